Background: an optimization exercise with open tools, aiming at small area, a short achievable clock period and few clock cycles per item. Do not read the settings as production practice. At most, simulation tests tie the RTL to the original design; equivalence was not proved. Runs are listed by start time; runs that overlapped did not see each other's results, and the first one shown may already differ from the original design. Not every run is shown, and edits may drop behaviour that the tests do not exercise. No functional check of the RTL was part of runs 3 to 8, 10 to 12, 15 and 17. No activity file was given, so power comes from the tool's default toggle rates.

<file path="flow/design.v">
package pet_pkg;
  localparam int CoordW = 16;
  localparam int TimeW  = 32;
  localparam int OpW    = 3;
  localparam int CfgIdxW = 3;
  localparam int CfgDataW = 16;
  localparam int MulW = 32;
  localparam int NumW = 50;
  localparam int DenW = 23;
  localparam logic [OpW-1:0] OP_DOWN    = 3'd0;
  localparam logic [OpW-1:0] OP_UP      = 3'd1;
  localparam logic [OpW-1:0] OP_MOVE    = 3'd2;
  localparam logic [OpW-1:0] OP_GESTURE = 3'd3;
  localparam logic [CfgIdxW-1:0] REG_TAP_RADIUS     = 3'd0;
  localparam logic [CfgIdxW-1:0] REG_TAP_RADIUS_MIN = 3'd1;
  localparam logic [CfgIdxW-1:0] REG_SHRINK_PERIOD  = 3'd2;
  localparam logic [CfgIdxW-1:0] REG_SHRINK_PERCENT = 3'd3;
  localparam logic [CfgIdxW-1:0] REG_MAX_MOVE_RATE  = 3'd4;
  localparam logic [CfgIdxW-1:0] REG_MAX_GEST_RATE  = 3'd5;
  localparam logic [9:0] RATE_SCALE    = 10'd1000;
  localparam logic [6:0] PERCENT_SCALE = 7'd100;
  typedef struct packed {
    logic            start;
    logic [NumW-1:0] num;
    logic [DenW-1:0] den;
  } div_req_t;
  typedef struct packed {
    logic            done;
    logic [NumW-1:0] quo;
  } div_rsp_t;
endpackage
module pet_mul (
  input  logic                         clk,
  input  logic [pet_pkg::MulW-1:0]     a,
  input  logic [pet_pkg::MulW-1:0]     b,
  output logic [2*pet_pkg::MulW-1:0]   p
);
  always_ff @(posedge clk) begin
    p <= a * b;
  end
endmodule
module pet_div (
  input  logic              clk,
  input  logic              rst,
  input  pet_pkg::div_req_t req,
  output pet_pkg::div_rsp_t rsp
);
  localparam int NumW = pet_pkg::NumW;
  localparam int DenW = pet_pkg::DenW;
  localparam int CntW = $clog2(NumW);
  logic            busy;
  logic            done;
  logic [CntW-1:0] count;
  logic [NumW-1:0] quo;
  logic [DenW-1:0] rem;
  logic [DenW-1:0] den;
  logic [DenW:0]   rem_sh;
  logic [DenW:0]   rem_diff;
  logic            ge;
  logic [DenW-1:0] rem_next;
  assign rem_sh   = {rem, quo[NumW-1]};
  assign ge       = rem_sh >= {1'b0, den};
  assign rem_diff = rem_sh - {1'b0, den};
  assign rem_next = ge ? rem_diff[DenW-1:0] : rem_sh[DenW-1:0];
  always_ff @(posedge clk) begin
    if (rst) begin
      busy <= 1'b0;
      done <= 1'b0;
    end else begin
      done <= 1'b0;
      if (req.start) begin
        busy <= 1'b1;
      end else if (busy && count == CntW'(NumW - 1)) begin
        busy <= 1'b0;
        done <= 1'b1;
      end
    end
  end
  always_ff @(posedge clk) begin
    if (req.start) begin
      count <= '0;
      quo   <= req.num;
      rem   <= '0;
      den   <= req.den;
    end else if (busy) begin
      count <= count + 1'b1;
      quo   <= {quo[NumW-2:0], ge};
      rem   <= rem_next;
    end
  end
  assign rsp.done = done;
  assign rsp.quo  = quo;
endmodule
module pen_event_throttle_core (
  input  logic        clk,
  input  logic        rst,
  input  logic        s_tvalid,
  output logic        s_tready,
  input  logic [63:0] s_tdata,    
  input  logic [2:0]  s_tuser,    
  output logic        m_tvalid,
  input  logic        m_tready,
  output logic [31:0] m_tdata,    
  output logic        m_tuser,    
  input  logic        cfg_valid,
  output logic        cfg_ready,
  input  logic [2:0]  cfg_index,
  input  logic [15:0] cfg_data
);
  localparam int MulW = pet_pkg::MulW;
  localparam int NumW = pet_pkg::NumW;
  localparam logic [3:0] S_IDLE  = 4'd0;
  localparam logic [3:0] S_DEC   = 4'd1;
  localparam logic [3:0] S_RATE  = 4'd2;
  localparam logic [3:0] S_RCMP  = 4'd3;
  localparam logic [3:0] S_RP    = 4'd4;
  localparam logic [3:0] S_NUM   = 4'd5;
  localparam logic [3:0] S_DEN   = 4'd6;
  localparam logic [3:0] S_DIVGO = 4'd7;
  localparam logic [3:0] S_DIV   = 4'd8;
  localparam logic [3:0] S_R2    = 4'd9;
  localparam logic [3:0] S_DX    = 4'd10;
  localparam logic [3:0] S_DY    = 4'd11;
  localparam logic [3:0] S_CMP   = 4'd12;
  localparam logic [3:0] S_OUT   = 4'd13;
  logic [3:0] state;
  logic [11:0] tap_radius;
  logic [11:0] tap_radius_min;
  logic [15:0] shrink_period_ms;
  logic [6:0]  shrink_percent;
  logic [9:0]  max_move_rate_hz;
  logic [9:0]  max_gesture_rate_hz;
  logic        tap_tracking;
  logic [15:0] last_move_x;
  logic [15:0] last_move_y;
  logic [31:0] last_move_time;
  logic [31:0] last_down_time;
  logic [15:0] last_gesture_x;
  logic [15:0] last_gesture_y;
  logic [31:0] last_gesture_time;
  logic [2:0]  op;
  logic [15:0] x;
  logic [15:0] y;
  logic [31:0] t;
  logic            drop;
  logic [11:0]     radius;
  logic [NumW-1:0] num;
  logic [23:0]     radius_sq;
  logic [31:0]     dx_sq;
  logic            out_drop;
  logic [15:0]     out_x;
  logic [15:0]     out_y;
  logic [MulW-1:0]   mul_a;
  logic [MulW-1:0]   mul_b;
  logic [2*MulW-1:0] mul_p;
  pet_pkg::div_req_t div_req;
  pet_pkg::div_rsp_t div_rsp;
  logic [31:0] delta_move;
  logic [31:0] delta_gest;
  logic [31:0] touch;
  logic [31:0] delta_sel;
  logic [10:0] rate_lim;
  logic        touch_long;
  logic [15:0] period_eff;
  logic [15:0] mag_dx;
  logic [15:0] mag_dy;
  logic        gest_near;
  logic        same_pos;
  logic        move_rate_hit;
  logic        gest_rate_hit;
  logic [11:0] rad_diff;
  logic [11:0] radius_shrunk;
  logic [32:0] dist_sq;
  logic        out_free;
  function automatic logic [15:0] abs_diff(input logic [15:0] a, input logic [15:0] b);
    logic signed [16:0] d;
    logic [16:0]        m;
    d = $signed({a[15], a}) - $signed({b[15], b});
    m = d[16] ? 17'(-d) : 17'(d);
    abs_diff = m[15:0];
  endfunction
  function automatic logic rate_hit(input logic [31:0] d);
    rate_hit = !d[31] && d != 32'd0 && d <= {22'd0, pet_pkg::RATE_SCALE};
  endfunction
  assign delta_move = t - last_move_time;
  assign delta_gest = t - last_gesture_time;
  assign touch      = t - last_down_time;
  assign touch_long = !touch[31] && touch[30:0] > {15'd0, shrink_period_ms};
  assign period_eff = (shrink_period_ms == 16'd0) ? 16'd1 : shrink_period_ms;
  assign mag_dx     = abs_diff(last_move_x, x);
  assign mag_dy     = abs_diff(last_move_y, y);
  assign gest_near  = abs_diff(last_gesture_x, x) < {4'd0, tap_radius} &&
                      abs_diff(last_gesture_y, y) < {4'd0, tap_radius};
  assign same_pos   = x == last_move_x && y == last_move_y;
  assign move_rate_hit = rate_hit(delta_move);
  assign gest_rate_hit = rate_hit(delta_gest);
  assign delta_sel  = (op == pet_pkg::OP_MOVE) ? delta_move : delta_gest;
  assign rate_lim   = (op == pet_pkg::OP_MOVE) ? ({1'b0, max_move_rate_hz} + 11'd1)
                                               : ({1'b0, max_gesture_rate_hz} + 11'd1);
  assign rad_diff   = tap_radius - div_rsp.quo[11:0];
  assign radius_shrunk = (div_rsp.quo >= {{(NumW-12){1'b0}}, tap_radius} ||
                          rad_diff < tap_radius_min) ? tap_radius_min : rad_diff;
  assign dist_sq    = {1'b0, dx_sq} + {1'b0, mul_p[31:0]};
  assign out_free   = !m_tvalid || m_tready;
  always_comb begin
    mul_a = '0;
    mul_b = '0;
    case (state)
      S_RATE: begin
        mul_a = {22'd0, delta_sel[9:0]};
        mul_b = {21'd0, rate_lim};
      end
      S_RP: begin
        mul_a = {20'd0, tap_radius};
        mul_b = {25'd0, shrink_percent};
      end
      S_NUM: begin
        mul_a = {13'd0, mul_p[18:0]};
        mul_b = {1'b0, touch[30:0]};
      end
      S_DEN: begin
        mul_a = {16'd0, period_eff};
        mul_b = {25'd0, pet_pkg::PERCENT_SCALE};
      end
      S_R2: begin
        mul_a = {20'd0, radius};
        mul_b = {20'd0, radius};
      end
      S_DX: begin
        mul_a = {16'd0, mag_dx};
        mul_b = {16'd0, mag_dx};
      end
      S_DY: begin
        mul_a = {16'd0, mag_dy};
        mul_b = {16'd0, mag_dy};
      end
      default: begin
        mul_a = '0;
        mul_b = '0;
      end
    endcase
  end
  assign div_req.start = state == S_DIVGO;
  assign div_req.num   = num;
  assign div_req.den   = mul_p[pet_pkg::DenW-1:0];
  pet_mul u_mul (
    .clk (clk),
    .a   (mul_a),
    .b   (mul_b),
    .p   (mul_p)
  );
  pet_div u_div (
    .clk (clk),
    .rst (rst),
    .req (div_req),
    .rsp (div_rsp)
  );
  assign cfg_ready = 1'b1;
  always_ff @(posedge clk) begin
    if (rst) begin
      tap_radius          <= 12'd10;
      tap_radius_min      <= 12'd2;
      shrink_period_ms    <= 16'd100;
      shrink_percent      <= 7'd10;
      max_move_rate_hz    <= 10'd60;
      max_gesture_rate_hz <= 10'd60;
    end else if (cfg_valid) begin
      case (cfg_index)
        pet_pkg::REG_TAP_RADIUS:     tap_radius          <= cfg_data[11:0];
        pet_pkg::REG_TAP_RADIUS_MIN: tap_radius_min      <= cfg_data[11:0];
        pet_pkg::REG_SHRINK_PERIOD:  shrink_period_ms    <= cfg_data;
        pet_pkg::REG_SHRINK_PERCENT: shrink_percent      <= cfg_data[6:0];
        pet_pkg::REG_MAX_MOVE_RATE:  max_move_rate_hz    <= cfg_data[9:0];
        pet_pkg::REG_MAX_GEST_RATE:  max_gesture_rate_hz <= cfg_data[9:0];
        default: begin
        end
      endcase
    end
  end
  always_ff @(posedge clk) begin
    if (rst) begin
      state             <= S_IDLE;
      m_tvalid          <= 1'b0;
      tap_tracking      <= 1'b0;
      last_move_x       <= 16'hFFFF;
      last_move_y       <= 16'hFFFF;
      last_move_time    <= '0;
      last_down_time    <= '0;
      last_gesture_x    <= 16'hFFFF;
      last_gesture_y    <= 16'hFFFF;
      last_gesture_time <= '0;
    end else begin
      if (state == S_OUT && out_free) begin
        m_tvalid <= 1'b1;
      end else if (m_tready) begin
        m_tvalid <= 1'b0;
      end
      case (state)
        S_IDLE: begin
          if (s_tvalid) begin
            state <= S_DEC;
          end
        end
        S_DEC: begin
          case (op)
            pet_pkg::OP_MOVE: begin
              if (tap_tracking) begin
                state <= touch_long ? S_RP : S_R2;
              end else if (same_pos) begin
                state <= S_OUT;
              end else begin
                state <= move_rate_hit ? S_RATE : S_OUT;
              end
            end
            pet_pkg::OP_GESTURE: begin
              state <= gest_rate_hit ? S_RATE : S_OUT;
            end
            default: begin
              state <= S_OUT;
            end
          endcase
        end
        S_RATE:  state <= S_RCMP;
        S_RCMP:  state <= S_OUT;
        S_RP:    state <= S_NUM;
        S_NUM:   state <= S_DEN;
        S_DEN:   state <= S_DIVGO;
        S_DIVGO: state <= S_DIV;
        S_DIV: begin
          if (div_rsp.done) begin
            state <= S_R2;
          end
        end
        S_R2:    state <= S_DX;
        S_DX:    state <= S_DY;
        S_DY:    state <= S_CMP;
        S_CMP:   state <= S_OUT;
        S_OUT: begin
          if (out_free) begin
            state <= S_IDLE;
            case (op)
              pet_pkg::OP_DOWN: begin
                last_move_x    <= x;
                last_move_y    <= y;
                last_down_time <= t;
                last_move_time <= t;
                tap_tracking   <= 1'b1;
              end
              pet_pkg::OP_UP: begin
                last_move_x    <= '0;
                last_move_y    <= '0;
                last_down_time <= '0;
                last_move_time <= '0;
                tap_tracking   <= 1'b0;
              end
              pet_pkg::OP_MOVE: begin
                if (!drop) begin
                  last_move_x    <= x;
                  last_move_y    <= y;
                  last_move_time <= t;
                  tap_tracking   <= 1'b0;
                end
              end
              pet_pkg::OP_GESTURE: begin
                if (!drop) begin
                  last_gesture_x    <= x;
                  last_gesture_y    <= y;
                  last_gesture_time <= t;
                end
              end
              default: begin
              end
            endcase
          end
        end
        default: state <= S_IDLE;
      endcase
    end
  end
  always_ff @(posedge clk) begin
    case (state)
      S_IDLE: begin
        if (s_tvalid) begin
          op <= s_tuser;
          x  <= s_tdata[15:0];
          y  <= s_tdata[31:16];
          t  <= s_tdata[63:32];
        end
      end
      S_DEC: begin
        radius <= tap_radius;
        if (op == pet_pkg::OP_MOVE) begin
          drop <= same_pos;
        end else if (op == pet_pkg::OP_GESTURE) begin
          drop <= gest_near;
        end else begin
          drop <= 1'b0;
        end
      end
      S_RCMP: begin
        drop <= mul_p <= {54'd0, pet_pkg::RATE_SCALE} ||
                (op == pet_pkg::OP_GESTURE && gest_near);
      end
      S_DEN: num <= mul_p[NumW-1:0];
      S_DIV: begin
        if (div_rsp.done) begin
          radius <= radius_shrunk;
        end
      end
      S_DX:  radius_sq <= mul_p[23:0];
      S_DY:  dx_sq <= mul_p[31:0];
      S_CMP: drop <= dist_sq < {9'd0, radius_sq};
      S_OUT: begin
        if (out_free) begin
          out_drop <= drop;
          if (op == pet_pkg::OP_UP && tap_tracking) begin
            out_x <= last_move_x;
            out_y <= last_move_y;
          end else begin
            out_x <= x;
            out_y <= y;
          end
        end
      end
      default: begin
      end
    endcase
  end
  assign s_tready = state == S_IDLE;
  assign m_tdata  = {out_y, out_x};
  assign m_tuser  = out_drop;
endmodule
</file>
<file path="flow/run.sh">
#!/bin/bash
# synth_recipe.tcl (not shown) runs the flow's synth.tcl, then flattens the netlist and writes it again
# the make line also repeats each setting of config.mk as NAME=value (left out here)
make -C /OpenROAD-flow-scripts/flow DESIGN_CONFIG=/design/flow/config.mk WORK_HOME=/design/flow/orfs CLKGATE_MAP_FILE= SYNTH_SCRIPT=/design/flow/synth_recipe.tcl finish
</file>
<file path="flow/config.mk">
export PLATFORM = sky130hd
export DESIGN_NAME = pen_event_throttle_core
export DESIGN_NICKNAME = pen_event_throttle_core
export VERILOG_FILES = /design/flow/design.v
export SDC_FILE = /design/flow/constraint.sdc
export NUM_CORES = 4
export LEC_CHECK = 0
export CAP_MARGIN = 20
export CORE_MARGIN = 2
export CORE_UTILIZATION = 40
export SLEW_MARGIN = 20
</file>
<file path="flow/constraint.sdc">
create_clock -name core_clock -period 12.0 [get_ports {clk}]
set_input_delay 2.4000 -clock core_clock [delete_from_list [all_inputs] [get_ports {clk}]]
set_output_delay 2.4000 -clock core_clock [all_outputs]
set_load 0.01 [all_outputs]
</file>
==> results of run 1 <==
==> path summary, 6_finish.rpt <==
check	start	to	slack [ns]	cells past startpoint
setup / recovery	y[0]	u_mul.p[48]	0.62	37
hold / removal	last_move_time[24]	last_move_time[24]	0.45	2
setup reg to reg	y[0]	u_mul.p[48]	0.62	37
hold reg to reg	last_move_time[24]	last_move_time[24]	0.45	2
==> kinds of logic after synthesis <==
family          synth area share
simple gates              0.1786
flops                     0.2686
xor+xnor                 0.03719
other cells           0.00006690
mux                     0.006384
compound gates            0.1502
fa+ha+maj                 0.2795
buf+inv                  0.07949
==> cell usage after synthesis, types with 89 or more instances <==
library cell | instances | area, um^2
dfxtp_1 | 314 | 6286
nor2_1 | 307 | 1152
edfxtp_1 | 292 | 8768
nor3_1 | 89 | 445.4
and2_1 | 149 | 932.1
nand3_1 | 168 | 840.8
inv_1 | 925 | 3472
xnor2_1 | 138 | 1209
fa_1 | 502 | 10050
nand2_1 | 996 | 3739
clkbuf_1 | 236 | 885.9
a21o_1 | 97 | 728.2
a21oi_1 | 438 | 2192
o21ai_0 | 270 | 1351
xor2_1 | 100 | 875.8
ha_1 | 449 | 5618
==> cell type report <==
| cell class | count | share of cell area |
|---|---|---|
| diodes | 1 | 0.00004027 |
| clock buffers | 93 | 0.03192 |
| clock inverters | 41 | 0.008055 |
| inverters | 928 | 0.05606 |
| multi-input cells | 4676 | 0.5901 |
| flip-flops and latches | 606 | 0.2423 |
| well taps | 1876 | 0.03778 |
| repair buffers | 234 | 0.03373 |
==> flip-flops by register name, summed over array words and instances (netlist names), 23 cells and up <==
| name | count |
|---|---|
| dx_sq | 32 |
| last_down_time | 32 |
| last_gesture_time | 32 |
| last_move_time | 32 |
| num | 50 |
| radius_sq | 24 |
| t | 32 |
| u_div.den | 23 |
| u_div.quo | 50 |
| u_div.rem | 23 |
| u_mul.p | 50 |
==> per-stage QoR <==
step	power [mW]	worst slack, ns	instances	hold WS (ns)
3_5_place_dp	7.485	0.6922	8318	0.4347
3_3_place_gp	7.442	0.8294	8317	0.4220
4_1_cts	9.828	0.5929	8452	0.4508
2_1_floorplan	5.885	2.267	6463	0.4086
5_1_grt	10.49	0.02978	8454	0.4645
6_report	9.852	0.6200	8455	0.4493
==> where the power goes <==
| group | total [mW] | switching (mW) | internal [mW] |
|---|---|---|---|
| Sequential | 2.73 | 0.275 | 2.46 |
| Combinational | 4.82 | 3.13 | 1.69 |
| Clock | 2.30 | 0.966 | 1.34 |
| Total | 9.85 | 4.37 | 5.48 |
==> worst max-delay path: cells and delay by family (launching register included) <==
family                   cells  cell delay [ns]
AO/OA/AOI/OAI               15             4.88
AND/OR/NAND/NOR              6             1.13
adder cells (fa/ha/maj)      9             4.26
XOR/XNOR                     2             0.28
buffers and inverters        5             0.27
flip-flops                   1             0.46
==> layer usage <==
metal	vias to the layer above	wire length [um]
li1	21851	-
met3	304	12360
met2	1433	76070
met5	-	28
met1	22939	79220
met4	4	5569
==> results.json, run 1 <==
{
  "outcome": "no timing/DRC/antenna violations",
  "final_cell_mix": "nand2_1 (992), inv_1 (925), fa_1 (502), ha_1 (449), a21oi_1 (438)",
  "postCtsSetupRepairBufs": 0,
  "met2_usage": 0.3808,
  "postRouteAntennaNets": 0,
  "synth_edf_count": 292,
  "gp_congestion": 0.9442,
  "die_h_um": 378.3,
  "synth.distinct_cells": 99,
  "max_freq_mhz": 87.87,
  "synth-main-ff-cell": "dfxtp_1",
  "final_common_cell": "nand2_1",
  "num_rows": 137,
  "cts_tree": "done",
  "port_buffers": 125,
  "grt-ovfl-total": 0,
  "syn_nets": 7505,
  "min_period_ns": 11.38,
  "yosys_warnings": 3,
  "design_area_um2": 62140,
  "ir_drop_v": 0.0001269,
  "htreeDepth": 3,
  "multi_input_area_um2": 36670,
  "setup_viol": 0,
  "antenna_found_initial": 4,
  "use_met3": 0.04696,
  "relSlewSlack": 0.1995,
  "core_area_um2": 139400,
  "synth_cells": 6463,
  "worst_ep_required_time_ns": 12.61,
  "drc": 0,
  "grt_max_degree": 94,
  "grt_pass1_wl_um": 272100,
  "fin_crit_sh": 0.9483,
  "fin_nets": 7561,
  "clkLatencyLatePin_ns": 0.70,
  "yosysSeqAreaShare": 0.2686,
  "fp.dieW_um": 378.3,
  "fin_skew_ns": 0.02681,
  "regArea_um2": 15050,
  "cpMostUsedCell": "fa_1",
  "fin_util": 0.4459,
  "gr-usage-met1": 0.3418,
  "start_util": 0.4022,
  "cp.arrival_ns": 11.99,
  "hpwlAfterDp_um": 133900,
  "die_area_um2": 143100,
  "wl_per_cell_um": 20.49,
  "cts_buffers": 73,
  "track_usage": 0.2448,
  "drtPass1Iterations": 8,
  "clock-root-buffer": "clkbuf_16",
  "postSynth.asyncResetShare": 0,
  "setup.worst_path.class": "reg -> reg",
  "synth_seq_cells": 606,
  "drt-initial-drc-count": 4066,
  "maxSlewViolCount": 0,
  "avgSynthCellArea_um2": 8.673,
  "hold_buffers": 0,
  "ios": 127,
  "syn_to_final_growth_pct": 10.85,
  "power_density_nw_per_um2": 158.6,
  "layout-drive-gt1-share": 0.04652,
  "busiest_layer": "met2",
  "post_dp_cell_area_um2": 59620,
  "critPathLaunchType": "register",
  "end_kind": "register",
  "finalSetupTns_ns": 0,
  "crit_fanout": 14,
  "vias": 46531,
  "grt_pass1_vias": 46257,
  "cts_resized": 0,
  "maxCapViolCount": 0,
  "finalHoldViolations": 0,
  "leakage_nw": 26.78,
  "min_path_type": "reg -> reg",
  "cts_sinks": 606,
  "vias_per_cell": 5.503,
  "rsz0062_at_grt": "false",
  "tightest_slew_ns": 1.201,
  "max_stage_delay_ns": 0.80,
  "syn_area_um2": 56050,
  "path_clk_slew_ns": 0.06,
  "clockBufferDepth": 3,
  "wirelength_um": 173200,
  "crit_path_top_delay_cell": "a221o_1",
  "fill_cells": 13506
}
Testbench counts, summed over its fixed seeds: cycles 19,517, items 2,459.
==> run 2: changes to the inputs <==
==> flow/design.v (replaced) <==
package pet_pkg;
  localparam int CoordW = 16;
  localparam int TimeW  = 32;
  localparam int OpW    = 3;
  localparam int CfgIdxW = 3;
  localparam int CfgDataW = 16;
  localparam int MulW = 32;
  localparam int NumW = 50;
  localparam int DenW = 23;
  localparam logic [OpW-1:0] OP_DOWN    = 3'd0;
  localparam logic [OpW-1:0] OP_UP      = 3'd1;
  localparam logic [OpW-1:0] OP_MOVE    = 3'd2;
  localparam logic [OpW-1:0] OP_GESTURE = 3'd3;
  localparam logic [CfgIdxW-1:0] REG_TAP_RADIUS     = 3'd0;
  localparam logic [CfgIdxW-1:0] REG_TAP_RADIUS_MIN = 3'd1;
  localparam logic [CfgIdxW-1:0] REG_SHRINK_PERIOD  = 3'd2;
  localparam logic [CfgIdxW-1:0] REG_SHRINK_PERCENT = 3'd3;
  localparam logic [CfgIdxW-1:0] REG_MAX_MOVE_RATE  = 3'd4;
  localparam logic [CfgIdxW-1:0] REG_MAX_GEST_RATE  = 3'd5;
  localparam logic [9:0] RATE_SCALE    = 10'd1000;
  localparam logic [6:0] PERCENT_SCALE = 7'd100;
  typedef struct packed {
    logic            start;
    logic [NumW-1:0] num;
    logic [DenW-1:0] den;
  } div_req_t;
  typedef struct packed {
    logic            done;
    logic [NumW-1:0] quo;
  } div_rsp_t;
endpackage
module pet_mul (
  input  logic                         clk,
  input  logic [pet_pkg::MulW-1:0]     a,
  input  logic [pet_pkg::MulW-1:0]     b,
  output logic [2*pet_pkg::MulW-1:0]   p
);
  always_ff @(posedge clk) begin
    p <= a * b;
  end
endmodule
module pet_div (
  input  logic              clk,
  input  logic              rst,
  input  pet_pkg::div_req_t req,
  output pet_pkg::div_rsp_t rsp
);
  assign rsp.done = 1'b0;
  assign rsp.quo  = '0;
endmodule
module pen_event_throttle_core (
  input  logic        clk,
  input  logic        rst,
  input  logic        s_tvalid,
  output logic        s_tready,
  input  logic [63:0] s_tdata,    
  input  logic [2:0]  s_tuser,    
  output logic        m_tvalid,
  input  logic        m_tready,
  output logic [31:0] m_tdata,    
  output logic        m_tuser,    
  input  logic        cfg_valid,
  output logic        cfg_ready,
  input  logic [2:0]  cfg_index,
  input  logic [15:0] cfg_data
);
  localparam logic [2:0] OP_DOWN = pet_pkg::OP_DOWN;
  localparam logic [2:0] OP_UP   = pet_pkg::OP_UP;
  localparam logic [2:0] OP_MOVE = pet_pkg::OP_MOVE;
  localparam logic [2:0] OP_GEST = pet_pkg::OP_GESTURE;
  function automatic logic [15:0] abs_diff(input logic [15:0] a, input logic [15:0] b);
    logic signed [16:0] d;
    logic [16:0]        m;
    d = $signed({a[15], a}) - $signed({b[15], b});
    m = d[16] ? 17'(-d) : 17'(d);
    abs_diff = m[15:0];
  endfunction
  function automatic logic [3:0] msb12(input logic [11:0] v);
    msb12 = 4'd0;
    for (int i = 1; i < 12; i++) begin
      if (v[i]) msb12 = 4'(i);
    end
  endfunction
  logic [11:0] tap_radius;
  logic [11:0] tap_radius_min;
  logic [11:0] rad_hi;         
  logic [15:0] shrink_period_ms;
  logic [22:0] per_scaled;     
  logic [6:0]  shrink_percent;
  logic [9:0]  move_lim;       
  logic [9:0]  gest_lim;       
  logic        pend_s, pend_m, pend_g;   
  logic        sq_done_s, sq_done_m, sq_done_g;   
  logic [22:0] sq_scaled;
  logic [9:0]  sq_lim;
  assign cfg_ready = 1'b1;
  always_ff @(posedge clk) begin
    if (rst) begin
      tap_radius       <= 12'd10;
      tap_radius_min   <= 12'd2;
      rad_hi           <= 12'd10;
      shrink_period_ms <= 16'd100;
      per_scaled       <= 23'd10000;
      shrink_percent   <= 7'd10;
      move_lim         <= 10'd16;
      gest_lim         <= 10'd16;
      pend_s           <= 1'b0;
      pend_m           <= 1'b0;
      pend_g           <= 1'b0;
    end else begin
      if (sq_done_s) begin
        per_scaled <= sq_scaled;
        pend_s     <= 1'b0;
      end
      if (sq_done_m) begin
        move_lim <= sq_lim;
        pend_m   <= 1'b0;
      end
      if (sq_done_g) begin
        gest_lim <= sq_lim;
        pend_g   <= 1'b0;
      end
      if (cfg_valid) begin
        case (cfg_index)
          pet_pkg::REG_TAP_RADIUS: begin
            tap_radius <= cfg_data[11:0];
            rad_hi     <= (cfg_data[11:0] > tap_radius_min) ? cfg_data[11:0] : tap_radius_min;
          end
          pet_pkg::REG_TAP_RADIUS_MIN: begin
            tap_radius_min <= cfg_data[11:0];
            rad_hi         <= (tap_radius > cfg_data[11:0]) ? tap_radius : cfg_data[11:0];
          end
          pet_pkg::REG_SHRINK_PERIOD: begin
            shrink_period_ms <= cfg_data;
            pend_s           <= 1'b1;
          end
          pet_pkg::REG_SHRINK_PERCENT: shrink_percent <= cfg_data[6:0];
          pet_pkg::REG_MAX_MOVE_RATE: begin
            move_lim <= cfg_data[9:0];    
            pend_m   <= 1'b1;
          end
          pet_pkg::REG_MAX_GEST_RATE: begin
            gest_lim <= cfg_data[9:0];
            pend_g   <= 1'b1;
          end
          default: begin
          end
        endcase
      end
    end
  end
  logic        tracking;
  logic [15:0] lm_x, lm_y;
  logic [31:0] lm_t, ld_t;
  logic [15:0] lg_x, lg_y;
  logic [31:0] lg_t;
  logic        a_v;
  logic [2:0]  a_op;
  logic [15:0] a_x, a_y;
  logic [31:0] a_t;
  logic        e_v;
  logic [2:0]  e_op;
  logic [15:0] e_x, e_y;
  logic [31:0] e_t;
  logic        e_tdrop, e_tslow, e_long, e_tbig;
  logic [11:0] e_adx, e_ady;
  logic [22:0] e_touch;
  logic        o1_v;
  logic [32:0] o1_d;
  logic [32:0] o0_d;
  logic        a_xfer, e_fin, take;
  logic        fwd_down;
  logic [15:0] ref_x, ref_y;
  logic [31:0] ref_t;
  logic [15:0] a_adx, a_ady;
  logic [16:0] a_sum;
  logic [31:0] a_touch;
  logic        a_long, a_keep, a_drop;
  logic [11:0] thr_keep, thr_drop;
  assign fwd_down = e_v && e_op == OP_DOWN;
  assign ref_x    = fwd_down ? e_x : lm_x;
  assign ref_y    = fwd_down ? e_y : lm_y;
  assign ref_t    = fwd_down ? e_t : ld_t;
  assign a_adx    = abs_diff(ref_x, a_x);
  assign a_ady    = abs_diff(ref_y, a_y);
  assign a_sum    = {1'b0, a_adx} + {1'b0, a_ady};
  assign a_touch  = a_t - ref_t;
  assign a_long   = !a_touch[31] && (a_touch[30:16] != 15'd0 || a_touch[15:0] > shrink_period_ms);
  assign thr_keep = a_long ? rad_hi : tap_radius;
  assign thr_drop = a_long ? tap_radius_min : tap_radius;
  assign a_keep   = a_adx >= {4'd0, thr_keep} || a_ady >= {4'd0, thr_keep};
  assign a_drop   = a_sum < {5'd0, thr_drop};
  assign s_tready = !a_v || a_xfer;
  assign a_xfer   = a_v && (!e_v || e_fin);
  always_ff @(posedge clk) begin
    if (rst) begin
      a_v <= 1'b0;
    end else if (s_tvalid && s_tready) begin
      a_v <= 1'b1;
    end else if (a_xfer) begin
      a_v <= 1'b0;
    end
    if (s_tvalid && s_tready) begin
      a_op <= s_tuser;
      a_x  <= s_tdata[15:0];
      a_y  <= s_tdata[31:16];
      a_t  <= s_tdata[63:32];
    end
  end
  always_ff @(posedge clk) begin
    if (rst) begin
      e_v <= 1'b0;
    end else if (a_xfer) begin
      e_v <= 1'b1;
    end else if (e_fin) begin
      e_v <= 1'b0;
    end
    if (a_xfer) begin
      e_op    <= a_op;
      e_x     <= a_x;
      e_y     <= a_y;
      e_t     <= a_t;
      e_tdrop <= a_drop;
      e_tslow <= !a_keep && !a_drop;
      e_long  <= a_long;
      e_tbig  <= a_touch[30:23] != 8'd0;
      e_touch <= a_touch[22:0];
      e_adx   <= a_adx[11:0];
      e_ady   <= a_ady[11:0];
    end
  end
  logic        is_gest;
  logic [31:0] r_last;
  logic [9:0]  r_lim;
  logic [31:0] r_dm1;
  logic        rate_hit_lim, g_near, m_same;
  logic        need_trk, e_drop, e_ready;
  logic        sq_done, sq_res;
  logic [15:0] res_x, res_y;
  assign is_gest      = e_op == OP_GEST;
  assign r_last       = is_gest ? lg_t : lm_t;
  assign r_lim        = is_gest ? gest_lim : move_lim;
  assign r_dm1        = e_t + ~r_last;
  assign rate_hit_lim = r_dm1[31:10] == 22'd0 && r_dm1[9:0] < r_lim;
  assign g_near = abs_diff(lg_x, e_x) < {4'd0, tap_radius} &&
                  abs_diff(lg_y, e_y) < {4'd0, tap_radius};
  assign m_same = e_x == lm_x && e_y == lm_y;
  assign need_trk = e_op == OP_MOVE && tracking && e_tslow;
  always_comb begin
    case (e_op)
      OP_MOVE: e_drop = tracking ? (e_tslow ? sq_res : e_tdrop) : (m_same || rate_hit_lim);
      OP_GEST: e_drop = g_near || rate_hit_lim;
      default: e_drop = 1'b0;
    endcase
  end
  always_comb begin
    case (e_op)
      OP_MOVE: e_ready = tracking ? (!e_tslow || sq_done) : !pend_m;
      OP_GEST: e_ready = !pend_g;
      default: e_ready = 1'b1;
    endcase
  end
  assign e_fin   = e_v && e_ready && !o1_v;
  assign res_x   = (e_op == OP_UP && tracking) ? lm_x : e_x;
  assign res_y   = (e_op == OP_UP && tracking) ? lm_y : e_y;
  always_ff @(posedge clk) begin
    if (rst) begin
      tracking <= 1'b0;
      lm_x     <= 16'hFFFF;
      lm_y     <= 16'hFFFF;
      lm_t     <= '0;
      ld_t     <= '0;
      lg_x     <= 16'hFFFF;
      lg_y     <= 16'hFFFF;
      lg_t     <= '0;
    end else if (e_fin) begin
      case (e_op)
        OP_DOWN: begin
          lm_x     <= e_x;
          lm_y     <= e_y;
          ld_t     <= e_t;
          lm_t     <= e_t;
          tracking <= 1'b1;
        end
        OP_UP: begin
          lm_x     <= '0;
          lm_y     <= '0;
          ld_t     <= '0;
          lm_t     <= '0;
          tracking <= 1'b0;
        end
        OP_MOVE: begin
          if (!e_drop) begin
            lm_x     <= e_x;
            lm_y     <= e_y;
            lm_t     <= e_t;
            tracking <= 1'b0;
          end
        end
        OP_GEST: begin
          if (!e_drop) begin
            lg_x <= e_x;
            lg_y <= e_y;
            lg_t <= e_t;
          end
        end
        default: begin
        end
      endcase
    end
  end
  assign take = m_tvalid && m_tready;
  always_ff @(posedge clk) begin
    if (rst) begin
      m_tvalid <= 1'b0;
      o1_v     <= 1'b0;
    end else begin
      if (!m_tvalid || take) begin
        m_tvalid <= o1_v || e_fin;
      end
      if (take) begin
        o1_v <= 1'b0;
      end else if (m_tvalid && e_fin) begin
        o1_v <= 1'b1;
      end
    end
    if (!m_tvalid || take) begin
      o0_d <= o1_v ? o1_d : {e_drop, res_y, res_x};
    end
    if (m_tvalid && !take && e_fin) begin
      o1_d <= {e_drop, res_y, res_x};
    end
  end
  assign m_tdata = o0_d[31:0];
  assign m_tuser = o0_d[32];
  localparam logic [2:0] PH_IDLE = 3'd0;
  localparam logic [2:0] PH_U    = 3'd1;
  localparam logic [2:0] PH_Q    = 3'd2;
  localparam logic [2:0] PH_KP   = 3'd3;
  localparam logic [2:0] PH_DK   = 3'd4;
  localparam logic [2:0] PH_FIN  = 3'd5;
  localparam logic [1:0] J_TRACK = 2'd0;
  localparam logic [1:0] J_SCALE = 2'd1;
  localparam logic [1:0] J_LIMM  = 2'd2;
  localparam logic [1:0] J_LIMG  = 2'd3;
  localparam logic [1:0] K_R    = 2'd0;
  localparam logic [1:0] K_HI   = 2'd1;
  localparam logic [1:0] K_MIN  = 2'd2;
  localparam logic [1:0] K_Q    = 2'd3;
  localparam logic [11:0] C100  = 12'd100;
  localparam logic [11:0] C1000 = 12'd1000;
  logic [2:0]  sq_ph;
  logic [1:0]  sq_job;
  logic [1:0]  sq_ksrc;
  logic [3:0]  sq_idx;
  logic [22:0] sq_u;
  logic [22:0] sq_rem;
  logic [11:0] sq_q;
  logic [11:0] sq_k;
  logic [26:0] sq_acc;
  logic        job_lim;
  logic [9:0]  lim_raw;
  logic [15:0] per_eff;
  logic [22:0] op_a, op_b, op_m;
  logic        op_bit;
  logic [24:0] x_sum;
  logic [25:0] x_m1, x_m2;
  logic [1:0]  x_c;
  logic [11:0] q_next;
  logic [11:0] k_rq, k_val;
  logic [26:0] acc_next;
  assign job_lim = sq_job == J_LIMM || sq_job == J_LIMG;
  assign lim_raw = (sq_job == J_LIMG) ? gest_lim : move_lim;
  assign per_eff = (shrink_period_ms == 16'd0) ? 16'd1 : shrink_period_ms;
  always_comb begin
    if (sq_ph == PH_U) begin
      op_a   = sq_u;
      op_b   = (sq_job == J_SCALE) ? {7'd0, per_eff} : e_touch;
      op_bit = (sq_job == J_SCALE) ? C100[sq_idx] : shrink_percent[sq_idx[2:0]];
    end else begin
      op_a   = sq_rem;
      op_b   = job_lim ? 23'd1 : sq_u;
      op_bit = job_lim ? C1000[sq_idx] : tap_radius[sq_idx];
    end
  end
  assign op_m  = job_lim ? {12'd0, {1'b0, lim_raw} + 11'd1} : per_scaled;
  assign x_sum = {1'b0, op_a, 1'b0} + (op_bit ? {2'b0, op_b} : 25'd0);
  assign x_m1  = {1'b0, x_sum} - {3'b0, op_m};
  assign x_m2  = {1'b0, x_sum} - {2'b0, op_m, 1'b0};
  assign x_c   = !x_m2[25] ? 2'd2 : !x_m1[25] ? 2'd1 : 2'd0;
  assign q_next = {sq_q[10:0], 1'b0} + {10'd0, x_c};
  assign k_rq = tap_radius - sq_q;
  always_comb begin
    case (sq_ksrc)
      K_R:     k_val = tap_radius;
      K_HI:    k_val = rad_hi;
      K_MIN:   k_val = tap_radius_min;
      default: k_val = (k_rq < tap_radius_min) ? tap_radius_min : k_rq;
    endcase
  end
  assign acc_next = {sq_acc[25:0], 1'b0}
                  + (e_adx[sq_idx] ? {15'd0, e_adx} : 27'd0)
                  + (e_ady[sq_idx] ? {15'd0, e_ady} : 27'd0)
                  - (sq_k[sq_idx]  ? {15'd0, sq_k}  : 27'd0);
  assign sq_done   = sq_ph == PH_FIN;
  assign sq_res    = sq_acc[26];
  assign sq_scaled = x_sum[22:0];
  assign sq_lim    = q_next[9:0];
  assign sq_done_s = sq_ph == PH_U && sq_job == J_SCALE && sq_idx == 4'd0;
  assign sq_done_m = sq_ph == PH_Q && sq_job == J_LIMM && sq_idx == 4'd0;
  assign sq_done_g = sq_ph == PH_Q && sq_job == J_LIMG && sq_idx == 4'd0;
  always_ff @(posedge clk) begin
    if (rst) begin
      sq_ph <= PH_IDLE;
    end else begin
      case (sq_ph)
        PH_IDLE: begin
          sq_u   <= '0;
          sq_rem <= '0;
          sq_q   <= '0;
          if (pend_s) begin
            sq_job <= J_SCALE;
            sq_idx <= 4'd6;
            sq_ph  <= PH_U;
          end else if (pend_m || pend_g) begin
            sq_job <= pend_m ? J_LIMM : J_LIMG;
            sq_idx <= 4'd9;
            sq_ph  <= PH_Q;
          end else if (e_v && need_trk) begin
            sq_job <= J_TRACK;
            if (!e_long) begin
              sq_ksrc <= K_R;
              sq_ph   <= PH_KP;
            end else if (shrink_percent == 7'd0) begin
              sq_ksrc <= K_HI;
              sq_ph   <= PH_KP;
            end else if (e_tbig) begin
              sq_ksrc <= K_MIN;
              sq_ph   <= PH_KP;
            end else begin
              sq_idx <= msb12({5'd0, shrink_percent});
              sq_ph  <= PH_U;
            end
          end
        end
        PH_U: begin
          sq_u   <= x_sum[22:0];
          sq_idx <= sq_idx - 4'd1;
          if (sq_job == J_SCALE) begin
            if (sq_idx == 4'd0) sq_ph <= PH_IDLE;
          end else if (!x_m1[25]) begin
            sq_ksrc <= K_MIN;            
            sq_ph   <= PH_KP;
          end else if (sq_idx == 4'd0) begin
            sq_idx <= msb12(tap_radius);
            sq_ph  <= PH_Q;
          end
        end
        PH_Q: begin
          sq_rem <= (x_c == 2'd2) ? x_m2[22:0] : (x_c == 2'd1) ? x_m1[22:0] : x_sum[22:0];
          sq_q   <= q_next;
          sq_idx <= sq_idx - 4'd1;
          if (sq_idx == 4'd0) begin
            sq_ksrc <= K_Q;
            sq_ph   <= job_lim ? PH_IDLE : PH_KP;
          end
        end
        PH_KP: begin
          sq_k   <= k_val;
          sq_idx <= msb12(e_adx | e_ady | k_val);
          sq_acc <= '0;
          sq_ph  <= PH_DK;
        end
        PH_DK: begin
          sq_acc <= acc_next;
          sq_idx <= sq_idx - 4'd1;
          if (sq_idx == 4'd0) sq_ph <= PH_FIN;
        end
        PH_FIN: begin
          if (e_fin) sq_ph <= PH_IDLE;
        end
        default: sq_ph <= PH_IDLE;
      endcase
      if (cfg_valid && sq_ph != PH_IDLE && sq_job != J_TRACK &&
          ((cfg_index == pet_pkg::REG_SHRINK_PERIOD && sq_job == J_SCALE) ||
           (cfg_index == pet_pkg::REG_MAX_MOVE_RATE && sq_job == J_LIMM) ||
           (cfg_index == pet_pkg::REG_MAX_GEST_RATE && sq_job == J_LIMG))) begin
        sq_ph <= PH_IDLE;
      end
    end
  end
endmodule
==> run 2 against run 1 <==
Still clean. Register-to-register slack improved by 2.1 ns. Count of clock-buffer cells in the layout up 7. First-iteration DRC count shrank 26%. Worst hold slack worse by 0.017 ns. Clock power increased by 3%. Combinational power is 5.0% higher. Total power rose by 2.5%. Flip-flop and latch count rose by 23. Global-route usage fell by 0.96 points. Critical endpoint is now e_tslow. Largest cell class unchanged. Highest routed layer is now met4.
==> results.json, run 2 <==
{
  "drtPass1Iterations": 8,
  "synth.most_common_cell": "nand2_1",
  "hold_depth": 0,
  "fin_nets": 5519,
  "track_usage": 0.2352,
  "avgSynthCellArea_um2": 8.949,
  "whs_ns": 0.4320,
  "relSlewSlack": 0.2269,
  "grt_pass1_vias": 34848,
  "fp.dieW_um": 336.9,
  "cts_sinks": 629,
  "num_rows": 122,
  "die_area_um2": 113500,
  "vias": 36989,
  "fin_crit_sh": 0.7754,
  "synth_seq_cells": 629,
  "cts_buffers": 75,
  "crit_fanout": 31,
  "synth.distinct_cells": 92,
  "power_density_nw_per_um2": 203.0,
  "diodes": 0,
  "cts_tree": "done",
  "tightest_slew_ns": 1.153,
  "drt-initial-drc-count": 3007,
  "max_stage_delay_ns": 0.80,
  "port_buffers": 125,
  "netlist_top_cells_area": "edfxtp_1 (24%), dfxtp_1 (12%), ha_1 (11%), nand2_1 (5.1%), mux2i_1 (5.1%)",
  "synth_top_cell_area_share": 0.2411,
  "core_area_um2": 110400,
  "ios": 127,
  "min_period_ns": 9.305,
  "regArea_um2": 16160,
  "yosys_warnings": 1,
  "clkLatencyLatePin_ns": 0.67,
  "syn_to_final_growth_pct": 12.18,
  "wl_per_cell_um": 20.66,
  "yosysSeqAreaShare": 0.3644,
  "crit_path_top_delay_cell": "nor4_1",
  "grt-ovfl-total": 0,
  "synthTopCellsByCount": "nand2_1 (603), nor2_1 (481), a21oi_1 (414), ha_1 (386), edfxtp_1 (356)",
  "dp.cells": 6417,
  "synth-main-ff-cell": "edfxtp_1",
  "finalHoldViolations": 0,
  "layout-drive-gt1-share": 0.06176,
  "setup_viol": 0,
  "end_kind": "register",
  "yosys.area.top_type": "edfxtp_1",
  "die_h_um": 336.9,
  "clockBufferDepth": 3,
  "maxSlewViolCount": 0,
  "synth_cells": 4954,
  "vias_per_cell": 5.642,
  "cts_resized": 0,
  "postCtsSetupRepairBufs": 0,
  "grt_pass1_wl_um": 207300,
  "finalNonFillerCells": 6556,
  "postRouteAntennaNets": 0,
  "crit_buf_inv": 2,
  "drc": 0,
  "setup.worst_path.class": "reg -> reg",
  "leakage_nw": 19.49,
  "worst_ep_required_time_ns": 12.40,
  "maxCapViolCount": 0,
  "power_mw": 10.09,
  "final_common_cell": "nand2_1",
  "critPathLaunchType": "register",
  "cp.arrival_ns": 9.71,
  "postSynth.asyncResetShare": 0,
  "path_clk_slew_ns": 0.06,
  "max_freq_mhz": 107.5,
  "top_regs": "o0_d (33), o1_d (33)",
  "finalSetupTns_ns": 0,
  "rsz0062_at_grt": "false",
  "outcome": "no timing/DRC/antenna violations",
  "hold_buffers": 0,
  "clock-root-buffer": "clkbuf_16",
  "multi_input_area_um2": 26430,
  "gp_congestion": 0.9664,
  "syn_area_um2": 44330,
  "antenna_found_initial": 1,
  "syn_nets": 5465,
  "fin_skew_ns": 0.03697,
  "wirelength_um": 135500,
  "start_util": 0.4017,
  "ir_drop_v": 0.0001782,
  "min_path_type": "reg -> reg",
  "synth_edf_count": 356,
  "path_delay_family": "simple AND/OR/NAND/NOR gates",
  "grt_max_degree": 84,
  "hpwlAfterDp_um": 101700,
  "final_cell_mix": "nand2_1 (602), nor2_1 (479), a21oi_1 (413), ha_1 (386), edfxtp_1 (356)",
  "htreeDepth": 3,
  "worstSetupPathDepth": 33,
  "r2r_cells": 33,
  "fill_cells": 10599
}
-- run 2: kinds of logic (layout without fill, tap and decap cells) --
family          Yosys count  after routing  share of synthesized area
mux                     310            310                    0.07493
simple gates           1651           1651                     0.1701
flops                   629            629                     0.3644
fa+ha+maj               421            421                     0.1245
other cells               1              1                 0.00008459
compound gates         1185           1185                     0.1692
xor+xnor                278            278                    0.05492
buf+inv                 479            593                    0.04183
-- run 2: final cells by class --
class,instances,area share
clock buffer,100,0.04023
clock inverter,37,0.01062
inverter,275,0.02081
tap,1488,0.03744
sequential,629,0.3249
multi-input combinational,3846,0.5316
timing repair buffer,181,0.03449
-- run 2: final timing paths --
check             to  slack (ns)    start
max reg2reg  e_tslow        2.70  e_op[1]
min          e_op[0]        0.43  a_op[0]
max          e_tslow        2.70  e_op[1]
min reg2reg  e_op[0]        0.43  a_op[0]
-- run 2: stage by stage --
stage	instance area, um^2	util	setup WS, ns
2_1_floorplan	44330	-	1.578
3_3_place_gp	47150	0.4272	2.711
3_5_place_dp	47150	0.4272	2.588
4_1_cts	49680	0.4501	2.483
5_1_grt	49730	0.4506	2.120
6_report	49730	0.4506	2.695
-- run 2: per-layer routing --
layer  track usage  routed length (um)  vias to the layer above
met4       0.07931                4408                        0
met5             0                   0                        -
met2        0.3610               58530                     1125
li1              -                   -                    17882
met3       0.02870                8005                      204
met1        0.3408               64530                    17778
-- run 2: where the power goes --
part	switching [mW]	internal, mW	leakage, nW
sequential	0.148	2.51	5.63
combinational	3.02	2.04	12.7
clock	0.980	1.40	1.21
total	4.15	5.94	19.5
Testbench counts for the RTL of run 2, summed over its fixed seeds: cycles 3,308, items 2,459.
==> run 3: changes to the inputs <==
--- a/flow/design.v
+++ b/flow/design.v
@@ -176,7 +176,7 @@
   logic [16:0] a_sum;
   logic [31:0] a_touch;
   logic        a_long, a_keep, a_drop;
-  logic [11:0] thr_keep, thr_drop;
+  logic        keep_s, keep_l, drop_s, drop_l;
   assign fwd_down = e_v && e_op == OP_DOWN;
   assign ref_x    = fwd_down ? e_x : lm_x;
   assign ref_y    = fwd_down ? e_y : lm_y;
@@ -186,10 +186,12 @@
   assign a_sum    = {1'b0, a_adx} + {1'b0, a_ady};
   assign a_touch  = a_t - ref_t;
   assign a_long   = !a_touch[31] && (a_touch[30:16] != 15'd0 || a_touch[15:0] > shrink_period_ms);
-  assign thr_keep = a_long ? rad_hi : tap_radius;
-  assign thr_drop = a_long ? tap_radius_min : tap_radius;
-  assign a_keep   = a_adx >= {4'd0, thr_keep} || a_ady >= {4'd0, thr_keep};
-  assign a_drop   = a_sum < {5'd0, thr_drop};
+  assign keep_s   = a_adx >= {4'd0, tap_radius} || a_ady >= {4'd0, tap_radius};
+  assign keep_l   = a_adx >= {4'd0, rad_hi} || a_ady >= {4'd0, rad_hi};
+  assign drop_s   = a_sum < {5'd0, tap_radius};
+  assign drop_l   = a_sum < {5'd0, tap_radius_min};
+  assign a_keep   = a_long ? keep_l : keep_s;
+  assign a_drop   = a_long ? drop_l : drop_s;
   assign s_tready = !a_v || a_xfer;
   assign a_xfer   = a_v && (!e_v || e_fin);
   always_ff @(posedge clk) begin
@@ -232,7 +234,9 @@
   logic        is_gest;
   logic [31:0] r_last;
   logic [9:0]  r_lim;
-  logic [31:0] r_dm1;
+  logic [10:0] r_lo;
+  logic [21:0] t_hi_m1;
+  logic        r_hi_ok;
   logic        rate_hit_lim, g_near, m_same;
   logic        need_trk, e_drop, e_ready;
   logic        sq_done, sq_res;
@@ -240,8 +244,10 @@
   assign is_gest      = e_op == OP_GEST;
   assign r_last       = is_gest ? lg_t : lm_t;
   assign r_lim        = is_gest ? gest_lim : move_lim;
-  assign r_dm1        = e_t + ~r_last;
-  assign rate_hit_lim = r_dm1[31:10] == 22'd0 && r_dm1[9:0] < r_lim;
+  assign r_lo         = {1'b0, e_t[9:0]} + {1'b0, ~r_last[9:0]};
+  assign t_hi_m1      = e_t[31:10] - 22'd1;
+  assign r_hi_ok      = r_lo[10] ? (e_t[31:10] == r_last[31:10]) : (t_hi_m1 == r_last[31:10]);
+  assign rate_hit_lim = r_hi_ok && r_lo[9:0] < r_lim;
   assign g_near = abs_diff(lg_x, e_x) < {4'd0, tap_radius} &&
                   abs_diff(lg_y, e_y) < {4'd0, tap_radius};
   assign m_same = e_x == lm_x && e_y == lm_y;
@@ -385,8 +391,8 @@
   end
   assign op_m  = job_lim ? {12'd0, {1'b0, lim_raw} + 11'd1} : per_scaled;
   assign x_sum = {1'b0, op_a, 1'b0} + (op_bit ? {2'b0, op_b} : 25'd0);
-  assign x_m1  = {1'b0, x_sum} - {3'b0, op_m};
-  assign x_m2  = {1'b0, x_sum} - {2'b0, op_m, 1'b0};
+  assign x_m1  = {2'b0, op_a, 1'b0} + (op_bit ? {3'b0, op_b} : 26'd0) - {3'b0, op_m};
+  assign x_m2  = {2'b0, op_a, 1'b0} + (op_bit ? {3'b0, op_b} : 26'd0) - {2'b0, op_m, 1'b0};
   assign x_c   = !x_m2[25] ? 2'd2 : !x_m1[25] ? 2'd1 : 2'd0;
   assign q_next = {sq_q[10:0], 1'b0} + {10'd0, x_c};
   assign k_rq = tap_radius - sq_q;
==> run 3 against run 2 <==
Cell count grew 1.6%. Sequential share of layout area decreased by 0.49 points. Die area grew 1.6%. Critical path depth down 3. Via count up 2.4%. Register-to-register slack better by 0.76 ns. Critical path type unchanged. Highest routed layer is now met5.
==> results.json, run 3 <==
{
  "outcome": "no timing/DRC/antenna violations",
  "critPathLaunchType": "register",
  "finalHoldViolations": 0,
  "grt_pass1_wl_um": 210200,
  "worst_ep_required_time_ns": 12.37,
  "hpwlAfterDp_um": 99210,
  "max_stage_delay_ns": 0.55,
  "cp.arrival_ns": 8.92,
  "htreeDepth": 3,
  "min_period_ns": 8.541,
  "synth.most_common_cell": "nand2_1",
  "path_clk_slew_ns": 0.06,
  "cts_buffers": 77,
  "vias": 37874,
  "fin_nets": 5624,
  "synth.distinct_cells": 96,
  "cts_tree": "done",
  "yosys.area.top_type": "edfxtp_1",
  "port_buffers": 125,
  "top_regs": "o0_d (33), o1_d (33)",
  "hold_buffers": 0,
  "leakage_nw": 19.38,
  "finalNonFillerCells": 6660,
  "min_path_type": "reg -> reg",
  "yosys_warnings": 1,
  "avgSynthCellArea_um2": 8.920,
  "maxCapViolCount": 0,
  "wirelength_um": 135600,
  "crit_path_top_delay_cell": "edfxtp_1",
  "syn_area_um2": 45060,
  "grt_max_degree": 121,
  "fin_crit_sh": 0.7118,
  "fill_cells": 10712,
  "synth_edf_count": 356,
  "grt-ovfl-total": 0,
  "vias_per_cell": 5.687,
  "synth_top_cell_area_share": 0.2372,
  "synth-main-ff-cell": "edfxtp_1",
  "final_cell_mix": "nand2_1 (537), nor2_1 (458), a21oi_1 (452), ha_1 (403), edfxtp_1 (356)",
  "hold_depth": 0,
  "start_util": 0.4017,
  "drc": 0,
  "rsz0062_at_grt": "false",
  "synth_cells": 5052,
  "num_rows": 123,
  "power_density_nw_per_um2": 221.0,
  "max_freq_mhz": 117.1,
  "drtPass1Iterations": 11,
  "reg2reg_to": "e_tslow",
  "holdPathEnd": "e_op[0]",
  "relSlewSlack": 0.2716,
  "crit_fanout": 33,
  "design_area_um2": 50480,
  "hp-start": "a_op[0]",
  "power_mw": 11.16,
  "finalSetupTns_ns": 0,
  "post_dp_cell_area_um2": 47800,
  "grt_pass1_vias": 35894,
  "core_area_um2": 112200,
  "maxSlewViolCount": 0,
  "final_common_cell": "nand2_1",
  "dp.cells": 6515,
  "wl_per_cell_um": 20.36,
  "clockBufferDepth": 3,
  "layout-drive-gt1-share": 0.06531,
  "fp.dieW_um": 339.6,
  "fin_skew_ns": 0.03792,
  "track_usage": 0.2296,
  "ios": 127,
  "diodes": 0,
  "reg2reg_from": "e_op[0]",
  "setup_viol": 0,
  "syn_nets": 5580,
  "tightest_slew_ns": 1.089,
  "r2r_cells": 30,
  "clkLatencyLatePin_ns": 0.67,
  "setup.worst_path.class": "reg -> reg",
  "die_area_um2": 115400,
  "cts_sinks": 629,
  "cts_resized": 0,
  "yosysSeqAreaShare": 0.3585,
  "gp_congestion": 0.9528,
  "r2r_slack_ns": 3.46,
  "synthTopCellsByCount": "nand2_1 (538), nor2_1 (464), a21oi_1 (454), ha_1 (403), edfxtp_1 (356)",
  "antenna_found_initial": 2,
  "syn_to_final_growth_pct": 12.03,
  "postSynth.asyncResetShare": 0,
  "ir_drop_v": 0.0001827,
  "postCtsSetupRepairBufs": 0,
  "end_kind": "register",
  "synth_seq_cells": 629,
  "drt-initial-drc-count": 3627,
  "clock-root-buffer": "clkbuf_16",
  "netlist_top_cells_area": "edfxtp_1 (24%), dfxtp_1 (12%), ha_1 (11%), a21oi_1 (5.0%), nand2_1 (4.5%)",
  "postRouteAntennaNets": 0,
  "die_h_um": 339.6
}
==> run 3: cell types whose count changed in the layout (fill, tap and decap cells not counted), sizes merged, moves of 17 or more <==
cell / before / now
nand2: 603 / 538
nor2: 481 / 464
a211o: 8 / 27
and2: 76 / 35
o211ai: 73 / 35
xor2: 117 / 87
a21oi: 415 / 455
xnor2: 161 / 209
mux2i: 225 / 190
inv: 278 / 299
nand2b: 66 / 116
ha: 386 / 403
nand3: 65 / 168
==> run 3: final cells by class <==
cell class                      instances  area [um^2]  share of cell area
Clock inverter                         37        425.4            0.008426
Inverter                              298         1119             0.02216
Tap cell                             1500         1877             0.03718
Multi-Input combinational cell       3912        27020              0.5353
Sequential cell                       629        16160              0.3200
Timing Repair Buffer                  178         1674             0.03316
Clock buffer                          106         2212             0.04382
==> run 3: cell families (layout without fill, tap and decap cells) <==
| kind of cell | after synthesis | count (layout) | share of synthesized area |
|---|---|---|---|
| AOI/OAI and AO/OA | 1216 | 1216 | 0.1707 |
| xor gates and xnor gates | 297 | 297 | 0.05806 |
| adders and majority gates | 438 | 438 | 0.1272 |
| buffers and inverters | 511 | 619 | 0.04504 |
| DFF | 629 | 629 | 0.3585 |
| muxes | 278 | 278 | 0.06669 |
| other | 1 | 1 | 0.00008322 |
| and+or+nand+nor | 1682 | 1682 | 0.1737 |
==> run 3: worst max path at each step <==
stage / startpoint / endpoint / slack, ns / cells after the start
after floorplan: sq_ph[0] / e_adx[0] / 1.32 / 9
after global placement: sq_idx[0] / gest_lim[9] / 3.55 / 36
after detailed placement: sq_idx[0] / gest_lim[9] / 3.36 / 37
after CTS: sq_idx[0] / gest_lim[9] / 3.32 / 36
after global routing: e_op[0] / e_tslow / 2.89 / 30
final: e_op[0] / e_tslow / 3.46 / 30
==> run 3: per-stage QoR <==
stage / hold WS, ns / util / setup slack, ns
global placement: 0.4051 / 0.4260 / 3.547
finish: 0.4259 / 0.4500 / 3.459
CTS: 0.4293 / 0.4496 / 3.322
detailed placement: 0.4107 / 0.4261 / 3.363
global route: 0.4342 / 0.4500 / 2.889
floorplan: 0.4003 / - / 1.323
==> run 3: worst max-delay path, delay by kind of cell, from the launching register on <==
| kind | cells | cell delay [ns] |
|---|---|---|
| AO/OA/AOI/OAI | 12 | 2.59 |
| AND/OR/NAND/NOR | 9 | 1.99 |
| adder cells (fa/ha/maj) | 4 | 1.33 |
| XOR/XNOR | 2 | 0.79 |
| flip-flops | 1 | 0.55 |
| buffers and inverters | 1 | 0.49 |
| multiplexers | 2 | 0.48 |
==> run 3: routing by layer <==
| layer | vias to the layer above | global-route usage | wire, um |
|---|---|---|---|
| li1 | 18238 | - | - |
| met1 | 18195 | 0.3352 | 64470 |
| met2 | 1238 | 0.3467 | 57660 |
| met3 | 201 | 0.03971 | 9903 |
| met4 | 2 | 0.06508 | 3567 |
| met5 | - | 0 | 9 |
==> run 3: where the power goes <==
| part | internal (mW) | leakage, nW | total [mW] | switching (mW) |
|---|---|---|---|---|
| Combinational | 2.37 | 12.5 | 6.01 | 3.63 |
| Sequential | 2.52 | 5.63 | 2.69 | 0.166 |
| Clock | 1.47 | 1.29 | 2.46 | 0.994 |
==> run 4: changes to the inputs <==
--- a/flow/design.v
+++ b/flow/design.v
@@ -75,6 +75,23 @@
     m = d[16] ? 17'(-d) : 17'(d);
     abs_diff = m[15:0];
   endfunction
+  function automatic logic neg3(input logic [17:0] a, input logic [17:0] b, input logic [17:0] c);
+    logic [17:0] sv, cv, y;
+    sv = a ^ b ^ c;
+    cv = {(a[16:0] & b[16:0]) | (a[16:0] & c[16:0]) | (b[16:0] & c[16:0]), 1'b0};
+    y  = sv + cv;
+    neg3 = y[17];
+  endfunction
+  function automatic logic near(input logic [15:0] a, input logic [15:0] b, input logic [11:0] r);
+    near = !neg3({6'd0, r}, {{2{b[15]}}, b}, ~{{2{a[15]}}, a}) &&
+           !neg3({6'd0, r}, {{2{a[15]}}, a}, ~{{2{b[15]}}, b});
+  endfunction
+  function automatic logic [15:0] abs_diff2(input logic [15:0] a, input logic [15:0] b);
+    logic [16:0] d1, d2;
+    d1 = {a[15], a} - {b[15], b};
+    d2 = {b[15], b} - {a[15], a};
+    abs_diff2 = d1[16] ? d2[15:0] : d1[15:0];
+  endfunction
   function automatic logic [3:0] msb12(input logic [11:0] v);
     msb12 = 4'd0;
     for (int i = 1; i < 12; i++) begin
@@ -169,27 +186,27 @@
   logic [32:0] o1_d;
   logic [32:0] o0_d;
   logic        a_xfer, e_fin, take;
-  logic        fwd_down;
   logic [15:0] ref_x, ref_y;
   logic [31:0] ref_t;
   logic [15:0] a_adx, a_ady;
-  logic [16:0] a_sum;
+  logic [12:0] a_sum;
+  logic        a_far;
   logic [31:0] a_touch;
   logic        a_long, a_keep, a_drop;
   logic        keep_s, keep_l, drop_s, drop_l;
-  assign fwd_down = e_v && e_op == OP_DOWN;
-  assign ref_x    = fwd_down ? e_x : lm_x;
-  assign ref_y    = fwd_down ? e_y : lm_y;
-  assign ref_t    = fwd_down ? e_t : ld_t;
-  assign a_adx    = abs_diff(ref_x, a_x);
-  assign a_ady    = abs_diff(ref_y, a_y);
-  assign a_sum    = {1'b0, a_adx} + {1'b0, a_ady};
+  assign ref_x    = lm_x;
+  assign ref_y    = lm_y;
+  assign ref_t    = ld_t;
+  assign a_adx    = abs_diff2(ref_x, a_x);
+  assign a_ady    = abs_diff2(ref_y, a_y);
+  assign a_far    = a_adx[15:12] != 4'd0 || a_ady[15:12] != 4'd0;
+  assign a_sum    = {1'b0, a_adx[11:0]} + {1'b0, a_ady[11:0]};
   assign a_touch  = a_t - ref_t;
   assign a_long   = !a_touch[31] && (a_touch[30:16] != 15'd0 || a_touch[15:0] > shrink_period_ms);
   assign keep_s   = a_adx >= {4'd0, tap_radius} || a_ady >= {4'd0, tap_radius};
   assign keep_l   = a_adx >= {4'd0, rad_hi} || a_ady >= {4'd0, rad_hi};
-  assign drop_s   = a_sum < {5'd0, tap_radius};
-  assign drop_l   = a_sum < {5'd0, tap_radius_min};
+  assign drop_s   = !a_far && a_sum < {1'b0, tap_radius};
+  assign drop_l   = !a_far && a_sum < {1'b0, tap_radius_min};
   assign a_keep   = a_long ? keep_l : keep_s;
   assign a_drop   = a_long ? drop_l : drop_s;
   assign s_tready = !a_v || a_xfer;
@@ -231,31 +248,27 @@
       e_ady   <= a_ady[11:0];
     end
   end
-  logic        is_gest;
-  logic [31:0] r_last;
-  logic [9:0]  r_lim;
-  logic [10:0] r_lo;
+  logic [10:0] rm_lo, rg_lo;
   logic [21:0] t_hi_m1;
-  logic        r_hi_ok;
-  logic        rate_hit_lim, g_near, m_same;
+  logic        rm_hi_ok, rg_hi_ok;
+  logic        m_rate, g_rate, g_near, m_same;
   logic        need_trk, e_drop, e_ready;
   logic        sq_done, sq_res;
   logic [15:0] res_x, res_y;
-  assign is_gest      = e_op == OP_GEST;
-  assign r_last       = is_gest ? lg_t : lm_t;
-  assign r_lim        = is_gest ? gest_lim : move_lim;
-  assign r_lo         = {1'b0, e_t[9:0]} + {1'b0, ~r_last[9:0]};
-  assign t_hi_m1      = e_t[31:10] - 22'd1;
-  assign r_hi_ok      = r_lo[10] ? (e_t[31:10] == r_last[31:10]) : (t_hi_m1 == r_last[31:10]);
-  assign rate_hit_lim = r_hi_ok && r_lo[9:0] < r_lim;
-  assign g_near = abs_diff(lg_x, e_x) < {4'd0, tap_radius} &&
-                  abs_diff(lg_y, e_y) < {4'd0, tap_radius};
+  assign t_hi_m1  = e_t[31:10] - 22'd1;
+  assign rm_lo    = {1'b0, e_t[9:0]} + {1'b0, ~lm_t[9:0]};
+  assign rm_hi_ok = rm_lo[10] ? (e_t[31:10] == lm_t[31:10]) : (t_hi_m1 == lm_t[31:10]);
+  assign m_rate   = rm_hi_ok && rm_lo[9:0] < move_lim;
+  assign rg_lo    = {1'b0, e_t[9:0]} + {1'b0, ~lg_t[9:0]};
+  assign rg_hi_ok = rg_lo[10] ? (e_t[31:10] == lg_t[31:10]) : (t_hi_m1 == lg_t[31:10]);
+  assign g_rate   = rg_hi_ok && rg_lo[9:0] < gest_lim;
+  assign g_near   = near(lg_x, e_x, tap_radius) && near(lg_y, e_y, tap_radius);
   assign m_same = e_x == lm_x && e_y == lm_y;
   assign need_trk = e_op == OP_MOVE && tracking && e_tslow;
   always_comb begin
     case (e_op)
-      OP_MOVE: e_drop = tracking ? (e_tslow ? sq_res : e_tdrop) : (m_same || rate_hit_lim);
-      OP_GEST: e_drop = g_near || rate_hit_lim;
+      OP_MOVE: e_drop = tracking ? (e_tslow ? sq_res : e_tdrop) : (m_same || m_rate);
+      OP_GEST: e_drop = g_near || g_rate;
       default: e_drop = 1'b0;
     endcase
   end
@@ -279,15 +292,19 @@
       lg_x     <= 16'hFFFF;
       lg_y     <= 16'hFFFF;
       lg_t     <= '0;
+    end else if (a_xfer && a_op == OP_DOWN) begin
+      lm_x     <= a_x;
+      lm_y     <= a_y;
+      ld_t     <= a_t;
+      lm_t     <= a_t;
+      tracking <= 1'b1;
+      if (e_fin && e_op == OP_GEST && !e_drop) begin
+        lg_x <= e_x;
+        lg_y <= e_y;
+        lg_t <= e_t;
+      end
     end else if (e_fin) begin
       case (e_op)
-        OP_DOWN: begin
-          lm_x     <= e_x;
-          lm_y     <= e_y;
-          ld_t     <= e_t;
-          lm_t     <= e_t;
-          tracking <= 1'b1;
-        end
         OP_UP: begin
           lm_x     <= '0;
           lm_y     <= '0;
@@ -391,8 +408,17 @@
   end
   assign op_m  = job_lim ? {12'd0, {1'b0, lim_raw} + 11'd1} : per_scaled;
   assign x_sum = {1'b0, op_a, 1'b0} + (op_bit ? {2'b0, op_b} : 25'd0);
-  assign x_m1  = {2'b0, op_a, 1'b0} + (op_bit ? {3'b0, op_b} : 26'd0) - {3'b0, op_m};
-  assign x_m2  = {2'b0, op_a, 1'b0} + (op_bit ? {3'b0, op_b} : 26'd0) - {2'b0, op_m, 1'b0};
+  logic [25:0] xa, xb, xm1, xm2, xs1, xc1, xs2, xc2;
+  assign xa    = {2'b0, op_a, 1'b0};
+  assign xb    = op_bit ? {3'b0, op_b} : 26'd0;
+  assign xm1   = ~{3'b0, op_m};
+  assign xm2   = ~{2'b0, op_m, 1'b0};
+  assign xs1   = xa ^ xb ^ xm1;
+  assign xc1   = {(xa[24:0] & xb[24:0]) | (xa[24:0] & xm1[24:0]) | (xb[24:0] & xm1[24:0]), 1'b1};
+  assign xs2   = xa ^ xb ^ xm2;
+  assign xc2   = {(xa[24:0] & xb[24:0]) | (xa[24:0] & xm2[24:0]) | (xb[24:0] & xm2[24:0]), 1'b1};
+  assign x_m1  = xs1 + xc1;
+  assign x_m2  = xs2 + xc2;
   assign x_c   = !x_m2[25] ? 2'd2 : !x_m1[25] ? 2'd1 : 2'd0;
   assign q_next = {sq_q[10:0], 1'b0} + {10'd0, x_c};
   assign k_rq = tap_radius - sq_q;
==> run 4 against run 3 <==
First-iteration DRC count rose by 13%. Highest routed layer unchanged. Count of clock-buffer cells in the layout increased by 2. Non-clock buffer count is 5 higher. Via count increased by 3.7%. Routed wire length up 9.1%. Fmax rose by 4.4%. Still clean.
==> results.json, run 4 <==
{
  "die_h_um": 348.6,
  "finalHoldViolations": 0,
  "r2r_slack_ns": 3.82,
  "crit_fanout": 35,
  "final_common_cell": "inv_1",
  "num_rows": 126,
  "cts_tree": "done",
  "port_buffers": 125,
  "r2r_cells": 26,
  "outcome": "no timing/DRC/antenna violations",
  "postSynth.asyncResetShare": 0,
  "holdPathEnd": "rad_hi[6]",
  "synth_edf_count": 356,
  "syn_area_um2": 47510,
  "synth_compound_area_frac": 0.1861,
  "cp.arrival_ns": 8.69,
  "yosys.area_share.simple": 0.1417,
  "synthAdderAreaFrac": 0.1752,
  "clockBufferDepth": 3,
  "htreeDepth": 3,
  "yosysSeqAreaShare": 0.3400,
  "diodes": 0,
  "syn_to_final_growth_pct": 11.11,
  "rsz0062_at_grt": "false",
  "start_util": 0.4029,
  "fill_cells": 11473,
  "tightest_slew_ns": 1.142,
  "synth-main-ff-cell": "edfxtp_1",
  "maxCapViolCount": 0,
  "track_usage": 0.2403,
  "dp.cells": 6730,
  "path_clk_slew_ns": 0.06,
  "cts_resized": 0,
  "synth.most_common_cell": "inv_1",
  "synth_cells": 5260,
  "fin_skew_ns": 0.04196,
  "multi_input_area_um2": 28380,
  "grt-ovfl-total": 0,
  "power_density_nw_per_um2": 215.5,
  "core_area_um2": 117900,
  "fp.dieW_um": 348.6,
  "postCtsSetupRepairBufs": 0,
  "hpwlAfterDp_um": 111400,
  "worst_ep_required_time_ns": 12.51,
  "drc": 0,
  "antenna_found_initial": 3,
  "clkLatencyLatePin_ns": 0.69,
  "drt-initial-drc-count": 4096,
  "grt_max_degree": 81,
  "syn_nets": 5940,
  "synth_comb_area_leader": "compound AO/OA/AOI/OAI gates",
  "drtPass1Iterations": 6,
  "avgSynthCellArea_um2": 9.032,
  "netlist_top_cells_area": "edfxtp_1 (23%), ha_1 (12%), dfxtp_1 (12%), fa_1 (5.2%), inv_1 (4.4%)",
  "ios": 127,
  "wl_per_cell_um": 21.52,
  "maxSlewViolCount": 0,
  "setup.worst_path.class": "reg -> reg",
  "postRouteAntennaNets": 0,
  "finalSetupTns_ns": 0,
  "final_cell_mix": "inv_1 (557), nand2_1 (494), ha_1 (466), nor2_1 (387), edfxtp_1 (356)",
  "synth-xor-area-share": 0.04867,
  "end_kind": "register",
  "regArea_um2": 16160,
  "fin_nets": 5954,
  "die_area_um2": 121500,
  "layout-drive-gt1-share": 0.05599,
  "grt_pass1_wl_um": 227800,
  "min_period_ns": 8.183,
  "design_area_um2": 52790,
  "relSlewSlack": 0.2383,
  "vias_per_cell": 5.713,
  "top_regs": "o0_d (33), o1_d (33)",
  "grt_pass1_vias": 37400,
  "hold_depth": 2,
  "synth_seq_cells": 629,
  "leakage_nw": 21.82,
  "post_dp_cell_area_um2": 50250,
  "vias": 39286,
  "yosys.area.top_type": "edfxtp_1",
  "yosys_warnings": 1,
  "clock-root-buffer": "clkbuf_16",
  "setup_viol": 0,
  "hp-start": "rad_hi[6]",
  "synth.distinct_cells": 91,
  "wirelength_um": 148000,
  "cts_buffers": 78,
  "hold_buffers": 0,
  "ir_drop_v": 0.0001441,
  "max_freq_mhz": 122.2,
  "reg2reg_to": "gest_lim[9]",
  "synthTopCellsByCount": "inv_1 (558), nand2_1 (494), ha_1 (466), nor2_1 (391), edfxtp_1 (356)",
  "muxShareOfSynthArea": 0.04272,
  "finalNonFillerCells": 6876,
  "reg2reg_from": "sq_job[1]",
  "cts_sinks": 629,
  "gp_congestion": 0.9487,
  "critPathLaunchType": "register",
  "whs_ns": 0.4541,
  "min_path_type": "reg -> reg",
  "synth_top_cell_area_share": 0.2250,
  "fin_crit_sh": 0.6819
}
## run 4: changes by cell type in the layout (fill, tap and decap cells not counted), moves of 43 or more
cell,delta
inv_1,+263
a21o_1,+45
nand2_1,-43
mux2i_1,-66
nand2b_1,-76
o211ai_1,+62
a21oi_1,-109
a22oi_1,+51
nor2_1,-71
fa_1,+89
nand3_1,-106
ha_1,+63
## run 4: per-layer routing
layer / wire length, um / part of all wire / GRT usage / vias to the layer above
met5: 13 / 0.000088 / 0 / -
met4: 2622 / 0.018 / 0.05392 / 2
met3: 12800 / 0.087 / 0.04812 / 171
met2: 62720 / 0.42 / 0.3592 / 1404
met1: 69840 / 0.47 / 0.3550 / 18981
li1: - / - / - / 18728
## run 4: worst max path at each step
stage	endpoint	slack, ns	from	cells past startpoint
3_3_place_gp	move_lim[9]	4.05	sq_job[1]	26
4_1_cts	move_lim[9]	3.89	sq_job[1]	26
6_report	gest_lim[9]	3.82	sq_job[1]	26
3_5_place_dp	move_lim[9]	3.93	sq_job[1]	26
2_1_floorplan	move_lim[9]	4.97	sq_idx[0]	32
5_1_grt	gest_lim[9]	3.28	sq_job[1]	26
## run 4: worst max-delay path, stage by stage (launching register included)
cell      delay [ns]
edfxtp_1        1.10
nand2_1         0.65
mux2i_1         0.44
inv_1           0.08
ha_1            0.28
mux2_2          0.30
fa_1            0.49
inv_1           0.04
ha_1            0.19
or2_2           0.32
a2111o_1        0.38
a221oi_1        0.47
o311ai_1        0.30
a21boi_1        0.46
o21ai_1         0.27
a311oi_4        0.29
buf_4           0.38
inv_2           0.21
ha_1            0.26
ha_1            0.23
inv_1           0.06
or3_1           0.16
nor2_1          0.08
xnor2_1         0.24
nand2_1         0.08
o211ai_1        0.12
a21oi_1         0.10
## run 4: kinds of logic (layout without fill, tap and decap cells)
logic type,after synthesis,after routing
AO/OA/AOI/OAI,1337,1337
multiplexers,184,184
AND/OR/NAND/NOR,1444,1444
other,1,1
flip-flops,629,629
XOR/XNOR,264,264
adder cells (fa/ha/maj),592,592
buffers and inverters,809,889
## run 4: area by class of cell
cell class	count	share of cell area
multi-input combinational	3822	0.5376
sequential	629	0.3060
clock buffer	108	0.04200
inverter	560	0.03982
tap	1536	0.03641
timing repair buffer	183	0.03205
clock inverter	38	0.006068
## run 4: stage by stage
step,utilization,worst slack (ns),power (mW)
after CTS,0.4476,3.889,11.32
after detailed placement,0.4261,3.932,8.917
after global routing,0.4476,3.283,12.25
after global placement,0.4260,4.053,8.840
after floorplan,-,4.970,7.292
final,0.4476,3.817,11.37
## run 4: where the power goes
group | internal [mW] | switching [mW] | total, mW
Combinational | 2.54 | 3.75 | 6.29
Clock | 1.33 | 1.02 | 2.35
Sequential | 2.52 | 0.207 | 2.73
Total | 6.39 | 4.98 | 11.4
==> run 5: changes to the inputs <==
--- a/flow/config.mk
+++ b/flow/config.mk
@@ -5,7 +5,9 @@
 export SDC_FILE = /design/flow/constraint.sdc
 export NUM_CORES = 4
 export LEC_CHECK = 0
+export ABC_CLOCK_PERIOD_IN_PS = 6000
 export CAP_MARGIN = 20
 export CORE_MARGIN = 2
-export CORE_UTILIZATION = 40
+export CORE_UTILIZATION = 55
+export SETUP_SLACK_MARGIN = 4
 export SLEW_MARGIN = 20
==> run 5 against run 4 <==
Synthesized cell count unchanged. Critical path depth increased by 5. Clock power decreased by 3%. Highest routed layer is now met4. Die area decreased by 27%. Largest cell class unchanged.
==> results.json, run 5 <==
{
  "outcome": "no timing/DRC/antenna violations",
  "fin_skew_ns": 0.02046,
  "final_common_cell": "inv_1",
  "postRouteAntennaNets": 0,
  "r2r_cells": 31,
  "drtPass1Iterations": 6,
  "synth_cells": 5260,
  "yosysSeqAreaShare": 0.3400,
  "cts_sinks": 629,
  "holdPathEnd": "e_op[2]",
  "path_delay_family": "compound AO/OA/AOI/OAI gates",
  "fin_nets": 5961,
  "synth.distinct_cells": 91,
  "synthTopCellsByCount": "inv_1 (558), nand2_1 (494), ha_1 (466), nor2_1 (391), edfxtp_1 (356)",
  "dp.cells": 6340,
  "power_density_nw_per_um2": 216.6,
  "synth_seq_cells": 629,
  "antenna_found_initial": 5,
  "htreeDepth": 3,
  "layout-drive-gt1-share": 0.05617,
  "core_area_um2": 85410,
  "syn_to_final_growth_pct": 10.05,
  "cp.arrival_ns": 7.81,
  "grt_pass1_wl_um": 225500,
  "die_h_um": 297.9,
  "synth-main-ff-cell": "edfxtp_1",
  "fin_crit_sh": 0.6093,
  "path_clk_slew_ns": 0.06,
  "wirelength_um": 146500,
  "yosys_warnings": 1,
  "yosys.area.top_type": "edfxtp_1",
  "clockBufferDepth": 3,
  "critPathLaunchType": "register",
  "clock-root-buffer": "clkbuf_16",
  "fp.dieW_um": 297.9,
  "hpwlAfterDp_um": 109700,
  "syn_nets": 5940,
  "synth.most_common_cell": "inv_1",
  "gp_congestion": 0.9695,
  "syn_area_um2": 47510,
  "ios": 127,
  "top_regs": "o0_d (33), o1_d (33)",
  "power_mw": 11.33,
  "grt-ovfl-total": 0,
  "cts_buffers": 74,
  "port_buffers": 125,
  "setup.worst_path.class": "reg -> reg",
  "start_util": 0.5562,
  "num_rows": 107,
  "maxSlewViolCount": 0,
  "wl_per_cell_um": 22.59,
  "max_stage_delay_ns": 0.52,
  "cts_tree": "done",
  "netlist_top_cells_area": "edfxtp_1 (23%), ha_1 (12%), dfxtp_1 (12%), fa_1 (5.2%), inv_1 (4.4%)",
  "die_area_um2": 88750,
  "ir_drop_v": 0.0003963,
  "worst_ep_required_time_ns": 12.50,
  "hp-start": "a_op[2]",
  "finalSetupTns_ns": 0,
  "postSynth.asyncResetShare": 0,
  "clkLatencyLatePin_ns": 0.66,
  "reg2reg_to": "move_lim[9]",
  "rsz0062_at_grt": "false",
  "drt-initial-drc-count": 3851,
  "vias_per_cell": 6.094,
  "max_freq_mhz": 136.8,
  "min_path_type": "reg -> reg",
  "relSlewSlack": 0.2092,
  "synth_edf_count": 356,
  "crit_path_top_delay_cell": "fa_1",
  "vias": 39524,
  "synth_top_cell_area_share": 0.2250,
  "whs_ns": 0.4587,
  "maxCapViolCount": 0,
  "worstSetupPathDepth": 31,
  "min_period_ns": 7.312,
  "leakage_nw": 21.81,
  "final_cell_mix": "inv_1 (556), nand2_1 (493), ha_1 (466), nor2_1 (388), edfxtp_1 (356)",
  "crit_fanout": 35,
  "hold_depth": 0,
  "tightest_slew_ns": 1.171,
  "finalNonFillerCells": 6486,
  "avgSynthCellArea_um2": 9.032,
  "r2r_slack_ns": 4.69,
  "finalHoldViolations": 0,
  "crit_buf_inv": 8,
  "setup_viol": 0,
  "track_usage": 0.3255,
  "hold_buffers": 0,
  "end_kind": "register",
  "grt_pass1_vias": 37073,
  "drc": 0,
  "grt_max_degree": 92,
  "reg2reg_from": "sq_idx[0]"
}
run 5: logic make-up (layout without fill, tap and decap cells):
kind of cell | Yosys count | in the layout | share of synthesized area
compound gates | 1337 | 1337 | 0.1861
simple gates | 1444 | 1444 | 0.1417
xor+xnor | 264 | 264 | 0.04867
flops | 629 | 629 | 0.3400
fa+ha+maj | 592 | 592 | 0.1752
buf+inv | 809 | 890 | 0.06550
mux | 184 | 184 | 0.04272
other cells | 1 | 2 | 0.00007893
run 5: where the power goes:
part | switching, mW | internal, mW | total (mW)
logic | 3.76 | 2.56 | 6.32
clock network | 0.976 | 1.31 | 2.29
registers | 0.200 | 2.52 | 2.72
run 5: area by class of cell:
class,count,area [um^2]
fillers,7653,33130
multi-input cells,3822,28380
flip-flops and latches,629,16160
inverters,560,2106
clock buffers,107,2056
repair buffers,194,1798
well taps,1144,1431
clock inverters,29,355.3
diodes,1,2.502
run 5: repair_timing:
| item | 4_1_cts | 5_1_grt |
|---|---|---|
| setup endpoints to repair | 0 | 28 |
| gates resized for setup | 0 | 4 |
| setup buffers | 0 | 8 |
run 5: metrics by stage:
| stage | utilization | worst slack [ns] | area [um^2] |
|---|---|---|---|
| floorplan | - | 4.970 | 47510 |
| global placement | 0.5826 | 4.223 | 49760 |
| detailed placement | 0.5826 | 4.007 | 49760 |
| CTS | 0.6108 | 4.001 | 52170 |
| global route | 0.6121 | 4.138 | 52280 |
| finish | 0.6121 | 4.688 | 52290 |
run 5: how the worst max path moves through the flow:
| stage | from | end | slack, ns |
|---|---|---|---|
| floorplan | sq_idx[0] | move_lim[9] | 4.97 |
| global placement | sq_job[1] | move_lim[9] | 4.22 |
| detailed placement | sq_job[1] | move_lim[9] | 4.01 |
| CTS | sq_job[1] | move_lim[9] | 4.00 |
| global route | sq_job[0] | move_lim[9] | 4.14 |
| finish | sq_idx[0] | move_lim[9] | 4.69 |
run 5: metal layers:
| layer | vias up | global-route usage | share of wire |
|---|---|---|---|
| li1 | 18744 | - | - |
| met1 | 19057 | 0.5047 | 0.48 |
| met2 | 1529 | 0.4752 | 0.42 |
| met3 | 194 | 0.04550 | 0.083 |
| met4 | 0 | 0.07801 | 0.025 |
| met5 | - | 0 | 0 |
==> run 6: changes to the inputs <==
--- a/flow/design.v
+++ b/flow/design.v
@@ -82,6 +82,13 @@
     y  = sv + cv;
     neg3 = y[17];
   endfunction
+  function automatic logic neg3c(input logic [17:0] a, input logic [17:0] b, input logic [17:0] c);
+    logic [17:0] sv, cv, y;
+    sv = a ^ b ^ c;
+    cv = {(a[16:0] & b[16:0]) | (a[16:0] & c[16:0]) | (b[16:0] & c[16:0]), 1'b1};
+    y  = sv + cv;
+    neg3c = y[17];
+  endfunction
   function automatic logic near(input logic [15:0] a, input logic [15:0] b, input logic [11:0] r);
     near = !neg3({6'd0, r}, {{2{b[15]}}, b}, ~{{2{a[15]}}, a}) &&
            !neg3({6'd0, r}, {{2{a[15]}}, a}, ~{{2{b[15]}}, b});
@@ -182,6 +189,7 @@
   logic        e_tdrop, e_tslow, e_long, e_tbig;
   logic [11:0] e_adx, e_ady;
   logic [22:0] e_touch;
+  logic [21:0] e_thm1;      
   logic        o1_v;
   logic [32:0] o1_d;
   logic [32:0] o0_d;
@@ -189,7 +197,6 @@
   logic [15:0] ref_x, ref_y;
   logic [31:0] ref_t;
   logic [15:0] a_adx, a_ady;
-  logic [12:0] a_sum;
   logic        a_far;
   logic [31:0] a_touch;
   logic        a_long, a_keep, a_drop;
@@ -200,13 +207,12 @@
   assign a_adx    = abs_diff2(ref_x, a_x);
   assign a_ady    = abs_diff2(ref_y, a_y);
   assign a_far    = a_adx[15:12] != 4'd0 || a_ady[15:12] != 4'd0;
-  assign a_sum    = {1'b0, a_adx[11:0]} + {1'b0, a_ady[11:0]};
   assign a_touch  = a_t - ref_t;
   assign a_long   = !a_touch[31] && (a_touch[30:16] != 15'd0 || a_touch[15:0] > shrink_period_ms);
   assign keep_s   = a_adx >= {4'd0, tap_radius} || a_ady >= {4'd0, tap_radius};
   assign keep_l   = a_adx >= {4'd0, rad_hi} || a_ady >= {4'd0, rad_hi};
-  assign drop_s   = !a_far && a_sum < {1'b0, tap_radius};
-  assign drop_l   = !a_far && a_sum < {1'b0, tap_radius_min};
+  assign drop_s   = !a_far && neg3c({6'd0, a_adx[11:0]}, {6'd0, a_ady[11:0]}, ~{6'd0, tap_radius});
+  assign drop_l   = !a_far && neg3c({6'd0, a_adx[11:0]}, {6'd0, a_ady[11:0]}, ~{6'd0, tap_radius_min});
   assign a_keep   = a_long ? keep_l : keep_s;
   assign a_drop   = a_long ? drop_l : drop_s;
   assign s_tready = !a_v || a_xfer;
@@ -244,6 +250,7 @@
       e_long  <= a_long;
       e_tbig  <= a_touch[30:23] != 8'd0;
       e_touch <= a_touch[22:0];
+      e_thm1  <= a_t[31:10] - 22'd1;
       e_adx   <= a_adx[11:0];
       e_ady   <= a_ady[11:0];
     end
@@ -255,7 +262,7 @@
   logic        need_trk, e_drop, e_ready;
   logic        sq_done, sq_res;
   logic [15:0] res_x, res_y;
-  assign t_hi_m1  = e_t[31:10] - 22'd1;
+  assign t_hi_m1  = e_thm1;
   assign rm_lo    = {1'b0, e_t[9:0]} + {1'b0, ~lm_t[9:0]};
   assign rm_hi_ok = rm_lo[10] ? (e_t[31:10] == lm_t[31:10]) : (t_hi_m1 == lm_t[31:10]);
   assign m_rate   = rm_hi_ok && rm_lo[9:0] < move_lim;
@@ -362,6 +369,7 @@
   localparam logic [2:0] PH_KP   = 3'd3;
   localparam logic [2:0] PH_DK   = 3'd4;
   localparam logic [2:0] PH_FIN  = 3'd5;
+  localparam logic [2:0] PH_LW   = 3'd6;
   localparam logic [1:0] J_TRACK = 2'd0;
   localparam logic [1:0] J_SCALE = 2'd1;
   localparam logic [1:0] J_LIMM  = 2'd2;
@@ -420,16 +428,15 @@
   assign x_m1  = xs1 + xc1;
   assign x_m2  = xs2 + xc2;
   assign x_c   = !x_m2[25] ? 2'd2 : !x_m1[25] ? 2'd1 : 2'd0;
-  assign q_next = {sq_q[10:0], 1'b0} + {10'd0, x_c};
+  logic [11:0] q_inc;
+  assign q_inc  = sq_q + 12'd1;
+  assign q_next = (x_c == 2'd2) ? {q_inc[10:0], 1'b0} : {sq_q[10:0], x_c[0]};
+  logic [11:0] k_now;
+  logic [3:0]  idx_min;
+  assign k_now   = !e_long ? tap_radius : (shrink_percent == 7'd0) ? rad_hi : tap_radius_min;
+  assign idx_min = msb12(e_adx | e_ady | tap_radius_min);
   assign k_rq = tap_radius - sq_q;
-  always_comb begin
-    case (sq_ksrc)
-      K_R:     k_val = tap_radius;
-      K_HI:    k_val = rad_hi;
-      K_MIN:   k_val = tap_radius_min;
-      default: k_val = (k_rq < tap_radius_min) ? tap_radius_min : k_rq;
-    endcase
-  end
+  assign k_val = (k_rq < tap_radius_min) ? tap_radius_min : k_rq;
   assign acc_next = {sq_acc[25:0], 1'b0}
                   + (e_adx[sq_idx] ? {15'd0, e_adx} : 27'd0)
                   + (e_ady[sq_idx] ? {15'd0, e_ady} : 27'd0)
@@ -437,10 +444,10 @@
   assign sq_done   = sq_ph == PH_FIN;
   assign sq_res    = sq_acc[26];
   assign sq_scaled = x_sum[22:0];
-  assign sq_lim    = q_next[9:0];
+  assign sq_lim    = sq_q[9:0];
   assign sq_done_s = sq_ph == PH_U && sq_job == J_SCALE && sq_idx == 4'd0;
-  assign sq_done_m = sq_ph == PH_Q && sq_job == J_LIMM && sq_idx == 4'd0;
-  assign sq_done_g = sq_ph == PH_Q && sq_job == J_LIMG && sq_idx == 4'd0;
+  assign sq_done_m = sq_ph == PH_LW && sq_job == J_LIMM;
+  assign sq_done_g = sq_ph == PH_LW && sq_job == J_LIMG;
   always_ff @(posedge clk) begin
     if (rst) begin
       sq_ph <= PH_IDLE;
@@ -460,15 +467,11 @@
             sq_ph  <= PH_Q;
           end else if (e_v && need_trk) begin
             sq_job <= J_TRACK;
-            if (!e_long) begin
-              sq_ksrc <= K_R;
-              sq_ph   <= PH_KP;
-            end else if (shrink_percent == 7'd0) begin
-              sq_ksrc <= K_HI;
-              sq_ph   <= PH_KP;
-            end else if (e_tbig) begin
-              sq_ksrc <= K_MIN;
-              sq_ph   <= PH_KP;
+            if (!e_long || shrink_percent == 7'd0 || e_tbig) begin
+              sq_k   <= k_now;
+              sq_idx <= msb12(e_adx | e_ady | k_now);
+              sq_acc <= '0;
+              sq_ph  <= PH_DK;
             end else begin
               sq_idx <= msb12({5'd0, shrink_percent});
               sq_ph  <= PH_U;
@@ -481,8 +484,10 @@
           if (sq_job == J_SCALE) begin
             if (sq_idx == 4'd0) sq_ph <= PH_IDLE;
           end else if (!x_m1[25]) begin
-            sq_ksrc <= K_MIN;            
-            sq_ph   <= PH_KP;
+            sq_k   <= tap_radius_min;    
+            sq_idx <= idx_min;
+            sq_acc <= '0;
+            sq_ph  <= PH_DK;
           end else if (sq_idx == 4'd0) begin
             sq_idx <= msb12(tap_radius);
             sq_ph  <= PH_Q;
@@ -494,7 +499,7 @@
           sq_idx <= sq_idx - 4'd1;
           if (sq_idx == 4'd0) begin
             sq_ksrc <= K_Q;
-            sq_ph   <= job_lim ? PH_IDLE : PH_KP;
+            sq_ph   <= job_lim ? PH_LW : PH_KP;
           end
         end
         PH_KP: begin
@@ -508,6 +513,7 @@
           sq_idx <= sq_idx - 4'd1;
           if (sq_idx == 4'd0) sq_ph <= PH_FIN;
         end
+        PH_LW: sq_ph <= PH_IDLE;
         PH_FIN: begin
           if (e_fin) sq_ph <= PH_IDLE;
         end
--- a/flow/config.mk
+++ b/flow/config.mk
@@ -5,9 +5,7 @@
 export SDC_FILE = /design/flow/constraint.sdc
 export NUM_CORES = 4
 export LEC_CHECK = 0
-export ABC_CLOCK_PERIOD_IN_PS = 6000
 export CAP_MARGIN = 20
 export CORE_MARGIN = 2
-export CORE_UTILIZATION = 55
-export SETUP_SLACK_MARGIN = 4
+export CORE_UTILIZATION = 40
 export SLEW_MARGIN = 20
==> run 6 against run 5 <==
Still clean on timing, DRC and antenna. Flip-flop and latch count up 20. Critical path depth fell by 11. Cell area increased by 3.7%.
==> results.json, run 6 <==
{
  "postSynth.asyncResetShare": 0,
  "syn_area_um2": 48530,
  "top_regs": "o0_d (33), o1_d (33)",
  "drt-initial-drc-count": 3612,
  "crit_fanout": 54,
  "clock-root-buffer": "clkbuf_16",
  "power_mw": 9.852,
  "synth_top_cell_area_share": 0.2327,
  "critPathLaunchType": "register",
  "port_buffers": 125,
  "cts_buffers": 77,
  "postRouteAntennaNets": 0,
  "antenna_found_initial": 1,
  "pwr-share-seq": 0.285,
  "r2r_cells": 20,
  "grt_max_degree": 177,
  "vias_per_cell": 5.640,
  "fin_nets": 6051,
  "grt_pass1_wl_um": 232300,
  "maxSlewViolCount": 0,
  "dp.cells": 6890,
  "fin_skew_ns": 0.03840,
  "end_kind": "register",
  "yosysSeqAreaShare": 0.3453,
  "finalNonFillerCells": 7034,
  "synth_seq_cells": 649,
  "vias": 39669,
  "yosys_warnings": 1,
  "synth_cells": 5302,
  "maxCapViolCount": 0,
  "max_freq_mhz": 134.5,
  "wl_per_cell_um": 21.56,
  "relSlewSlack": 0.2327,
  "setup.worst_path.class": "reg -> reg",
  "core_area_um2": 120100,
  "diodes": 0,
  "avgSynthCellArea_um2": 9.152,
  "busiest_layer": "met2",
  "met2_usage": 0.3622,
  "power_density_nw_per_um2": 181.8,
  "cp.arrival_ns": 7.68,
  "rsz0062_at_grt": "false",
  "synth_edf_count": 376,
  "synth-main-ff-cell": "edfxtp_1",
  "path_clk_slew_ns": 0.07,
  "ios": 127,
  "htreeDepth": 3,
  "start_util": 0.4039,
  "use_met3": 0.03943,
  "setup_viol": 0,
  "synth.most_common_cell": "inv_1",
  "postCtsSetupRepairBufs": 0,
  "netlist_top_cells_area": "edfxtp_1 (23%), ha_1 (12%), dfxtp_1 (11%), fa_1 (6.0%), inv_1 (4.4%)",
  "gr-usage-met1": 0.3509,
  "min_period_ns": 7.435,
  "outcome": "no timing/DRC/antenna violations",
  "final_cell_mix": "inv_1 (571), nand2_1 (482), ha_1 (455), nor2_1 (428), edfxtp_1 (376)",
  "synth.distinct_cells": 88,
  "yosys.area.top_type": "edfxtp_1",
  "hold_buffers": 0,
  "endpoint": "sq_k[10]",
  "p_int_mw": 5.883,
  "hpwlAfterDp_um": 113200,
  "cts_sinks": 649,
  "grt-ovfl-total": 0,
  "die_area_um2": 124100,
  "layout-drive-gt1-share": 0.05681,
  "grt_pass1_vias": 38245,
  "drtPass1Iterations": 6,
  "clkLatencyLatePin_ns": 0.66,
  "track_usage": 0.2386,
  "cts_tree": "done",
  "syn_nets": 5994,
  "die_h_um": 352.3,
  "finalSetupTns_ns": 0,
  "drc": 0,
  "worst_ep_required_time_ns": 12.24,
  "num_rows": 127,
  "final_common_cell": "inv_1",
  "syn_to_final_growth_pct": 11.68,
  "leakage_nw": 22.68,
  "finalHoldViolations": 0,
  "gp_congestion": 0.9415,
  "clockBufferDepth": 3,
  "fp.dieW_um": 352.3,
  "min_path_type": "reg -> reg",
  "ir_drop_v": 0.0001329,
  "cts_resized": 0,
  "p_clk_frac": 0.244,
  "swShare": 0.4028,
  "tightest_slew_ns": 1.147,
  "r2r_slack_ns": 4.56,
  "reg2reg_from": "sq_job[1]",
  "p_switching_mw": 3.969,
  "fin_crit_sh": 0.6196,
  "startpoint": "sq_job[1]",
  "synthTopCellsByCount": "inv_1 (571), nand2_1 (482), ha_1 (455), nor2_1 (430), edfxtp_1 (376)",
  "reg2reg_to": "sq_k[10]",
  "p_comb_frac": 0.471,
  "fill_cells": 11743,
  "wirelength_um": 151600
}
==> run 6: logic make-up (layout without fill, tap and decap cells) <==
logic type / count (synthesis) / count (layout) / share of synthesized area
flops: 649 / 649 / 0.3453
compound gates: 1271 / 1271 / 0.1727
simple gates: 1497 / 1497 / 0.1438
buf+inv: 792 / 912 / 0.06175
mux: 231 / 231 / 0.05180
fa+ha+maj: 604 / 604 / 0.1782
xor+xnor: 257 / 257 / 0.04639
other cells: 1 / 1 / 0.00007728
==> run 6: per-layer routing <==
metal	vias up	part of all wire
met4	2	0.023
li1	18909	-
met5	-	0.000059
met3	197	0.076
met1	19179	0.47
met2	1382	0.43
==> run 6: worst max-delay path: stages, from the launching register on <==
cell and delay [ns]:
edfxtp_1 0.54, buf_4 0.51, nand2_1 0.50, o21ai_0 0.42
ha_1 0.24, nor2b_1 0.28, nand2_1 0.13, nor3_1 0.21
xnor2_1 0.13, mux2i_1 0.37, fa_1 0.49, ha_1 0.37
and3_1 0.18, nand4_1 0.14, a21oi_1 0.30, o21bai_1 0.16
a21o_2 0.20, buf_4 0.30, o21a_1 0.26, or3_1 0.43
nor2_1 0.80
==> run 6: power by group through the flow <==
stage | Clock (mW) | Sequential [mW] | Combinational, mW
4_1_cts | 2.45 | 2.80 | 4.61
5_1_grt | 2.53 | 2.82 | 5.23
6_report | 2.40 | 2.81 | 4.64
3_5_place_dp | 0 | 2.85 | 4.57
3_3_place_gp | 0 | 2.85 | 4.54
2_1_floorplan | 0 | 2.74 | 3.48
==> run 6: final cells by class <==
cell class,count,area [um^2],area share
sequential,649,16760,0.3092
clock inverter,37,316.6,0.005841
timing repair buffer,195,1821,0.03359
inverter,575,2160,0.03985
clock buffer,105,2241,0.04135
multi-input combinational,3861,28880,0.5330
tap,1612,2017,0.03722
==> run 6: stage by stage <==
stage               utilization  instance area (um^2)  setup WS, ns  hold WS [ns]
floorplan                     -                 48530         5.047        0.4318
global placement         0.4293                 51570         4.711        0.4375
detailed placement       0.4294                 51580         4.711        0.4453
CTS                      0.4507                 54140         4.679        0.4531
global route             0.4511                 54190         4.160        0.4665
finish                   0.4511                 54190         4.565        0.4511
==> run 6: how the worst min path moves through the flow <==
stage,depth (start not counted),start,slack (ns),to
2_1_floorplan,2,per_scaled[11],0.43,per_scaled[11]
6_report,2,per_scaled[11],0.45,per_scaled[11]
4_1_cts,2,per_scaled[11],0.45,per_scaled[11]
3_5_place_dp,2,per_scaled[11],0.45,per_scaled[11]
3_3_place_gp,2,per_scaled[11],0.44,per_scaled[11]
5_1_grt,2,rad_hi[9],0.47,rad_hi[9]
==> run 7: changes to the inputs <==
--- a/flow/design.v
+++ b/flow/design.v
@@ -99,6 +99,12 @@
     d2 = {b[15], b} - {a[15], a};
     abs_diff2 = d1[16] ? d2[15:0] : d1[15:0];
   endfunction
+  function automatic logic bit12(input logic [11:0] v, input logic [3:0] i);
+    bit12 = 1'b0;
+    for (int k = 0; k < 12; k++) begin
+      if (i == 4'(k)) bit12 = v[k];
+    end
+  endfunction
   function automatic logic [3:0] msb12(input logic [11:0] v);
     msb12 = 4'd0;
     for (int i = 1; i < 12; i++) begin
@@ -370,6 +376,7 @@
   localparam logic [2:0] PH_DK   = 3'd4;
   localparam logic [2:0] PH_FIN  = 3'd5;
   localparam logic [2:0] PH_LW   = 3'd6;
+  localparam logic [2:0] PH_KP2  = 3'd7;
   localparam logic [1:0] J_TRACK = 2'd0;
   localparam logic [1:0] J_SCALE = 2'd1;
   localparam logic [1:0] J_LIMM  = 2'd2;
@@ -389,6 +396,7 @@
   logic [11:0] sq_q;
   logic [11:0] sq_k;
   logic [26:0] sq_acc;
+  logic        sq_b, sq_bx, sq_by, sq_bk;
   logic        job_lim;
   logic [9:0]  lim_raw;
   logic [15:0] per_eff;
@@ -407,11 +415,11 @@
     if (sq_ph == PH_U) begin
       op_a   = sq_u;
       op_b   = (sq_job == J_SCALE) ? {7'd0, per_eff} : e_touch;
-      op_bit = (sq_job == J_SCALE) ? C100[sq_idx] : shrink_percent[sq_idx[2:0]];
+      op_bit = sq_b;
     end else begin
       op_a   = sq_rem;
       op_b   = job_lim ? 23'd1 : sq_u;
-      op_bit = job_lim ? C1000[sq_idx] : tap_radius[sq_idx];
+      op_bit = sq_b;
     end
   end
   assign op_m  = job_lim ? {12'd0, {1'b0, lim_raw} + 11'd1} : per_scaled;
@@ -437,10 +445,14 @@
   assign idx_min = msb12(e_adx | e_ady | tap_radius_min);
   assign k_rq = tap_radius - sq_q;
   assign k_val = (k_rq < tap_radius_min) ? tap_radius_min : k_rq;
+  logic [3:0]  idx_dn, idx_now, idx_kp;
+  assign idx_dn  = sq_idx - 4'd1;
+  assign idx_now = msb12(e_adx | e_ady | k_now);
+  assign idx_kp  = msb12(e_adx | e_ady | sq_k);
   assign acc_next = {sq_acc[25:0], 1'b0}
-                  + (e_adx[sq_idx] ? {15'd0, e_adx} : 27'd0)
-                  + (e_ady[sq_idx] ? {15'd0, e_ady} : 27'd0)
-                  - (sq_k[sq_idx]  ? {15'd0, sq_k}  : 27'd0);
+                  + (sq_bx ? {15'd0, e_adx} : 27'd0)
+                  + (sq_by ? {15'd0, e_ady} : 27'd0)
+                  - (sq_bk ? {15'd0, sq_k}  : 27'd0);
   assign sq_done   = sq_ph == PH_FIN;
   assign sq_res    = sq_acc[26];
   assign sq_scaled = x_sum[22:0];
@@ -457,6 +469,7 @@
           sq_u   <= '0;
           sq_rem <= '0;
           sq_q   <= '0;
+          sq_b   <= 1'b1;      
           if (pend_s) begin
             sq_job <= J_SCALE;
             sq_idx <= 4'd6;
@@ -469,7 +482,10 @@
             sq_job <= J_TRACK;
             if (!e_long || shrink_percent == 7'd0 || e_tbig) begin
               sq_k   <= k_now;
-              sq_idx <= msb12(e_adx | e_ady | k_now);
+              sq_idx <= idx_now;
+              sq_bx  <= bit12(e_adx, idx_now);
+              sq_by  <= bit12(e_ady, idx_now);
+              sq_bk  <= bit12(k_now, idx_now);
               sq_acc <= '0;
               sq_ph  <= PH_DK;
             end else begin
@@ -480,23 +496,29 @@
         end
         PH_U: begin
           sq_u   <= x_sum[22:0];
-          sq_idx <= sq_idx - 4'd1;
+          sq_idx <= idx_dn;
+          sq_b   <= (sq_job == J_SCALE) ? bit12(C100, idx_dn) : bit12({5'd0, shrink_percent}, idx_dn);
           if (sq_job == J_SCALE) begin
             if (sq_idx == 4'd0) sq_ph <= PH_IDLE;
           end else if (!x_m1[25]) begin
             sq_k   <= tap_radius_min;    
             sq_idx <= idx_min;
+            sq_bx  <= bit12(e_adx, idx_min);
+            sq_by  <= bit12(e_ady, idx_min);
+            sq_bk  <= bit12(tap_radius_min, idx_min);
             sq_acc <= '0;
             sq_ph  <= PH_DK;
           end else if (sq_idx == 4'd0) begin
             sq_idx <= msb12(tap_radius);
+            sq_b   <= tap_radius != 12'd0;
             sq_ph  <= PH_Q;
           end
         end
         PH_Q: begin
           sq_rem <= (x_c == 2'd2) ? x_m2[22:0] : (x_c == 2'd1) ? x_m1[22:0] : x_sum[22:0];
           sq_q   <= q_next;
-          sq_idx <= sq_idx - 4'd1;
+          sq_idx <= idx_dn;
+          sq_b   <= job_lim ? bit12(C1000, idx_dn) : bit12(tap_radius, idx_dn);
           if (sq_idx == 4'd0) begin
             sq_ksrc <= K_Q;
             sq_ph   <= job_lim ? PH_LW : PH_KP;
@@ -504,13 +526,22 @@
         end
         PH_KP: begin
           sq_k   <= k_val;
-          sq_idx <= msb12(e_adx | e_ady | k_val);
+          sq_ph  <= PH_KP2;
+        end
+        PH_KP2: begin
+          sq_idx <= idx_kp;
+          sq_bx  <= bit12(e_adx, idx_kp);
+          sq_by  <= bit12(e_ady, idx_kp);
+          sq_bk  <= bit12(sq_k, idx_kp);
           sq_acc <= '0;
           sq_ph  <= PH_DK;
         end
         PH_DK: begin
           sq_acc <= acc_next;
-          sq_idx <= sq_idx - 4'd1;
+          sq_idx <= idx_dn;
+          sq_bx  <= bit12(e_adx, idx_dn);
+          sq_by  <= bit12(e_ady, idx_dn);
+          sq_bk  <= bit12(sq_k, idx_dn);
           if (sq_idx == 4'd0) sq_ph <= PH_FIN;
         end
         PH_LW: sq_ph <= PH_IDLE;
--- a/flow/config.mk
+++ b/flow/config.mk
@@ -5,7 +5,10 @@
 export SDC_FILE = /design/flow/constraint.sdc
 export NUM_CORES = 4
 export LEC_CHECK = 0
+export ABC_CLOCK_PERIOD_IN_PS = 4000
 export CAP_MARGIN = 20
 export CORE_MARGIN = 2
-export CORE_UTILIZATION = 40
+export CORE_UTILIZATION = 55
+export SETUP_SLACK_MARGIN = 5
 export SLEW_MARGIN = 20
+export TNS_END_PERCENT = 100
==> run 7 against run 6 <==
Clock power is 4% higher. Highest routed layer unchanged. Register-to-register slack better by 0.87 ns. Combinational power up 15%. Setup slack better by 0.87 ns. Critical endpoint is now sq_acc[19]. Synthesized cell count increased by 1.6%. Total power rose by 9.0%. Die area fell by 26%. Cell count decreased by 5.3%. Via count up 2.5%.
==> results.json, run 7 <==
{
  "rsz0062_at_grt": "false",
  "power_mw": 10.74,
  "fill_cells": 7779,
  "die_area_um2": 91600,
  "ir_drop_v": 0.0003062,
  "synth.most_common_cell": "inv_1",
  "wirelength_um": 151100,
  "synthTopCellsByCount": "inv_1 (587), ha_1 (457), nor2_1 (456), nand2_1 (427), edfxtp_1 (380)",
  "fin_nets": 6125,
  "synth_top_cell_area_share": 0.2326,
  "grt_pass1_vias": 38609,
  "clock-root-buffer": "clkbuf_16",
  "path_delay_family": "compound AO/OA/AOI/OAI gates",
  "max_freq_mhz": 152.4,
  "antenna_found_initial": 5,
  "clockBufferDepth": 3,
  "finalHoldViolations": 0,
  "cts_tree": "done",
  "path_cells": "buf_4 > or3b_2 > clkbuf_8 > mux2i_1 > inv_1 > fa_1 > ha_1 > a21o_1 > a21oi_1 > o21ai_0 > a211oi_2 > o21ai_0 > a211o_1 > a41oi_1 > o21a_1 > buf_4 > nor2_1 > o21ai_0 > nor2_2 > buf_4",
  "drtPass1Iterations": 6,
  "yosys_warnings": 1,
  "ios": 127,
  "min_period_ns": 6.563,
  "final_common_cell": "inv_1",
  "diodes": 0,
  "vias": 40678,
  "synth_edf_count": 380,
  "track_usage": 0.3270,
  "hpwlAfterDp_um": 112000,
  "die_h_um": 302.7,
  "path_clk_slew_ns": 0.06,
  "outcome": "no timing/DRC/antenna violations",
  "maxCapViolCount": 0,
  "grt_pass1_wl_um": 232400,
  "cp.arrival_ns": 6.90,
  "finalSetupTns_ns": 0,
  "design_area_um2": 54220,
  "yosysSeqAreaShare": 0.3440,
  "hold_buffers": 0,
  "crit_buf_inv": 5,
  "wl_per_cell_um": 22.68,
  "critPathLaunchType": "register",
  "htreeDepth": 3,
  "min_path_type": "reg -> reg",
  "setup.worst_path.class": "reg -> reg",
  "max_stage_delay_ns": 0.62,
  "clkLatencyLatePin_ns": 0.67,
  "post_dp_cell_area_um2": 51500,
  "netlist_top_cells_area": "edfxtp_1 (23%), ha_1 (12%), dfxtp_1 (11%), fa_1 (6.0%), inv_1 (4.5%)",
  "layout-drive-gt1-share": 0.06076,
  "start_util": 0.5551,
  "avgSynthCellArea_um2": 9.108,
  "gp_congestion": 0.9768,
  "crit_fanout": 54,
  "relSlewSlack": 0.2753,
  "yosys.area.top_type": "edfxtp_1",
  "postRouteAntennaNets": 0,
  "vias_per_cell": 6.106,
  "grt-ovfl-total": 0,
  "setup_viol": 0,
  "port_buffers": 125,
  "multi_input_area_um2": 29140,
  "maxSlewViolCount": 0,
  "syn_area_um2": 49060,
  "final_cell_mix": "inv_1 (586), ha_1 (457), nor2_1 (452), nand2_1 (426), edfxtp_1 (380)",
  "synth_seq_cells": 653,
  "postSynth.asyncResetShare": 0,
  "num_rows": 109,
  "regArea_um2": 16880,
  "leakage_nw": 22.81,
  "fin_skew_ns": 0.03805,
  "synth.distinct_cells": 95,
  "drc": 0,
  "synth-main-ff-cell": "edfxtp_1",
  "power_density_nw_per_um2": 198.1,
  "syn_to_final_growth_pct": 10.53,
  "fp.dieW_um": 302.7,
  "fin_crit_sh": 0.5470,
  "grt_max_degree": 83,
  "tightest_slew_ns": 1.079,
  "cts_buffers": 78,
  "synth_cells": 5386,
  "top_regs": "o0_d (33), o1_d (33)",
  "core_area_um2": 88370,
  "worst_ep_required_time_ns": 12.34,
  "drt-initial-drc-count": 4002,
  "end_kind": "register",
  "cts_sinks": 653,
  "syn_nets": 6080,
  "crit_path_top_delay_cell": "or3b_2"
}
run 7: per-stage QoR:
stage | utilization | setup WS (ns) | hold WS [ns] | cells
final | 0.6136 | 5.437 | 0.4481 | 6662
after global routing | 0.6136 | 5.016 | 0.4578 | 6662
after CTS | 0.6131 | 5.072 | 0.4506 | 6661
after detailed placement | 0.5828 | 4.896 | 0.4370 | 6515
after global placement | 0.5827 | 5.036 | 0.4311 | 6514
after floorplan | - | 5.650 | 0.4264 | 5386
run 7: worst paths after layout:
kind | startpoint | endpoint | slack, ns | depth (start not counted)
setup / recovery | sq_ph[2] | sq_acc[19] | 5.44 | 20
hold / removal | a_x[15] | e_x[15] | 0.45 | 0
setup reg to reg | sq_ph[2] | sq_acc[19] | 5.44 | 20
hold reg to reg | a_x[15] | e_x[15] | 0.45 | 0
run 7: where the power goes:
part	switching (mW)	internal, mW	total (mW)
Sequential	0.255	2.66	2.91
Combinational	3.23	2.11	5.34
Clock	1.05	1.44	2.49
Total	4.54	6.21	10.7
run 7: metal layers:
metal	global-route usage	wire (um)	vias up
li1	-	-	19238
met1	0.4871	70030	19618
met4	0.08937	4429	2
met2	0.4929	64790	1547
met3	0.05034	11810	273
met5	0	12	-
run 7: cells by family (layout without fill, tap and decap cells):
kind of cell / after synthesis / after routing / synth area share
XOR/XNOR: 250 / 250 / 0.04463
multiplexers: 214 / 214 / 0.04537
buffers and inverters: 828 / 939 / 0.06494
AND/OR/NAND/NOR: 1462 / 1462 / 0.1392
other: 1 / 1 / 0.00007644
flip-flops: 653 / 653 / 0.3440
AO/OA/AOI/OAI: 1373 / 1373 / 0.1852
adder cells (fa/ha/maj): 605 / 605 / 0.1765
run 7: cell type report:
class                      count  share of cell area
tap                         1165             0.02688
inverter                     590             0.04093
multi-input combinational   3905              0.5374
clock inverter                41            0.008768
sequential                   653              0.3113
clock buffer                 105             0.04066
timing repair buffer         203             0.03401
run 7: what timing repair did:
| action | in CTS | in global routing |
|---|---|---|
| setup buffers | 0 | 1 |
| endpoints found under the hold margin | 0 | 0 |
| gates resized for setup | 1 | 9 |
| endpoints found under the setup margin | 42 | 58 |
==> run 8: changes to the inputs <==
--- a/flow/design.v
+++ b/flow/design.v
@@ -193,13 +193,12 @@
   logic [15:0] e_x, e_y;
   logic [31:0] e_t;
   logic        e_tdrop, e_tslow, e_long, e_tbig;
+  logic        e_ismove, e_isgest;    
   logic [11:0] e_adx, e_ady;
   logic [22:0] e_touch;
   logic [21:0] e_thm1;      
-  logic        o1_v;
-  logic [32:0] o1_d;
   logic [32:0] o0_d;
-  logic        a_xfer, e_fin, take;
+  logic        a_xfer, e_fin, out_free;
   logic [15:0] ref_x, ref_y;
   logic [31:0] ref_t;
   logic [15:0] a_adx, a_ady;
@@ -248,6 +247,8 @@
     end
     if (a_xfer) begin
       e_op    <= a_op;
+      e_ismove <= a_op == OP_MOVE;
+      e_isgest <= a_op == OP_GEST;
       e_x     <= a_x;
       e_y     <= a_y;
       e_t     <= a_t;
@@ -277,7 +278,7 @@
   assign g_rate   = rg_hi_ok && rg_lo[9:0] < gest_lim;
   assign g_near   = near(lg_x, e_x, tap_radius) && near(lg_y, e_y, tap_radius);
   assign m_same = e_x == lm_x && e_y == lm_y;
-  assign need_trk = e_op == OP_MOVE && tracking && e_tslow;
+  assign need_trk = e_ismove && tracking && e_tslow;
   always_comb begin
     case (e_op)
       OP_MOVE: e_drop = tracking ? (e_tslow ? sq_res : e_tdrop) : (m_same || m_rate);
@@ -285,14 +286,9 @@
       default: e_drop = 1'b0;
     endcase
   end
-  always_comb begin
-    case (e_op)
-      OP_MOVE: e_ready = tracking ? (!e_tslow || sq_done) : !pend_m;
-      OP_GEST: e_ready = !pend_g;
-      default: e_ready = 1'b1;
-    endcase
-  end
-  assign e_fin   = e_v && e_ready && !o1_v;
+  assign e_ready = !(e_ismove && (tracking ? (e_tslow && !sq_done) : pend_m)) &&
+                   !(e_isgest && pend_g);
+  assign e_fin   = e_v && e_ready && out_free;
   assign res_x   = (e_op == OP_UP && tracking) ? lm_x : e_x;
   assign res_y   = (e_op == OP_UP && tracking) ? lm_y : e_y;
   always_ff @(posedge clk) begin
@@ -345,26 +341,15 @@
       endcase
     end
   end
-  assign take = m_tvalid && m_tready;
+  assign out_free = !m_tvalid || m_tready;
   always_ff @(posedge clk) begin
     if (rst) begin
       m_tvalid <= 1'b0;
-      o1_v     <= 1'b0;
-    end else begin
-      if (!m_tvalid || take) begin
-        m_tvalid <= o1_v || e_fin;
-      end
-      if (take) begin
-        o1_v <= 1'b0;
-      end else if (m_tvalid && e_fin) begin
-        o1_v <= 1'b1;
-      end
-    end
-    if (!m_tvalid || take) begin
-      o0_d <= o1_v ? o1_d : {e_drop, res_y, res_x};
+    end else if (out_free) begin
+      m_tvalid <= e_fin;
     end
-    if (m_tvalid && !take && e_fin) begin
-      o1_d <= {e_drop, res_y, res_x};
+    if (e_fin) begin
+      o0_d <= {e_drop, res_y, res_x};
     end
   end
   assign m_tdata = o0_d[31:0];
@@ -391,8 +376,9 @@
   logic [1:0]  sq_job;
   logic [1:0]  sq_ksrc;
   logic [3:0]  sq_idx;
-  logic [22:0] sq_u;
-  logic [22:0] sq_rem;
+  logic [22:0] sq_opb;    
+  logic [22:0] sq_x;      
+  logic        sq_cl;     
   logic [11:0] sq_q;
   logic [11:0] sq_k;
   logic [26:0] sq_acc;
@@ -411,17 +397,9 @@
   assign job_lim = sq_job == J_LIMM || sq_job == J_LIMG;
   assign lim_raw = (sq_job == J_LIMG) ? gest_lim : move_lim;
   assign per_eff = (shrink_period_ms == 16'd0) ? 16'd1 : shrink_period_ms;
-  always_comb begin
-    if (sq_ph == PH_U) begin
-      op_a   = sq_u;
-      op_b   = (sq_job == J_SCALE) ? {7'd0, per_eff} : e_touch;
-      op_bit = sq_b;
-    end else begin
-      op_a   = sq_rem;
-      op_b   = job_lim ? 23'd1 : sq_u;
-      op_bit = sq_b;
-    end
-  end
+  assign op_a   = sq_x;
+  assign op_b   = sq_opb;
+  assign op_bit = sq_b;
   assign op_m  = job_lim ? {12'd0, {1'b0, lim_raw} + 11'd1} : per_scaled;
   assign x_sum = {1'b0, op_a, 1'b0} + (op_bit ? {2'b0, op_b} : 25'd0);
   logic [25:0] xa, xb, xm1, xm2, xs1, xc1, xs2, xc2;
@@ -453,7 +431,6 @@
                   + (sq_bx ? {15'd0, e_adx} : 27'd0)
                   + (sq_by ? {15'd0, e_ady} : 27'd0)
                   - (sq_bk ? {15'd0, sq_k}  : 27'd0);
-  assign sq_done   = sq_ph == PH_FIN;
   assign sq_res    = sq_acc[26];
   assign sq_scaled = x_sum[22:0];
   assign sq_lim    = sq_q[9:0];
@@ -461,14 +438,22 @@
   assign sq_done_m = sq_ph == PH_LW && sq_job == J_LIMM;
   assign sq_done_g = sq_ph == PH_LW && sq_job == J_LIMG;
   always_ff @(posedge clk) begin
+    if (rst || e_fin) begin
+      sq_done <= 1'b0;
+    end else if (sq_ph == PH_DK && sq_idx == 4'd0) begin
+      sq_done <= 1'b1;
+    end
+  end
+  always_ff @(posedge clk) begin
     if (rst) begin
       sq_ph <= PH_IDLE;
     end else begin
       case (sq_ph)
         PH_IDLE: begin
-          sq_u   <= '0;
-          sq_rem <= '0;
+          sq_x   <= '0;
           sq_q   <= '0;
+          sq_cl  <= 1'b0;
+          sq_opb <= pend_s ? {7'd0, per_eff} : (pend_m || pend_g) ? 23'd1 : e_touch;
           sq_b   <= 1'b1;      
           if (pend_s) begin
             sq_job <= J_SCALE;
@@ -495,27 +480,27 @@
           end
         end
         PH_U: begin
-          sq_u   <= x_sum[22:0];
-          sq_idx <= idx_dn;
-          sq_b   <= (sq_job == J_SCALE) ? bit12(C100, idx_dn) : bit12({5'd0, shrink_percent}, idx_dn);
+          if (sq_idx == 4'd0) begin
+            sq_x   <= '0;
+            sq_opb <= x_sum[22:0];       
+            sq_idx <= msb12(tap_radius);
+            sq_b   <= tap_radius != 12'd0;
+          end else begin
+            sq_x   <= x_sum[22:0];
+            sq_idx <= idx_dn;
+            sq_b   <= (sq_job == J_SCALE) ? bit12(C100, idx_dn) : bit12({5'd0, shrink_percent}, idx_dn);
+          end
           if (sq_job == J_SCALE) begin
             if (sq_idx == 4'd0) sq_ph <= PH_IDLE;
           end else if (!x_m1[25]) begin
-            sq_k   <= tap_radius_min;    
-            sq_idx <= idx_min;
-            sq_bx  <= bit12(e_adx, idx_min);
-            sq_by  <= bit12(e_ady, idx_min);
-            sq_bk  <= bit12(tap_radius_min, idx_min);
-            sq_acc <= '0;
-            sq_ph  <= PH_DK;
+            sq_cl <= 1'b1;               
+            sq_ph <= PH_KP;
           end else if (sq_idx == 4'd0) begin
-            sq_idx <= msb12(tap_radius);
-            sq_b   <= tap_radius != 12'd0;
-            sq_ph  <= PH_Q;
+            sq_ph <= PH_Q;
           end
         end
         PH_Q: begin
-          sq_rem <= (x_c == 2'd2) ? x_m2[22:0] : (x_c == 2'd1) ? x_m1[22:0] : x_sum[22:0];
+          sq_x   <= (x_c == 2'd2) ? x_m2[22:0] : (x_c == 2'd1) ? x_m1[22:0] : x_sum[22:0];
           sq_q   <= q_next;
           sq_idx <= idx_dn;
           sq_b   <= job_lim ? bit12(C1000, idx_dn) : bit12(tap_radius, idx_dn);
@@ -525,7 +510,7 @@
           end
         end
         PH_KP: begin
-          sq_k   <= k_val;
+          sq_k   <= sq_cl ? tap_radius_min : k_val;
           sq_ph  <= PH_KP2;
         end
         PH_KP2: begin
--- a/flow/config.mk
+++ b/flow/config.mk
@@ -5,10 +5,9 @@
 export SDC_FILE = /design/flow/constraint.sdc
 export NUM_CORES = 4
 export LEC_CHECK = 0
-export ABC_CLOCK_PERIOD_IN_PS = 4000
+export ABC_CLOCK_PERIOD_IN_PS = 6000
 export CAP_MARGIN = 20
 export CORE_MARGIN = 2
 export CORE_UTILIZATION = 55
 export SETUP_SLACK_MARGIN = 5
 export SLEW_MARGIN = 20
-export TNS_END_PERCENT = 100
==> run 8 against run 7 <==
Cell area decreased by 2.9%. Die area decreased by 2.8%. Global-route usage increased by 0.096 points. Worst hold slack improved by 0.010 ns. First-iteration DRC count decreased by 5.1%. Synthesized area decreased by 2.8%. Setup slack got worse by 0.13 ns. Cell count decreased by 1.9%. Non-clock buffer count decreased by 3. Sequential share of layout area decreased by 0.78 points. Largest power group unchanged.
==> results.json, run 8 <==
{
  "worst_ep_required_time_ns": 9.60,
  "synth_compound_area_frac": 0.1986,
  "vias_per_cell": 6.159,
  "hold_buffers": 0,
  "grt_pass1_vias": 38086,
  "synth_cells": 5289,
  "fill_cells": 7479,
  "synth.distinct_cells": 100,
  "place_ws_ns": 4.903,
  "finalHoldViolations": 0,
  "wirelength_um": 147700,
  "num_rows": 107,
  "drt-initial-drc-count": 3796,
  "layout-drive-gt1-share": 0.05082,
  "fin_nets": 6026,
  "critPathLaunchType": "input pin",
  "clock-root-buffer": "clkbuf_16",
  "maxSlewViolCount": 0,
  "tightest_slew_ns": 1.184,
  "synth_top_cell_area_share": 0.2205,
  "cts_buffers": 74,
  "setup_ws_ns": 5.308,
  "track_usage": 0.3280,
  "p_int_mw": 5.897,
  "fin_crit_sh": 0.5577,
  "diodes": 0,
  "syn_to_final_growth_pct": 10.41,
  "die_h_um": 298.4,
  "crit_fanout": 9,
  "postRouteAntennaNets": 0,
  "cts_tree": "done",
  "avgSynthCellArea_um2": 9.013,
  "relSlewSlack": 0.2052,
  "p_switching_mw": 4.320,
  "min_period_ns": 6.692,
  "postSynth.asyncResetShare": 0,
  "yosys.area_share.simple": 0.1364,
  "cts_sinks": 623,
  "finalNonFillerCells": 6536,
  "dp.cells": 6394,
  "core_area_um2": 85550,
  "die_area_um2": 89050,
  "syn_area_um2": 47670,
  "synth_seq_cells": 623,
  "cp.arrival_ns": 4.29,
  "netlist_top_cells_area": "edfxtp_1 (22%), ha_1 (12%), dfxtp_1 (11%), fa_1 (6.1%), inv_1 (4.8%)",
  "maxCapViolCount": 0,
  "setup.worst_path.class": "in -> out",
  "synth_edf_count": 350,
  "pwr-share-seq": 0.271,
  "min_path_type": "reg -> reg",
  "synthTopCellsByCount": "inv_1 (615), ha_1 (457), nand2_1 (437), a21oi_1 (385), nor2_1 (382)",
  "clkLatencyLatePin_ns": 0.66,
  "clockBufferDepth": 3,
  "p_comb_frac": 0.498,
  "largest_reg_flops": 33,
  "outcome": "no timing/DRC/antenna violations",
  "power_density_nw_per_um2": 194.1,
  "drtPass1Iterations": 7,
  "setup_viol": 0,
  "final_common_cell": "inv_1",
  "synth-xor-area-share": 0.04428,
  "final_cell_mix": "inv_1 (613), ha_1 (457), nand2_1 (436), a21oi_1 (384), nor2_1 (380)",
  "antenna_found_initial": 0,
  "fp.dieW_um": 298.4,
  "rsz0062_at_grt": "false",
  "yosysSeqAreaShare": 0.3351,
  "synth.most_common_cell": "inv_1",
  "leakage_nw": 21.82,
  "grt_pass1_wl_um": 228400,
  "ios": 127,
  "yosys.area.top_type": "edfxtp_1",
  "synth-main-ff-cell": "edfxtp_1",
  "grt_max_degree": 82,
  "start_util": 0.5573,
  "synth_comb_area_leader": "compound AO/OA/AOI/OAI gates",
  "port_buffers": 125,
  "yosys_warnings": 1,
  "syn_nets": 5983,
  "gp_congestion": 0.9989,
  "p_clk_frac": 0.231,
  "swShare": 0.4228,
  "ir_drop_v": 0.0001634,
  "end_kind": "output port",
  "grt-ovfl-total": 0,
  "max_freq_mhz": 149.4,
  "top_register": "o0_d",
  "htreeDepth": 3,
  "vias": 40254,
  "hpwlAfterDp_um": 109700,
  "wl_per_cell_um": 22.59,
  "finalSetupTns_ns": 0,
  "path_clk_slew_ns": 0.06,
  "muxShareOfSynthArea": 0.03446,
  "fin_skew_ns": 0.03450,
  "synthAdderAreaFrac": 0.1817,
  "drc": 0
}
## run 8: routing by layer
| layer | vias up | track usage | routed length (um) |
|---|---|---|---|
| met4 | 0 | 0.08208 | 3659 |
| met3 | 230 | 0.05067 | 12130 |
| li1 | 18947 | - | - |
| met2 | 1589 | 0.5033 | 64810 |
| met1 | 19488 | 0.4838 | 67050 |
| met5 | - | 0 | 0 |
## run 8: path summary, 6_finish.rpt
kind                       start  slack, ns  cells past startpoint        endpoint
setup reg to reg          a_x[0]       5.53                     22         e_tslow
hold / removal    per_scaled[15]       0.46                      2  per_scaled[15]
setup / recovery        m_tready       5.31                      5        s_tready
hold reg to reg   per_scaled[15]       0.46                      2  per_scaled[15]
## run 8: cell families (layout without fill, tap and decap cells)
group / Yosys count / in the layout
flip-flops: 623 / 623
XOR/XNOR: 241 / 241
other: 1 / 1
adder cells (fa/ha/maj): 605 / 605
buffers and inverters: 849 / 952
AO/OA/AOI/OAI: 1431 / 1431
AND/OR/NAND/NOR: 1382 / 1382
multiplexers: 157 / 157
## run 8: final cells by class
class,count,area (um^2),area share
inverters,616,2318,0.04405
clock buffers,102,2201,0.04181
clock inverters,34,336.6,0.006394
flip-flops and latches,623,15980,0.3035
well taps,1144,1431,0.02719
multi-input cells,3817,28530,0.5421
repair buffers,200,1842,0.03499
## run 8: critical path, stage by stage
cell and delay, ns:
clkdlybuf4s50_1 0.44, nand2b_1 0.11, nand4_1 0.44, nand3_1 0.32, clkdlybuf4s50_1 0.58
## run 8: what timing repair did
item                                    in CTS  in global routing
setup buffers                                1                  4
resized for setup                            0                  2
endpoints found under the setup margin      19                 32
pin swaps                                    0                  0
endpoints found under the hold margin        0                  0
## run 8: stage by stage
stage	instance area, um^2	hold WS [ns]	power (mW)	utilization
after global routing	52640	0.4828	10.90	0.6153
after floorplan	47670	0.4318	6.387	-
after global placement	50010	0.4396	7.739	0.5846
final	52640	0.4584	10.22	0.6153
after detailed placement	50020	0.4510	7.765	0.5847
after CTS	52570	0.4591	10.16	0.6145
## run 8: power groups by stage
stage	clock (mW)	combinational (mW)	sequential, mW
floorplan	0	3.70	2.69
global placement	0	4.94	2.80
detailed placement	0	4.96	2.80
CTS	2.39	5.01	2.76
global route	2.47	5.64	2.79
finish	2.36	5.09	2.77
==> run 9: changes to the inputs <==
--- a/flow/design.v
+++ b/flow/design.v
@@ -181,7 +181,7 @@
   end
   logic        tracking;
   logic [15:0] lm_x, lm_y;
-  logic [31:0] lm_t, ld_t;
+  logic [31:0] lm_t;       
   logic [15:0] lg_x, lg_y;
   logic [31:0] lg_t;
   logic        a_v;
@@ -208,7 +208,7 @@
   logic        keep_s, keep_l, drop_s, drop_l;
   assign ref_x    = lm_x;
   assign ref_y    = lm_y;
-  assign ref_t    = ld_t;
+  assign ref_t    = lm_t;
   assign a_adx    = abs_diff2(ref_x, a_x);
   assign a_ady    = abs_diff2(ref_y, a_y);
   assign a_far    = a_adx[15:12] != 4'd0 || a_ady[15:12] != 4'd0;
@@ -297,14 +297,12 @@
       lm_x     <= 16'hFFFF;
       lm_y     <= 16'hFFFF;
       lm_t     <= '0;
-      ld_t     <= '0;
       lg_x     <= 16'hFFFF;
       lg_y     <= 16'hFFFF;
       lg_t     <= '0;
     end else if (a_xfer && a_op == OP_DOWN) begin
       lm_x     <= a_x;
       lm_y     <= a_y;
-      ld_t     <= a_t;
       lm_t     <= a_t;
       tracking <= 1'b1;
       if (e_fin && e_op == OP_GEST && !e_drop) begin
@@ -317,7 +315,6 @@
         OP_UP: begin
           lm_x     <= '0;
           lm_y     <= '0;
-          ld_t     <= '0;
           lm_t     <= '0;
           tracking <= 1'b0;
         end
--- a/flow/config.mk
+++ b/flow/config.mk
@@ -5,9 +5,10 @@
 export SDC_FILE = /design/flow/constraint.sdc
 export NUM_CORES = 4
 export LEC_CHECK = 0
-export ABC_CLOCK_PERIOD_IN_PS = 6000
+export ABC_CLOCK_PERIOD_IN_PS = 4000
 export CAP_MARGIN = 20
 export CORE_MARGIN = 2
 export CORE_UTILIZATION = 55
 export SETUP_SLACK_MARGIN = 5
 export SLEW_MARGIN = 20
+export TNS_END_PERCENT = 100
==> run 9 against run 8 <==
Die area is 3.4% lower. Via count is 3.6% lower. Total power is 1.7% lower. Critical path type unchanged. Flip-flop and latch count is 32 lower. Cell count is 3.8% lower. Clock power is 3% lower. Worst hold slack worse by 0.0047 ns. Fmax is 0.44% lower. Routed wire length is 0.54% lower. Register-to-register slack worse by 0.08 ns. Still clean on timing, DRC and antenna. Sequential share of layout area is 0.19 points lower. Core utilization is 0.48 points lower.
==> results.json, run 9 <==
{
  "p_clk_frac": 0.227,
  "finalSetupTns_ns": 0,
  "grt_max_degree": 93,
  "grt-ovfl-total": 0,
  "syn_to_final_growth_pct": 10.52,
  "clock-root-buffer": "clkbuf_16",
  "post_dp_cell_area_um2": 48370,
  "end_kind": "output port",
  "path_clk_slew_ns": 0.06,
  "relSlewSlack": 0.2529,
  "synth_seq_cells": 591,
  "setup_viol": 0,
  "holdPathEnd": "e_y[15]",
  "die_h_um": 293.2,
  "avgSynthCellArea_um2": 9.030,
  "r2r_slack_ns": 5.45,
  "reg2reg_from": "sq_job[1]",
  "hp-start": "a_y[15]",
  "synth.most_common_cell": "inv_1",
  "cts_tree": "done",
  "crit_fanout": 9,
  "maxCapViolCount": 0,
  "pwr-share-seq": 0.263,
  "tightest_slew_ns": 1.109,
  "place_ws_ns": 4.888,
  "ios": 127,
  "gp_congestion": 0.9614,
  "drc": 0,
  "cts_buffers": 71,
  "cts_sinks": 591,
  "antenna_found_initial": 2,
  "finalHoldViolations": 0,
  "grt_pass1_vias": 36349,
  "vias_per_cell": 6.170,
  "rsz0062_at_grt": "false",
  "outcome": "no timing/DRC/antenna violations",
  "syn_nets": 5789,
  "fin_skew_ns": 0.03647,
  "min_path_type": "reg -> reg",
  "top_register": "o0_d",
  "postSynth.asyncResetShare": 0,
  "wl_per_cell_um": 23.35,
  "track_usage": 0.3366,
  "worst_ep_required_time_ns": 9.60,
  "drtPass1Iterations": 8,
  "grt_pass1_wl_um": 222600,
  "maxSlewViolCount": 0,
  "synthTopCellsByCount": "inv_1 (592), ha_1 (457), nand2_1 (421), nor2_1 (397), edfxtp_1 (350)",
  "yosys.area.top_type": "edfxtp_1",
  "p_int_mw": 5.780,
  "layout-drive-gt1-share": 0.04971,
  "ir_drop_v": 0.0001393,
  "die_area_um2": 85980,
  "postRouteAntennaNets": 0,
  "cp.arrival_ns": 4.32,
  "fin_util": 0.6105,
  "diodes": 0,
  "fin_nets": 5846,
  "startpoint": "m_tready",
  "syn_area_um2": 46010,
  "max_freq_mhz": 148.8,
  "setup.worst_path.class": "in -> out",
  "synth_top_cell_area_share": 0.2284,
  "hold_buffers": 0,
  "leakage_nw": 21.26,
  "port_buffers": 125,
  "power_mw": 10.05,
  "fp.dieW_um": 293.2,
  "core_area_um2": 83290,
  "critPathLaunchType": "input pin",
  "final_common_cell": "inv_1",
  "p_switching_mw": 4.268,
  "synth_cells": 5095,
  "drt-initial-drc-count": 3893,
  "start_util": 0.5524,
  "synth.distinct_cells": 99,
  "largest_reg_flops": 33,
  "synth-main-ff-cell": "edfxtp_1",
  "final_cell_mix": "inv_1 (589), ha_1 (457), nand2_1 (421), nor2_1 (395), edfxtp_1 (350)",
  "wirelength_um": 146900,
  "reg2reg_to": "sq_q[11]",
  "p_comb_frac": 0.509,
  "swShare": 0.4248,
  "hold_depth": 0,
  "hpwlAfterDp_um": 110000,
  "num_rows": 106,
  "r2r_cells": 25,
  "fin_crit_sh": 0.5601,
  "vias": 38809,
  "htreeDepth": 3,
  "setup_ws_ns": 5.278,
  "min_period_ns": 6.722,
  "synth_edf_count": 350,
  "clockBufferDepth": 3,
  "yosys_warnings": 1,
  "yosysSeqAreaShare": 0.3333,
  "power_density_nw_per_um2": 197.6,
  "clkLatencyLatePin_ns": 0.63,
  "netlist_top_cells_area": "edfxtp_1 (23%), ha_1 (12%), dfxtp_1 (10%), fa_1 (6.4%), inv_1 (4.8%)",
  "design_area_um2": 50850
}
-- run 9: cell count changes after synthesis, sizes merged, moves of 19 or more --
cell,delta
mux2,-32
or3,-20
inv,-22
o311ai,-31
a22oi,-57
a221oi,+19
o211ai,+27
dfxtp,-32
a21o,+45
clkbuf,-20
o21ai,-32
a21oi,-45
-- run 9: area by class of cell --
class / instances / area, um^2
clock buffers: 104 / 2108
clock inverters: 27 / 340.3
fillers: 7449 / 32440
inverters: 595 / 2238
multi-input cells: 3710 / 27790
flip-flops and latches: 591 / 15330
well taps: 1080 / 1351
repair buffers: 183 / 1688
-- run 9: repair_timing --
item / 4_1_cts / 5_1_grt
gates cloned: 0 / 0
setup buffers: 0 / 1
endpoints found under the setup margin: 3 / 9
resized for setup: 1 / 5
pin swaps: 0 / 1
-- run 9: worst max-delay path by stage --
stage               depth (start not counted)  endpoint  slack [ns]
global route                               27   e_tslow        5.01
floorplan                                   3   a_op[0]        5.22
global placement                           24  sq_ph[1]        5.11
finish                                      5  s_tready        5.28
detailed placement                         24  sq_ph[1]        4.89
CTS                                        24  sq_ph[1]        5.03
-- run 9: kinds of logic after synthesis --
group           Yosys count  synth area share
buf+inv                 794           0.06630
simple gates           1378            0.1401
compound gates         1355            0.1971
flops                   591            0.3333
mux                     128           0.02853
xor+xnor                241           0.04588
other cells               1        0.00008150
fa+ha+maj               607            0.1887
-- run 9: power groups by stage --
stage               Clock, mW  Combinational (mW)  Sequential, mW
floorplan                   0                3.66            2.57
global placement            0                4.96            2.68
detailed placement          0                4.99            2.68
CTS                      2.32                5.03            2.64
global route             2.39                5.65            2.67
finish                   2.29                5.12            2.64
-- run 9: worst max-delay path, stage by stage --
cell and delay, ns:
clkdlybuf4s50_1 0.44, nand2b_1 0.11, nand4_1 0.50, nand3_1 0.30, clkdlybuf4s50_1 0.57
-- run 9: metrics by stage --
stage | instances | hold WS, ns
finish | 6290 | 0.4537
global route | 6290 | 0.4598
CTS | 6289 | 0.4487
detailed placement | 6158 | 0.4369
global placement | 6158 | 0.4333
floorplan | 5095 | 0.4264
-- run 9: metal layers --
layer / track usage / vias up / part of all wire
met4: 0.08425 / 2 / 0.023
li1: - / 18240 / -
met3: 0.04811 / 227 / 0.087
met1: 0.5004 / 18723 / 0.45
met2: 0.5153 / 1617 / 0.44
met5: 0 / - / 0.000089
Testbench counts for the RTL of run 9, summed over its fixed seeds: cycles 3,346, items 2,459.
==> run 10: changes to the inputs <==
--- a/flow/design.v
+++ b/flow/design.v
@@ -379,12 +379,12 @@
   logic [11:0] sq_q;
   logic [11:0] sq_k;
   logic [26:0] sq_acc;
-  logic        sq_b, sq_bx, sq_by, sq_bk;
+  logic [22:0] sq_bt;
+  logic        sq_bx, sq_by, sq_bk;
   logic        job_lim;
   logic [9:0]  lim_raw;
   logic [15:0] per_eff;
   logic [22:0] op_a, op_b, op_m;
-  logic        op_bit;
   logic [24:0] x_sum;
   logic [25:0] x_m1, x_m2;
   logic [1:0]  x_c;
@@ -396,12 +396,11 @@
   assign per_eff = (shrink_period_ms == 16'd0) ? 16'd1 : shrink_period_ms;
   assign op_a   = sq_x;
   assign op_b   = sq_opb;
-  assign op_bit = sq_b;
   assign op_m  = job_lim ? {12'd0, {1'b0, lim_raw} + 11'd1} : per_scaled;
-  assign x_sum = {1'b0, op_a, 1'b0} + (op_bit ? {2'b0, op_b} : 25'd0);
+  assign x_sum = {1'b0, op_a, 1'b0} + {2'b0, sq_bt};
   logic [25:0] xa, xb, xm1, xm2, xs1, xc1, xs2, xc2;
   assign xa    = {2'b0, op_a, 1'b0};
-  assign xb    = op_bit ? {3'b0, op_b} : 26'd0;
+  assign xb    = {3'b0, sq_bt};
   assign xm1   = ~{3'b0, op_m};
   assign xm2   = ~{2'b0, op_m, 1'b0};
   assign xs1   = xa ^ xb ^ xm1;
@@ -451,7 +450,7 @@
           sq_q   <= '0;
           sq_cl  <= 1'b0;
           sq_opb <= pend_s ? {7'd0, per_eff} : (pend_m || pend_g) ? 23'd1 : e_touch;
-          sq_b   <= 1'b1;      
+          sq_bt  <= pend_s ? {7'd0, per_eff} : (pend_m || pend_g) ? 23'd1 : e_touch;
           if (pend_s) begin
             sq_job <= J_SCALE;
             sq_idx <= 4'd6;
@@ -481,16 +480,17 @@
             sq_x   <= '0;
             sq_opb <= x_sum[22:0];       
             sq_idx <= msb12(tap_radius);
-            sq_b   <= tap_radius != 12'd0;
+            sq_bt  <= (tap_radius != 12'd0) ? x_sum[22:0] : 23'd0;
           end else begin
             sq_x   <= x_sum[22:0];
             sq_idx <= idx_dn;
-            sq_b   <= (sq_job == J_SCALE) ? bit12(C100, idx_dn) : bit12({5'd0, shrink_percent}, idx_dn);
+            sq_bt  <= ((sq_job == J_SCALE) ? bit12(C100, idx_dn) : bit12({5'd0, shrink_percent}, idx_dn))
+                      ? sq_opb : 23'd0;
           end
+          sq_cl <= !x_m1[25];            
           if (sq_job == J_SCALE) begin
             if (sq_idx == 4'd0) sq_ph <= PH_IDLE;
           end else if (!x_m1[25]) begin
-            sq_cl <= 1'b1;               
             sq_ph <= PH_KP;
           end else if (sq_idx == 4'd0) begin
             sq_ph <= PH_Q;
@@ -500,7 +500,7 @@
           sq_x   <= (x_c == 2'd2) ? x_m2[22:0] : (x_c == 2'd1) ? x_m1[22:0] : x_sum[22:0];
           sq_q   <= q_next;
           sq_idx <= idx_dn;
-          sq_b   <= job_lim ? bit12(C1000, idx_dn) : bit12(tap_radius, idx_dn);
+          sq_bt  <= (job_lim ? bit12(C1000, idx_dn) : bit12(tap_radius, idx_dn)) ? sq_opb : 23'd0;
           if (sq_idx == 4'd0) begin
             sq_ksrc <= K_Q;
             sq_ph   <= job_lim ? PH_LW : PH_KP;
--- a/flow/config.mk
+++ b/flow/config.mk
@@ -8,7 +8,7 @@
 export ABC_CLOCK_PERIOD_IN_PS = 4000
 export CAP_MARGIN = 20
 export CORE_MARGIN = 2
-export CORE_UTILIZATION = 55
+export CORE_UTILIZATION = 65
 export SETUP_SLACK_MARGIN = 5
 export SLEW_MARGIN = 20
 export TNS_END_PERCENT = 100
==> run 10 against run 9 <==
Still clean on timing, DRC and antenna. First-iteration DRC count shrank 8.5%. Core utilization grew 11 points. Worst hold slack lost 0.0024 ns. Cell count is essentially flat. Critical endpoint unchanged. Largest cell class unchanged. Largest power group unchanged. Highest routed layer is now met4.
==> results.json, run 10 <==
{
  "busiest_layer": "met2",
  "synthTopCellsByCount": "inv_1 (594), ha_1 (457), nor2_1 (417), nand2_1 (391), edfxtp_1 (372)",
  "fin_skew_ns": 0.02210,
  "wirelength_um": 141200,
  "syn_to_final_growth_pct": 9.286,
  "finalSetupTns_ns": 0,
  "clkLatencyLatePin_ns": 0.64,
  "drc": 0,
  "finalHoldViolations": 0,
  "postRouteAntennaNets": 0,
  "gr-usage-met1": 0.4918,
  "setup.worst_path.class": "in -> out",
  "relSlewSlack": 0.2443,
  "grt_pass1_vias": 38878,
  "multi_input_area_um2": 28630,
  "synth-main-ff-cell": "edfxtp_1",
  "grt_max_degree": 97,
  "clockBufferDepth": 3,
  "worst_ep_required_time_ns": 9.60,
  "final_common_cell": "inv_1",
  "leakage_nw": 21.64,
  "max_stage_delay_ns": 0.57,
  "final_cell_mix": "inv_1 (593), ha_1 (457), nor2_1 (413), nand2_1 (389), edfxtp_1 (372)",
  "syn_area_um2": 47630,
  "outcome": "no timing/DRC/antenna violations",
  "num_rows": 99,
  "path_cells": "clkdlybuf4s50_1 > nand2b_1 > nand4_1 > nand3_1 > clkdlybuf4s50_1",
  "min_period_ns": 6.718,
  "wl_per_cell_um": 22.47,
  "postCtsSetupRepairBufs": 0,
  "setup_viol": 0,
  "grt_pass1_wl_um": 219700,
  "postSynth.asyncResetShare": 0,
  "syn_nets": 5907,
  "finalNonFillerCells": 6285,
  "fill_cells": 5783,
  "avgSynthCellArea_um2": 9.137,
  "synth_top_cell_area_share": 0.2345,
  "yosys.area.top_type": "edfxtp_1",
  "netlist_top_cells_area": "edfxtp_1 (23%), ha_1 (12%), dfxtp_1 (10%), fa_1 (6.1%), inv_1 (4.7%)",
  "clock-root-buffer": "clkbuf_16",
  "maxSlewViolCount": 0,
  "power_mw": 10.24,
  "min_path_type": "reg -> reg",
  "crit_path_top_delay_cell": "clkdlybuf4s50_1",
  "track_usage": 0.3733,
  "vias_per_cell": 6.388,
  "fin_nets": 5962,
  "layout-drive-gt1-share": 0.04675,
  "ir_drop_v": 0.0002788,
  "core_area_um2": 72710,
  "crit_fanout": 10,
  "dp.cells": 6153,
  "synth_edf_count": 372,
  "cts_tree": "done",
  "largest_reg_flops": 33,
  "end_kind": "output port",
  "met2_usage": 0.6053,
  "vias": 40150,
  "cpMostUsedCell": "clkdlybuf4s50_1",
  "gp_congestion": 1.009,
  "synth_seq_cells": 613,
  "htreeDepth": 3,
  "fp.dieW_um": 274.7,
  "top_register": "o0_d",
  "fin_crit_sh": 0.5598,
  "critPathLaunchType": "input pin",
  "cp.arrival_ns": 4.32,
  "yosysSeqAreaShare": 0.3358,
  "cts_buffers": 71,
  "die_area_um2": 75460,
  "max_freq_mhz": 148.9,
  "regArea_um2": 16000,
  "grt-ovfl-total": 0,
  "maxCapViolCount": 0,
  "cts_sinks": 613,
  "diodes": 0,
  "yosys_warnings": 1,
  "drtPass1Iterations": 8,
  "drt-initial-drc-count": 3563,
  "ios": 127,
  "hpwlAfterDp_um": 105100,
  "use_met3": 0.06084,
  "synth_cells": 5213,
  "die_h_um": 274.7,
  "port_buffers": 125,
  "power_density_nw_per_um2": 196.6,
  "rsz0062_at_grt": "true",
  "tightest_slew_ns": 1.133,
  "synth.distinct_cells": 101,
  "start_util": 0.6551,
  "antenna_found_initial": 2,
  "synth.most_common_cell": "inv_1",
  "path_clk_slew_ns": 0.05
}
-- run 10: changes by cell type in the layout (fill, tap and decap cells not counted), sizes merged, moves of 30 or more --
cell and change:
a221oi -41, a311oi +33, mux2i +44, nand2 -30, nand2b +36, o221ai +36
xor2 +33
-- run 10: worst max-delay path: cells and delay by family --
kind | cells | cell delay [ns]
buf+inv | 2 | 1.02
simple gates | 3 | 0.90
-- run 10: power breakdown --
| group | switching [mW] | internal, mW | total, mW | leakage (nW) |
|---|---|---|---|---|
| sequential | 0.256 | 2.57 | 2.82 | 5.51 |
| combinational | 3.20 | 2.00 | 5.21 | 15.0 |
| clock | 0.948 | 1.26 | 2.21 | 1.12 |
| total | 4.41 | 5.83 | 10.2 | 21.6 |
-- run 10: kinds of logic (layout without fill, tap and decap cells) --
kind of cell             count (synthesis)  in the layout  synth area share
AND/OR/NAND/NOR                       1379           1379            0.1383
buffers and inverters                  792            905           0.06575
flip-flops                             613            613            0.3358
multiplexers                           171            171           0.03625
other                                    1              1        0.00007873
AO/OA/AOI/OAI                         1393           1393            0.1944
adder cells (fa/ha/maj)                607            607            0.1822
XOR/XNOR                               257            257           0.04726
-- run 10: through the flow --
stage               worst slack (ns)  hold WS, ns  cell area, um^2  utilization
floorplan                      5.207       0.4264            47630            -
global route                   4.988       0.4672            52060       0.7159
detailed placement             4.984       0.4446            49710       0.6837
CTS                            5.249       0.4517            52030       0.7155
global placement               5.226       0.4379            49700       0.6835
finish                         5.282       0.4513            52060       0.7159
-- run 10: worst paths after layout --
path | depth (start not counted) | slack [ns] | endpoint | from
hold reg to reg | 2 | 0.45 | rad_hi[5] | rad_hi[5]
setup reg to reg | 19 | 5.43 | sq_x[5] | sq_job[0]
hold / removal | 2 | 0.45 | rad_hi[5] | rad_hi[5]
setup / recovery | 5 | 5.28 | s_tready | m_tready
-- run 10: timing repair --
| action | CTS | global route |
|---|---|---|
| endpoints found under the hold margin | 0 | 0 |
| hold buffers | 0 | 0 |
| gates resized for setup | 1 | 3 |
| pin swaps | 0 | 0 |
| endpoints found under the setup margin | 3 | 21 |
-- run 10: cell type report --
cell class / instances / share of cell area
clock buffers: 101 / 0.03843
clock inverters: 30 / 0.006009
inverters: 594 / 0.04293
multi-input cells: 3808 / 0.5500
flip-flops and latches: 613 / 0.3073
well taps: 959 / 0.02305
repair buffers: 180 / 0.03230
-- run 10: metal layers --
layer  share of wire  vias up
li1                -    18707
met5               0        -
met1            0.41    19209
met2            0.46     1817
met3           0.083      417
met4           0.049        0
==> run 11: changes to the inputs <==
--- a/flow/design.v
+++ b/flow/design.v
@@ -188,6 +188,7 @@
   logic [2:0]  a_op;
   logic [15:0] a_x, a_y;
   logic [31:0] a_t;
+  logic [16:0] a_dx, a_dy;    
   logic        e_v;
   logic [2:0]  e_op;
   logic [15:0] e_x, e_y;
@@ -197,8 +198,10 @@
   logic [11:0] e_adx, e_ady;
   logic [22:0] e_touch;
   logic [21:0] e_thm1;      
+  logic        o1_v;
+  logic [32:0] o1_d;
   logic [32:0] o0_d;
-  logic        a_xfer, e_fin, out_free;
+  logic        a_xfer, e_fin, take;
   logic [15:0] ref_x, ref_y;
   logic [31:0] ref_t;
   logic [15:0] a_adx, a_ady;
@@ -209,8 +212,8 @@
   assign ref_x    = lm_x;
   assign ref_y    = lm_y;
   assign ref_t    = lm_t;
-  assign a_adx    = abs_diff2(ref_x, a_x);
-  assign a_ady    = abs_diff2(ref_y, a_y);
+  assign a_adx    = a_dx[16] ? 16'(-a_dx) : a_dx[15:0];
+  assign a_ady    = a_dy[16] ? 16'(-a_dy) : a_dy[15:0];
   assign a_far    = a_adx[15:12] != 4'd0 || a_ady[15:12] != 4'd0;
   assign a_touch  = a_t - ref_t;
   assign a_long   = !a_touch[31] && (a_touch[30:16] != 15'd0 || a_touch[15:0] > shrink_period_ms);
@@ -220,7 +223,10 @@
   assign drop_l   = !a_far && neg3c({6'd0, a_adx[11:0]}, {6'd0, a_ady[11:0]}, ~{6'd0, tap_radius_min});
   assign a_keep   = a_long ? keep_l : keep_s;
   assign a_drop   = a_long ? drop_l : drop_s;
-  assign s_tready = !a_v || a_xfer;
+  logic [15:0] in_ref_x, in_ref_y;
+  assign in_ref_x = (a_v && a_op == OP_DOWN) ? a_x : lm_x;
+  assign in_ref_y = (a_v && a_op == OP_DOWN) ? a_y : lm_y;
+  assign s_tready = !a_v || !e_v || (e_ready && !o1_v);
   assign a_xfer   = a_v && (!e_v || e_fin);
   always_ff @(posedge clk) begin
     if (rst) begin
@@ -235,6 +241,8 @@
       a_x  <= s_tdata[15:0];
       a_y  <= s_tdata[31:16];
       a_t  <= s_tdata[63:32];
+      a_dx <= {in_ref_x[15], in_ref_x} - {s_tdata[15], s_tdata[15:0]};
+      a_dy <= {in_ref_y[15], in_ref_y} - {s_tdata[31], s_tdata[31:16]};
     end
   end
   always_ff @(posedge clk) begin
@@ -288,7 +296,7 @@
   end
   assign e_ready = !(e_ismove && (tracking ? (e_tslow && !sq_done) : pend_m)) &&
                    !(e_isgest && pend_g);
-  assign e_fin   = e_v && e_ready && out_free;
+  assign e_fin   = e_v && e_ready && !o1_v;
   assign res_x   = (e_op == OP_UP && tracking) ? lm_x : e_x;
   assign res_y   = (e_op == OP_UP && tracking) ? lm_y : e_y;
   always_ff @(posedge clk) begin
@@ -338,15 +346,26 @@
       endcase
     end
   end
-  assign out_free = !m_tvalid || m_tready;
+  assign take = m_tvalid && m_tready;
   always_ff @(posedge clk) begin
     if (rst) begin
       m_tvalid <= 1'b0;
-    end else if (out_free) begin
-      m_tvalid <= e_fin;
+      o1_v     <= 1'b0;
+    end else begin
+      if (!m_tvalid || take) begin
+        m_tvalid <= o1_v || e_fin;
+      end
+      if (take) begin
+        o1_v <= 1'b0;
+      end else if (m_tvalid && e_fin) begin
+        o1_v <= 1'b1;
+      end
+    end
+    if (!m_tvalid || take) begin
+      o0_d <= o1_v ? o1_d : {e_drop, res_y, res_x};
     end
-    if (e_fin) begin
-      o0_d <= {e_drop, res_y, res_x};
+    if (m_tvalid && !take && e_fin) begin
+      o1_d <= {e_drop, res_y, res_x};
     end
   end
   assign m_tdata = o0_d[31:0];
@@ -374,6 +393,7 @@
   logic [1:0]  sq_ksrc;
   logic [3:0]  sq_idx;
   logic [22:0] sq_opb;    
+  logic [22:0] sq_m;      
   logic [22:0] sq_x;      
   logic        sq_cl;     
   logic [11:0] sq_q;
@@ -396,7 +416,7 @@
   assign per_eff = (shrink_period_ms == 16'd0) ? 16'd1 : shrink_period_ms;
   assign op_a   = sq_x;
   assign op_b   = sq_opb;
-  assign op_m  = job_lim ? {12'd0, {1'b0, lim_raw} + 11'd1} : per_scaled;
+  assign op_m  = sq_m;
   assign x_sum = {1'b0, op_a, 1'b0} + {2'b0, sq_bt};
   logic [25:0] xa, xb, xm1, xm2, xs1, xc1, xs2, xc2;
   assign xa    = {2'b0, op_a, 1'b0};
@@ -450,6 +470,8 @@
           sq_q   <= '0;
           sq_cl  <= 1'b0;
           sq_opb <= pend_s ? {7'd0, per_eff} : (pend_m || pend_g) ? 23'd1 : e_touch;
+          sq_m   <= pend_m ? {12'd0, {1'b0, move_lim} + 11'd1} :
+                    pend_g ? {12'd0, {1'b0, gest_lim} + 11'd1} : per_scaled;
           sq_bt  <= pend_s ? {7'd0, per_eff} : (pend_m || pend_g) ? 23'd1 : e_touch;
           if (pend_s) begin
             sq_job <= J_SCALE;
--- a/flow/config.mk
+++ b/flow/config.mk
@@ -8,7 +8,7 @@
 export ABC_CLOCK_PERIOD_IN_PS = 4000
 export CAP_MARGIN = 20
 export CORE_MARGIN = 2
-export CORE_UTILIZATION = 65
+export CORE_UTILIZATION = 55
 export SETUP_SLACK_MARGIN = 5
 export SLEW_MARGIN = 20
 export TNS_END_PERCENT = 100
==> run 11 against run 10 <==
Setup slack improved by 1.2 ns. Count of clock-buffer cells in the layout up 16. Still clean on timing, DRC and antenna. Core utilization decreased by 10 points. Worst hold slack got worse by 0.0014 ns. Synthesized cell count up 2.1%. Clock power increased by 19%. Cell count increased by 5.8%.
==> results.json, run 11 <==
{
  "outcome": "no timing/DRC/antenna violations",
  "hpwlAfterDp_um": 111400,
  "synth_top_cell_area_share": 0.2777,
  "crit_buf_inv": 2,
  "leakage_nw": 22.50,
  "fin_crit_sh": 0.4580,
  "path_cells": "inv_1 > ha_1 > a21o_1 > a21oi_1 > o21bai_1 > a21oi_1 > nor2b_1 > o21a_1 > o21ai_0 > nand2b_1 > a21oi_1 > xnor2_1 > ha_1 > nor2b_1 > a311o_1 > nor4_1 > o211ai_1 > o32a_1 > a41oi_4 > buf_4 > a21oi_1 > a211o_1",
  "fill_cells": 7823,
  "p_comb_frac": 0.328,
  "maxSlewViolCount": 0,
  "hold_depth": 2,
  "synth.most_common_cell": "inv_1",
  "vias_per_cell": 6.063,
  "synth_edf_count": 462,
  "rsz0062_at_grt": "false",
  "netlist_top_cells_area": "edfxtp_1 (28%), ha_1 (11%), dfxtp_1 (9.7%), fa_1 (5.8%), inv_1 (4.5%)",
  "syn_nets": 5990,
  "p_clk_frac": 0.318,
  "synth_seq_cells": 704,
  "hp-start": "per_scaled[18]",
  "swShare": 0.3498,
  "postSynth.asyncResetShare": 0,
  "drtPass1Iterations": 6,
  "final_cell_mix": "inv_1 (594), edfxtp_1 (462), nor2_1 (449), ha_1 (430), nand2_1 (409)",
  "critPathLaunchType": "register",
  "cts_buffers": 82,
  "reg2reg_to": "lm_y[14]",
  "yosys.area.top_type": "edfxtp_1",
  "setup_viol": 0,
  "final_common_cell": "inv_1",
  "design_area_um2": 55390,
  "synth-main-ff-cell": "edfxtp_1",
  "diodes": 0,
  "clkLatencyLatePin_ns": 0.68,
  "fin_nets": 6069,
  "post_dp_cell_area_um2": 52530,
  "setup.worst_path.class": "reg -> reg",
  "wl_met1_um": 67830,
  "end_kind": "register",
  "worstSetupPathDepth": 22,
  "grt_max_degree": 74,
  "synth.distinct_cells": 93,
  "avgSynthCellArea_um2": 9.382,
  "finalHoldViolations": 0,
  "grt_pass1_vias": 38292,
  "pwr-share-seq": 0.354,
  "top_regs": "o0_d (33), o1_d (33)",
  "crit_fanout": 64,
  "grt_pass1_wl_um": 228400,
  "cts_resized": 0,
  "r2r_slack_ns": 6.50,
  "drt-initial-drc-count": 4132,
  "r2r_cells": 22,
  "wl_met2_um": 65690,
  "postRouteAntennaNets": 0,
  "fin_util": 0.6153,
  "grt-ovfl-total": 0,
  "synth_cells": 5325,
  "maxCapViolCount": 0,
  "wl_met3_um": 10290,
  "layout-drive-gt1-share": 0.05791,
  "min_path_type": "reg -> reg",
  "drc": 0,
  "track_usage": 0.3142,
  "htreeDepth": 3,
  "ios": 127,
  "die_area_um2": 93260,
  "gp_congestion": 0.9322,
  "num_rows": 110,
  "min_period_ns": 5.496,
  "path_delay_family": "compound AO/OA/AOI/OAI gates",
  "p_switching_mw": 2.902,
  "power_density_nw_per_um2": 149.8,
  "finalSetupTns_ns": 0,
  "finalNonFillerCells": 6650,
  "wl_per_cell_um": 22.31,
  "cts_sinks": 704,
  "ir_drop_v": 0.0001103,
  "path_clk_slew_ns": 0.06,
  "fp.dieW_um": 305.4,
  "crit_path_top_delay_cell": "buf_4",
  "yosysSeqAreaShare": 0.3747,
  "syn_to_final_growth_pct": 10.86,
  "top_layer_used": "met5",
  "yosys_warnings": 1,
  "synthTopCellsByCount": "inv_1 (594), edfxtp_1 (462), nor2_1 (452), ha_1 (430), nand2_1 (409)",
  "clockBufferDepth": 3,
  "max_stage_delay_ns": 0.68,
  "relSlewSlack": 0.2281,
  "clock-root-buffer": "clkbuf_16",
  "cpMostUsedCell": "a21oi_1",
  "max_freq_mhz": 182.0,
  "worst_ep_required_time_ns": 12.57,
  "start_util": 0.5550,
  "postCtsSetupRepairBufs": 0,
  "core_area_um2": 90010,
  "die_h_um": 305.4,
  "reg2reg_from": "lm_t[1]",
  "holdPathEnd": "per_scaled[18]",
  "cp.arrival_ns": 6.07,
  "fin_skew_ns": 0.02898,
  "tightest_slew_ns": 1.150,
  "port_buffers": 125,
  "antenna_found_initial": 2,
  "dp.cells": 6495,
  "vias": 40321,
  "p_int_mw": 5.394,
  "syn_area_um2": 49960,
  "cts_tree": "done",
  "wirelength_um": 148400,
  "hold_buffers": 0
}
## run 11: changes by cell type after synthesis, sizes merged, moves of 36 or more
cell,delta
a211o,+61
mux2,+60
o221ai,-43
nand2b,-47
xnor2,+80
o21bai,-36
nand3,+53
a21o,-46
mux2i,-61
edfxtp,+90
## run 11: area by class of cell
| type | instances | area (um^2) | area share |
|---|---|---|---|
| Multi-Input combinational cell | 3830 | 28380 | 0.5123 |
| Sequential cell | 704 | 18720 | 0.3379 |
| Clock buffer | 117 | 2263 | 0.04086 |
| Inverter | 595 | 2233 | 0.04032 |
| Timing Repair Buffer | 191 | 1770 | 0.03196 |
| Tap cell | 1176 | 1471 | 0.02657 |
| Clock inverter | 37 | 555.5 | 0.01003 |
## run 11: how the worst max path moves through the flow
| stage | start | end | slack [ns] |
|---|---|---|---|
| floorplan | rst | sq_job[0] | 6.53 |
| global placement | s_tdata[16] | a_dy[14] | 6.26 |
| detailed placement | s_tdata[0] | a_dx[14] | 6.22 |
| CTS | a_t[0] | e_tdrop | 6.49 |
| global route | a_t[0] | e_tdrop | 6.17 |
| finish | lm_t[1] | lm_y[14] | 6.50 |
## run 11: cells by family (layout without fill, tap and decap cells)
family / Yosys count / count (layout) / share of synthesized area
AO/OA/AOI/OAI: 1298 / 1298 / 0.1710
XOR/XNOR: 305 / 305 / 0.05347
adder cells (fa/ha/maj): 575 / 575 / 0.1656
buffers and inverters: 791 / 940 / 0.05980
flip-flops: 704 / 704 / 0.3747
multiplexers: 170 / 170 / 0.03586
other: 1 / 1 / 0.00007506
AND/OR/NAND/NOR: 1481 / 1481 / 0.1395
## run 11: routing by layer
| layer | track usage | vias to the layer above |
|---|---|---|
| met5 | 0 | - |
| met4 | 0.08936 | 2 |
| met3 | 0.04354 | 270 |
| met2 | 0.4896 | 1491 |
| met1 | 0.4569 | 19412 |
| li1 | - | 19146 |
## run 11: power groups by stage
stage	Sequential (mW)	Clock (mW)	Combinational, mW
2_1_floorplan	2.91	0	1.95
3_3_place_gp	2.98	0	2.64
3_5_place_dp	2.98	0	2.67
6_report	2.94	2.64	2.72
5_1_grt	2.95	2.76	3.04
4_1_cts	2.93	2.67	2.70
## run 11: metrics by stage
step                      total power, mW  hold slack, ns  setup slack, ns
after floorplan                     4.861          0.4268            6.533
after global placement              5.622          0.4373            6.260
after detailed placement            5.653          0.4422            6.219
after CTS                           8.291          0.4505            6.485
after global routing                8.751          0.4734            6.165
final                               8.296          0.4499            6.504
## run 11: worst register-to-register path: stages, from the launching register on
cell and delay (ns):
dfxtp_1 0.37, inv_1 0.13, ha_1 0.32, a21o_1 0.19, a21oi_1 0.24, o21bai_1 0.09
a21oi_1 0.23, nor2b_1 0.08, o21a_1 0.18, o21ai_0 0.17, nand2b_1 0.08, a21oi_1 0.17
xnor2_1 0.14, ha_1 0.26, nor2b_1 0.14, a311o_1 0.31, nor4_1 0.42, o211ai_1 0.22
o32a_1 0.30, a41oi_4 0.22, buf_4 0.68, a21oi_1 0.15, a211o_1 0.30
==> run 12: changes to the inputs <==
--- a/flow/config.mk
+++ b/flow/config.mk
@@ -5,10 +5,9 @@
 export SDC_FILE = /design/flow/constraint.sdc
 export NUM_CORES = 4
 export LEC_CHECK = 0
-export ABC_CLOCK_PERIOD_IN_PS = 4000
+export ABC_CLOCK_PERIOD_IN_PS = 6000
 export CAP_MARGIN = 20
 export CORE_MARGIN = 2
 export CORE_UTILIZATION = 55
 export SETUP_SLACK_MARGIN = 5
 export SLEW_MARGIN = 20
-export TNS_END_PERCENT = 100
==> run 12 against run 11 <==
Largest power group unchanged. Critical path depth unchanged. Synthesized cell count is the same. Highest routed layer unchanged. Non-clock buffer count stayed put. Worst hold slack did not move. Still clean.
==> results.json, run 12 <==
{
  "fp.dieW_um": 305.4,
  "layout-drive-gt1-share": 0.05791,
  "netlist_top_cells_area": "edfxtp_1 (28%), ha_1 (11%), dfxtp_1 (9.7%), fa_1 (5.8%), inv_1 (4.5%)",
  "crit_buf_inv": 2,
  "cts_sinks": 704,
  "clkLatencyLatePin_ns": 0.68,
  "finalHoldViolations": 0,
  "use_met3": 0.04354,
  "max_stage_delay_ns": 0.68,
  "gp_congestion": 0.9322,
  "dp.cells": 6495,
  "finalNonFillerCells": 6650,
  "synth.most_common_cell": "inv_1",
  "grt-ovfl-total": 0,
  "leakage_nw": 22.50,
  "setup.worst_path.class": "reg -> reg",
  "yosys_warnings": 1,
  "reg2reg_to": "lm_y[14]",
  "grt_max_degree": 74,
  "syn_area_um2": 49960,
  "die_h_um": 305.4,
  "gr-usage-met1": 0.4569,
  "synth_cells": 5325,
  "start_util": 0.5550,
  "hold_buffers": 0,
  "grt_pass1_vias": 38292,
  "postCtsSetupRepairBufs": 0,
  "fin_skew_ns": 0.02898,
  "syn_nets": 5990,
  "drtPass1Iterations": 6,
  "crit_fanout": 64,
  "num_rows": 110,
  "maxSlewViolCount": 0,
  "synth_seq_cells": 704,
  "crit_path_top_delay_cell": "buf_4",
  "relSlewSlack": 0.2281,
  "synth-main-ff-cell": "edfxtp_1",
  "avgSynthCellArea_um2": 9.382,
  "clock-root-buffer": "clkbuf_16",
  "fin_crit_sh": 0.4580,
  "power_mw": 8.296,
  "critPathLaunchType": "register",
  "htreeDepth": 3,
  "synthTopCellsByCount": "inv_1 (594), edfxtp_1 (462), nor2_1 (452), ha_1 (430), nand2_1 (409)",
  "final_cell_mix": "inv_1 (594), edfxtp_1 (462), nor2_1 (449), ha_1 (430), nand2_1 (409)",
  "tightest_slew_ns": 1.150,
  "cp.arrival_ns": 6.07,
  "drt-initial-drc-count": 4132,
  "min_period_ns": 5.496,
  "synth_top_cell_area_share": 0.2777,
  "die_area_um2": 93260,
  "yosysSeqAreaShare": 0.3747,
  "finalSetupTns_ns": 0,
  "grt_pass1_wl_um": 228400,
  "postRouteAntennaNets": 0,
  "drc": 0,
  "path_clk_slew_ns": 0.06,
  "antenna_found_initial": 2,
  "holdPathEnd": "per_scaled[18]",
  "cpMostUsedCell": "a21oi_1",
  "r2r_slack_ns": 6.50,
  "ir_drop_v": 0.0001103,
  "wl_per_cell_um": 22.31,
  "final_common_cell": "inv_1",
  "power_density_nw_per_um2": 149.8,
  "path_delay_family": "compound AO/OA/AOI/OAI gates",
  "rsz0062_at_grt": "false",
  "multi_input_area_um2": 28380,
  "core_area_um2": 90010,
  "synth_edf_count": 462,
  "reg2reg_from": "lm_t[1]",
  "clockBufferDepth": 3,
  "end_kind": "register",
  "hpwlAfterDp_um": 111400,
  "hp-start": "per_scaled[18]",
  "hold_depth": 2,
  "yosys.area.top_type": "edfxtp_1",
  "cts_tree": "done",
  "cts_resized": 0,
  "min_path_type": "reg -> reg",
  "postSynth.asyncResetShare": 0,
  "fill_cells": 7823,
  "ios": 127,
  "path_cells": "inv_1 > ha_1 > a21o_1 > a21oi_1 > o21bai_1 > a21oi_1 > nor2b_1 > o21a_1 > o21ai_0 > nand2b_1 > a21oi_1 > xnor2_1 > ha_1 > nor2b_1 > a311o_1 > nor4_1 > o211ai_1 > o32a_1 > a41oi_4 > buf_4 > a21oi_1 > a211o_1",
  "synth.distinct_cells": 93,
  "met2_usage": 0.4896,
  "busiest_layer": "met2",
  "setup_viol": 0,
  "syn_to_final_growth_pct": 10.86,
  "regArea_um2": 18720,
  "port_buffers": 125,
  "track_usage": 0.3142,
  "fin_nets": 6069,
  "diodes": 0,
  "r2r_cells": 22,
  "max_freq_mhz": 182.0,
  "vias": 40321,
  "maxCapViolCount": 0,
  "vias_per_cell": 6.063,
  "outcome": "no timing/DRC/antenna violations",
  "top_regs": "o0_d (33), o1_d (33)",
  "wirelength_um": 148400,
  "cts_buffers": 82,
  "worst_ep_required_time_ns": 12.57
}
==> run 12: cell counts in the layout (fill, tap and decap cells not counted) <==
Identical to the previous run, type by type.
==> run 12: kinds of logic (layout without fill, tap and decap cells) <==
group | after synthesis | after routing | synth area share
AO/OA/AOI/OAI | 1298 | 1298 | 0.1710
XOR/XNOR | 305 | 305 | 0.05347
adder cells (fa/ha/maj) | 575 | 575 | 0.1656
buffers and inverters | 791 | 940 | 0.05980
flip-flops | 704 | 704 | 0.3747
multiplexers | 170 | 170 | 0.03586
other | 1 | 1 | 0.00007506
AND/OR/NAND/NOR | 1481 | 1481 | 0.1395
==> run 12: through the flow <==
step,hold slack (ns),setup WS [ns],area (um^2),util
after floorplan,0.4268,6.533,49960,-
final,0.4499,6.504,55390,0.6153
after global placement,0.4373,6.260,52530,0.5836
after global routing,0.4734,6.165,55390,0.6153
after detailed placement,0.4422,6.219,52530,0.5836
after CTS,0.4505,6.485,55350,0.6149
==> run 12: final cells by class <==
| class | instances | area share |
|---|---|---|
| Clock inverter | 37 | 0.01003 |
| Tap cell | 1176 | 0.02657 |
| Clock buffer | 117 | 0.04086 |
| Timing Repair Buffer | 191 | 0.03196 |
| Inverter | 595 | 0.04032 |
| Multi-Input combinational cell | 3830 | 0.5123 |
| Sequential cell | 704 | 0.3379 |
==> run 12: how the worst max path moves through the flow <==
stage | startpoint | end | slack, ns | cells past startpoint
global placement | s_tdata[16] | a_dy[14] | 6.26 | 14
detailed placement | s_tdata[0] | a_dx[14] | 6.22 | 14
finish | lm_t[1] | lm_y[14] | 6.50 | 22
floorplan | rst | sq_job[0] | 6.53 | 3
CTS | a_t[0] | e_tdrop | 6.49 | 21
global route | a_t[0] | e_tdrop | 6.17 | 21
==> run 12: where the power goes <==
part           switching, mW  internal, mW
Clock                   1.11          1.53
Combinational           1.62          1.09
Sequential             0.166          2.77
Total                   2.90          5.39
==> run 12: layer usage <==
| layer | part of all wire | routed length (um) |
|---|---|---|
| met2 | 0.44 | 65690 |
| met1 | 0.46 | 67830 |
| met4 | 0.031 | 4538 |
| met5 | 0.000088 | 13 |
| met3 | 0.069 | 10290 |
==> run 12: worst register-to-register path, cell delays in order (launching register included) <==
cell and delay [ns]:
dfxtp_1 0.37, inv_1 0.13, ha_1 0.32, a21o_1 0.19, a21oi_1 0.24, o21bai_1 0.09
a21oi_1 0.23, nor2b_1 0.08, o21a_1 0.18, o21ai_0 0.17, nand2b_1 0.08, a21oi_1 0.17
xnor2_1 0.14, ha_1 0.26, nor2b_1 0.14, a311o_1 0.31, nor4_1 0.42, o211ai_1 0.22
o32a_1 0.30, a41oi_4 0.22, buf_4 0.68, a21oi_1 0.15, a211o_1 0.30
==> run 13: changes to the inputs <==
--- a/flow/design.v
+++ b/flow/design.v
@@ -138,6 +138,7 @@
       pend_m           <= 1'b0;
       pend_g           <= 1'b0;
     end else begin
+      rad_hi <= (tap_radius > tap_radius_min) ? tap_radius : tap_radius_min;
       if (sq_done_s) begin
         per_scaled <= sq_scaled;
         pend_s     <= 1'b0;
@@ -154,11 +155,9 @@
         case (cfg_index)
           pet_pkg::REG_TAP_RADIUS: begin
             tap_radius <= cfg_data[11:0];
-            rad_hi     <= (cfg_data[11:0] > tap_radius_min) ? cfg_data[11:0] : tap_radius_min;
           end
           pet_pkg::REG_TAP_RADIUS_MIN: begin
             tap_radius_min <= cfg_data[11:0];
-            rad_hi         <= (tap_radius > cfg_data[11:0]) ? tap_radius : cfg_data[11:0];
           end
           pet_pkg::REG_SHRINK_PERIOD: begin
             shrink_period_ms <= cfg_data;
--- a/flow/config.mk
+++ b/flow/config.mk
@@ -5,7 +5,6 @@
 export SDC_FILE = /design/flow/constraint.sdc
 export NUM_CORES = 4
 export LEC_CHECK = 0
-export ABC_CLOCK_PERIOD_IN_PS = 6000
 export CAP_MARGIN = 20
 export CORE_MARGIN = 2
 export CORE_UTILIZATION = 55
==> run 13 against run 12 <==
Die area is 0.84% lower. Global-route usage hardly changed. Synthesized cell count is 0.26% lower. Count of clock-buffer cells in the layout is 15 lower. Critical path type is now reg -> out.
==> results.json, run 13 <==
{
  "grt-ovfl-total": 0,
  "clockBufferDepth": 3,
  "syn_to_final_growth_pct": 10.74,
  "finalSetupTns_ns": 0,
  "grt_pass1_wl_um": 227200,
  "drt-initial-drc-count": 3851,
  "diodes": 0,
  "clock-root-buffer": "clkbuf_16",
  "num_rows": 110,
  "grt_pass1_vias": 38396,
  "maxSlewViolCount": 0,
  "finalHoldViolations": 0,
  "ios": 127,
  "core_area_um2": 89600,
  "synth_top_cell_area_share": 0.2801,
  "cts_buffers": 82,
  "hpwlAfterDp_um": 108800,
  "start_util": 0.5528,
  "fp.dieW_um": 304.1,
  "maxCapViolCount": 0,
  "netlist_top_cells_area": "edfxtp_1 (28%), ha_1 (11%), dfxtp_1 (9.8%), fa_1 (5.8%), inv_1 (4.5%)",
  "vias": 39727,
  "cp.arrival_ns": 3.27,
  "relSlewSlack": 0.2371,
  "setup_ws_ns": 6.335,
  "antenna_found_initial": 1,
  "postRouteAntennaNets": 0,
  "die_area_um2": 92480,
  "leakage_nw": 22.20,
  "final_cell_mix": "inv_1 (590), nand2_1 (504), nor2_1 (479), edfxtp_1 (462), ha_1 (418)",
  "end_kind": "output port",
  "fin_skew_ns": 0.02653,
  "wirelength_um": 146200,
  "hold_buffers": 0,
  "min_period_ns": 5.665,
  "avgSynthCellArea_um2": 9.327,
  "track_usage": 0.3146,
  "die_h_um": 304.1,
  "top_regs": "o0_d (33), o1_d (33)",
  "final_common_cell": "inv_1",
  "rsz0062_at_grt": "false",
  "tightest_slew_ns": 1.142,
  "path_clk_slew_ns": 0.05,
  "postCtsSetupRepairBufs": 0,
  "wl_per_cell_um": 22.06,
  "critPathLaunchType": "register",
  "ir_drop_v": 0.0001409,
  "cts_resized": 0,
  "cts_sinks": 704,
  "drtPass1Iterations": 8,
  "synth.most_common_cell": "inv_1",
  "fin_nets": 6032,
  "setup_viol": 0,
  "yosys_warnings": 1,
  "fin_crit_sh": 0.4721,
  "crit_fanout": 24,
  "worst_ep_required_time_ns": 9.60,
  "cts_tree": "done",
  "grt_max_degree": 76,
  "synth_seq_cells": 704,
  "outcome": "no timing/DRC/antenna violations",
  "layout-drive-gt1-share": 0.05855,
  "syn_area_um2": 49530,
  "synth.distinct_cells": 101,
  "max_freq_mhz": 176.5,
  "syn_nets": 5964,
  "drc": 0,
  "vias_per_cell": 5.997,
  "power_density_nw_per_um2": 178.9,
  "clkLatencyLatePin_ns": 0.66,
  "postSynth.asyncResetShare": 0,
  "place_ws_ns": 6.130,
  "synth_edf_count": 462,
  "synthTopCellsByCount": "inv_1 (591), nand2_1 (504), nor2_1 (483), edfxtp_1 (462), ha_1 (418)",
  "min_path_type": "reg -> reg",
  "gp_congestion": 0.9332,
  "htreeDepth": 3,
  "setup.worst_path.class": "reg -> out",
  "synth-main-ff-cell": "edfxtp_1",
  "port_buffers": 125,
  "synth_cells": 5311,
  "yosys.area.top_type": "edfxtp_1",
  "yosysSeqAreaShare": 0.3779
}
==> run 13: per-stage QoR <==
| step | cell area, um^2 | total power, mW | hold WS (ns) | util | cells |
|---|---|---|---|---|---|
| 2_1_floorplan | 49540 | 6.000 | 0.4317 | - | 5311 |
| 3_3_place_gp | 51980 | 7.128 | 0.4392 | 0.5802 | 6469 |
| 3_5_place_dp | 51990 | 7.161 | 0.4435 | 0.5803 | 6470 |
| 4_1_cts | 54810 | 9.814 | 0.4509 | 0.6117 | 6623 |
| 5_1_grt | 54850 | 10.48 | 0.4672 | 0.6122 | 6624 |
| 6_report | 54850 | 9.812 | 0.4496 | 0.6122 | 6624 |
==> run 13: final timing paths <==
path / from / to / slack (ns) / cells past startpoint
max: pend_m / s_tready / 6.33 / 6
min: per_scaled[19] / per_scaled[19] / 0.45 / 2
max reg2reg: lm_t[1] / lm_t[4] / 6.41 / 22
min reg2reg: per_scaled[19] / per_scaled[19] / 0.45 / 2
==> run 13: worst max-delay path, stage by stage (launching register included) <==
cell             delay [ns]
dfxtp_1                0.82
inv_1                  0.33
o21ai_0                0.23
a22o_1                 0.25
o21a_1                 0.36
nand2_1                0.14
clkdlybuf4s50_1        0.50
==> run 13: metal layers <==
metal / wire, um / GRT usage
met1: 65630 / 0.4492
met2: 66290 / 0.5018
met3: 9825 / 0.03552
met4: 4416 / 0.1001
met5: 0 / 0
==> run 13: power breakdown <==
part / switching (mW) / internal (mW)
clock network: 1.07 / 1.56
registers: 0.211 / 2.87
logic: 2.50 / 1.60
==> run 13: logic make-up after synthesis <==
| group | synth area share |
|---|---|
| and+or+nand+nor | 0.1490 |
| AOI/OAI and AO/OA | 0.1622 |
| buffers and inverters | 0.06128 |
| DFF | 0.3779 |
| adders and majority gates | 0.1644 |
| xor gates and xnor gates | 0.05039 |
| muxes | 0.03483 |
| other | 0.00007571 |
==> run 13: area by class of cell <==
| type | instances | area (um^2) |
|---|---|---|
| Fill cell | 7838 | 34750 |
| Multi-Input combinational cell | 3816 | 27920 |
| Sequential cell | 704 | 18720 |
| Inverter | 593 | 2226 |
| Clock buffer | 102 | 2220 |
| Timing Repair Buffer | 182 | 1703 |
| Tap cell | 1176 | 1471 |
| Clock inverter | 51 | 595.6 |
Testbench counts for the RTL of run 13, summed over its fixed seeds: cycles 3,346, items 2,459.
==> run 14: changes to the inputs <==
--- a/flow/config.mk
+++ b/flow/config.mk
@@ -8,5 +8,7 @@
 export CAP_MARGIN = 20
 export CORE_MARGIN = 2
 export CORE_UTILIZATION = 55
+export CTS_BUF_LIST = sky130_fd_sc_hd__clkbuf_4 sky130_fd_sc_hd__clkbuf_8
+export CTS_CLUSTER_SIZE = 30
 export SETUP_SLACK_MARGIN = 5
 export SLEW_MARGIN = 20
==> run 14 against run 13 <==
Sequential share of layout area increased by 0.079 points. Highest routed layer unchanged. Still clean. Core utilization decreased by 0.14 points. Synthesized area unchanged. Register-to-register slack about the same. Clock skew increased by 0.0089 ns.
==> results.json, run 14 <==
{
  "synth_edf_count": 462,
  "syn_nets": 5964,
  "netlist_top_cells_area": "edfxtp_1 (28%), ha_1 (11%), dfxtp_1 (9.8%), fa_1 (5.8%), inv_1 (4.5%)",
  "min_period_ns": 5.829,
  "grt_max_degree": 76,
  "yosys_warnings": 1,
  "postSynth.asyncResetShare": 0,
  "core_area_um2": 89600,
  "maxSlewViolCount": 0,
  "synth.distinct_cells": 101,
  "place_ws_ns": 6.130,
  "postCtsSetupRepairBufs": 0,
  "die_area_um2": 92480,
  "worst_ep_required_time_ns": 9.60,
  "reg2reg_from": "lm_t[1]",
  "power_density_nw_per_um2": 175.4,
  "wirelength_um": 146500,
  "track_usage": 0.3150,
  "syn_area_um2": 49530,
  "path_clk_slew_ns": 0.06,
  "r2r_cells": 23,
  "setup.worst_path.class": "reg -> out",
  "drc": 0,
  "drtPass1Iterations": 7,
  "fp.dieW_um": 304.1,
  "yosysSeqAreaShare": 0.3779,
  "hold_buffers": 0,
  "layout-drive-gt1-share": 0.07241,
  "wl_per_cell_um": 21.86,
  "postRouteAntennaNets": 0,
  "drt-initial-drc-count": 3643,
  "crit_fanout": 24,
  "grt_pass1_vias": 38531,
  "die_h_um": 304.1,
  "cp.arrival_ns": 3.43,
  "grt_pass1_wl_um": 227600,
  "r2r_slack_ns": 6.41,
  "synth_cells": 5311,
  "synth_top_cell_area_share": 0.2801,
  "finalSetupTns_ns": 0,
  "cts_sinks": 704,
  "start_util": 0.5528,
  "hold_depth": 2,
  "final_common_cell": "inv_1",
  "synth.most_common_cell": "inv_1",
  "endpoint": "s_tready",
  "reg2reg_to": "e_tslow",
  "min_path_type": "reg -> reg",
  "port_buffers": 125,
  "critPathLaunchType": "register",
  "setup_viol": 0,
  "top_regs": "o0_d (33), o1_d (33)",
  "ios": 127,
  "final_cell_mix": "inv_1 (590), nand2_1 (504), nor2_1 (479), edfxtp_1 (462), ha_1 (418)",
  "htreeDepth": 3,
  "startpoint": "pend_m",
  "synth-main-ff-cell": "edfxtp_1",
  "cts_buffers": 120,
  "ir_drop_v": 0.0001401,
  "tightest_slew_ns": 1.126,
  "hpwlAfterDp_um": 108800,
  "outcome": "no timing/DRC/antenna violations",
  "leakage_nw": 22.24,
  "finalHoldViolations": 0,
  "clkLatencyLatePin_ns": 0.79,
  "cts_resized": 0,
  "fin_nets": 6070,
  "vias_per_cell": 5.970,
  "clockBufferDepth": 3,
  "synth_seq_cells": 704,
  "grt-ovfl-total": 0,
  "yosys.area.top_type": "edfxtp_1",
  "num_rows": 110,
  "max_freq_mhz": 171.6,
  "synthTopCellsByCount": "inv_1 (591), nand2_1 (504), nor2_1 (483), edfxtp_1 (462), ha_1 (418)",
  "fin_skew_ns": 0.03540,
  "syn_to_final_growth_pct": 10.48,
  "cts_tree": "done",
  "end_kind": "output port",
  "maxCapViolCount": 0,
  "rsz0062_at_grt": "false",
  "clock-root-buffer": "clkbuf_8",
  "setup_ws_ns": 6.171,
  "antenna_found_initial": 2,
  "vias": 40020,
  "fin_crit_sh": 0.4857,
  "avgSynthCellArea_um2": 9.327,
  "gp_congestion": 0.9332,
  "relSlewSlack": 0.2476
}
run 14: how the worst min path moves through the flow:
stage / slack, ns / to / startpoint
CTS: 0.45 / per_scaled[19] / per_scaled[19]
detailed placement: 0.44 / per_scaled[19] / per_scaled[19]
floorplan: 0.43 / per_scaled[11] / per_scaled[11]
finish: 0.45 / per_scaled[19] / per_scaled[19]
global placement: 0.44 / per_scaled[14] / per_scaled[14]
global route: 0.47 / per_scaled[18] / per_scaled[18]
run 14: through the flow:
step	hold WS, ns	std cells	cell area (um^2)	util	power, mW
after floorplan	0.4317	5311	49540	-	6.000
after global placement	0.4392	6469	51980	0.5802	7.128
after detailed placement	0.4435	6470	51990	0.5803	7.161
after CTS	0.4520	6699	54670	0.6102	9.603
after global routing	0.4683	6704	54730	0.6108	10.28
final	0.4505	6704	54730	0.6108	9.598
run 14: final cells by class:
type	instances	area (um^2)
inverter	593	2226
antenna	4	10.01
timing repair buffer	182	1703
tap	1176	1471
fill	7893	34870
clock inverter	61	535.5
clock buffer	168	2143
sequential	704	18720
multi-input combinational	3816	27920
run 14: logic make-up (layout without fill, tap and decap cells):
logic type | count (synthesis) | after routing | share of synthesized area
AND/OR/NAND/NOR | 1592 | 1592 | 0.1490
AO/OA/AOI/OAI | 1210 | 1210 | 0.1622
buffers and inverters | 791 | 1004 | 0.06128
flip-flops | 704 | 704 | 0.3779
adder cells (fa/ha/maj) | 565 | 565 | 0.1644
XOR/XNOR | 285 | 285 | 0.05039
multiplexers | 163 | 163 | 0.03483
other | 1 | 5 | 0.00007571
run 14: power by group:
group          internal, mW  switching (mW)
registers              2.87           0.212
clock network          1.35            1.07
logic                  1.60            2.50
total                  5.82            3.78
run 14: layer usage:
| layer | routed length, um | GRT usage | up-vias |
|---|---|---|---|
| met5 | 0 | 0 | - |
| met4 | 4641 | 0.1047 | 0 |
| met3 | 9635 | 0.03573 | 266 |
| met2 | 66180 | 0.5019 | 1415 |
| met1 | 66060 | 0.4484 | 19242 |
| li1 | - | - | 19097 |
run 14: worst max-delay path, stage by stage, from the launching register on:
cell	delay, ns
dfxtp_1	0.81
inv_1	0.34
o21ai_0	0.24
a22o_1	0.26
o21a_1	0.36
nand2_1	0.14
clkdlybuf4s50_1	0.50
==> run 15: changes to the inputs <==
--- a/flow/design.v
+++ b/flow/design.v
@@ -105,6 +105,43 @@
       if (i == 4'(k)) bit12 = v[k];
     end
   endfunction
+  function automatic logic rate_chk(input logic [9:0] t_lo, input logic [9:0] l_lo,
+                                    input logic [9:0] lim, input logic eq_hi, input logic eq_hi_m1);
+    logic [11:0] a, b, c, sv, cv, y;
+    logic [10:0] x;
+    a  = {2'b0, t_lo};
+    b  = {2'b0, ~l_lo};
+    c  = ~{2'b0, lim};
+    sv = a ^ b ^ c;
+    cv = {(a[10:0] & b[10:0]) | (a[10:0] & c[10:0]) | (b[10:0] & c[10:0]), 1'b1};
+    y  = sv + cv;
+    x  = {1'b0, t_lo} + {1'b0, ~l_lo};
+    rate_chk = x[10] ? (eq_hi && (y[11] || !y[10])) : (eq_hi_m1 && y[11]);
+  endfunction
+  function automatic logic abs_ge(input logic [16:0] d, input logic [11:0] r);
+    logic [17:0] a, b, c, sv, cv, y;
+    a  = {2'b0, d[15:0] ^ {16{d[16]}}};
+    b  = ~{6'd0, r};
+    c  = {16'd0, d[16], !d[16]};
+    sv = a ^ b ^ c;
+    cv = {(a[16:0] & b[16:0]) | (a[16:0] & c[16:0]) | (b[16:0] & c[16:0]), 1'b0};
+    y  = sv + cv;
+    abs_ge = !y[17];
+  endfunction
+  function automatic logic abs_sum_lt(input logic [16:0] dx, input logic [16:0] dy,
+                                      input logic [11:0] r);
+    logic [17:0] a, b, c, d, s1, c1, s2, c2, y;
+    a  = {2'b0, dx[15:0] ^ {16{dx[16]}}};
+    b  = {2'b0, dy[15:0] ^ {16{dy[16]}}};
+    c  = ~{6'd0, r};
+    d  = {16'd0, dy[16], !dy[16]};
+    s1 = a ^ b ^ c;
+    c1 = {(a[16:0] & b[16:0]) | (a[16:0] & c[16:0]) | (b[16:0] & c[16:0]), dx[16]};
+    s2 = s1 ^ c1 ^ d;
+    c2 = {(s1[16:0] & c1[16:0]) | (s1[16:0] & d[16:0]) | (c1[16:0] & d[16:0]), 1'b0};
+    y  = s2 + c2;
+    abs_sum_lt = y[17];
+  endfunction
   function automatic logic [3:0] msb12(input logic [11:0] v);
     msb12 = 4'd0;
     for (int i = 1; i < 12; i++) begin
@@ -187,7 +224,8 @@
   logic [2:0]  a_op;
   logic [15:0] a_x, a_y;
   logic [31:0] a_t;
-  logic [16:0] a_dx, a_dy;    
+  logic [8:0]  a_dxl, a_dyl;  
+  logic [16:0] a_dx, a_dy;
   logic        e_v;
   logic [2:0]  e_op;
   logic [15:0] e_x, e_y;
@@ -204,22 +242,22 @@
   logic [15:0] ref_x, ref_y;
   logic [31:0] ref_t;
   logic [15:0] a_adx, a_ady;
-  logic        a_far;
   logic [31:0] a_touch;
   logic        a_long, a_keep, a_drop;
   logic        keep_s, keep_l, drop_s, drop_l;
   assign ref_x    = lm_x;
   assign ref_y    = lm_y;
   assign ref_t    = lm_t;
+  assign a_dx     = {{ref_x[15], ref_x[15:8]} - {a_x[15], a_x[15:8]} - {8'd0, a_dxl[8]}, a_dxl[7:0]};
+  assign a_dy     = {{ref_y[15], ref_y[15:8]} - {a_y[15], a_y[15:8]} - {8'd0, a_dyl[8]}, a_dyl[7:0]};
   assign a_adx    = a_dx[16] ? 16'(-a_dx) : a_dx[15:0];
   assign a_ady    = a_dy[16] ? 16'(-a_dy) : a_dy[15:0];
-  assign a_far    = a_adx[15:12] != 4'd0 || a_ady[15:12] != 4'd0;
   assign a_touch  = a_t - ref_t;
   assign a_long   = !a_touch[31] && (a_touch[30:16] != 15'd0 || a_touch[15:0] > shrink_period_ms);
-  assign keep_s   = a_adx >= {4'd0, tap_radius} || a_ady >= {4'd0, tap_radius};
-  assign keep_l   = a_adx >= {4'd0, rad_hi} || a_ady >= {4'd0, rad_hi};
-  assign drop_s   = !a_far && neg3c({6'd0, a_adx[11:0]}, {6'd0, a_ady[11:0]}, ~{6'd0, tap_radius});
-  assign drop_l   = !a_far && neg3c({6'd0, a_adx[11:0]}, {6'd0, a_ady[11:0]}, ~{6'd0, tap_radius_min});
+  assign keep_s   = abs_ge(a_dx, tap_radius) || abs_ge(a_dy, tap_radius);
+  assign keep_l   = abs_ge(a_dx, rad_hi) || abs_ge(a_dy, rad_hi);
+  assign drop_s   = abs_sum_lt(a_dx, a_dy, tap_radius);
+  assign drop_l   = abs_sum_lt(a_dx, a_dy, tap_radius_min);
   assign a_keep   = a_long ? keep_l : keep_s;
   assign a_drop   = a_long ? drop_l : drop_s;
   logic [15:0] in_ref_x, in_ref_y;
@@ -240,8 +278,8 @@
       a_x  <= s_tdata[15:0];
       a_y  <= s_tdata[31:16];
       a_t  <= s_tdata[63:32];
-      a_dx <= {in_ref_x[15], in_ref_x} - {s_tdata[15], s_tdata[15:0]};
-      a_dy <= {in_ref_y[15], in_ref_y} - {s_tdata[31], s_tdata[31:16]};
+      a_dxl <= {1'b0, in_ref_x[7:0]} - {1'b0, s_tdata[7:0]};
+      a_dyl <= {1'b0, in_ref_y[7:0]} - {1'b0, s_tdata[23:16]};
     end
   end
   always_ff @(posedge clk) begin
@@ -269,7 +307,6 @@
       e_ady   <= a_ady[11:0];
     end
   end
-  logic [10:0] rm_lo, rg_lo;
   logic [21:0] t_hi_m1;
   logic        rm_hi_ok, rg_hi_ok;
   logic        m_rate, g_rate, g_near, m_same;
@@ -277,12 +314,10 @@
   logic        sq_done, sq_res;
   logic [15:0] res_x, res_y;
   assign t_hi_m1  = e_thm1;
-  assign rm_lo    = {1'b0, e_t[9:0]} + {1'b0, ~lm_t[9:0]};
-  assign rm_hi_ok = rm_lo[10] ? (e_t[31:10] == lm_t[31:10]) : (t_hi_m1 == lm_t[31:10]);
-  assign m_rate   = rm_hi_ok && rm_lo[9:0] < move_lim;
-  assign rg_lo    = {1'b0, e_t[9:0]} + {1'b0, ~lg_t[9:0]};
-  assign rg_hi_ok = rg_lo[10] ? (e_t[31:10] == lg_t[31:10]) : (t_hi_m1 == lg_t[31:10]);
-  assign g_rate   = rg_hi_ok && rg_lo[9:0] < gest_lim;
+  assign m_rate   = rate_chk(e_t[9:0], lm_t[9:0], move_lim,
+                              e_t[31:10] == lm_t[31:10], t_hi_m1 == lm_t[31:10]);
+  assign g_rate   = rate_chk(e_t[9:0], lg_t[9:0], gest_lim,
+                              e_t[31:10] == lg_t[31:10], t_hi_m1 == lg_t[31:10]);
   assign g_near   = near(lg_x, e_x, tap_radius) && near(lg_y, e_y, tap_radius);
   assign m_same = e_x == lm_x && e_y == lm_y;
   assign need_trk = e_ismove && tracking && e_tslow;
@@ -293,7 +328,8 @@
       default: e_drop = 1'b0;
     endcase
   end
-  assign e_ready = !(e_ismove && (tracking ? (e_tslow && !sq_done) : pend_m)) &&
+  assign e_ready = !(e_ismove && tracking && e_tslow && !sq_done) &&
+                   !(e_ismove && !tracking && pend_m) &&
                    !(e_isgest && pend_g);
   assign e_fin   = e_v && e_ready && !o1_v;
   assign res_x   = (e_op == OP_UP && tracking) ? lm_x : e_x;
--- a/flow/config.mk
+++ b/flow/config.mk
@@ -8,7 +8,5 @@
 export CAP_MARGIN = 20
 export CORE_MARGIN = 2
 export CORE_UTILIZATION = 55
-export CTS_BUF_LIST = sky130_fd_sc_hd__clkbuf_4 sky130_fd_sc_hd__clkbuf_8
-export CTS_CLUSTER_SIZE = 30
 export SETUP_SLACK_MARGIN = 5
 export SLEW_MARGIN = 20
==> run 15 against run 14 <==
Still clean on timing, DRC and antenna. Non-clock buffer count is 3 higher. Combinational power is 45% higher. Register-to-register slack worse by 0.05 ns. Setup slack better by 0.19 ns. Via count is 3.7% lower. Cell area is 0.50% higher. Synthesized cell count is 2.0% lower. Sequential power is 2% higher. Total power is 21% higher.
==> results.json, run 15 <==
{
  "synth_top_cell_area_share": 0.2697,
  "top_regs": "o0_d (33), o1_d (33)",
  "wl_per_cell_um": 22.22,
  "gp_congestion": 0.9407,
  "syn_area_um2": 49660,
  "path_clk_slew_ns": 0.07,
  "critPathLaunchType": "register",
  "synth_compound_area_frac": 0.1555,
  "grt_pass1_wl_um": 224300,
  "fin_skew_ns": 0.05655,
  "finalNonFillerCells": 6536,
  "final_common_cell": "inv_1",
  "yosys.area.top_type": "edfxtp_1",
  "drt-initial-drc-count": 3320,
  "die_area_um2": 92710,
  "worst_ep_required_time_ns": 12.45,
  "cts_buffers": 81,
  "synth-main-ff-cell": "edfxtp_1",
  "clock-root-buffer": "clkbuf_16",
  "min_path_type": "reg -> reg",
  "fin_crit_sh": 0.4700,
  "hpwlAfterDp_um": 109700,
  "fill_cells": 7733,
  "relSlewSlack": 0.1948,
  "power_mw": 11.62,
  "outcome": "no timing/DRC/antenna violations",
  "track_usage": 0.3114,
  "synth.most_common_cell": "inv_1",
  "synth_seq_cells": 688,
  "ios": 127,
  "netlist_top_cells_area": "edfxtp_1 (27%), ha_1 (13%), dfxtp_1 (9.8%), fa_1 (6.8%), inv_1 (4.5%)",
  "avgSynthCellArea_um2": 9.543,
  "postRouteAntennaNets": 0,
  "syn_nets": 5965,
  "crit_fanout": 30,
  "whs_ns": 0.4476,
  "antenna_found_initial": 1,
  "cp.arrival_ns": 6.09,
  "synth.distinct_cells": 91,
  "drtPass1Iterations": 6,
  "clockBufferDepth": 3,
  "vias": 38542,
  "setup_viol": 0,
  "maxSlewViolCount": 0,
  "cts_sinks": 688,
  "synthTopCellsByCount": "inv_1 (601), ha_1 (502), edfxtp_1 (446), nor2_1 (412), nand2_1 (406)",
  "end_kind": "register",
  "start_util": 0.5534,
  "final_cell_mix": "inv_1 (601), ha_1 (502), edfxtp_1 (446), nor2_1 (407), nand2_1 (405)",
  "htreeDepth": 3,
  "synth_cells": 5204,
  "diodes": 0,
  "clkLatencyLatePin_ns": 0.69,
  "cts_resized": 0,
  "wirelength_um": 145200,
  "max_freq_mhz": 177.3,
  "rsz0062_at_grt": "false",
  "synth_comb_area_leader": "adder cells",
  "muxShareOfSynthArea": 0.03215,
  "fp.dieW_um": 304.5,
  "synth-xor-area-share": 0.06331,
  "drc": 0,
  "power_density_nw_per_um2": 211.3,
  "multi_input_area_um2": 28570,
  "layout-drive-gt1-share": 0.05690,
  "tightest_slew_ns": 1.198,
  "yosys.area_share.simple": 0.1268,
  "grt-ovfl-total": 0,
  "synthAdderAreaFrac": 0.1954,
  "cts_tree": "done",
  "num_rows": 110,
  "dp.cells": 6383,
  "vias_per_cell": 5.897,
  "setup.worst_path.class": "reg -> reg",
  "port_buffers": 125,
  "finalHoldViolations": 0,
  "fin_util": 0.6129,
  "yosys_warnings": 1,
  "postSynth.asyncResetShare": 0,
  "min_period_ns": 5.641,
  "maxCapViolCount": 0,
  "synth_edf_count": 446,
  "postCtsSetupRepairBufs": 0,
  "grt_max_degree": 71,
  "regArea_um2": 18240,
  "syn_to_final_growth_pct": 10.75,
  "hold_buffers": 0,
  "die_h_um": 304.5,
  "finalSetupTns_ns": 0,
  "fin_nets": 6052,
  "grt_pass1_vias": 37435,
  "core_area_um2": 89740,
  "yosysSeqAreaShare": 0.3672,
  "ir_drop_v": 0.0002096,
  "leakage_nw": 22.94
}
-- run 15: cell count changes after synthesis, sizes merged, moves of 19 or more --
cell | previous run | this run
a21o | 68 | 102
a222oi | 26 | 0
nor2 | 484 | 412
o221ai | 3 | 22
o21ai | 247 | 222
xnor2 | 160 | 225
and2 | 46 | 69
buf | 38 | 18
a2111oi | 43 | 17
nor3 | 122 | 79
fa | 144 | 168
nand2 | 505 | 406
ha | 418 | 502
a21oi | 333 | 393
-- run 15: power breakdown --
part | internal (mW) | switching, mW
registers | 2.88 | 0.260
clock network | 1.44 | 1.08
logic | 2.41 | 3.55
total | 6.72 | 4.90
-- run 15: cell families (layout without fill, tap and decap cells) --
logic type	Yosys count	in the layout
other cells	1	1
buf+inv	785	941
simple gates	1352	1352
flops	688	688
fa+ha+maj	676	676
compound gates	1194	1194
mux	149	149
xor+xnor	359	359
-- run 15: through the flow --
stage / setup slack [ns] / instance area, um^2
floorplan: 6.338 / 49660
global placement: 6.505 / 52230
detailed placement: 6.430 / 52260
CTS: 6.423 / 54970
global route: 5.898 / 55000
finish: 6.359 / 55000
-- run 15: path summary, 6_finish.rpt --
check / depth (start not counted) / start / to / slack [ns]
setup / recovery: 22 / a_x[15] / e_tdrop / 6.36
hold reg to reg: 0 / a_x[8] / e_x[8] / 0.45
hold / removal: 0 / a_x[8] / e_x[8] / 0.45
setup reg to reg: 22 / a_x[15] / e_tdrop / 6.36
-- run 15: critical path: stages (launching register included) --
cell and delay, ns:
edfxtp_1 0.34, inv_1 0.06, ha_1 0.26, inv_1 0.04, ha_1 0.34, and3_1 0.18, a2111oi_0 0.71, nand3_1 0.15
buf_4 0.30, xnor2_1 0.44, inv_1 0.12, fa_1 0.51, inv_1 0.04, ha_1 0.29, ha_1 0.30, a21o_1 0.18
a21o_1 0.16, a21oi_1 0.13, o31ai_1 0.11, a31oi_1 0.19, mux2i_1 0.11, and3b_1 0.21, or2_1 0.19
-- run 15: area by class of cell --
type | count | area share
clock buffer | 97 | 0.03942
clock inverter | 55 | 0.009873
inverter | 604 | 0.04122
multi-input combinational | 3731 | 0.5195
sequential | 688 | 0.3316
tap | 1176 | 0.02675
timing repair buffer | 185 | 0.03169
-- run 15: metal layers --
metal,track usage,part of all wire,vias to the layer above
li1,-,-,18531
met1,0.4441,0.45,18470
met2,0.4962,0.45,1310
met3,0.04722,0.066,231
met4,0.08105,0.027,0
met5,0,0,-
==> run 16: changes to the inputs <==
--- a/flow/design.v
+++ b/flow/design.v
@@ -224,7 +224,7 @@
   logic [2:0]  a_op;
   logic [15:0] a_x, a_y;
   logic [31:0] a_t;
-  logic [8:0]  a_dxl, a_dyl;  
+  logic [12:0] a_dxl, a_dyl;  
   logic [16:0] a_dx, a_dy;
   logic        e_v;
   logic [2:0]  e_op;
@@ -248,8 +248,8 @@
   assign ref_x    = lm_x;
   assign ref_y    = lm_y;
   assign ref_t    = lm_t;
-  assign a_dx     = {{ref_x[15], ref_x[15:8]} - {a_x[15], a_x[15:8]} - {8'd0, a_dxl[8]}, a_dxl[7:0]};
-  assign a_dy     = {{ref_y[15], ref_y[15:8]} - {a_y[15], a_y[15:8]} - {8'd0, a_dyl[8]}, a_dyl[7:0]};
+  assign a_dx     = {{ref_x[15], ref_x[15:12]} - {a_x[15], a_x[15:12]} - {4'd0, a_dxl[12]}, a_dxl[11:0]};
+  assign a_dy     = {{ref_y[15], ref_y[15:12]} - {a_y[15], a_y[15:12]} - {4'd0, a_dyl[12]}, a_dyl[11:0]};
   assign a_adx    = a_dx[16] ? 16'(-a_dx) : a_dx[15:0];
   assign a_ady    = a_dy[16] ? 16'(-a_dy) : a_dy[15:0];
   assign a_touch  = a_t - ref_t;
@@ -278,8 +278,8 @@
       a_x  <= s_tdata[15:0];
       a_y  <= s_tdata[31:16];
       a_t  <= s_tdata[63:32];
-      a_dxl <= {1'b0, in_ref_x[7:0]} - {1'b0, s_tdata[7:0]};
-      a_dyl <= {1'b0, in_ref_y[7:0]} - {1'b0, s_tdata[23:16]};
+      a_dxl <= {1'b0, in_ref_x[11:0]} - {1'b0, s_tdata[11:0]};
+      a_dyl <= {1'b0, in_ref_y[11:0]} - {1'b0, s_tdata[27:16]};
     end
   end
   always_ff @(posedge clk) begin
==> run 16 against run 15 <==
Global-route usage increased by 0.50 points. Critical endpoint is now e_tslow. Synthesized cell count increased by 5.0%. First-iteration DRC count decreased by 1.8%. Combinational power grew 3%. Fmax down 5.8%. Critical path type unchanged. Highest routed layer is now met5. Cell area rose by 2.6%. Flip-flop and latch count increased by 8.
==> results.json, run 16 <==
{
  "syn_nets": 6215,
  "netlist_top_cells_area": "edfxtp_1 (27%), ha_1 (12%), dfxtp_1 (9.5%), fa_1 (6.6%), inv_1 (4.6%)",
  "min_period_ns": 5.990,
  "fin_nets": 6271,
  "yosysSeqAreaShare": 0.3615,
  "vias_per_cell": 5.884,
  "grt_pass1_wl_um": 232000,
  "top_regs": "o0_d (33), o1_d (33)",
  "postSynth.asyncResetShare": 0,
  "finalHoldViolations": 0,
  "clkLatencyLatePin_ns": 0.67,
  "fin_crit_sh": 0.4992,
  "power_density_nw_per_um2": 211.6,
  "max_freq_mhz": 166.9,
  "outcome": "no timing/DRC/antenna violations",
  "postRouteAntennaNets": 0,
  "synthAdderAreaFrac": 0.1877,
  "fill_cells": 8144,
  "synth_top_cell_area_share": 0.2667,
  "crit_path_top_delay_cell": "fa_1",
  "cts_sinks": 696,
  "setup_viol": 0,
  "setup.worst_path.class": "reg -> reg",
  "design_area_um2": 56410,
  "rsz0062_at_grt": "false",
  "muxShareOfSynthArea": 0.04494,
  "cts_tree": "done",
  "drt-initial-drc-count": 3261,
  "tightest_slew_ns": 1.091,
  "synth-xor-area-share": 0.05878,
  "synth_seq_cells": 696,
  "ios": 127,
  "drtPass1Iterations": 5,
  "diodes": 0,
  "maxSlewViolCount": 0,
  "leakage_nw": 23.38,
  "yosys.area.top_type": "edfxtp_1",
  "regArea_um2": 18480,
  "final_cell_mix": "inv_1 (628), ha_1 (494), nand2_1 (482), edfxtp_1 (454), nor2_1 (438)",
  "hold_buffers": 0,
  "synth_edf_count": 454,
  "end_kind": "register",
  "yosys_warnings": 1,
  "synth_compound_area_frac": 0.1477,
  "clockBufferDepth": 3,
  "place_ws_ns": 6.012,
  "synth.distinct_cells": 86,
  "ir_drop_v": 0.0001751,
  "avgSynthCellArea_um2": 9.358,
  "track_usage": 0.3164,
  "port_buffers": 125,
  "core_area_um2": 91940,
  "wl_per_cell_um": 22.10,
  "crit_fanout": 22,
  "clock-root-buffer": "clkbuf_16",
  "die_area_um2": 95390,
  "drc": 0,
  "crit_buf_inv": 3,
  "synth_cells": 5462,
  "syn_to_final_growth_pct": 10.36,
  "wirelength_um": 150900,
  "relSlewSlack": 0.2664,
  "min_path_type": "reg -> reg",
  "syn_area_um2": 51110,
  "grt-ovfl-total": 0,
  "power_mw": 11.93,
  "start_util": 0.5559,
  "cts_resized": 0,
  "grt_max_degree": 90,
  "post_dp_cell_area_um2": 53690,
  "path_delay_family": "adder cells",
  "max_stage_delay_ns": 0.50,
  "dp.cells": 6678,
  "maxCapViolCount": 0,
  "gp_congestion": 0.9306,
  "finalNonFillerCells": 6829,
  "fin_skew_ns": 0.02753,
  "synth.most_common_cell": "inv_1",
  "fp.dieW_um": 308.8,
  "worst_ep_required_time_ns": 12.50,
  "layout-drive-gt1-share": 0.05353,
  "vias": 40183,
  "synth_comb_area_leader": "adder cells",
  "postCtsSetupRepairBufs": 0,
  "die_h_um": 308.8,
  "path_cells": "inv_1 > fa_1 > fa_1 > nand2b_1 > a21oi_1 > xnor2_2 > buf_4 > inv_1 > nor2_1 > nor2_1 > fa_1 > fa_1 > ha_1 > nand2_1 > or3_1 > a31oi_1 > o21ai_0 > a211o_1 > xor2_1 > o2111ai_1 > o211a_1 > a211oi_2",
  "num_rows": 111,
  "setup_ws_ns": 6.010,
  "cpMostUsedCell": "fa_1",
  "synthTopCellsByCount": "inv_1 (628), ha_1 (494), nand2_1 (482), edfxtp_1 (454), nor2_1 (442)",
  "yosys.area_share.simple": 0.1371,
  "htreeDepth": 3,
  "cts_buffers": 80,
  "hpwlAfterDp_um": 113800,
  "finalSetupTns_ns": 0,
  "cp.arrival_ns": 6.49,
  "grt_pass1_vias": 39281,
  "synth-main-ff-cell": "edfxtp_1",
  "path_clk_slew_ns": 0.06,
  "final_common_cell": "inv_1",
  "antenna_found_initial": 1,
  "critPathLaunchType": "register",
  "multi_input_area_um2": 29620
}
[run 16: changes by cell type after synthesis, sizes merged, moves of 25 or more]
cell | previous run | this run
o21ai | 222 | 252
nor2 | 412 | 442
nor3 | 79 | 147
nand2 | 406 | 482
xor2 | 134 | 159
o211ai | 57 | 29
mux2i | 92 | 153
inv | 604 | 630
xnor2 | 225 | 184
nand3 | 108 | 72
[run 16: final timing paths]
kind | from | endpoint | slack [ns] | cells after the start
hold / removal | per_scaled[16] | per_scaled[16] | 0.45 | 2
hold reg to reg | per_scaled[16] | per_scaled[16] | 0.45 | 2
setup / recovery | a_y[12] | e_tslow | 6.01 | 22
setup reg to reg | a_y[12] | e_tslow | 6.01 | 22
[run 16: cell families after synthesis]
| group | count (synthesis) |
|---|---|
| muxes | 218 |
| xor gates and xnor gates | 343 |
| and+or+nand+nor | 1523 |
| DFF | 696 |
| adders and majority gates | 667 |
| buffers and inverters | 838 |
| AOI/OAI and AO/OA | 1176 |
| other | 1 |
[run 16: power by group]
part	switching, mW	internal [mW]	total, mW
sequential	0.299	2.93	3.23
combinational	3.72	2.44	6.16
clock	1.06	1.48	2.54
total	5.08	6.85	11.9
[run 16: final cells by class]
| type | count | share of cell area |
|---|---|---|
| Multi-Input combinational cell | 3928 | 0.5251 |
| Sequential cell | 696 | 0.3276 |
| Inverter | 630 | 0.04192 |
| Clock buffer | 108 | 0.03920 |
| Timing Repair Buffer | 182 | 0.02997 |
| Tap cell | 1243 | 0.02757 |
| Clock inverter | 42 | 0.008629 |
[run 16: metal layers]
metal  vias to the layer above  wire length (um)  GRT usage  share of wire
met5                         -                15          0       0.000099
met4                         2              4227    0.09562          0.028
met3                       256              9210    0.03522          0.061
met2                      1303             69380     0.5175           0.46
met1                     19359             68090     0.4425           0.45
li1                      19263                 -          -              -
[run 16: worst reg2reg max path, delay by kind of cell, from the launching register on]
family | cells | cell delay, ns
xor+xnor | 2 | 0.29
buf+inv | 3 | 0.82
simple gates | 5 | 0.94
fa+ha+maj | 5 | 2.05
compound gates | 7 | 1.35
flops | 1 | 0.38
[run 16: metrics by stage]
stage	utilization	hold slack (ns)
floorplan	-	0.4268
global placement	0.5839	0.4347
detailed placement	0.5839	0.4421
CTS	0.6133	0.4501
global route	0.6135	0.4640
finish	0.6135	0.4512
Testbench counts for the RTL of run 16, summed over its fixed seeds: cycles 3,346, items 2,459.
==> run 17: changes to the inputs <==
--- a/flow/design.v
+++ b/flow/design.v
@@ -149,6 +149,7 @@
     end
   endfunction
   logic [11:0] tap_radius;
+  logic [11:0] tap_radius_n;   
   logic [11:0] tap_radius_min;
   logic [11:0] rad_hi;         
   logic [15:0] shrink_period_ms;
@@ -164,6 +165,7 @@
   always_ff @(posedge clk) begin
     if (rst) begin
       tap_radius       <= 12'd10;
+      tap_radius_n     <= ~12'd10;
       tap_radius_min   <= 12'd2;
       rad_hi           <= 12'd10;
       shrink_period_ms <= 16'd100;
@@ -191,7 +193,8 @@
       if (cfg_valid) begin
         case (cfg_index)
           pet_pkg::REG_TAP_RADIUS: begin
-            tap_radius <= cfg_data[11:0];
+            tap_radius   <= cfg_data[11:0];
+            tap_radius_n <= ~cfg_data[11:0];
           end
           pet_pkg::REG_TAP_RADIUS_MIN: begin
             tap_radius_min <= cfg_data[11:0];
@@ -318,7 +321,7 @@
                               e_t[31:10] == lm_t[31:10], t_hi_m1 == lm_t[31:10]);
   assign g_rate   = rate_chk(e_t[9:0], lg_t[9:0], gest_lim,
                               e_t[31:10] == lg_t[31:10], t_hi_m1 == lg_t[31:10]);
-  assign g_near   = near(lg_x, e_x, tap_radius) && near(lg_y, e_y, tap_radius);
+  assign g_near   = near(lg_x, e_x, ~tap_radius_n) && near(lg_y, e_y, ~tap_radius_n);
   assign m_same = e_x == lm_x && e_y == lm_y;
   assign need_trk = e_ismove && tracking && e_tslow;
   always_comb begin
==> run 17 against run 16 <==
Still clean on timing, DRC and antenna. Synthesized cell count down 3.3%. Sequential power up 2%. First-iteration DRC count up 12%. Count of clock-buffer cells in the layout down 1. Flip-flop and latch count up 12. Worst hold slack about the same. Die area down 1.3%. Via count down 1.3%. Sequential share of layout area up 0.77 points. Critical endpoint is now e_tdrop.
==> results.json, run 17 <==
{
  "outcome": "no timing/DRC/antenna violations",
  "final_cell_mix": "inv_1 (593), ha_1 (494), nand2_1 (483), edfxtp_1 (454), nor2_1 (376)",
  "wirelength_um": 149200,
  "maxCapViolCount": 0,
  "drt-initial-drc-count": 3664,
  "grt_max_degree": 79,
  "finalSetupTns_ns": 0,
  "cpMostUsedCell": "fa_1",
  "gp_congestion": 0.9464,
  "layout-drive-gt1-share": 0.05756,
  "fin_nets": 6106,
  "synthTopCellsByCount": "inv_1 (594), ha_1 (494), nand2_1 (483), edfxtp_1 (454), nor2_1 (381)",
  "fin_crit_sh": 0.5168,
  "cts_buffers": 80,
  "syn_to_final_growth_pct": 10.65,
  "finalHoldViolations": 0,
  "synth_cells": 5284,
  "track_usage": 0.3157,
  "dp.cells": 6457,
  "htreeDepth": 3,
  "design_area_um2": 55820,
  "setup_viol": 0,
  "vias_per_cell": 6.003,
  "reg2reg_from": "a_y[12]",
  "syn_area_um2": 50450,
  "wl_met2_um": 68760,
  "fill_cells": 7949,
  "top_layer_used": "met5",
  "fp.dieW_um": 306.9,
  "holdPathEnd": "e_y[13]",
  "min_period_ns": 6.202,
  "cts_resized": 0,
  "grt_pass1_wl_um": 229100,
  "crit_path_top_delay_cell": "fa_1",
  "synth_edf_count": 454,
  "tightest_slew_ns": 1.129,
  "avgSynthCellArea_um2": 9.548,
  "post_dp_cell_area_um2": 53030,
  "start_util": 0.5529,
  "yosys.area.top_type": "edfxtp_1",
  "clock-root-buffer": "clkbuf_16",
  "synth_top_cell_area_share": 0.2702,
  "relSlewSlack": 0.2466,
  "die_h_um": 306.9,
  "port_buffers": 125,
  "core_area_um2": 91250,
  "cp.arrival_ns": 6.62,
  "fin_util": 0.6118,
  "power_mw": 12.45,
  "syn_nets": 6037,
  "wl_met1_um": 66740,
  "max_freq_mhz": 161.2,
  "grt_pass1_vias": 38243,
  "rsz0062_at_grt": "false",
  "crit_fanout": 21,
  "maxSlewViolCount": 0,
  "yosysSeqAreaShare": 0.3710,
  "clkLatencyLatePin_ns": 0.67,
  "reg2reg_to": "e_tdrop",
  "hold_buffers": 0,
  "cts_tree": "done",
  "cts_sinks": 708,
  "num_rows": 111,
  "whs_ns": 0.4509,
  "synth-xor-area-share": 0.06007,
  "max_stage_delay_ns": 0.49,
  "wl_per_cell_um": 22.59,
  "path_cells": "inv_1 > fa_1 > fa_1 > nand2b_1 > a21oi_1 > xnor2_2 > buf_4 > inv_1 > nor2_1 > nor2_1 > fa_1 > fa_1 > ha_1 > nand2_1 > o21ai_0 > a21oi_1 > o21ai_0 > a21oi_1 > o211ai_1 > or3_1 > and4_1 > or2_1",
  "postRouteAntennaNets": 0,
  "vias": 39660,
  "muxShareOfSynthArea": 0.03068,
  "r2r_cells": 22,
  "synth-main-ff-cell": "edfxtp_1",
  "top_regs": "o0_d (33), o1_d (33)",
  "hp-start": "a_y[13]",
  "clockBufferDepth": 3,
  "fin_skew_ns": 0.04061,
  "synth_seq_cells": 708,
  "ir_drop_v": 0.0002023,
  "hpwlAfterDp_um": 113000,
  "antenna_found_initial": 4,
  "drtPass1Iterations": 8,
  "end_kind": "register",
  "power_density_nw_per_um2": 223.1,
  "finalNonFillerCells": 6607,
  "grt-ovfl-total": 0,
  "path_clk_slew_ns": 0.06,
  "yosys.area_share.simple": 0.1313,
  "wl_met3_um": 9543,
  "synth_compound_area_frac": 0.1578,
  "min_path_type": "reg -> reg",
  "postSynth.asyncResetShare": 0,
  "hold_depth": 0,
  "place_ws_ns": 5.838,
  "setup_ws_ns": 5.798,
  "postCtsSetupRepairBufs": 0,
  "synth.most_common_cell": "inv_1",
  "critPathLaunchType": "register",
  "synth_comb_area_leader": "adder cells",
  "synth.distinct_cells": 105,
  "yosys_warnings": 1,
  "r2r_slack_ns": 5.80,
  "drc": 0,
  "netlist_top_cells_area": "edfxtp_1 (27%), ha_1 (12%), dfxtp_1 (10%), fa_1 (6.7%), inv_1 (4.4%)",
  "worst_ep_required_time_ns": 12.42,
  "synthAdderAreaFrac": 0.1904,
  "leakage_nw": 23.27,
  "setup.worst_path.class": "reg -> reg",
  "ios": 127,
  "die_area_um2": 94170,
  "final_common_cell": "inv_1"
}
==> run 17: changes by cell type in the layout (fill, tap and decap cells not counted), sizes merged, moves of 28 or more <==
| cell | change |
|---|---|
| o211ai | +56 |
| mux2i | -67 |
| xnor2 | +31 |
| and2 | -31 |
| inv | -35 |
| nor2 | -60 |
| a222oi | +32 |
| xor2 | -28 |
| nor3 | -44 |
==> run 17: worst max path at each step <==
stage	from	to	slack, ns	depth (start not counted)
2_1_floorplan	a_x[12]	e_tdrop	6.47	22
3_3_place_gp	a_y[12]	e_tdrop	5.93	22
3_5_place_dp	a_y[12]	e_tdrop	5.84	22
4_1_cts	a_y[12]	e_tdrop	5.80	22
5_1_grt	a_y[12]	e_tdrop	5.44	22
6_report	a_y[12]	e_tdrop	5.80	22
==> run 17: area by class of cell <==
class                   instances  area (um^2)  area share
multi-input cells            3790        28940      0.5185
flip-flops and latches        708        18720      0.3353
inverters                     598         2246     0.04023
clock buffers                 107         2227     0.03990
repair buffers                175         1648     0.02952
well taps                    1186         1484     0.02658
clock inverters                42        556.8    0.009974
diodes                          1        2.502  0.00004483
==> run 17: kinds of logic after synthesis <==
kind of cell,after synthesis
buffers and inverters,786
other,1
adder cells (fa/ha/maj),668
AND/OR/NAND/NOR,1416
XOR/XNOR,346
AO/OA/AOI/OAI,1212
flip-flops,708
multiplexers,147
==> run 17: report_power, final <==
group	switching (mW)	leakage [nW]	internal, mW	total [mW]
Clock	1.09	1.33	1.52	2.61
Combinational	3.95	15.5	2.61	6.56
Sequential	0.290	6.43	2.99	3.28
==> run 17: critical path: cells and delay by family, from the launching register on <==
family,cells,cell delay (ns)
AO/OA/AOI/OAI,6,1.17
buffers and inverters,3,0.77
adder cells (fa/ha/maj),5,2.09
AND/OR/NAND/NOR,7,1.42
flip-flops,1,0.34
XOR/XNOR,1,0.14
==> run 17: metal layers <==
layer	vias up	GRT usage
li1	18900	-
met1	19119	0.4447
met2	1387	0.5126
met3	250	0.04032
met4	4	0.08698
met5	-	0
==> run 18: changes to the inputs <==
--- a/flow/design.v
+++ b/flow/design.v
@@ -118,30 +118,6 @@
     x  = {1'b0, t_lo} + {1'b0, ~l_lo};
     rate_chk = x[10] ? (eq_hi && (y[11] || !y[10])) : (eq_hi_m1 && y[11]);
   endfunction
-  function automatic logic abs_ge(input logic [16:0] d, input logic [11:0] r);
-    logic [17:0] a, b, c, sv, cv, y;
-    a  = {2'b0, d[15:0] ^ {16{d[16]}}};
-    b  = ~{6'd0, r};
-    c  = {16'd0, d[16], !d[16]};
-    sv = a ^ b ^ c;
-    cv = {(a[16:0] & b[16:0]) | (a[16:0] & c[16:0]) | (b[16:0] & c[16:0]), 1'b0};
-    y  = sv + cv;
-    abs_ge = !y[17];
-  endfunction
-  function automatic logic abs_sum_lt(input logic [16:0] dx, input logic [16:0] dy,
-                                      input logic [11:0] r);
-    logic [17:0] a, b, c, d, s1, c1, s2, c2, y;
-    a  = {2'b0, dx[15:0] ^ {16{dx[16]}}};
-    b  = {2'b0, dy[15:0] ^ {16{dy[16]}}};
-    c  = ~{6'd0, r};
-    d  = {16'd0, dy[16], !dy[16]};
-    s1 = a ^ b ^ c;
-    c1 = {(a[16:0] & b[16:0]) | (a[16:0] & c[16:0]) | (b[16:0] & c[16:0]), dx[16]};
-    s2 = s1 ^ c1 ^ d;
-    c2 = {(s1[16:0] & c1[16:0]) | (s1[16:0] & d[16:0]) | (c1[16:0] & d[16:0]), 1'b0};
-    y  = s2 + c2;
-    abs_sum_lt = y[17];
-  endfunction
   function automatic logic [3:0] msb12(input logic [11:0] v);
     msb12 = 4'd0;
     for (int i = 1; i < 12; i++) begin
@@ -149,7 +125,6 @@
     end
   endfunction
   logic [11:0] tap_radius;
-  logic [11:0] tap_radius_n;   
   logic [11:0] tap_radius_min;
   logic [11:0] rad_hi;         
   logic [15:0] shrink_period_ms;
@@ -165,7 +140,6 @@
   always_ff @(posedge clk) begin
     if (rst) begin
       tap_radius       <= 12'd10;
-      tap_radius_n     <= ~12'd10;
       tap_radius_min   <= 12'd2;
       rad_hi           <= 12'd10;
       shrink_period_ms <= 16'd100;
@@ -193,8 +167,7 @@
       if (cfg_valid) begin
         case (cfg_index)
           pet_pkg::REG_TAP_RADIUS: begin
-            tap_radius   <= cfg_data[11:0];
-            tap_radius_n <= ~cfg_data[11:0];
+            tap_radius <= cfg_data[11:0];
           end
           pet_pkg::REG_TAP_RADIUS_MIN: begin
             tap_radius_min <= cfg_data[11:0];
@@ -227,7 +200,7 @@
   logic [2:0]  a_op;
   logic [15:0] a_x, a_y;
   logic [31:0] a_t;
-  logic [12:0] a_dxl, a_dyl;  
+  logic [8:0]  a_dxl, a_dyl;  
   logic [16:0] a_dx, a_dy;
   logic        e_v;
   logic [2:0]  e_op;
@@ -245,22 +218,24 @@
   logic [15:0] ref_x, ref_y;
   logic [31:0] ref_t;
   logic [15:0] a_adx, a_ady;
+  logic        a_far;
   logic [31:0] a_touch;
   logic        a_long, a_keep, a_drop;
   logic        keep_s, keep_l, drop_s, drop_l;
   assign ref_x    = lm_x;
   assign ref_y    = lm_y;
   assign ref_t    = lm_t;
-  assign a_dx     = {{ref_x[15], ref_x[15:12]} - {a_x[15], a_x[15:12]} - {4'd0, a_dxl[12]}, a_dxl[11:0]};
-  assign a_dy     = {{ref_y[15], ref_y[15:12]} - {a_y[15], a_y[15:12]} - {4'd0, a_dyl[12]}, a_dyl[11:0]};
+  assign a_dx     = {{ref_x[15], ref_x[15:8]} - {a_x[15], a_x[15:8]} - {8'd0, a_dxl[8]}, a_dxl[7:0]};
+  assign a_dy     = {{ref_y[15], ref_y[15:8]} - {a_y[15], a_y[15:8]} - {8'd0, a_dyl[8]}, a_dyl[7:0]};
   assign a_adx    = a_dx[16] ? 16'(-a_dx) : a_dx[15:0];
   assign a_ady    = a_dy[16] ? 16'(-a_dy) : a_dy[15:0];
+  assign a_far    = a_adx[15:12] != 4'd0 || a_ady[15:12] != 4'd0;
   assign a_touch  = a_t - ref_t;
   assign a_long   = !a_touch[31] && (a_touch[30:16] != 15'd0 || a_touch[15:0] > shrink_period_ms);
-  assign keep_s   = abs_ge(a_dx, tap_radius) || abs_ge(a_dy, tap_radius);
-  assign keep_l   = abs_ge(a_dx, rad_hi) || abs_ge(a_dy, rad_hi);
-  assign drop_s   = abs_sum_lt(a_dx, a_dy, tap_radius);
-  assign drop_l   = abs_sum_lt(a_dx, a_dy, tap_radius_min);
+  assign keep_s   = a_adx >= {4'd0, tap_radius} || a_ady >= {4'd0, tap_radius};
+  assign keep_l   = a_adx >= {4'd0, rad_hi} || a_ady >= {4'd0, rad_hi};
+  assign drop_s   = !a_far && neg3c({6'd0, a_adx[11:0]}, {6'd0, a_ady[11:0]}, ~{6'd0, tap_radius});
+  assign drop_l   = !a_far && neg3c({6'd0, a_adx[11:0]}, {6'd0, a_ady[11:0]}, ~{6'd0, tap_radius_min});
   assign a_keep   = a_long ? keep_l : keep_s;
   assign a_drop   = a_long ? drop_l : drop_s;
   logic [15:0] in_ref_x, in_ref_y;
@@ -281,8 +256,8 @@
       a_x  <= s_tdata[15:0];
       a_y  <= s_tdata[31:16];
       a_t  <= s_tdata[63:32];
-      a_dxl <= {1'b0, in_ref_x[11:0]} - {1'b0, s_tdata[11:0]};
-      a_dyl <= {1'b0, in_ref_y[11:0]} - {1'b0, s_tdata[27:16]};
+      a_dxl <= {1'b0, in_ref_x[7:0]} - {1'b0, s_tdata[7:0]};
+      a_dyl <= {1'b0, in_ref_y[7:0]} - {1'b0, s_tdata[23:16]};
     end
   end
   always_ff @(posedge clk) begin
@@ -321,7 +296,7 @@
                               e_t[31:10] == lm_t[31:10], t_hi_m1 == lm_t[31:10]);
   assign g_rate   = rate_chk(e_t[9:0], lg_t[9:0], gest_lim,
                               e_t[31:10] == lg_t[31:10], t_hi_m1 == lg_t[31:10]);
-  assign g_near   = near(lg_x, e_x, ~tap_radius_n) && near(lg_y, e_y, ~tap_radius_n);
+  assign g_near   = near(lg_x, e_x, tap_radius) && near(lg_y, e_y, tap_radius);
   assign m_same = e_x == lm_x && e_y == lm_y;
   assign need_trk = e_ismove && tracking && e_tslow;
   always_comb begin
@@ -331,8 +306,7 @@
       default: e_drop = 1'b0;
     endcase
   end
-  assign e_ready = !(e_ismove && tracking && e_tslow && !sq_done) &&
-                   !(e_ismove && !tracking && pend_m) &&
+  assign e_ready = !(e_ismove && (tracking ? (e_tslow && !sq_done) : pend_m)) &&
                    !(e_isgest && pend_g);
   assign e_fin   = e_v && e_ready && !o1_v;
   assign res_x   = (e_op == OP_UP && tracking) ? lm_x : e_x;
==> run 18 against run 17 <==
Critical path depth is 3 higher. First-iteration DRC count is 19% lower. Non-clock buffer count is 6 higher. Global-route usage is 0.20 points higher. Synthesized area is 4.3% lower. Core utilization is 0.62 points higher. Synthesized cell count is 4.2% lower. Via count is 4.4% lower. Register-to-register slack better by 0.44 ns. Combinational power is 24% lower. Flip-flop and latch count is 20 lower. Count of clock-buffer cells in the layout is 2 lower.
==> results.json, run 18 <==
{
  "synth_edf_count": 446,
  "core_area_um2": 86890,
  "fp.dieW_um": 300.3,
  "crit_fanout": 15,
  "tightest_slew_ns": 1.148,
  "fin_nets": 5835,
  "vias_per_cell": 5.951,
  "whs_ns": 0.4512,
  "synth-main-ff-cell": "edfxtp_1",
  "syn_nets": 5751,
  "setup.worst_path.class": "reg -> reg",
  "maxSlewViolCount": 0,
  "fin_util": 0.6181,
  "start_util": 0.5557,
  "yosys_warnings": 1,
  "cts_sinks": 688,
  "grt-ovfl-total": 0,
  "setup_viol": 0,
  "avgSynthCellArea_um2": 9.535,
  "maxCapViolCount": 0,
  "path_clk_slew_ns": 0.06,
  "yosys.area.top_type": "edfxtp_1",
  "leakage_nw": 21.92,
  "grt_pass1_vias": 37150,
  "critPathLaunchType": "register",
  "top_regs": "o0_d (33), o1_d (33)",
  "worst_ep_required_time_ns": 12.40,
  "hold_buffers": 0,
  "cp.arrival_ns": 6.16,
  "fin_crit_sh": 0.4802,
  "busiest_layer": "met2",
  "finalSetupTns_ns": 0,
  "synth.most_common_cell": "inv_1",
  "finalHoldViolations": 0,
  "cts_tree": "done",
  "syn_to_final_growth_pct": 11.21,
  "clockBufferDepth": 3,
  "min_path_type": "reg -> reg",
  "synth.distinct_cells": 89,
  "design_area_um2": 53700,
  "regArea_um2": 18240,
  "die_area_um2": 90180,
  "met2_usage": 0.5267,
  "gr-usage-met1": 0.4348,
  "clkLatencyLatePin_ns": 0.67,
  "antenna_found_initial": 1,
  "diodes": 0,
  "rsz0062_at_grt": "false",
  "drc": 0,
  "drtPass1Iterations": 6,
  "htreeDepth": 3,
  "syn_area_um2": 48290,
  "final_cell_mix": "inv_1 (586), nand2_1 (459), edfxtp_1 (446), ha_1 (430), nor2_1 (373)",
  "grt_max_degree": 166,
  "hpwlAfterDp_um": 106300,
  "final_common_cell": "inv_1",
  "port_buffers": 125,
  "end_kind": "register",
  "yosysSeqAreaShare": 0.3777,
  "synth_top_cell_area_share": 0.2774,
  "ir_drop_v": 0.0004671,
  "gp_congestion": 0.9394,
  "fill_cells": 7542,
  "vias": 37908,
  "post_dp_cell_area_um2": 50870,
  "clock-root-buffer": "clkbuf_16",
  "synthTopCellsByCount": "inv_1 (587), nand2_1 (459), edfxtp_1 (446), ha_1 (430), nor2_1 (376)",
  "ios": 127,
  "cts_buffers": 79,
  "drt-initial-drc-count": 2955,
  "use_met3": 0.04711,
  "postSynth.asyncResetShare": 0,
  "cts_resized": 0,
  "relSlewSlack": 0.2349,
  "track_usage": 0.3177,
  "synth_cells": 5064,
  "die_h_um": 300.3,
  "multi_input_area_um2": 27280,
  "power_density_nw_per_um2": 198.6,
  "grt_pass1_wl_um": 221500,
  "outcome": "no timing/DRC/antenna violations",
  "netlist_top_cells_area": "edfxtp_1 (28%), ha_1 (11%), dfxtp_1 (10%), fa_1 (6.9%), inv_1 (4.6%)",
  "wirelength_um": 143400,
  "min_period_ns": 5.762,
  "layout-drive-gt1-share": 0.05446,
  "num_rows": 108,
  "fin_skew_ns": 0.03577,
  "postCtsSetupRepairBufs": 0,
  "max_freq_mhz": 173.6,
  "postRouteAntennaNets": 0,
  "synth_seq_cells": 688,
  "wl_per_cell_um": 22.50
}
-- run 18: cell count changes after synthesis, moves of 22 or more --
cell     previous run  this run
a21oi_1           354       323
a31oi_1            32        54
ha_1              494       430
nand2_1           483       459
xnor2_1           215       171
xor2_1            131       154
-- run 18: worst paths after layout --
check | startpoint | endpoint | slack, ns | cells after the start
worst max-delay path | a_x[8] | e_tslow | 6.24 | 25
worst max register to register | a_x[8] | e_tslow | 6.24 | 25
worst min register to register | per_scaled[20] | per_scaled[20] | 0.45 | 2
worst min-delay path | per_scaled[20] | per_scaled[20] | 0.45 | 2
-- run 18: cell type report --
| type | instances | area share |
|---|---|---|
| Multi-Input combinational cell | 3610 | 0.5079 |
| Sequential cell | 688 | 0.3396 |
| Inverter | 588 | 0.04110 |
| Clock buffer | 105 | 0.04033 |
| Timing Repair Buffer | 181 | 0.03222 |
| Tap cell | 1155 | 0.02691 |
| Clock inverter | 43 | 0.01188 |
-- run 18: where the power goes --
group | switching, mW | internal (mW) | leakage [nW]
Combinational | 3.00 | 1.96 | 14.3
Sequential | 0.242 | 2.84 | 6.27
Clock | 1.06 | 1.56 | 1.35
Total | 4.30 | 6.36 | 21.9
-- run 18: stage by stage --
stage | setup WS [ns] | power, mW | instances
6_report | 6.238 | 10.67 | 6370
5_1_grt | 5.867 | 11.44 | 6370
4_1_cts | 6.243 | 10.67 | 6369
3_5_place_dp | 6.290 | 8.014 | 6221
3_3_place_gp | 6.375 | 7.965 | 6220
2_1_floorplan | 6.545 | 6.676 | 5064
-- run 18: layer usage --
layer,vias to the layer above,part of all wire
li1,18088,-
met4,0,0.026
met2,1194,0.47
met5,-,0
met3,229,0.060
met1,18397,0.44
-- run 18: worst max-delay path, stage by stage, from the launching register on --
cell and delay, ns:
edfxtp_1 0.38, inv_1 0.07, fa_1 0.45, fa_1 0.41
nand2b_1 0.16, a21oi_1 0.23, o21bai_1 0.09, a21oi_1 0.23
o21bai_1 0.09, a21oi_1 0.17, xnor2_1 0.14, buf_4 0.23
mux2_2 0.43, fa_1 0.55, ha_1 0.21, nor2b_1 0.13
o21a_1 0.16, o21a_1 0.17, o21a_1 0.17, o21a_1 0.17
o21ai_0 0.17, nand3_1 0.10, a211o_1 0.31, nand4_1 0.08
mux2_2 0.15, nor2_1 0.04
-- run 18: logic make-up (layout without fill, tap and decap cells) --
family | count (synthesis) | count (layout) | synth area share
AOI/OAI and AO/OA | 1188 | 1188 | 0.1605
xor gates and xnor gates | 327 | 327 | 0.05962
adders and majority gates | 598 | 598 | 0.1807
buffers and inverters | 766 | 917 | 0.06022
DFF | 688 | 688 | 0.3777
muxes | 148 | 148 | 0.03205
other | 1 | 1 | 0.00007766
and+or+nand+nor | 1348 | 1348 | 0.1292
Testbench counts for the RTL of run 18, summed over its fixed seeds: cycles 3,346, items 2,459.
==> run 19: changes to the inputs <==
--- a/flow/config.mk
+++ b/flow/config.mk
@@ -8,5 +8,6 @@
 export CAP_MARGIN = 20
 export CORE_MARGIN = 2
 export CORE_UTILIZATION = 55
+export PLACE_DENSITY = 0.75
 export SETUP_SLACK_MARGIN = 5
 export SLEW_MARGIN = 20
==> run 19 against run 18 <==
Sequential power hardly changed. Synthesized area stayed put. First-iteration DRC count is 30% higher. Via count is 2.9% higher. Critical path depth is 1 lower. Flip-flop and latch count stayed put. Largest power group unchanged. Highest routed layer is now met5.
==> results.json, run 19 <==
{
  "outcome": "no timing/DRC/antenna violations",
  "cp.arrival_ns": 6.46,
  "p_switching_mw": 4.251,
  "clock-root-buffer": "clkbuf_16",
  "p_comb_frac": 0.474,
  "pwr-share-seq": 0.296,
  "gp_congestion": 0.9723,
  "num_rows": 108,
  "yosys.area.top_type": "edfxtp_1",
  "fill_cells": 7232,
  "place_ws_ns": 5.988,
  "p_int_mw": 6.174,
  "swShare": 0.4078,
  "cts_sinks": 688,
  "synth_seq_cells": 688,
  "fp.dieW_um": 300.3,
  "fin_nets": 5823,
  "top_regs": "o0_d (33), o1_d (33)",
  "synth_top_cell_area_share": 0.2774,
  "grt_pass1_wl_um": 215400,
  "design_area_um2": 53340,
  "drt-initial-drc-count": 3830,
  "synth_compound_area_frac": 0.1605,
  "rsz0062_at_grt": "false",
  "wl_per_cell_um": 21.90,
  "synth.most_common_cell": "inv_1",
  "muxShareOfSynthArea": 0.03205,
  "grt_max_degree": 84,
  "relSlewSlack": 0.2455,
  "vias_per_cell": 6.143,
  "htreeDepth": 3,
  "setup.worst_path.class": "reg -> reg",
  "min_period_ns": 6.090,
  "grt_pass1_vias": 37734,
  "track_usage": 0.3055,
  "final_common_cell": "inv_1",
  "critPathLaunchType": "register",
  "yosysSeqAreaShare": 0.3777,
  "cts_tree": "done",
  "synth-main-ff-cell": "edfxtp_1",
  "start_util": 0.5557,
  "antenna_found_initial": 3,
  "postCtsSetupRepairBufs": 0,
  "min_path_type": "reg -> reg",
  "whs_ns": 0.4513,
  "yosys.area_share.simple": 0.1292,
  "clockBufferDepth": 3,
  "synth-xor-area-share": 0.05962,
  "syn_nets": 5751,
  "vias": 39020,
  "diodes": 0,
  "clkLatencyLatePin_ns": 0.65,
  "postRouteAntennaNets": 0,
  "finalSetupTns_ns": 0,
  "drtPass1Iterations": 7,
  "core_area_um2": 86890,
  "drc": 0,
  "grt-ovfl-total": 0,
  "synthTopCellsByCount": "inv_1 (587), nand2_1 (459), edfxtp_1 (446), ha_1 (430), nor2_1 (376)",
  "worst_ep_required_time_ns": 12.37,
  "postSynth.asyncResetShare": 0,
  "ir_drop_v": 0.0001753,
  "synth_cells": 5064,
  "maxCapViolCount": 0,
  "maxSlewViolCount": 0,
  "regArea_um2": 18240,
  "wirelength_um": 139100,
  "post_dp_cell_area_um2": 50740,
  "syn_area_um2": 48290,
  "synth.distinct_cells": 89,
  "final_cell_mix": "inv_1 (586), nand2_1 (459), edfxtp_1 (446), ha_1 (430), nor2_1 (373)",
  "synthAdderAreaFrac": 0.1807,
  "die_area_um2": 90180,
  "yosys_warnings": 1,
  "power_mw": 10.43,
  "layout-drive-gt1-share": 0.05157,
  "cts_resized": 0,
  "path_clk_slew_ns": 0.06,
  "multi_input_area_um2": 27270,
  "tightest_slew_ns": 1.132,
  "avgSynthCellArea_um2": 9.535,
  "fin_crit_sh": 0.5075,
  "power_density_nw_per_um2": 195.5,
  "synth_edf_count": 446,
  "ios": 127,
  "p_clk_frac": 0.230,
  "cts_buffers": 75,
  "max_freq_mhz": 164.2,
  "end_kind": "register",
  "finalHoldViolations": 0,
  "hold_buffers": 0,
  "crit_fanout": 15,
  "leakage_nw": 21.77,
  "synth_comb_area_leader": "adder cells",
  "setup_ws_ns": 5.910,
  "hpwlAfterDp_um": 103100,
  "netlist_top_cells_area": "edfxtp_1 (28%), ha_1 (11%), dfxtp_1 (10%), fa_1 (6.9%), inv_1 (4.6%)",
  "syn_to_final_growth_pct": 10.46,
  "port_buffers": 125,
  "fin_skew_ns": 0.03523,
  "die_h_um": 300.3,
  "setup_viol": 0
}
[run 19: changes by cell type in the layout (fill, tap and decap cells not counted), sizes merged]
| cell | delta |
|---|---|
| inv | +3 |
| clkinv | -1 |
| bufinv | -6 |
| clkinvlp | -3 |
| buf | -8 |
| clkbuf | -3 |
[run 19: logic make-up after synthesis]
logic type | Yosys count
flops | 688
fa+ha+maj | 598
xor+xnor | 327
simple gates | 1348
compound gates | 1188
other cells | 1
buf+inv | 766
mux | 148
[run 19: power by group through the flow]
| stage | clock, mW | sequential, mW | combinational (mW) |
|---|---|---|---|
| detailed placement | 0 | 3.12 | 4.83 |
| global placement | 0 | 3.12 | 4.71 |
| global route | 2.51 | 3.11 | 5.52 |
| floorplan | 0 | 3.01 | 3.66 |
| finish | 2.39 | 3.09 | 4.95 |
| CTS | 2.41 | 3.08 | 4.88 |
[run 19: stage by stage]
stage,std cells,utilization
6_report,6352,0.6139
5_1_grt,6352,0.6139
4_1_cts,6350,0.6131
3_5_place_dp,6212,0.5840
3_3_place_gp,6211,0.5839
2_1_floorplan,5064,-
[run 19: worst max-delay path: stages (launching register included)]
cell and delay, ns:
edfxtp_1 0.36, inv_1 0.06, fa_1 0.46, fa_1 0.42, nand2b_1 0.16, a21oi_1 0.22
o21bai_1 0.11, a21oi_1 0.27, mux2i_1 0.14, nor2_1 0.73, o31a_1 0.27, xor2_1 0.46
inv_1 0.11, fa_1 0.50, inv_1 0.04, ha_1 0.26, o21a_1 0.10, o21a_1 0.17
o21a_1 0.16, o21ai_0 0.15, a21oi_1 0.09, o21a_1 0.19, o211ai_1 0.17, mux2_2 0.18
nor2_1 0.04
[run 19: final cells by class]
| type | instances | share of cell area |
|---|---|---|
| sequential | 688 | 0.3419 |
| multi-input combinational | 3610 | 0.5114 |
| clock buffer | 102 | 0.03901 |
| timing repair buffer | 173 | 0.03085 |
| inverter | 588 | 0.04138 |
| tap | 1155 | 0.02709 |
| clock inverter | 36 | 0.008375 |
[run 19: final timing paths]
kind              cells after the start            from              to  slack [ns]
setup / recovery                     24          a_y[8]         e_tslow        5.91
hold / removal                        2  per_scaled[12]  per_scaled[12]        0.45
setup reg to reg                     24          a_y[8]         e_tslow        5.91
hold reg to reg                       2  per_scaled[12]  per_scaled[12]        0.45
[run 19: layer usage]
metal | wire length [um] | track usage | up-vias | share of wire
li1 | - | - | 18045 | -
met1 | 59020 | 0.4207 | 18796 | 0.42
met2 | 63070 | 0.4878 | 1833 | 0.45
met3 | 12000 | 0.04870 | 340 | 0.086
met4 | 5011 | 0.1107 | 6 | 0.036
met5 | 33 | 0 | - | 0.00024

## static timing again, ports no longer ideal
How much do the figures lean on ideal ports? The routed layouts below were timed once more, with nothing changed but the port constraints. Step 1: set_driving_cell puts a clkbuf_16 on clk and a buf_2 on each other input, an assumption about the parent block. Step 2, shift: input delay + t, output delay - t, t = (earliest + latest rising clock arrival at the registers) / 2. This alone moves slack from input paths to output paths. a / b / c = ideal / step 1 / step 2; a / b = the first two.
| run | t (ns) | slack for setup (ns) | hold WS [ns] | clock arrival spread, ns | worst slew at a driven data input, ns |
|---|---|---|---|---|---|
| run 1 | 0.752 | 0.620 / 0.620 / 0.620 | 0.449 / 0.449 / 0.449 | 0.031 / 0.031 | 0.06 |
| run 2 | 0.725 | 2.695 / 2.695 / 2.695 | 0.432 / 0.432 / 0.432 | 0.038 / 0.038 | 0.07 |
| run 3 | 0.720 | 3.459 / 3.459 / 3.459 | 0.426 / 0.426 / 0.426 | 0.040 / 0.039 | 0.05 |
| run 4 | 0.743 | 3.817 / 3.817 / 3.817 | 0.454 / 0.454 / 0.454 | 0.043 / 0.044 | 0.05 |
| run 5 | 0.715 | 4.688 / 4.688 / 4.688 | 0.459 / 0.459 / 0.459 | 0.022 / 0.022 | 0.06 |
| run 6 | 0.716 | 4.565 / 4.565 / 4.565 | 0.451 / 0.451 / 0.451 | 0.039 / 0.039 | 0.14 |
| run 7 | 0.721 | 5.437 / 5.437 / 5.437 | 0.448 / 0.448 / 0.448 | 0.040 / 0.040 | 0.13 |
| run 8 | 0.711 | 5.308 / 5.284 / 5.284 | 0.458 / 0.458 / 0.458 | 0.035 / 0.036 | 0.05 |
| run 9 | 0.692 | 5.278 / 5.256 / 5.256 | 0.454 / 0.454 / 0.454 | 0.039 / 0.039 | 0.06 |
| run 10 | 0.696 | 5.282 / 5.261 / 5.261 | 0.451 / 0.451 / 0.451 | 0.023 / 0.023 | 0.05 |
| run 11 | 0.741 | 6.504 / 6.504 / 6.151 | 0.450 / 0.450 / 0.450 | 0.032 / 0.032 | 0.09 |
| run 12 | 0.741 | 6.504 / 6.504 / 6.151 | 0.450 / 0.450 / 0.450 | 0.032 / 0.032 | 0.09 |
| run 13 | 0.718 | 6.335 / 6.264 / 6.130 | 0.450 / 0.450 / 0.450 | 0.027 / 0.027 | 0.11 |
| run 14 | 0.840 | 6.171 / 6.103 / 6.124 | 0.450 / 0.450 / 0.450 | 0.036 / 0.036 | 0.10 |
| run 15 | 0.730 | 6.359 / 6.359 / 6.359 | 0.448 / 0.448 / 0.448 | 0.057 / 0.058 | 0.06 |
| run 16 | 0.728 | 6.010 / 6.010 / 6.010 | 0.451 / 0.451 / 0.451 | 0.028 / 0.028 | 0.05 |
| run 17 | 0.716 | 5.798 / 5.798 / 5.798 | 0.451 / 0.451 / 0.451 | 0.041 / 0.041 | 0.11 |
| run 18 | 0.723 | 6.238 / 6.202 / 6.238 | 0.451 / 0.451 / 0.451 | 0.047 / 0.046 | 0.06 |
| run 19 | 0.706 | 5.910 / 5.910 / 5.910 | 0.451 / 0.451 / 0.451 | 0.040 / 0.040 | 0.12 |
After both steps every run listed still meets setup and hold.
